This design comes from an exercise in tuning for small area and a short achievable clock period on the open sky130 flow, not from production work. At most, simulation tests tie the RTL to the original design; equivalence was not proved. Order is by start time. A run may have started before the one above it ended, and the first run may already hold edits. Some runs may be left out. An edit can pass the tests and still lose a function that they never use. No functional check of the RTL was part of runs 2 to 5, 10 and 17.

$ cat flow/design.v
module cam_pixel_packer #(
  parameter logic [31:0] BASE_ADDR   = 32'h0000_1000,
  parameter int          FRAME_BYTES = 4096,
  parameter int          BURST_LEN   = 16,
  parameter int          FIFO_DEPTH  = 64
) (
  input  logic        ACLK,
  input  logic        ARESET,
  input  logic        pix_valid,
  input  logic [7:0]  pix_data,
  input  logic        pix_sof,
  output logic        req_valid,
  input  logic        req_ready,
  output logic [31:0] req_addr,
  output logic [7:0]  req_len,
  output logic        dat_valid,
  input  logic        dat_ready,
  output logic [31:0] dat_data,
  output logic        dat_last,
  output logic        overflow,
  output logic        sync_err,
  output logic        frame_done
);
  localparam int FRAME_WORDS = FRAME_BYTES / 4;
  localparam int NUM_BURSTS  = FRAME_BYTES / (BURST_LEN * 4);
  localparam int PW = (FIFO_DEPTH > 1) ? $clog2(FIFO_DEPTH) : 1;
  localparam int CW = $clog2(FIFO_DEPTH) + 1;
  localparam int BW = (NUM_BURSTS > 1) ? $clog2(NUM_BURSTS) : 1;
  localparam int FW = (FRAME_WORDS > 1) ? $clog2(FRAME_WORDS) : 1;
  localparam int LW = (BURST_LEN > 1) ? $clog2(BURST_LEN) : 1;
  typedef enum logic [1:0] {IDLE, REQ, DATA} state_e;
  state_e        state_q;
  logic [1:0]    phase_q, phase_d;
  logic [23:0]   part_q, part_d;
  logic [FW-1:0] fwords_q, fwords_d;
  logic [PW-1:0] wr_ptr_q, rd_ptr_q;
  logic [CW-1:0] count_q, count_d;
  logic [BW-1:0] burst_idx_q;
  logic [LW-1:0] beat_q;
  logic [31:0]   mem_q [FIFO_DEPTH];
  logic          req_valid_q, dat_valid_q, overflow_q, sync_err_q, frame_done_q;
  logic [31:0]   req_addr_q;
  logic          push, push_ok, pop, drop, sof_err;
  logic [31:0]   push_word;
  always_comb begin
    phase_d   = phase_q;
    part_d    = part_q;
    fwords_d  = fwords_q;
    push      = 1'b0;
    push_word = {pix_data, part_q};
    sof_err   = 1'b0;
    if (pix_valid) begin
      if (pix_sof) begin
        sof_err  = (phase_q != 2'd0) || (fwords_q != '0);
        part_d   = {16'h0, pix_data};
        phase_d  = 2'd1;
        fwords_d = '0;
      end else begin
        phase_d = phase_q + 2'd1;
        case (phase_q)
          2'd0:    part_d[7:0]   = pix_data;
          2'd1:    part_d[15:8]  = pix_data;
          2'd2:    part_d[23:16] = pix_data;
          default: begin
            push     = 1'b1;
            fwords_d = (fwords_q == FW'(FRAME_WORDS - 1)) ? '0 : fwords_q + FW'(1);
          end
        endcase
      end
    end
  end
  assign pop     = dat_valid_q & dat_ready;
  assign drop    = push & (count_q == CW'(FIFO_DEPTH)) & ~pop;
  assign push_ok = push & ~drop;
  always_comb begin
    count_d = count_q;
    if (push_ok && !pop)      count_d = count_q + CW'(1);
    else if (!push_ok && pop) count_d = count_q - CW'(1);
  end
  always_ff @(posedge ACLK) begin
    if (push_ok) mem_q[wr_ptr_q] <= push_word;
  end
  always_ff @(posedge ACLK or posedge ARESET) begin
    if (ARESET) begin
      state_q      <= IDLE;
      phase_q      <= 2'd0;
      part_q       <= '0;
      fwords_q     <= '0;
      wr_ptr_q     <= '0;
      rd_ptr_q     <= '0;
      count_q      <= '0;
      burst_idx_q  <= '0;
      beat_q       <= '0;
      req_valid_q  <= 1'b0;
      req_addr_q   <= '0;
      dat_valid_q  <= 1'b0;
      overflow_q   <= 1'b0;
      sync_err_q   <= 1'b0;
      frame_done_q <= 1'b0;
    end else begin
      phase_q      <= phase_d;
      part_q       <= part_d;
      fwords_q     <= fwords_d;
      count_q      <= count_d;
      frame_done_q <= 1'b0;
      if (push_ok) wr_ptr_q <= wr_ptr_q + PW'(1);
      if (pop)     rd_ptr_q <= rd_ptr_q + PW'(1);
      if (drop)    overflow_q <= 1'b1;
      if (sof_err) sync_err_q <= 1'b1;
      case (state_q)
        IDLE: if (count_q >= CW'(BURST_LEN)) begin
          state_q     <= REQ;
          req_valid_q <= 1'b1;
          req_addr_q  <= BASE_ADDR + 32'(burst_idx_q) * 32'(BURST_LEN * 4);
        end
        REQ: if (req_ready) begin
          state_q     <= DATA;
          req_valid_q <= 1'b0;
          dat_valid_q <= 1'b1;
          beat_q      <= '0;
        end
        DATA: if (dat_ready) begin
          beat_q <= beat_q + LW'(1);
          if (beat_q == LW'(BURST_LEN - 1)) begin
            state_q     <= IDLE;
            dat_valid_q <= 1'b0;
            if (burst_idx_q == BW'(NUM_BURSTS - 1)) begin
              burst_idx_q  <= '0;
              frame_done_q <= 1'b1;
            end else begin
              burst_idx_q <= burst_idx_q + BW'(1);
            end
          end
        end
        default: state_q <= IDLE;
      endcase
    end
  end
  assign req_valid  = req_valid_q;
  assign req_addr   = req_addr_q;
  assign req_len    = 8'(BURST_LEN - 1);
  assign dat_valid  = dat_valid_q;
  assign dat_data   = dat_valid_q ? mem_q[rd_ptr_q] : '0;
  assign dat_last   = dat_valid_q && (beat_q == LW'(BURST_LEN - 1));
  assign overflow   = overflow_q;
  assign sync_err   = sync_err_q;
  assign frame_done = frame_done_q;
endmodule
$ cat flow/run.sh
#!/bin/bash
# synth_recipe.tcl (not shown) runs the flow's synth.tcl, then flattens the netlist and writes it again
# the make line also repeats each setting of config.mk as NAME=value (left out here)
make -C /OpenROAD-flow-scripts/flow DESIGN_CONFIG=/design/flow/config.mk WORK_HOME=/design/flow/orfs CLKGATE_MAP_FILE= SYNTH_SCRIPT=/design/flow/synth_recipe.tcl finish
$ cat flow/config.mk
export PLATFORM = sky130hd
export DESIGN_NAME = cam_pixel_packer
export DESIGN_NICKNAME = cam_pixel_packer
export VERILOG_FILES = /design/flow/design.v
export SDC_FILE = /design/flow/constraint.sdc
export NUM_CORES = 4
export LEC_CHECK = 0
export CAP_MARGIN = 20
export CORE_MARGIN = 2
export CORE_UTILIZATION = 40
export SLEW_MARGIN = 20
$ cat flow/constraint.sdc
create_clock -name core_clock -period 5.5 [get_ports {ACLK}]
set_input_delay 1.1000 -clock core_clock [delete_from_list [all_inputs] [get_ports {ACLK}]]
set_output_delay 1.1000 -clock core_clock [all_outputs]
set_load 0.01 [all_outputs]
==> Implementation_results.wiki, run 1 <==
{| class="wikitable"
! Metric !! Value
|-
| Hold crit path type || flip-flop to flip-flop
|-
| FMAX || 0.188 GHz
|-
| DR DRC count || 0
|-
| Number of violations of the max-capacitance limit || 0
|-
| Antenna violations before repair || 8
|-
| Crit Path Class || flip-flop to primary output
|-
| Post-synth top area share || 0.753
|-
| Total area of multi-input combinational cells || 0.0176 mm2
|-
| Number of setup violations in the final report || 0
|-
| Die Y-Extent || 456 um
|-
| Global-route wire length before repair || 306000 um
|-
| Data required time of the worst path || 4.40 ns
|-
| Total placed cells including tap cells || 6481
|-
| Final non-filler cell total || between 6000 and 7000
|-
| Post-synthesis sequential area ratio || 0.777
|-
| Average wire per standard cell || 31.3 um
|-
| Fraction of layout cells with a size suffix above 1 || 0.284
|-
| Number of distinct standard cells referenced by the synthesized netlist || 58
|-
| Port-buffer cells || 58
|-
| Number of global-route vias before repair || 39700
|-
| Critical path capture point type || primary output
|-
| Top_reg_cell synth || sky130_fd_sc_hd__edfxtp_1
|-
| Largest driver fanout on the critical path || 46
|-
| DRC violation total after the first TritonRoute iteration || 5174
|-
| FF+latch count, synth || 2127
|-
| Number of synthesis warnings || 1
|-
| Transition time at the pin with the least slew margin || 1.09 ns
|-
| Clk sinks || 2127
|-
| Async SR Flop Fraction || 0.0371
|-
| Die outline area || approximately 0.21 mm2
|-
| Cell repeated most along the worst path || sky130_fd_sc_hd__buf_12
|-
| Via-per-instance ratio || 5.80
|-
| Worst slew margin || 0.272
|-
| Gate count of the mapped netlist || 3723
|-
| TritonCTS buffer count || approximately 210
|-
| Clock insertion delay at the later pin of the skew report || approximately 0.88 ns
|-
| Final max-slew violation count || 0
|-
| Floorplan Core Area || 0.203 mm2
|-
| FP Rows || ~170
|-
| Unrepaired setup endpoints after global routing || no
|-
| Accumulated negative setup slack || 0 ns
|-
| Antenna violation net count after detailed routing || 0
|-
| Final period util || 0.969
|-
| Worst-case clock skew || approximately 0.06 ns
|-
| Number of levels the H-tree was split into || 4
|-
| Summed instance area of the synthesized netlist || 0.0817 mm2
|-
| Number of buffers between clock root and the deepest sink || 3
|-
| Startpoint type of the worst setup path || flip-flop
|-
| HPWL Detailed || 133000 um
|-
| Weighted congestion at the end of routability-driven global placement || 0.866
|-
| Slowest CP cell || sky130_fd_sc_hd__o221ai_1
|-
| Clock tree root buffer cell || sky130_fd_sc_hd__clkbuf_16
|-
| Vias post-DR || 40000
|-
| Clock transition at the registers of the reported paths || 0.06 ns
|-
| Aggregate routed wire length || 216000 um
|-
| Number of synthesized flops with an enable pin || slightly above 2000
|-
| Hold Violations, Final || 0
|-
| Number of iterations in the first detailed-routing pass || 7
|-
| Top cell type by total area after synthesis || sky130_fd_sc_hd__edfxtp_1
|-
| Leading cell types by total area after synthesis || sky130_fd_sc_hd__edfxtp_1, sky130_fd_sc_hd__mux4_2, sky130_fd_sc_hd__dfrtp_1, sky130_fd_sc_hd__nand2_1, sky130_fd_sc_hd__mux2i_1
|-
| Min Hold Slack || 0.473 ns
|-
| Crit path largest cell delay || 0.59 ns
|-
| Layout fillers || 16500
|-
| Cts hold-fix bufs || 0
|-
| Pin count of the biggest net entering global routing || 68
|-
| Data arrival time of the critical path || 4.23 ns
|-
| Global Route Usage Sum || 0.206
|-
| Overall die width || 456 um
|-
| CTS tree || done
|-
| Residual overflow from global routing || 0
|-
| IO Pins || 92
|-
| Run status || timing/DRC/antenna clean
|-
| Area taken by flip-flops and latches || 0.0635 mm2
|-
| Ordered list of cells on the worst path || buf_4 > buf_12 > buf_12 > mux4_2 > o221ai_1 > a31oi_1 > a22o_1 > clkdlybuf4s50_1
|-
| Time the final worst path needs with I/O delays and setup || 5.33 ns
|-
| Syn_area_per_cell || 21.9 um2
|-
| Relative area change from synthesis to final layout || 15.7%
|-
| Final nets || roughly 4000
|-
| Effective utilization at floorplan || 0.403
|}
==> kinds of logic (layout without fill, tap and decap cells) <==
| logic type | count (synthesis) | count (layout) | synth area share |
|---|---|---|---|
| AND/OR/NAND/NOR | 346 | 346 | 0.0181 |
| XOR/XNOR | 18 | 18 | 0.00193 |
| other | 2 | 37 | 0.0000919 |
| multiplexers | 593 | 593 | 0.151 |
| buffers and inverters | 255 | 717 | 0.0154 |
| adder cells (fa/ha/maj) | 18 | 18 | 0.00285 |
| flip-flops | 2127 | 2127 | 0.777 |
| AO/OA/AOI/OAI | 364 | 364 | 0.0334 |
==> routing by layer <==
| layer | track usage | up-vias | part of all wire |
|---|---|---|---|
| li1 | - | 16400 | - |
| met1 | 0.291 | 21600 | 0.41 |
| met3 | 0.0383 | 280 | 0.080 |
| met5 | 0 | - | 0.000060 |
| met2 | 0.325 | 1693 | 0.48 |
| met4 | 0.0671 | 2 | 0.032 |
==> state kept, by name, indices dropped and copies added, names as in the netlist, 2 cells and up <==
| signal | cells |
|---|---|
| mem_q | 2048 |
| part_q | 24 |
| fwords_q | 10 |
| count_q | 7 |
| req_addr_q | 7 |
| burst_idx_q | 6 |
| rd_ptr_q | 6 |
| wr_ptr_q | 6 |
| beat_q | 4 |
| phase_q | 2 |
| state_q | 2 |
==> path summary, 6_finish.rpt <==
check	startpoint	endpoint	slack (ns)	cells after the start
setup / recovery	rd_ptr_q[0]$_DFFE_PP0N_	dat_data[10]	0.17	8
hold / removal	sync_err_q$_DFFE_PP0P_	sync_err_q$_DFFE_PP0P_	0.47	1
setup reg to reg	dat_valid_q$_DFFE_PP0P_	count_q[6]$_DFFE_PP0P_	1.39	11
hold reg to reg	sync_err_q$_DFFE_PP0P_	sync_err_q$_DFFE_PP0P_	0.47	1
max in group asynchronous	ARESET	part_q[18]$_DFFE_PP0P_	3.68	3
min in group asynchronous	ARESET	req_addr_q[9]$_DFFE_PP0P_	0.60	2
==> Yosys cell counts, drive strengths merged, types with 8 or more instances <==
cell    number
a22oi       27
a21oi       10
edfxtp    2048
a31oi       41
ha          17
nand2      180
o221ai      64
buf        138
a41oi       27
mux2i       65
nor2        94
a22o        47
dfrtp       79
o21ai       63
nor2b        8
clkbuf     103
a221oi      38
nand3       15
o211ai      27
mux4       512
nand4        8
mux2        16
inv         14
xnor2       14
==> per-stage QoR <==
step	utilization	worst slack (ns)	instance area (um2)
2_1_floorplan	-	1.36	81800
3_3_place_gp	0.432	0.571	87500
3_5_place_dp	0.432	0.576	87500
4_1_cts	0.466	0.000538	94400
5_1_grt	0.467	0.0627	94500
6_report	0.467	0.172	94500
==> area by class of cell <==
class / instances / area share
flip-flops and latches: 2127 / 0.672
multi-input cells: 1372 / 0.186
clock buffers: 260 / 0.0584
well taps: 2672 / 0.0354
repair buffers: 303 / 0.0322
clock inverters: 140 / 0.0146
inverters: 14 / 0.000609
diodes: 4 / 0.000106
==> cells in the final DEF, fill, tap and decap left out, types with 16 or more instances in the layout <==
cell type and n:
sky130_fd_sc_hd__edfxtp_1 2048, sky130_fd_sc_hd__mux4_2 512, sky130_fd_sc_hd__clkbuf_16 213, sky130_fd_sc_hd__buf_4 194
sky130_fd_sc_hd__nand2_1 178, sky130_fd_sc_hd__nor2_4 65, sky130_fd_sc_hd__mux2i_1 63, sky130_fd_sc_hd__o221ai_1 63
sky130_fd_sc_hd__clkinv_1 52, sky130_fd_sc_hd__buf_12 52, sky130_fd_sc_hd__clkinv_2 50, sky130_fd_sc_hd__clkdlybuf4s50_1 50
sky130_fd_sc_hd__dfrtp_1 49, sky130_fd_sc_hd__a22o_1 47, sky130_fd_sc_hd__clkbuf_1 46, sky130_fd_sc_hd__a31oi_1 40
sky130_fd_sc_hd__a221oi_1 38, sky130_fd_sc_hd__o21ai_1 34, sky130_fd_sc_hd__conb_1 33, sky130_fd_sc_hd__o21ai_0 28
sky130_fd_sc_hd__a22oi_1 27, sky130_fd_sc_hd__o211ai_1 27, sky130_fd_sc_hd__nor2_1 26, sky130_fd_sc_hd__a41oi_1 26
sky130_fd_sc_hd__dfrtp_2 21, sky130_fd_sc_hd__ha_1 17, sky130_fd_sc_hd__bufinv_16 17, sky130_fd_sc_hd__mux2_2 16
==> worst max-delay path: cells and delay by family, from the launching register on <==
kind	cells	cell delay, ns
buffers and inverters	4	1.21
AOI/OAI and AO/OA	3	1.04
DFF	1	0.52
muxes	1	0.56
==> timing repair <==
| action | 4_1_cts | 5_1_grt |
|---|---|---|
| resized for setup | 4 | 0 |
| endpoints found under the setup margin | 9 | 8 |
| endpoints found under the hold margin | 0 | 0 |
| setup buffers | 2 | 6 |
| cloned | 0 | 0 |
Power of run 1 is not shown: the default activity estimate is doubtful for this run.
==> inputs of run 2 (changes only) <==
==> flow/design.v (replaced) <==
module cam_pixel_packer #(
  parameter logic [31:0] BASE_ADDR   = 32'h0000_1000,
  parameter int          FRAME_BYTES = 4096,
  parameter int          BURST_LEN   = 16,
  parameter int          FIFO_DEPTH  = 64
) (
  input  logic        ACLK,
  input  logic        ARESET,
  input  logic        pix_valid,
  input  logic [7:0]  pix_data,
  input  logic        pix_sof,
  output logic        req_valid,
  input  logic        req_ready,
  output logic [31:0] req_addr,
  output logic [7:0]  req_len,
  output logic        dat_valid,
  input  logic        dat_ready,
  output logic [31:0] dat_data,
  output logic        dat_last,
  output logic        overflow,
  output logic        sync_err,
  output logic        frame_done
);
  logic [1:0]  phase_q;
  logic [23:0] part_q;
  logic [9:0]  fwords_q;
  logic [6:0]  count_q;
  logic [5:0]  wr_ptr_q;
  logic [5:0]  rp_q;         
  logic [3:0]  bhi_q;        
  logic        wpend_q;      
  logic [7:0]  wbyte_q;
  logic [31:0] head_q;
  logic        last_q;
  logic        req_valid_q, dat_valid_q, overflow_q, sync_err_q, frame_done_q;
  logic [31:0] mem_q [64];
  logic pv_sof, pv_dat, push, pop, full, drop, push_ok, sof_err, enter, last_pop;
  assign pv_sof   = pix_valid & pix_sof;
  assign pv_dat   = pix_valid & ~pix_sof;
  assign push     = pv_dat & (phase_q == 2'd3);
  assign pop      = dat_valid_q & dat_ready;
  assign full     = count_q[6];
  assign drop     = push & full & ~pop;
  assign push_ok  = push & ~drop;
  assign sof_err  = pv_sof & ((phase_q != 2'd0) | (fwords_q != 10'd0));
  assign enter    = req_valid_q & req_ready;
  assign last_pop = pop & last_q;
  always_ff @(posedge ACLK) begin
    if (wpend_q) mem_q[wr_ptr_q] <= {wbyte_q, part_q};
  end
  always_ff @(posedge ACLK) begin
    if (!dat_valid_q || dat_ready) head_q <= mem_q[rp_q];
    if (pix_valid && (pix_sof || phase_q == 2'd0)) part_q[7:0] <= pix_data;
    if (pv_dat && phase_q == 2'd1) part_q[15:8]  <= pix_data;
    if (pv_dat && phase_q == 2'd2) part_q[23:16] <= pix_data;
    if (push) wbyte_q <= pix_data;
  end
  always_ff @(posedge ACLK or posedge ARESET) begin
    if (ARESET) begin
      phase_q      <= 2'd0;
      fwords_q     <= '0;
      count_q      <= '0;
      wr_ptr_q     <= '0;
      rp_q         <= '0;
      bhi_q        <= '0;
      wpend_q      <= 1'b0;
      last_q       <= 1'b0;
      req_valid_q  <= 1'b0;
      dat_valid_q  <= 1'b0;
      overflow_q   <= 1'b0;
      sync_err_q   <= 1'b0;
      frame_done_q <= 1'b0;
    end else begin
      if (pv_sof) begin
        phase_q  <= 2'd1;
        fwords_q <= '0;
      end else if (pix_valid) begin
        phase_q  <= phase_q + 2'd1;
        if (push) fwords_q <= fwords_q + 10'd1;
      end
      if (push_ok && !pop)      count_q <= count_q + 7'd1;
      else if (!push_ok && pop) count_q <= count_q - 7'd1;
      wpend_q <= push_ok;
      if (wpend_q) wr_ptr_q <= wr_ptr_q + 6'd1;
      if (drop)    overflow_q <= 1'b1;
      if (sof_err) sync_err_q <= 1'b1;
      frame_done_q <= last_pop & (rp_q[5:4] == 2'd0) & (bhi_q == 4'hF);
      if (enter || (pop && !last_q)) rp_q <= rp_q + 6'd1;
      if (last_pop && rp_q[5:4] == 2'd0) bhi_q <= bhi_q + 4'd1;
      if (enter) last_q <= 1'b0;
      else if (pop) last_q <= (rp_q[3:0] == 4'hF);
      if (!req_valid_q && !dat_valid_q && count_q[6:4] != 3'd0) req_valid_q <= 1'b1;
      else if (enter) req_valid_q <= 1'b0;
      if (enter) dat_valid_q <= 1'b1;
      else if (last_pop) dat_valid_q <= 1'b0;
    end
  end
  assign req_valid  = req_valid_q;
  assign req_addr   = BASE_ADDR + {20'd0, bhi_q, rp_q[5:4], 6'd0};
  assign req_len    = 8'(BURST_LEN - 1);
  assign dat_valid  = dat_valid_q;
  assign dat_data   = head_q;
  assign dat_last   = last_q;
  assign overflow   = overflow_q;
  assign sync_err   = sync_err_q;
  assign frame_done = frame_done_q;
endmodule
==> Implementation_results.wiki, run 2 <==
{| class="wikitable"
! Metric !! Value
|-
| Run status || timing/DRC/antenna clean
|-
| Via-per-instance ratio || 5.78
|-
| Effective utilization at floorplan || 0.403
|-
| Hold Path Origin || sync_err_q$_DFFE_PP0P_
|-
| Residual overflow from global routing || 0
|-
| Hold crit path type || flip-flop to flip-flop
|-
| Number of synthesized flops with an enable pin || ~2100
|-
| Data required time of the worst path || between 4 and 5 ns
|-
| Layout fillers || 16900
|-
| Number of resized instances in the post-cts repair step || 0
|-
| Gate count of the mapped netlist || 3896
|-
| Final nets || 4138
|-
| Most used cells in the layout excluding fill and tap cells || sky130_fd_sc_hd__edfxtp_1, sky130_fd_sc_hd__mux4_2, sky130_fd_sc_hd__clkbuf_16
|-
| TritonCTS buffer count || 214
|-
| Post-synth top area share || 0.767
|-
| Launching instance or port of the critical path || rp_q[4]$_DFFE_PP0P_
|-
| Antenna violations before repair || 10
|-
| Unrepaired setup endpoints after global routing || no
|-
| Crit Path Class || flip-flop to primary output
|-
| Clk sinks || 2154
|-
| HPWL Detailed || 117000 um
|-
| Data arrival time of the critical path || 2.81 ns
|-
| Max reg flops || 2048
|-
| Global-route wire length before repair || ~300000 um
|-
| Floorplan Core Area || about 0.20 mm2
|-
| Worst slew margin || 0.241
|-
| CTS tree || done
|-
| Async SR Flop Fraction || 0.0195
|-
| Overall die width || 459 um
|-
| Relative area change from synthesis to final layout || 13.8%
|-
| DR DRC count || 0
|-
| Number of violations of the max-capacitance limit || 0
|-
| Top cell type by total area after synthesis || sky130_fd_sc_hd__edfxtp_1
|-
| Post-synthesis sequential area ratio || 0.780
|-
| Number of global-route vias before repair || just over 40000
|-
| Leading cell types by total area after synthesis || sky130_fd_sc_hd__edfxtp_1, sky130_fd_sc_hd__mux4_2, sky130_fd_sc_hd__mux2i_1, sky130_fd_sc_hd__dfrtp_1, sky130_fd_sc_hd__a22oi_1
|-
| Cts hold-fix bufs || 0
|-
| Top_reg_cell synth || sky130_fd_sc_hd__edfxtp_1
|-
| Most common library cell in the layout ignoring fill and taps || sky130_fd_sc_hd__edfxtp_1
|-
| Number of setup buffers added after CTS || 0
|-
| Vias post-DR || 40400
|-
| FP Rows || 166
|-
| Antenna violation net count after detailed routing || 0
|-
| Area taken by flip-flops and latches || 0.0645 mm2
|-
| IO Pins || between 90 and 100
|-
| FMAX || 0.256 GHz
|-
| Final non-filler cell total || 6983
|-
| Fraction of layout cells with a size suffix above 1 || 0.225
|-
| Die Y-Extent || between 400 and 500 um
|-
| Average wire per standard cell || about 30 um
|-
| Final period util || 0.711
|-
| Number of iterations in the first detailed-routing pass || 6
|-
| FF-to-FF Start || rp_q[0]$_DFFE_PP0P_
|-
| Final Core Density || 0.459
|-
| Final Cell Area || 0.0941 mm2
|-
| Clock insertion delay at the later pin of the skew report || 0.86 ns
|-
| Syn_area_per_cell || 21.2 um2
|-
| DRC violation total after the first TritonRoute iteration || 4542
|-
| Summed instance area of the synthesized netlist || 0.0827 mm2
|-
| Largest registers || mem_q (2048), head_q (32), part_q (24)
|-
| Weighted congestion at the end of routability-driven global placement || 0.796
|-
| Register with the most flip-flops || mem_q
|-
| Number of distinct standard cells referenced by the synthesized netlist || 60
|-
| Clock transition at the registers of the reported paths || 0.06 ns
|-
| Critical path capture point type || primary output
|-
| FF+latch count, synth || 2154
|-
| Number of levels the H-tree was split into || 4
|-
| Aggregate routed wire length || 207000 um
|-
| Transition time at the pin with the least slew margin || 1.14 ns
|-
| Accumulated negative setup slack || 0 ns
|-
| Port-buffer cells || 57
|-
| Global Route Usage Sum || 0.196
|-
| Hold Violations, Final || 0
|-
| Total area of multi-input combinational cells || 0.0174 mm2
|-
| Total placed cells including tap cells || 6579
|-
| Pin count of the biggest net entering global routing || 100
|-
| Worst-case clock skew || about 0.06 ns
|-
| Time the final worst path needs with I/O delays and setup || 3.91 ns
|-
| Die outline area || 0.210 mm2
|-
| Top post-synthesis cells by count || sky130_fd_sc_hd__edfxtp_1, sky130_fd_sc_hd__mux4_2, sky130_fd_sc_hd__mux2i_1, sky130_fd_sc_hd__a22oi_1, sky130_fd_sc_hd__nand3_1
|-
| Top-count cell post-synth || sky130_fd_sc_hd__edfxtp_1
|-
| Number of synthesis warnings || 1
|-
| Number of buffers between clock root and the deepest sink || 3
|-
| Placement Cell Area || about 0.087 mm2
|-
| Number of setup violations in the final report || 0
|-
| Clock tree root buffer cell || sky130_fd_sc_hd__clkbuf_16
|-
| Final max-slew violation count || 0
|-
| Largest driver fanout on the critical path || 27
|-
| Startpoint type of the worst setup path || flip-flop
|}
==> run 2: cells by family after synthesis <==
logic type / synth area share
AO/OA/AOI/OAI: 0.0380
multiplexers: 0.139
flip-flops: 0.780
other: 0.0000909
adder cells (fa/ha/maj): 0.00251
XOR/XNOR: 0.00201
buffers and inverters: 0.0179
AND/OR/NAND/NOR: 0.0203
==> run 2: path summary, 6_finish.rpt <==
check	endpoint	slack (ns)	depth (start not counted)
setup / recovery	req_addr[6]	1.59	2
hold / removal	sync_err_q$_DFFE_PP0P_	0.49	1
setup reg to reg	head_q[13]$_DFFE_PP_	1.83	6
hold reg to reg	sync_err_q$_DFFE_PP0P_	0.49	1
max in group asynchronous	rp_q[4]$_DFFE_PP0P_	4.06	2
min in group asynchronous	wr_ptr_q[5]$_DFFE_PP0P_	0.81	2
==> run 2: stage by stage <==
stage / setup slack (ns) / hold slack, ns
global placement: 1.34 / 0.478
finish: 1.59 / 0.493
global route: 1.54 / 0.520
detailed placement: 1.33 / 0.479
CTS: 1.57 / 0.506
floorplan: 2.30 / 0.459
==> run 2: metal layers <==
metal  vias to the layer above  part of all wire  global-route usage
met5                         -           0.00027                   0
met4                         8             0.020              0.0464
met3                       276             0.087              0.0434
met2                      1713              0.47               0.303
met1                     21600              0.43               0.284
li1                      16700                 -                   -
==> run 2: worst max-delay path, stage by stage (launching register included) <==
cell                              delay (ns)
sky130_fd_sc_hd__dfrtp_4                0.87
sky130_fd_sc_hd__buf_4                  0.48
sky130_fd_sc_hd__clkdlybuf4s50_1        0.62
==> run 2: area by class of cell <==
class                   count  share of cell area
flip-flops and latches   2154               0.686
multi-input cells        1510               0.185
clock buffers             264              0.0594
well taps                2688              0.0358
repair buffers            213              0.0208
clock inverters           138              0.0131
inverters                  15            0.000612
diodes                      1           0.0000266
Power of run 2 is not shown: the default activity estimate is doubtful for this run.
==> inputs of run 3 (changes only) <==
--- a/flow/config.mk
+++ b/flow/config.mk
@@ -5,7 +5,9 @@
 export SDC_FILE = /design/flow/constraint.sdc
 export NUM_CORES = 4
 export LEC_CHECK = 0
+export ABC_CLOCK_PERIOD_IN_PS = 2500
 export CAP_MARGIN = 20
 export CORE_MARGIN = 2
 export CORE_UTILIZATION = 40
+export SETUP_SLACK_MARGIN = 3.0
 export SLEW_MARGIN = 20
==> Implementation_results.wiki, run 3 <==
{| class="wikitable"
! Metric !! Value
|-
| Run status || timing/DRC/antenna clean
|-
| Critical path capture point type || primary output
|-
| Layout fillers || 16300
|-
| Startpoint type of the worst setup path || flip-flop
|-
| Summed instance area of the synthesized netlist || around 0.083 mm2
|-
| Leading cell types by total area after synthesis || sky130_fd_sc_hd__edfxtp_1, sky130_fd_sc_hd__mux4_2, sky130_fd_sc_hd__mux2i_1, sky130_fd_sc_hd__dfrtp_1, sky130_fd_sc_hd__a22oi_1
|-
| Global Route Usage Sum || 0.215
|-
| Clock tree root buffer cell || sky130_fd_sc_hd__clkbuf_16
|-
| Slowest CP cell || sky130_fd_sc_hd__edfxtp_1
|-
| Max reg flops || 2048
|-
| Total placed cells including tap cells || 6581
|-
| Number of iterations in the first detailed-routing pass || 5
|-
| Aggregate routed wire length || 231000 um
|-
| Hold crit path type || flip-flop to flip-flop
|-
| Final Core Density || 0.486
|-
| Fraction of layout cells with a size suffix above 1 || 0.338
|-
| Largest driver fanout on the critical path || 1
|-
| Post-synth top area share || 0.767
|-
| Async SR Flop Fraction || 0.0195
|-
| Crit path largest cell delay || 0.56 ns
|-
| Number of distinct standard cells referenced by the synthesized netlist || 60
|-
| DR DRC count || 0
|-
| Worst-case clock skew || 0.0505 ns
|-
| Buf+Inv Stages, Crit Path || 1
|-
| IO Pins || 92
|-
| Top-count cell post-synth || sky130_fd_sc_hd__edfxtp_1
|-
| Pin count of the biggest net entering global routing || 65
|-
| Die Y-Extent || 459 um
|-
| Weighted congestion at the end of routability-driven global placement || 0.779
|-
| Die outline area || 0.210 mm2
|-
| Transition time at the pin with the least slew margin || roughly 1.1 ns
|-
| Most used cells in the layout excluding fill and tap cells || sky130_fd_sc_hd__edfxtp_1, sky130_fd_sc_hd__mux4_2, sky130_fd_sc_hd__buf_4
|-
| CTS tree || done
|-
| Number of synthesized flops with an enable pin || 2112
|-
| Final nets || between 4000 and 5000
|-
| FF+latch count, synth || between 2000 and 2500
|-
| Largest registers || mem_q (2048), head_q (32), part_q (24)
|-
| Clk sinks || 2154
|-
| Number of setup violations in the final report || 0
|-
| Number of synthesis warnings || 1
|-
| FP Rows || 166
|-
| Via-per-instance ratio || 5.92
|-
| Effective utilization at floorplan || 0.403
|-
| Clock transition at the registers of the reported paths || 0.06 ns
|-
| Final non-filler cell total || slightly above 7000
|-
| Cell class contributing the biggest share of worst-path delay || flip-flops
|-
| Average wire per standard cell || around 32 um
|-
| TritonCTS buffer count || 212
|-
| Syn_area_per_cell || 21.2 um2
|-
| DRC violation total after the first TritonRoute iteration || just under 6000
|-
| Residual overflow from global routing || 0
|-
| Top_reg_cell synth || sky130_fd_sc_hd__edfxtp_1
|-
| Cts hold-fix bufs || 0
|-
| Number of global-route vias before repair || 42300
|-
| FMAX || around 0.36 GHz
|-
| Time the final worst path needs with I/O delays and setup || 2.76 ns
|-
| Ordered list of cells on the worst path || buf_2
|-
| Final period util || 0.502
|-
| Number of violations of the max-capacitance limit || 0
|-
| Antenna violations before repair || 8
|-
| Data arrival time of the critical path || 1.66 ns
|-
| Number of levels the H-tree was split into || 4
|-
| Worst slew margin || 0.288
|-
| Final max-slew violation count || 0
|-
| HPWL Detailed || 122000 um
|-
| Most common library cell in the layout ignoring fill and taps || sky130_fd_sc_hd__edfxtp_1
|-
| Unrepaired setup endpoints after global routing || yes
|-
| Gate count of the mapped netlist || 3896
|-
| Antenna violation net count after detailed routing || 0
|-
| Vias post-DR || 43100
|-
| Crit Path Class || flip-flop to primary output
|-
| Hold Violations, Final || 0
|-
| Floorplan Core Area || 0.205 mm2
|-
| Top post-synthesis cells by count || sky130_fd_sc_hd__edfxtp_1, sky130_fd_sc_hd__mux4_2, sky130_fd_sc_hd__mux2i_1, sky130_fd_sc_hd__a22oi_1, sky130_fd_sc_hd__nand3_1
|-
| Data required time of the worst path || around 4.4 ns
|-
| Global-route wire length before repair || 321000 um
|-
| Relative area change from synthesis to final layout || 20.5%
|-
| Overall die width || around 460 um
|-
| Number of buffers between clock root and the deepest sink || 3
|-
| Register with the most flip-flops || mem_q
|-
| Post-synthesis sequential area ratio || 0.780
|-
| Clock insertion delay at the later pin of the skew report || 0.87 ns
|-
| Port-buffer cells || 57
|-
| Top cell type by total area after synthesis || sky130_fd_sc_hd__edfxtp_1
|-
| Accumulated negative setup slack || 0 ns
|}
==> run 3: area by class of cell <==
cell class / count / area, um2 / share of cell area
sequential: 2154 / 64500 / 0.647
multi-input combinational: 1517 / 19100 / 0.192
timing repair buffer: 510 / 5860 / 0.0588
clock buffer: 274 / 5590 / 0.0561
tap: 2688 / 3360 / 0.0338
clock inverter: 115 / 1140 / 0.0115
inverter: 15 / 67.6 / 0.000678
antenna: 5 / 12.5 / 0.000126
==> run 3: worst paths after layout <==
path,start,end,slack [ns],cells past startpoint
worst max-delay path,head_q[1]$_DFFE_PP_,dat_data[1],2.74,1
worst min-delay path,count_q[3]$_DFFE_PP0P_,count_q[3]$_DFFE_PP0P_,0.51,2
worst max register to register,rp_q[0]$_DFFE_PP0P_,head_q[1]$_DFFE_PP_,2.77,9
worst min register to register,count_q[3]$_DFFE_PP0P_,count_q[3]$_DFFE_PP0P_,0.51,2
max in group asynchronous,ARESET,rp_q[2]$_DFFE_PP0P_,4.19,3
min in group asynchronous,ARESET,dat_valid_q$_DFFE_PP0P_,0.76,3
==> run 3: cell families (layout without fill, tap and decap cells) <==
family,count (synthesis),in the layout,share of synthesized area
buffers and inverters,264,914,0.0179
other,2,39,0.0000909
xor gates and xnor gates,19,19,0.00201
AOI/OAI and AO/OA,453,453,0.0380
DFF,2154,2154,0.780
muxes,630,630,0.139
and+or+nand+nor,358,365,0.0203
adders and majority gates,16,16,0.00251
==> run 3: metal layers <==
layer  vias to the layer above  track usage  wire length [um]
met5                         -            0                34
met1                     23200        0.305             93400
met3                       325       0.0397             20800
met4                         4       0.0591              6050
met2                      2150        0.342            110000
li1                      17400            -                 -
==> run 3: worst min-delay path, delay by kind of cell, from the launching register on <==
kind            cells  cell delay, ns
flops               1            0.35
compound gates      1            0.07
simple gates        1            0.05
==> run 3: stage by stage <==
| stage | worst slack, ns | area [um2] | hold slack, ns |
|---|---|---|---|
| after floorplan | 2.52 | 82900 | 0.465 |
| after global placement | 1.68 | 87200 | 0.464 |
| after detailed placement | 1.65 | 87400 | 0.466 |
| after CTS | 2.68 | 97500 | 0.481 |
| after global routing | 2.71 | 99600 | 0.504 |
| final | 2.74 | 99600 | 0.508 |
==> run 3: what timing repair did <==
action,CTS,global route
setup buffers,173,77
setup endpoints to repair,2001,357
hold endpoints to repair,0,0
pin swaps,86,81
gates resized for setup,450,221
cloned,38,15
Power of run 3 is not shown: the default activity estimate is doubtful for this run.
==> inputs of run 4 (changes only) <==
--- a/flow/design.v
+++ b/flow/design.v
@@ -26,7 +26,9 @@
   logic [9:0]  fwords_q;
   logic [6:0]  count_q;
   logic [5:0]  wr_ptr_q;
-  logic [5:0]  rp_q;         
+  logic [15:0] bsel_q;       
+  logic [3:0]  ksel_q;       
+  logic [1:0]  blk_q;        
   logic [3:0]  bhi_q;        
   logic        wpend_q;      
   logic [7:0]  wbyte_q;
@@ -34,6 +36,7 @@
   logic        last_q;
   logic        req_valid_q, dat_valid_q, overflow_q, sync_err_q, frame_done_q;
   logic [31:0] mem_q [64];
+  logic [31:0] rd_word;
   logic pv_sof, pv_dat, push, pop, full, drop, push_ok, sof_err, enter, last_pop;
   assign pv_sof   = pix_valid & pix_sof;
   assign pv_dat   = pix_valid & ~pix_sof;
@@ -48,8 +51,13 @@
   always_ff @(posedge ACLK) begin
     if (wpend_q) mem_q[wr_ptr_q] <= {wbyte_q, part_q};
   end
+  always_comb begin
+    rd_word = '0;
+    for (int i = 0; i < 64; i++)
+      rd_word = rd_word | (mem_q[i] & {32{ksel_q[i / 16] & bsel_q[i % 16]}});
+  end
   always_ff @(posedge ACLK) begin
-    if (!dat_valid_q || dat_ready) head_q <= mem_q[rp_q];
+    if (!dat_valid_q || dat_ready) head_q <= rd_word;
     if (pix_valid && (pix_sof || phase_q == 2'd0)) part_q[7:0] <= pix_data;
     if (pv_dat && phase_q == 2'd1) part_q[15:8]  <= pix_data;
     if (pv_dat && phase_q == 2'd2) part_q[23:16] <= pix_data;
@@ -61,7 +69,9 @@
       fwords_q     <= '0;
       count_q      <= '0;
       wr_ptr_q     <= '0;
-      rp_q         <= '0;
+      bsel_q       <= 16'd1;
+      ksel_q       <= 4'd1;
+      blk_q        <= 2'd0;
       bhi_q        <= '0;
       wpend_q      <= 1'b0;
       last_q       <= 1'b0;
@@ -84,11 +94,17 @@
       if (wpend_q) wr_ptr_q <= wr_ptr_q + 6'd1;
       if (drop)    overflow_q <= 1'b1;
       if (sof_err) sync_err_q <= 1'b1;
-      frame_done_q <= last_pop & (rp_q[5:4] == 2'd0) & (bhi_q == 4'hF);
-      if (enter || (pop && !last_q)) rp_q <= rp_q + 6'd1;
-      if (last_pop && rp_q[5:4] == 2'd0) bhi_q <= bhi_q + 4'd1;
+      frame_done_q <= last_pop & ksel_q[0] & (bhi_q == 4'hF);
+      if (enter || (pop && !last_q)) begin
+        bsel_q <= {bsel_q[14:0], bsel_q[15]};
+        if (bsel_q[15]) begin
+          ksel_q <= {ksel_q[2:0], ksel_q[3]};
+          blk_q  <= blk_q + 2'd1;
+        end
+      end
+      if (last_pop && ksel_q[0]) bhi_q <= bhi_q + 4'd1;
       if (enter) last_q <= 1'b0;
-      else if (pop) last_q <= (rp_q[3:0] == 4'hF);
+      else if (pop) last_q <= bsel_q[15];
       if (!req_valid_q && !dat_valid_q && count_q[6:4] != 3'd0) req_valid_q <= 1'b1;
       else if (enter) req_valid_q <= 1'b0;
       if (enter) dat_valid_q <= 1'b1;
@@ -96,7 +112,7 @@
     end
   end
   assign req_valid  = req_valid_q;
-  assign req_addr   = BASE_ADDR + {20'd0, bhi_q, rp_q[5:4], 6'd0};
+  assign req_addr   = BASE_ADDR + {20'd0, bhi_q, blk_q, 6'd0};
   assign req_len    = 8'(BURST_LEN - 1);
   assign dat_valid  = dat_valid_q;
   assign dat_data   = head_q;
==> Implementation_results.wiki, run 4 <==
{| class="wikitable"
! Metric !! Value
|-
| CTS tree || done
|-
| Clock insertion delay at the later pin of the skew report || 0.89 ns
|-
| Post-synth top area share || 0.800
|-
| Post-synthesis sequential area ratio || 0.819
|-
| Die Y-Extent || between 400 and 500 um
|-
| Final max-slew violation count || 0
|-
| Final nets || around 4800
|-
| Number of violations of the max-capacitance limit || 0
|-
| Antenna violation net count after detailed routing || 0
|-
| Unrepaired setup endpoints after global routing || yes
|-
| Met1 Usage GRT || 0.401
|-
| Data required time of the worst path || 4.40 ns
|-
| Final period util || 0.511
|-
| Global routing's busiest layer || met2
|-
| Ordered list of cells on the worst path || buf_2
|-
| Gate count of the mapped netlist || 4366
|-
| Total area of multi-input combinational cells || 0.0140 mm2
|-
| Startpoint type of the worst setup path || flip-flop
|-
| Top post-synthesis cells by count || sky130_fd_sc_hd__edfxtp_1, sky130_fd_sc_hd__a22oi_1, sky130_fd_sc_hd__clkbuf_1, sky130_fd_sc_hd__nand3_1, sky130_fd_sc_hd__a22o_1
|-
| Most used cells in the layout excluding fill and tap cells || sky130_fd_sc_hd__edfxtp_1, sky130_fd_sc_hd__a22oi_1, sky130_fd_sc_hd__buf_4
|-
| Pin count of the biggest net entering global routing || 80
|-
| Floorplan Core Area || 0.197 mm2
|-
| Slowest CP cell || sky130_fd_sc_hd__edfxtp_1
|-
| Met3 global-route usage || 0.0964
|-
| Vias post-DR || 52200
|-
| Relative area change from synthesis to final layout || 20.0%
|-
| Number of synthesized flops with an enable pin || 2112
|-
| Number of levels the H-tree was split into || 4
|-
| Port-buffer cells || 57
|-
| Hold Violations, Final || 0
|-
| FP Rows || about 160
|-
| Accumulated negative setup slack || 0 ns
|-
| Data arrival time of the critical path || between 1.5 and 2 ns
|-
| Area taken by flip-flops and latches || between 0.06 and 0.07 mm2
|-
| Via-per-instance ratio || ~6.8
|-
| Top_reg_cell synth || sky130_fd_sc_hd__edfxtp_1
|-
| FMAX || 0.356 GHz
|-
| Summed instance area of the synthesized netlist || 0.0793 mm2
|-
| Worst-case clock skew || approximately 0.052 ns
|-
| Top cell type by total area after synthesis || sky130_fd_sc_hd__edfxtp_1
|-
| Crit path setup slack, layout || 2.69 ns
|-
| Effective utilization at floorplan || 0.402
|-
| Number of distinct standard cells referenced by the synthesized netlist || 69
|-
| Time the final worst path needs with I/O delays and setup || 2.81 ns
|-
| Number of global-route vias before repair || 47700
|-
| Largest registers || mem_q (2048), head_q (32), part_q (24)
|-
| Leading cell types by total area after synthesis || sky130_fd_sc_hd__edfxtp_1, sky130_fd_sc_hd__a22oi_1, sky130_fd_sc_hd__dfrtp_1, sky130_fd_sc_hd__a22o_1, sky130_fd_sc_hd__nand3_1
|-
| Layout fillers || 16100
|-
| Number of synthesis warnings || 1
|-
| Number of setup violations in the final report || 0
|-
| Max reg flops || 2048
|-
| Fraction of layout cells with a size suffix above 1 || 0.203
|-
| Global-route wire length before repair || around 410000 um
|-
| Crit path largest cell delay || 0.61 ns
|-
| Clk sinks || 2170
|-
| Weighted congestion at the end of routability-driven global placement || 0.846
|-
| Overall die width || 449 um
|-
| Async SR Flop Fraction || 0.0267
|-
| Die outline area || roughly 0.20 mm2
|-
| Hold crit path type || flip-flop to flip-flop
|-
| TritonCTS buffer count || 212
|-
| Most common library cell in the layout ignoring fill and taps || sky130_fd_sc_hd__edfxtp_1
|-
| Syn_area_per_cell || 18.2 um2
|-
| Global Route Usage Sum || 0.297
|-
| IO Pins || between 90 and 100
|-
| Top-count cell post-synth || sky130_fd_sc_hd__edfxtp_1
|-
| DR DRC count || 0
|-
| HPWL Detailed || about 160000 um
|-
| Worst slew margin || 0.354
|-
| Final Core Density || 0.482
|-
| Register with the most flip-flops || mem_q
|-
| Average wire per standard cell || 41.7 um
|-
| FF+latch count, synth || 2170
|-
| Cell class contributing the biggest share of worst-path delay || flip-flops
|-
| Clock tree root buffer cell || sky130_fd_sc_hd__clkbuf_16
|-
| Routing usage on met2 || 0.432
|-
| Largest driver fanout on the critical path || 1
|-
| Worst slack, placed || 1.62 ns
|-
| Aggregate routed wire length || approximately 320000 um
|-
| Transition time at the pin with the least slew margin || 0.969 ns
|-
| Number of buffers between clock root and the deepest sink || 3
|-
| Number of iterations in the first detailed-routing pass || 7
|-
| Clock transition at the registers of the reported paths || 0.06 ns
|-
| Crit Path Class || flip-flop to primary output
|-
| Critical path capture point type || primary output
|-
| Run status || timing/DRC/antenna clean
|-
| Buf+Inv Stages, Crit Path || 1
|-
| Residual overflow from global routing || 0
|-
| Antenna violations before repair || 12
|-
| DRC violation total after the first TritonRoute iteration || around 11000
|}
==> run 4: cell type report <==
type,count,area share
timing repair buffer,534,0.0626
sequential,2170,0.683
antenna,12,0.000316
tap,2640,0.0347
inverter,26,0.00176
clock inverter,120,0.0124
multi-input combinational,1869,0.147
clock buffer,263,0.0584
==> run 4: metrics by stage <==
stage,cells,instance area (um2),hold slack [ns]
6_report,7634,95100,0.493
5_1_grt,7623,95100,0.502
4_1_cts,7542,93500,0.476
3_5_place_dp,6971,84200,0.457
3_3_place_gp,6967,84100,0.461
2_1_floorplan,4398,79600,0.442
==> run 4: path summary, 6_finish.rpt <==
path,from,to,slack (ns),cells past startpoint
hold / removal,fwords_q[9]$_DFFE_PP0P_,fwords_q[9]$_DFFE_PP0P_,0.49,1
max in group asynchronous,ARESET,ksel_q[3]$_DFFE_PP0P_,3.97,3
setup / recovery,head_q[22]$_DFFE_PP_,dat_data[22],2.69,1
min in group asynchronous,ARESET,fwords_q[8]$_DFFE_PP0P_,0.85,3
hold reg to reg,fwords_q[9]$_DFFE_PP0P_,fwords_q[9]$_DFFE_PP0P_,0.49,1
setup reg to reg,bsel_q[2]$_DFFE_PP0N_,head_q[2]$_DFFE_PP_,2.94,6
==> run 4: layer usage <==
metal,wire length (um),up-vias
met3,53400,1036
met1,108000,26600
li1,-,19200
met2,136000,5380
met4,20600,12
met5,238,-
==> run 4: cells by family (layout without fill, tap and decap cells) <==
group / Yosys count / after routing / synth area share
DFF: 2170 / 2170 / 0.819
buffers and inverters: 359 / 943 / 0.0198
xor gates and xnor gates: 15 / 15 / 0.00166
AOI/OAI and AO/OA: 1252 / 1252 / 0.121
and+or+nand+nor: 545 / 545 / 0.0349
muxes: 8 / 8 / 0.00112
other: 2 / 46 / 0.0000948
adders and majority gates: 15 / 15 / 0.00246
==> run 4: what timing repair did <==
item                                    in CTS  in global routing
endpoints found under the setup margin    1869                550
setup buffers                              184                 62
hold buffers                                 0                  0
pin swaps                                   53                 57
cloned                                       4                 18
resized for setup                          356                110
Power of run 4 is not shown: the default activity estimate is doubtful for this run.
==> inputs of run 5 (changes only) <==
--- a/flow/design.v
+++ b/flow/design.v
@@ -31,11 +31,12 @@
   logic [1:0]  blk_q;        
   logic [3:0]  bhi_q;        
   logic        wpend_q;      
+  logic        wkeep_n_q;    
   logic [7:0]  wbyte_q;
   logic [31:0] head_q;
   logic        last_q;
   logic        req_valid_q, dat_valid_q, overflow_q, sync_err_q, frame_done_q;
-  logic [31:0] mem_q [64];
+  logic [2047:0] mem_q;      
   logic [31:0] rd_word;
   logic pv_sof, pv_dat, push, pop, full, drop, push_ok, sof_err, enter, last_pop;
   assign pv_sof   = pix_valid & pix_sof;
@@ -48,13 +49,17 @@
   assign sof_err  = pv_sof & ((phase_q != 2'd0) | (fwords_q != 10'd0));
   assign enter    = req_valid_q & req_ready;
   assign last_pop = pop & last_q;
+  logic [31:0] wdata;
+  assign wdata = {wbyte_q, part_q};
   always_ff @(posedge ACLK) begin
-    if (wpend_q) mem_q[wr_ptr_q] <= {wbyte_q, part_q};
+    for (int i = 0; i < 64; i++)
+      mem_q[32*i +: 32] <= (mem_q[32*i +: 32] & {32{wkeep_n_q | (wr_ptr_q != 6'(i))}})
+                         | (wdata             & {32{  wpend_q & (wr_ptr_q == 6'(i)) }});
   end
   always_comb begin
     rd_word = '0;
     for (int i = 0; i < 64; i++)
-      rd_word = rd_word | (mem_q[i] & {32{ksel_q[i / 16] & bsel_q[i % 16]}});
+      rd_word = rd_word | (mem_q[32*i +: 32] & {32{ksel_q[i / 16] & bsel_q[i % 16]}});
   end
   always_ff @(posedge ACLK) begin
     if (!dat_valid_q || dat_ready) head_q <= rd_word;
@@ -74,6 +79,7 @@
       blk_q        <= 2'd0;
       bhi_q        <= '0;
       wpend_q      <= 1'b0;
+      wkeep_n_q    <= 1'b1;
       last_q       <= 1'b0;
       req_valid_q  <= 1'b0;
       dat_valid_q  <= 1'b0;
@@ -91,6 +97,7 @@
       if (push_ok && !pop)      count_q <= count_q + 7'd1;
       else if (!push_ok && pop) count_q <= count_q - 7'd1;
       wpend_q <= push_ok;
+      wkeep_n_q <= ~push_ok;
       if (wpend_q) wr_ptr_q <= wr_ptr_q + 6'd1;
       if (drop)    overflow_q <= 1'b1;
       if (sof_err) sync_err_q <= 1'b1;
==> Implementation_results.wiki, run 5 <==
{| class="wikitable"
! Metric !! Value
|-
| Post-synthesis compound-gate area fraction || 0.350
|-
| Largest family of logic cells by synthesized area || compound AO/OA/AOI/OAI gates
|-
| Pin count of the biggest net entering global routing || 80
|-
| Number of distinct standard cells referenced by the synthesized netlist || 70
|-
| Summed instance area of the synthesized netlist || about 0.08 mm2
|-
| Die Y-Extent || 450 um
|-
| Average wire per standard cell || 44.8 um
|-
| Top cell type by total area after synthesis || sky130_fd_sc_hd__dfxtp_1
|-
| Final non-filler cell total || 9936
|-
| Gate count of the mapped netlist || 7082
|-
| Total area of multi-input combinational cells || 0.0339 mm2
|-
| Final period util || 0.589
|-
| FF+latch count, synth || approximately 2200
|-
| Most used cells in the layout excluding fill and tap cells || sky130_fd_sc_hd__a22o_1, sky130_fd_sc_hd__dfxtp_1, sky130_fd_sc_hd__a22oi_1
|-
| Leading cell types by total area after synthesis || sky130_fd_sc_hd__dfxtp_1, sky130_fd_sc_hd__a22o_1, sky130_fd_sc_hd__a22oi_1, sky130_fd_sc_hd__edfxtp_1, sky130_fd_sc_hd__clkbuf_1
|-
| Transition time at the pin with the least slew margin || 1.25 ns
|-
| Worst slew margin || 0.166
|-
| Placement Cell Area || 0.0825 mm2
|-
| DR DRC count || 0
|-
| Critical path capture point type || flip-flop
|-
| FF-to-FF Start || bsel_q[13]$_DFFE_PP0N_
|-
| Number of violations of the max-capacitance limit || 0
|-
| Overall die width || 450 um
|-
| Post-synthesis adder-cell area fraction || 0.00292
|-
| Hold Violations, Final || 0
|-
| Worst-case clock skew || 0.0449 ns
|-
| IO Pins || 92
|-
| Min-Delay Path Depth || 1
|-
| Syn_area_per_cell || about 11 um2
|-
| Port-buffer cells || 57
|-
| Die outline area || approximately 0.2 mm2
|-
| Total placed cells including tap cells || 9110
|-
| Floorplan Core Area || between 0.15 and 0.2 mm2
|-
| HPWL Detailed || 224000 um
|-
| Largest registers || mem_q (2048), head_q (32), part_q (24)
|-
| Clock insertion delay at the later pin of the skew report || ~0.9 ns
|-
| Post-synthesis sequential area ratio || 0.557
|-
| FP Rows || between 150 and 200
|-
| Antenna violations before repair || 41
|-
| Aggregate routed wire length || about 450000 um
|-
| FMAX || 0.309 GHz
|-
| Number of buffers between clock root and the deepest sink || 3
|-
| Clock transition at the registers of the reported paths || 0.07 ns
|-
| Number of iterations in the first detailed-routing pass || 10
|-
| Accumulated negative setup slack || 0 ns
|-
| Xor and xnor fraction of the mapped netlist area || 0.00187
|-
| TritonCTS buffer count || 216
|-
| Clock tree root buffer cell || sky130_fd_sc_hd__clkbuf_16
|-
| Simple-gate share of the synthesized area || 0.0355
|-
| Weighted congestion at the end of routability-driven global placement || around 0.98
|-
| Vias post-DR || 77200
|-
| Time the final worst path needs with I/O delays and setup || 3.24 ns
|-
| Largest driver fanout on the critical path || 3
|-
| Global-route wire length before repair || 593000 um
|-
| Final max-slew violation count || 0
|-
| Via-per-instance ratio || 7.77
|-
| Data arrival time of the critical path || between 3 and 4 ns
|-
| Relative area change from synthesis to final layout || 21.7%
|-
| Number of global-route vias before repair || between 60000 and 70000
|-
| DRC violation total after the first TritonRoute iteration || between 15000 and 20000
|-
| Top post-synthesis cells by count || sky130_fd_sc_hd__a22o_1, sky130_fd_sc_hd__dfxtp_1, sky130_fd_sc_hd__a22oi_1, sky130_fd_sc_hd__clkbuf_1, sky130_fd_sc_hd__buf_2
|-
| Fraction of layout cells with a size suffix above 1 || 0.202
|-
| Worst reg-to-reg path cell count || 6
|-
| Hold crit path type || flip-flop to flip-flop
|-
| Cts hold-fix bufs || 0
|-
| Run status || timing/DRC/antenna clean
|-
| Clk sinks || 2171
|-
| CTS tree || done
|-
| Data required time of the worst path || 6.08 ns
|-
| Number of setup violations in the final report || 0
|-
| Crit Path Class || flip-flop to flip-flop
|-
| Post-synth top area share || 0.514
|-
| Layout fillers || 17100
|-
| Multiplexer share of the synthesized area || 0.000675
|-
| Area taken by flip-flops and latches || between 0.04 and 0.05 mm2
|-
| Async SR Flop Fraction || 0.0272
|-
| Number of levels the H-tree was split into || 4
|-
| Register with the most flip-flops || mem_q
|-
| Final nets || 7099
|-
| Reg2Reg Setup Slack || 2.26 ns
|-
| Number of synthesis warnings || 1
|-
| Residual overflow from global routing || 0
|-
| Top_reg_cell synth || sky130_fd_sc_hd__dfxtp_1
|-
| End point of the worst hold path || mem_q[1783]$_DFF_P_
|-
| Unrepaired setup endpoints after global routing || yes
|-
| Final Cell Area || 0.0970 mm2
|-
| Effective utilization at floorplan || 0.403
|-
| Hold Path Origin || mem_q[1783]$_DFF_P_
|-
| Most common library cell in the layout ignoring fill and taps || sky130_fd_sc_hd__a22o_1
|-
| Global Route Usage Sum || 0.417
|-
| Max reg flops || 2048
|-
| RR Endpoint || head_q[3]$_DFFE_PP_
|-
| Top-count cell post-synth || sky130_fd_sc_hd__a22o_1
|-
| Startpoint type of the worst setup path || flip-flop
|-
| Number of synthesized flops with an enable pin || 64
|-
| Antenna violation net count after detailed routing || 0
|}
[run 5: repair_timing]
item / 4_1_cts / 5_1_grt
hold endpoints to repair: 0 / 0
endpoints found under the setup margin: 1813 / 1057
gates resized for setup: 616 / 187
setup buffers: 266 / 78
gates cloned: 25 / 7
pin swaps: 189 / 135
[run 5: cell families after synthesis]
kind of cell,count (synthesis)
AOI/OAI and AO/OA,3334
and+or+nand+nor,563
adders and majority gates,18
muxes,5
xor gates and xnor gates,17
other,2
DFF,2171
buffers and inverters,972
[run 5: layout make-up]
cell class / count / area share
Antenna cell: 38 / 0.000980
Clock buffer: 340 / 0.0683
Clock inverter: 69 / 0.00688
Timing Repair Buffer: 676 / 0.0801
Sequential cell: 2171 / 0.459
Inverter: 29 / 0.00184
Tap cell: 2640 / 0.0341
Multi-Input combinational cell: 3973 / 0.349
[run 5: critical path, stage by stage (launching register included)]
cell	delay (ns)
sky130_fd_sc_hd__dfrtp_4	0.55
sky130_fd_sc_hd__buf_12	0.16
sky130_fd_sc_hd__buf_12	0.12
sky130_fd_sc_hd__a22oi_2	0.13
sky130_fd_sc_hd__nand4_1	0.57
sky130_fd_sc_hd__a222oi_1	1.19
sky130_fd_sc_hd__nand3_1	0.19
[run 5: worst max path at each step]
stage / from / end / slack (ns) / depth (start not counted)
finish: bsel_q[13]$_DFFE_PP0N_ / head_q[3]$_DFFE_PP_ / 2.26 / 6
global route: bsel_q[8]$_DFFE_PP0N_ / head_q[13]$_DFFE_PP_ / 2.54 / 6
CTS: bsel_q[10]$_DFFE_PP0N_ / head_q[3]$_DFFE_PP_ / 2.55 / 6
detailed placement: pix_valid / count_q[6]$_DFFE_PP0P_ / 1.59 / 14
global placement: pix_valid / count_q[6]$_DFFE_PP0P_ / 1.47 / 14
floorplan: pix_valid / count_q[5]$_DFFE_PP0P_ / 2.43 / 14
[run 5: per-layer routing]
metal / track usage / routed length [um]
met3: 0.226 / 81900
met4: 0.332 / 45800
met2: 0.532 / 165000
met5: 0.0239 / 608
met1: 0.507 / 152000
[run 5: through the flow]
stage	hold WS, ns	util	setup slack [ns]
3_5_place_dp	0.453	0.418	1.59
6_report	0.473	0.491	2.26
3_3_place_gp	0.451	0.417	1.47
4_1_cts	0.468	0.481	2.55
5_1_grt	0.482	0.490	2.54
2_1_floorplan	0.435	-	2.43
Power of run 5 is not shown: the default activity estimate is doubtful for this run.
==> inputs of run 6 (changes only) <==
--- a/flow/design.v
+++ b/flow/design.v
@@ -31,12 +31,12 @@
   logic [1:0]  blk_q;        
   logic [3:0]  bhi_q;        
   logic        wpend_q;      
-  logic        wkeep_n_q;    
   logic [7:0]  wbyte_q;
   logic [31:0] head_q;
   logic        last_q;
+  logic        dv_idle_q;    
   logic        req_valid_q, dat_valid_q, overflow_q, sync_err_q, frame_done_q;
-  logic [2047:0] mem_q;      
+  logic [31:0] mem_q [64];
   logic [31:0] rd_word;
   logic pv_sof, pv_dat, push, pop, full, drop, push_ok, sof_err, enter, last_pop;
   assign pv_sof   = pix_valid & pix_sof;
@@ -49,20 +49,17 @@
   assign sof_err  = pv_sof & ((phase_q != 2'd0) | (fwords_q != 10'd0));
   assign enter    = req_valid_q & req_ready;
   assign last_pop = pop & last_q;
-  logic [31:0] wdata;
-  assign wdata = {wbyte_q, part_q};
   always_ff @(posedge ACLK) begin
-    for (int i = 0; i < 64; i++)
-      mem_q[32*i +: 32] <= (mem_q[32*i +: 32] & {32{wkeep_n_q | (wr_ptr_q != 6'(i))}})
-                         | (wdata             & {32{  wpend_q & (wr_ptr_q == 6'(i)) }});
+    if (wpend_q) mem_q[wr_ptr_q] <= {wbyte_q, part_q};
   end
   always_comb begin
     rd_word = '0;
     for (int i = 0; i < 64; i++)
-      rd_word = rd_word | (mem_q[32*i +: 32] & {32{ksel_q[i / 16] & bsel_q[i % 16]}});
+      rd_word = rd_word | (mem_q[i] & {32{ksel_q[i / 16] & bsel_q[i % 16]}});
   end
   always_ff @(posedge ACLK) begin
-    if (!dat_valid_q || dat_ready) head_q <= rd_word;
+    head_q <= (head_q  & {32{dat_valid_q & ~dat_ready}})
+            | (rd_word & {32{dv_idle_q   |  dat_ready}});
     if (pix_valid && (pix_sof || phase_q == 2'd0)) part_q[7:0] <= pix_data;
     if (pv_dat && phase_q == 2'd1) part_q[15:8]  <= pix_data;
     if (pv_dat && phase_q == 2'd2) part_q[23:16] <= pix_data;
@@ -79,10 +76,10 @@
       blk_q        <= 2'd0;
       bhi_q        <= '0;
       wpend_q      <= 1'b0;
-      wkeep_n_q    <= 1'b1;
       last_q       <= 1'b0;
       req_valid_q  <= 1'b0;
       dat_valid_q  <= 1'b0;
+      dv_idle_q    <= 1'b1;
       overflow_q   <= 1'b0;
       sync_err_q   <= 1'b0;
       frame_done_q <= 1'b0;
@@ -97,7 +94,6 @@
       if (push_ok && !pop)      count_q <= count_q + 7'd1;
       else if (!push_ok && pop) count_q <= count_q - 7'd1;
       wpend_q <= push_ok;
-      wkeep_n_q <= ~push_ok;
       if (wpend_q) wr_ptr_q <= wr_ptr_q + 6'd1;
       if (drop)    overflow_q <= 1'b1;
       if (sof_err) sync_err_q <= 1'b1;
@@ -116,6 +112,8 @@
       else if (enter) req_valid_q <= 1'b0;
       if (enter) dat_valid_q <= 1'b1;
       else if (last_pop) dat_valid_q <= 1'b0;
+      if (enter) dv_idle_q <= 1'b0;
+      else if (last_pop) dv_idle_q <= 1'b1;
     end
   end
   assign req_valid  = req_valid_q;
--- a/flow/config.mk
+++ b/flow/config.mk
@@ -9,5 +9,8 @@
 export CAP_MARGIN = 20
 export CORE_MARGIN = 2
 export CORE_UTILIZATION = 40
+export CTS_BUF_LIST = sky130_fd_sc_hd__clkbuf_16
+export CTS_CLUSTER_DIAMETER = 80
+export CTS_CLUSTER_SIZE = 24
 export SETUP_SLACK_MARGIN = 3.0
 export SLEW_MARGIN = 20
==> Implementation_results.wiki, run 6 <==
{| class="wikitable"
! Metric !! Value
|-
| Run status || timing/DRC/antenna clean
|-
| FP Rows || 163
|-
| Most common library cell in the layout ignoring fill and taps || sky130_fd_sc_hd__edfxtp_1
|-
| Time the final worst path needs with I/O delays and setup || 2.65 ns
|-
| Hold Violations, Final || 0
|-
| Most used cells in the layout excluding fill and tap cells || sky130_fd_sc_hd__edfxtp_1, sky130_fd_sc_hd__a22oi_1, sky130_fd_sc_hd__buf_4
|-
| HPWL Detailed || between 150000 and 200000 um
|-
| Number of buffers between clock root and the deepest sink || 3
|-
| Number of global-route vias before repair || 46600
|-
| Residual overflow from global routing || 0
|-
| Global-route wire length before repair || just over 400000 um
|-
| Number of synthesis warnings || 1
|-
| Max reg flops || 2048
|-
| Largest driver fanout on the critical path || 14
|-
| Clock tree root buffer cell || sky130_fd_sc_hd__clkbuf_16
|-
| Number of setup violations in the final report || 0
|-
| Gate count of the mapped netlist || 4419
|-
| Met2 wirelength from detailed routing || 136000 um
|-
| TritonCTS buffer count || 104
|-
| Number of levels the H-tree was split into || 3
|-
| Die Y-Extent || 450 um
|-
| Buf+Inv Stages, Crit Path || 2
|-
| Largest registers || mem_q (2048), head_q (32), part_q (24)
|-
| Number of iterations in the first detailed-routing pass || 8
|-
| Die outline area || a little over 0.2 mm2
|-
| Hold Path Origin || overflow_q$_DFFE_PP0P_
|-
| Min-Delay Path Depth || 1
|-
| Number of violations of the max-capacitance limit || 0
|-
| CTS tree || done
|-
| Worst-case clock skew || between 0.03 and 0.04 ns
|-
| Via-per-instance ratio || 6.84
|-
| Transition time at the pin with the least slew margin || around 1.2 ns
|-
| Unrepaired setup endpoints after global routing || yes
|-
| Floorplan Core Area || roughly 0.2 mm2
|-
| FMAX || 0.377 GHz
|-
| Reg2Reg Setup Slack || about 2.8 ns
|-
| Uppermost routed layer || met5
|-
| Clock transition at the registers of the reported paths || 0.09 ns
|-
| Data arrival time of the critical path || 3.06 ns
|-
| Data required time of the worst path || 5.91 ns
|-
| Overall die width || 450 um
|-
| Weighted congestion at the end of routability-driven global placement || between 0.8 and 0.9
|-
| Cell class contributing the biggest share of worst-path delay || simple AND/OR/NAND/NOR gates
|-
| Worst reg-to-reg path cell count || 5
|-
| Startpoint type of the worst setup path || flip-flop
|-
| Cell repeated most along the worst path || sky130_fd_sc_hd__buf_4
|-
| Amount of wire on met3 after detailed routing || around 47000 um
|-
| Antenna violation net count after detailed routing || 0
|-
| Clock insertion delay at the later pin of the skew report || 0.77 ns
|-
| Port-buffer cells || 57
|-
| DRC violation total after the first TritonRoute iteration || ~10000
|-
| Final period util || 0.482
|-
| Post-synthesis sequential area ratio || 0.812
|-
| Effective utilization at floorplan || 0.403
|-
| Global Route Usage Sum || 0.292
|-
| Syn_area_per_cell || 18.0 um2
|-
| End point of the worst hold path || overflow_q$_DFFE_PP0P_
|-
| Number of distinct standard cells referenced by the synthesized netlist || 70
|-
| Top_reg_cell synth || sky130_fd_sc_hd__edfxtp_1
|-
| Crit Path Class || flip-flop to flip-flop
|-
| Worst slew margin || 0.202
|-
| Top-count cell post-synth || sky130_fd_sc_hd__edfxtp_1
|-
| Cts hold-fix bufs || 0
|-
| Leading cell types by total area after synthesis || sky130_fd_sc_hd__edfxtp_1, sky130_fd_sc_hd__a22oi_1, sky130_fd_sc_hd__dfrtp_1, sky130_fd_sc_hd__a22o_1, sky130_fd_sc_hd__buf_2
|-
| Post-synth top area share || 0.786
|-
| Ordered list of cells on the worst path || nor2b_2 > nand3_2 > nor2_4 > buf_4 > buf_4
|-
| Summed instance area of the synthesized netlist || 0.0795 mm2
|-
| Slowest CP cell || sky130_fd_sc_hd__dfrtp_1
|-
| Aggregate routed wire length || 308000 um
|-
| Final nets || 4766
|-
| Average wire per standard cell || 41.2 um
|-
| RR Endpoint || mem_q[38][21]$_DFFE_PP_
|-
| Clk sinks || around 2200
|-
| Final max-slew violation count || 0
|-
| IO Pins || 92
|-
| Accumulated negative setup slack || 0 ns
|-
| Async SR Flop Fraction || 0.0272
|-
| Number of synthesized flops with an enable pin || 2080
|-
| Top post-synthesis cells by count || sky130_fd_sc_hd__edfxtp_1, sky130_fd_sc_hd__a22oi_1, sky130_fd_sc_hd__buf_2, sky130_fd_sc_hd__nand3_1, sky130_fd_sc_hd__nor2_1
|-
| FF-to-FF Start || wpend_q$_DFF_PP0_
|-
| Hold crit path type || flip-flop to flip-flop
|-
| Antenna violations before repair || 14
|-
| FF+latch count, synth || 2171
|-
| Crit path largest cell delay || 0.57 ns
|-
| Fraction of layout cells with a size suffix above 1 || 0.175
|-
| DR DRC count || 0
|-
| Relative area change from synthesis to final layout || 14.5%
|-
| Routed met1 length || 106000 um
|-
| Register with the most flip-flops || mem_q
|-
| Pin count of the biggest net entering global routing || 65
|-
| Vias post-DR || 51200
|-
| Top cell type by total area after synthesis || sky130_fd_sc_hd__edfxtp_1
|-
| Critical path capture point type || flip-flop
|}
==> run 6: through the flow <==
step                      instance area (um2)  instances  hold WS, ns  utilization  worst slack (ns)
after floorplan                         79800       4451        0.457            -              2.46
after global placement                  84000       7008        0.464        0.426              1.40
after detailed placement                84200       7014        0.457        0.426              1.42
after CTS                               89900       7413        0.490        0.455              2.66
after global routing                    91000       7465        0.519        0.461              2.78
final                                   91000       7480        0.488        0.461              2.85
==> run 6: per-layer routing <==
metal / GRT usage / vias up
li1: - / 19100
met1: 0.386 / 26300
met2: 0.439 / 4831
met3: 0.0813 / 945
met4: 0.154 / 8
met5: 0 / -
==> run 6: worst max path at each step <==
stage	depth (start not counted)	start	to
after floorplan	12	pix_valid	count_q[6]$_DFFE_PP0P_
after global placement	11	dat_ready	count_q[6]$_DFFE_PP0P_
after detailed placement	11	dat_ready	count_q[6]$_DFFE_PP0P_
after CTS	4	wpend_q$_DFF_PP0_	mem_q[28][26]$_DFFE_PP_
after global routing	5	wpend_q$_DFF_PP0_	mem_q[46][28]$_DFFE_PP_
final	5	wpend_q$_DFF_PP0_	mem_q[38][21]$_DFFE_PP_
==> run 6: what timing repair did <==
| item | CTS | global route |
|---|---|---|
| gates cloned | 6 | 9 |
| setup endpoints to repair | 1975 | 1241 |
| setup buffers | 202 | 40 |
| pin swaps | 66 | 34 |
| gates resized for setup | 328 | 131 |
| hold endpoints to repair | 0 | 0 |
==> run 6: worst reg2reg max path: cells and delay by family, from the launching register on <==
family                 cells  cell delay, ns
and+or+nand+nor            3            1.03
DFF                        1            0.57
buffers and inverters      2            0.65
==> run 6: final cells by class <==
class / count / area, um2
Clock buffer: 106 / 2650
Antenna cell: 18 / 45.0
Fill cell: 16700 / 106000
Timing Repair Buffer: 513 / 5510
Sequential cell: 2171 / 64800
Inverter: 31 / 188
Multi-Input combinational cell: 1916 / 14100
Tap cell: 2640 / 3300
Clock inverter: 85 / 472
==> run 6: kinds of logic after synthesis <==
logic type / Yosys count / synth area share
AOI/OAI and AO/OA: 1349 / 0.127
xor gates and xnor gates: 17 / 0.00187
adders and majority gates: 15 / 0.00246
buffers and inverters: 365 / 0.0233
DFF: 2171 / 0.812
muxes: 4 / 0.000551
other: 2 / 0.0000945
and+or+nand+nor: 496 / 0.0322
Power of run 6 is not shown: the default activity estimate is doubtful for this run.
==> inputs of run 7 (changes only) <==
--- a/flow/config.mk
+++ b/flow/config.mk
@@ -8,7 +8,7 @@
 export ABC_CLOCK_PERIOD_IN_PS = 2500
 export CAP_MARGIN = 20
 export CORE_MARGIN = 2
-export CORE_UTILIZATION = 40
+export CORE_UTILIZATION = 55
 export CTS_BUF_LIST = sky130_fd_sc_hd__clkbuf_16
 export CTS_CLUSTER_DIAMETER = 80
 export CTS_CLUSTER_SIZE = 24
==> Implementation_results.wiki, run 7 <==
{| class="wikitable"
! Metric !! Value
|-
| Top cell type by total area after synthesis || sky130_fd_sc_hd__edfxtp_1
|-
| FMAX || approximately 0.39 GHz
|-
| Global-route wire length before repair || 407000 um
|-
| Number of violations of the max-capacitance limit || 0
|-
| Number of setup violations in the final report || 0
|-
| Residual overflow from global routing || 0
|-
| Hold Violations, Final || 0
|-
| Post-synthesis sequential area ratio || 0.812
|-
| Pin count of the biggest net entering global routing || 71
|-
| Top_reg_cell synth || sky130_fd_sc_hd__edfxtp_1
|-
| Leading cell types by total area after synthesis || sky130_fd_sc_hd__edfxtp_1, sky130_fd_sc_hd__a22oi_1, sky130_fd_sc_hd__dfrtp_1, sky130_fd_sc_hd__a22o_1, sky130_fd_sc_hd__buf_2
|-
| Die outline area || around 0.15 mm2
|-
| Startpoint type of the worst setup path || flip-flop
|-
| Xor and xnor fraction of the mapped netlist area || 0.00187
|-
| Gate count of the mapped netlist || 4419
|-
| Layout fillers || 10200
|-
| Overall die width || 384 um
|-
| HPWL Detailed || 160000 um
|-
| Hold Path Origin || sync_err_q$_DFFE_PP0P_
|-
| Number of synthesis warnings || 1
|-
| Via-per-instance ratio || 7.62
|-
| Final nets || 4753
|-
| Final period util || 0.467
|-
| Fraction of layout cells with a size suffix above 1 || 0.177
|-
| Floorplan Core Area || 0.143 mm2
|-
| Clock transition at the registers of the reported paths || 0.09 ns
|-
| Vias post-DR || 51300
|-
| Most common library cell in the layout ignoring fill and taps || sky130_fd_sc_hd__edfxtp_1
|-
| Final non-filler cell total || 6724
|-
| Clk sinks || 2171
|-
| Total area of multi-input combinational cells || 0.0141 mm2
|-
| Top-count cell post-synth || sky130_fd_sc_hd__edfxtp_1
|-
| Antenna violations before repair || 16
|-
| Weighted congestion at the end of routability-driven global placement || between 0.8 and 0.9
|-
| Unrepaired setup endpoints after global routing || yes
|-
| Number of global-route vias before repair || 46900
|-
| Effective utilization at floorplan || 0.554
|-
| Aggregate routed wire length || roughly 310000 um
|-
| Run status || timing/DRC/antenna clean
|-
| Critical path capture point type || flip-flop
|-
| Post-synthesis compound-gate area fraction || 0.127
|-
| Crit path setup slack, layout || 2.93 ns
|-
| Average wire per standard cell || 45.6 um
|-
| Top post-synthesis cells by count || sky130_fd_sc_hd__edfxtp_1, sky130_fd_sc_hd__a22oi_1, sky130_fd_sc_hd__buf_2, sky130_fd_sc_hd__nand3_1, sky130_fd_sc_hd__nor2_1
|-
| Relative area change from synthesis to final layout || 13.2%
|-
| Min Hold Slack || 0.478 ns
|-
| Die Y-Extent || 384 um
|-
| IO Pins || between 90 and 100
|-
| Post-synth top area share || 0.786
|-
| Clock insertion delay at the later pin of the skew report || 0.79 ns
|-
| Worst slew margin || 0.284
|-
| Total placed cells including tap cells || 6296
|-
| Post-synthesis adder-cell area fraction || 0.00246
|-
| Antenna violation net count after detailed routing || 0
|-
| Launching instance or port of the critical path || wpend_q$_DFF_PP0_
|-
| Data required time of the worst path || around 5.9 ns
|-
| Largest driver fanout on the critical path || 32
|-
| Worst-case clock skew || 0.0453 ns
|-
| Number of iterations in the first detailed-routing pass || 8
|-
| Crit Path Class || flip-flop to flip-flop
|-
| Accumulated negative setup slack || 0 ns
|-
| Number of levels the H-tree was split into || 3
|-
| Async SR Flop Fraction || 0.0272
|-
| Number of synthesized flops with an enable pin || 2080
|-
| Transition time at the pin with the least slew margin || 1.07 ns
|-
| Time the final worst path needs with I/O delays and setup || 2.57 ns
|-
| DR DRC count || 0
|-
| Number of distinct standard cells referenced by the synthesized netlist || 70
|-
| Most used cells in the layout excluding fill and tap cells || sky130_fd_sc_hd__edfxtp_1, sky130_fd_sc_hd__a22oi_1, sky130_fd_sc_hd__buf_4
|-
| Final max-slew violation count || 0
|-
| FF+latch count, synth || 2171
|-
| Largest family of logic cells by synthesized area || compound AO/OA/AOI/OAI gates
|-
| Simple-gate share of the synthesized area || 0.0322
|-
| Clock tree root buffer cell || sky130_fd_sc_hd__clkbuf_16
|-
| TritonCTS buffer count || 108
|-
| Register with the most flip-flops || mem_q
|-
| Data arrival time of the critical path || ~3.0 ns
|-
| Port-buffer cells || 57
|-
| Global Route Usage Sum || 0.411
|-
| Number of buffers between clock root and the deepest sink || 3
|-
| Syn_area_per_cell || between 15 and 20 um2
|-
| Area taken by flip-flops and latches || 0.0648 mm2
|-
| FF-to-FF Start || wpend_q$_DFF_PP0_
|-
| Multiplexer share of the synthesized area || 0.000551
|-
| FP Rows || 139
|-
| Hold crit path type || flip-flop to flip-flop
|-
| Max reg flops || 2048
|-
| Worst slack, placed || about 1.5 ns
|-
| Summed instance area of the synthesized netlist || roughly 0.080 mm2
|-
| CTS tree || done
|-
| DRC violation total after the first TritonRoute iteration || 10200
|-
| Largest registers || mem_q (2048), head_q (32), part_q (24)
|}
[run 7: cell types whose count changed in the layout (fill, tap and decap cells not counted), moves of 4 or more]
cell,previous run,this run
sky130_fd_sc_hd__buf_4,297,308
sky130_fd_sc_hd__clkinvlp_4,8,14
sky130_fd_sc_hd__nor4_1,34,25
sky130_fd_sc_hd__clkinv_4,2,8
sky130_fd_sc_hd__nor4_2,5,12
sky130_fd_sc_hd__a22oi_1,737,741
sky130_fd_sc_hd__inv_1,75,58
sky130_fd_sc_hd__buf_6,47,39
sky130_fd_sc_hd__diode_2,18,11
sky130_fd_sc_hd__clkbuf_8,6,0
sky130_fd_sc_hd__a22oi_2,14,10
[run 7: final timing paths]
check,to,slack (ns),cells past startpoint
worst min register to register,sync_err_q$_DFFE_PP0P_,0.48,1
worst max register to register,mem_q[44][0]$_DFFE_PP_,2.93,4
worst max-delay path,mem_q[44][0]$_DFFE_PP_,2.93,4
worst min-delay path,sync_err_q$_DFFE_PP0P_,0.48,1
max in group asynchronous,ksel_q[1]$_DFFE_PP0P_,3.69,3
min in group asynchronous,bhi_q[1]$_DFFE_PP0P_,0.82,2
[run 7: final cells by class]
| class | instances | share of cell area |
|---|---|---|
| clock inverters | 83 | 0.00653 |
| diodes | 11 | 0.000306 |
| well taps | 1903 | 0.0264 |
| multi-input cells | 1915 | 0.157 |
| inverters | 31 | 0.00227 |
| clock buffers | 113 | 0.0314 |
| flip-flops and latches | 2171 | 0.719 |
| repair buffers | 497 | 0.0569 |
[run 7: through the flow]
| stage | util | cell area, um2 |
|---|---|---|
| after CTS | 0.624 | 89500 |
| after detailed placement | 0.583 | 83600 |
| final | 0.627 | 90000 |
| after global routing | 0.627 | 90000 |
| after floorplan | - | 79800 |
| after global placement | 0.581 | 83300 |
[run 7: kinds of logic after synthesis]
logic type               count (synthesis)
AO/OA/AOI/OAI                         1349
adder cells (fa/ha/maj)                 15
flip-flops                            2171
buffers and inverters                  365
other                                    2
multiplexers                             4
AND/OR/NAND/NOR                        496
XOR/XNOR                                17
[run 7: what timing repair did]
action | 4_1_cts | 5_1_grt
cloned | 1 | 2
pin swaps | 58 | 24
hold buffers | 0 | 0
setup buffers | 202 | 16
gates resized for setup | 337 | 65
setup endpoints to repair | 1978 | 322
[run 7: routing by layer]
| metal | track usage | vias up | part of all wire |
|---|---|---|---|
| met5 | 0 | - | 0.00031 |
| li1 | - | 19000 | - |
| met1 | 0.565 | 26300 | 0.34 |
| met2 | 0.599 | 4957 | 0.43 |
| met4 | 0.202 | 14 | 0.063 |
| met3 | 0.130 | 976 | 0.16 |
[run 7: worst max-delay path, stage by stage (launching register included)]
cell	delay [ns]
sky130_fd_sc_hd__dfrtp_2	0.58
sky130_fd_sc_hd__nor2b_2	0.40
sky130_fd_sc_hd__nand2_2	0.36
sky130_fd_sc_hd__nor2_4	0.19
sky130_fd_sc_hd__buf_6	0.59
Power of run 7 is not shown: the default activity estimate is doubtful for this run.
==> inputs of run 8 (changes only) <==
--- a/flow/design.v
+++ b/flow/design.v
@@ -26,19 +26,18 @@
   logic [9:0]  fwords_q;
   logic [6:0]  count_q;
   logic [5:0]  wr_ptr_q;
-  logic [15:0] bsel_q;       
-  logic [3:0]  ksel_q;       
+  logic [63:0] we_q;         
+  logic [7:0]  wbyte_q;
+  logic [63:0] rsel_q;       
   logic [1:0]  blk_q;        
   logic [3:0]  bhi_q;        
-  logic        wpend_q;      
-  logic [7:0]  wbyte_q;
   logic [31:0] head_q;
   logic        last_q;
   logic        dv_idle_q;    
   logic        req_valid_q, dat_valid_q, overflow_q, sync_err_q, frame_done_q;
   logic [31:0] mem_q [64];
+  logic pv_sof, pv_dat, push, pop, full, drop, push_ok, sof_err, enter, last_pop, advance;
   logic [31:0] rd_word;
-  logic pv_sof, pv_dat, push, pop, full, drop, push_ok, sof_err, enter, last_pop;
   assign pv_sof   = pix_valid & pix_sof;
   assign pv_dat   = pix_valid & ~pix_sof;
   assign push     = pv_dat & (phase_q == 2'd3);
@@ -49,13 +48,15 @@
   assign sof_err  = pv_sof & ((phase_q != 2'd0) | (fwords_q != 10'd0));
   assign enter    = req_valid_q & req_ready;
   assign last_pop = pop & last_q;
+  assign advance  = enter | (pop & ~last_q);
   always_ff @(posedge ACLK) begin
-    if (wpend_q) mem_q[wr_ptr_q] <= {wbyte_q, part_q};
+    for (int i = 0; i < 64; i++)
+      if (we_q[i]) mem_q[i] <= {wbyte_q, part_q};
   end
   always_comb begin
     rd_word = '0;
     for (int i = 0; i < 64; i++)
-      rd_word = rd_word | (mem_q[i] & {32{ksel_q[i / 16] & bsel_q[i % 16]}});
+      rd_word = rd_word | (mem_q[i] & {32{rsel_q[i]}});
   end
   always_ff @(posedge ACLK) begin
     head_q <= (head_q  & {32{dat_valid_q & ~dat_ready}})
@@ -64,6 +65,7 @@
     if (pv_dat && phase_q == 2'd1) part_q[15:8]  <= pix_data;
     if (pv_dat && phase_q == 2'd2) part_q[23:16] <= pix_data;
     if (push) wbyte_q <= pix_data;
+    for (int i = 0; i < 64; i++) we_q[i] <= push_ok && (wr_ptr_q == 6'(i));
   end
   always_ff @(posedge ACLK or posedge ARESET) begin
     if (ARESET) begin
@@ -71,11 +73,9 @@
       fwords_q     <= '0;
       count_q      <= '0;
       wr_ptr_q     <= '0;
-      bsel_q       <= 16'd1;
-      ksel_q       <= 4'd1;
+      rsel_q       <= 64'd1;
       blk_q        <= 2'd0;
       bhi_q        <= '0;
-      wpend_q      <= 1'b0;
       last_q       <= 1'b0;
       req_valid_q  <= 1'b0;
       dat_valid_q  <= 1'b0;
@@ -93,27 +93,26 @@
       end
       if (push_ok && !pop)      count_q <= count_q + 7'd1;
       else if (!push_ok && pop) count_q <= count_q - 7'd1;
-      wpend_q <= push_ok;
-      if (wpend_q) wr_ptr_q <= wr_ptr_q + 6'd1;
+      if (push_ok) wr_ptr_q <= wr_ptr_q + 6'd1;
       if (drop)    overflow_q <= 1'b1;
       if (sof_err) sync_err_q <= 1'b1;
-      frame_done_q <= last_pop & ksel_q[0] & (bhi_q == 4'hF);
-      if (enter || (pop && !last_q)) begin
-        bsel_q <= {bsel_q[14:0], bsel_q[15]};
-        if (bsel_q[15]) begin
-          ksel_q <= {ksel_q[2:0], ksel_q[3]};
-          blk_q  <= blk_q + 2'd1;
-        end
+      frame_done_q <= last_pop & (blk_q == 2'd0) & (bhi_q == 4'hF);
+      if (advance) begin
+        rsel_q <= {rsel_q[62:0], rsel_q[63]};
+        if (rsel_q[15] || rsel_q[31] || rsel_q[47] || rsel_q[63]) blk_q <= blk_q + 2'd1;
       end
-      if (last_pop && ksel_q[0]) bhi_q <= bhi_q + 4'd1;
+      if (last_pop && blk_q == 2'd0) bhi_q <= bhi_q + 4'd1;
       if (enter) last_q <= 1'b0;
-      else if (pop) last_q <= bsel_q[15];
+      else if (pop) last_q <= rsel_q[15] | rsel_q[31] | rsel_q[47] | rsel_q[63];
       if (!req_valid_q && !dat_valid_q && count_q[6:4] != 3'd0) req_valid_q <= 1'b1;
       else if (enter) req_valid_q <= 1'b0;
-      if (enter) dat_valid_q <= 1'b1;
-      else if (last_pop) dat_valid_q <= 1'b0;
-      if (enter) dv_idle_q <= 1'b0;
-      else if (last_pop) dv_idle_q <= 1'b1;
+      if (enter) begin
+        dat_valid_q <= 1'b1;
+        dv_idle_q   <= 1'b0;
+      end else if (last_pop) begin
+        dat_valid_q <= 1'b0;
+        dv_idle_q   <= 1'b1;
+      end
     end
   end
   assign req_valid  = req_valid_q;
--- a/flow/config.mk
+++ b/flow/config.mk
@@ -8,7 +8,7 @@
 export ABC_CLOCK_PERIOD_IN_PS = 2500
 export CAP_MARGIN = 20
 export CORE_MARGIN = 2
-export CORE_UTILIZATION = 55
+export CORE_UTILIZATION = 65
 export CTS_BUF_LIST = sky130_fd_sc_hd__clkbuf_16
 export CTS_CLUSTER_DIAMETER = 80
 export CTS_CLUSTER_SIZE = 24
==> Implementation_results.wiki, run 8 <==
{| class="wikitable"
! Metric !! Value
|-
| Top_reg_cell synth || sky130_fd_sc_hd__edfxtp_1
|-
| Layout fillers || 7701
|-
| Effective utilization at floorplan || 0.653
|-
| Min-Delay Path Depth || 0
|-
| Register with the most flip-flops || mem_q
|-
| Top post-synthesis cells by count || sky130_fd_sc_hd__edfxtp_1, sky130_fd_sc_hd__a22o_1, sky130_fd_sc_hd__a221oi_1, sky130_fd_sc_hd__nand4_1, sky130_fd_sc_hd__buf_6
|-
| Global-route wire length before repair || 424000 um
|-
| Most used cells in the layout excluding fill and tap cells || sky130_fd_sc_hd__edfxtp_1, sky130_fd_sc_hd__a22o_1, sky130_fd_sc_hd__a221oi_1
|-
| Top cell type by total area after synthesis || sky130_fd_sc_hd__edfxtp_1
|-
| Number of global-route vias before repair || 46500
|-
| Area taken by flip-flops and latches || 0.0672 mm2
|-
| Crit path setup slack, layout || slightly below 3 ns
|-
| Overall die width || 359 um
|-
| Post-synth top area share || 0.764
|-
| Number of violations of the max-capacitance limit || 0
|-
| Final Cell Area || 0.0883 mm2
|-
| IO Pins || 92
|-
| Average wire per standard cell || between 50 and 60 um
|-
| Hold Path Origin || we_q[36]$_DFF_P_
|-
| Number of synthesis warnings || 2
|-
| Crit Path Class || flip-flop to flip-flop
|-
| Data arrival time of the critical path || 3.20 ns
|-
| Global Route Usage Sum || 0.510
|-
| Clock insertion delay at the later pin of the skew report || 0.76 ns
|-
| FF-to-FF Start || rsel_q[6]$_DFFE_PP0P_
|-
| Fraction of layout cells with a size suffix above 1 || 0.152
|-
| Hold Violations, Final || 0
|-
| Cts hold-fix bufs || 0
|-
| Number of distinct standard cells referenced by the synthesized netlist || 53
|-
| Hold crit path type || flip-flop to flip-flop
|-
| Run status || timing/DRC/antenna clean
|-
| Clk sinks || 2278
|-
| Number of buffers between clock root and the deepest sink || 3
|-
| Placement Cell Area || 0.0838 mm2
|-
| Worst-case clock skew || 0.0375 ns
|-
| Total area of multi-input combinational cells || 0.0130 mm2
|-
| Global routing's busiest layer || met2
|-
| Worst slack, placed || between 1.5 and 2 ns
|-
| RR Endpoint || head_q[25]$_DFF_P_
|-
| Transition time at the pin with the least slew margin || between 1 and 1.5 ns
|-
| Most common library cell in the layout ignoring fill and taps || sky130_fd_sc_hd__edfxtp_1
|-
| Die Y-Extent || 359 um
|-
| Vias post-DR || 51300
|-
| Final max-slew violation count || 0
|-
| Via-per-instance ratio || 8.48
|-
| DR DRC count || 0
|-
| Worst slew margin || 0.141
|-
| Accumulated negative setup slack || 0 ns
|-
| End point of the worst hold path || mem_q[36][2]$_DFFE_PP_
|-
| Met3 global-route usage || 0.196
|-
| FP Rows || 130
|-
| Worst reg-to-reg path cell count || 6
|-
| Max reg flops || 2048
|-
| Antenna violations before repair || 21
|-
| Die outline area || 0.129 mm2
|-
| Top-count cell post-synth || sky130_fd_sc_hd__edfxtp_1
|-
| Leading cell types by total area after synthesis || sky130_fd_sc_hd__edfxtp_1, sky130_fd_sc_hd__a22o_1, sky130_fd_sc_hd__a221oi_1, sky130_fd_sc_hd__dfrtp_1, sky130_fd_sc_hd__dfxtp_1
|-
| Antenna violation net count after detailed routing || 0
|-
| FMAX || 0.389 GHz
|-
| Syn_area_per_cell || 19.7 um2
|-
| Pin count of the biggest net entering global routing || 66
|-
| Final nets || ~4300
|-
| Clock transition at the registers of the reported paths || 0.10 ns
|-
| Time the final worst path needs with I/O delays and setup || 2.57 ns
|-
| Weighted congestion at the end of routability-driven global placement || 0.931
|-
| TritonCTS buffer count || 106
|-
| Gate count of the mapped netlist || 4156
|-
| Port-buffer cells || 57
|-
| Async SR Flop Fraction || 0.0448
|-
| Unrepaired setup endpoints after global routing || yes
|-
| FF+latch count, synth || 2278
|-
| Relative area change from synthesis to final layout || 8.03%
|-
| Summed instance area of the synthesized netlist || 0.0818 mm2
|-
| Largest registers || mem_q (2048), rsel_q (64), we_q (64)
|-
| Data required time of the worst path || between 6 and 7 ns
|-
| Post-synthesis sequential area ratio || 0.819
|-
| Number of iterations in the first detailed-routing pass || 9
|-
| Met1 Usage GRT || 0.682
|-
| Reg2Reg Setup Slack || 2.93 ns
|-
| Aggregate routed wire length || 326000 um
|-
| Floorplan Core Area || 0.125 mm2
|-
| Final period util || 0.468
|-
| Critical path capture point type || flip-flop
|-
| DRC violation total after the first TritonRoute iteration || 12900
|-
| HPWL Detailed || approximately 160000 um
|-
| Clock tree root buffer cell || sky130_fd_sc_hd__clkbuf_16
|-
| Number of levels the H-tree was split into || 3
|-
| Number of synthesized flops with an enable pin || 2080
|-
| CTS tree || done
|-
| Residual overflow from global routing || 0
|-
| Routing usage on met2 || 0.706
|-
| Startpoint type of the worst setup path || flip-flop
|-
| Largest driver fanout on the critical path || 19
|-
| Number of setup violations in the final report || 0
|}
[run 8: area by class of cell]
class | count | share of cell area
Multi-Input combinational cell | 1580 | 0.147
Tap cell | 1650 | 0.0234
Timing Repair Buffer | 318 | 0.0318
Sequential cell | 2278 | 0.761
Inverter | 12 | 0.000637
Clock inverter | 88 | 0.00443
Antenna cell | 16 | 0.000453
Clock buffer | 111 | 0.0314
[run 8: kinds of logic (layout without fill, tap and decap cells)]
logic type / Yosys count / after routing / share of synthesized area
DFF: 2278 / 2278 / 0.819
AOI/OAI and AO/OA: 1099 / 1099 / 0.115
and+or+nand+nor: 345 / 345 / 0.0222
buffers and inverters: 330 / 529 / 0.0299
muxes: 66 / 66 / 0.00909
adders and majority gates: 19 / 19 / 0.00300
xor gates and xnor gates: 17 / 17 / 0.00182
other: 2 / 50 / 0.0000918
[run 8: per-layer routing]
layer	part of all wire	wire length [um]	vias to the layer above
li1	-	-	17800
met1	0.30	98800	25500
met2	0.41	135000	6367
met3	0.20	64300	1586
met4	0.086	28100	26
met5	0.00081	263	-
[run 8: through the flow]
| step | util | hold WS (ns) | cells |
|---|---|---|---|
| global route | 0.705 | 0.459 | 6038 |
| detailed placement | 0.669 | 0.430 | 5763 |
| global placement | 0.669 | 0.429 | 5763 |
| floorplan | - | 0.451 | 4188 |
| finish | 0.705 | 0.447 | 6053 |
| CTS | 0.702 | 0.453 | 6001 |
[run 8: worst max path at each step]
stage / slack (ns) / endpoint / start / depth (start not counted)
finish: 2.93 / head_q[25]$_DFF_P_ / rsel_q[6]$_DFFE_PP0P_ / 6
global route: 2.90 / count_q[5]$_DFFE_PP0P_ / pix_sof / 12
CTS: 3.00 / req_addr[8] / bhi_q[0]$_DFFE_PP0P_ / 1
detailed placement: 1.58 / count_q[6]$_DFFE_PP0P_ / dat_ready / 11
global placement: 1.62 / count_q[6]$_DFFE_PP0P_ / dat_ready / 11
floorplan: 2.31 / count_q[5]$_DFFE_PP0P_ / pix_valid / 13
[run 8: critical path, stage by stage, from the launching register on]
cell	delay, ns
sky130_fd_sc_hd__dfrtp_2	0.74
sky130_fd_sc_hd__buf_6	0.39
sky130_fd_sc_hd__a22o_1	0.28
sky130_fd_sc_hd__a221oi_1	0.26
sky130_fd_sc_hd__nand4_1	0.20
sky130_fd_sc_hd__nor4_4	0.42
sky130_fd_sc_hd__o21ai_1	0.10
[run 8: timing repair]
action,in CTS,in global routing
gates resized for setup,222,52
pin swaps,11,12
endpoints found under the setup margin,161,91
setup buffers,39,34
Power of run 8 is not shown: the default activity estimate is doubtful for this run.
==> inputs of run 9 (changes only) <==
--- a/flow/config.mk
+++ b/flow/config.mk
@@ -8,7 +8,7 @@
 export ABC_CLOCK_PERIOD_IN_PS = 2500
 export CAP_MARGIN = 20
 export CORE_MARGIN = 2
-export CORE_UTILIZATION = 65
+export CORE_UTILIZATION = 72
 export CTS_BUF_LIST = sky130_fd_sc_hd__clkbuf_16
 export CTS_CLUSTER_DIAMETER = 80
 export CTS_CLUSTER_SIZE = 24
==> Implementation_results.wiki, run 9 <==
{| class="wikitable"
! Metric !! Value
|-
| Weighted congestion at the end of routability-driven global placement || between 0.8 and 0.9
|-
| Time the final worst path needs with I/O delays and setup || 2.61 ns
|-
| Startpoint type of the worst setup path || flip-flop
|-
| Antenna violation net count after detailed routing || 0
|-
| Largest registers || mem_q (2048), rsel_q (64), we_q (64)
|-
| Aggregate routed wire length || 312000 um
|-
| Ordered list of cells on the worst path || buf_8 > a22o_1 > a221oi_1 > nand4_1 > nor4_2 > o21ai_1
|-
| Layout fillers || roughly 5900
|-
| Placement Cell Area || 0.0835 mm2
|-
| Summed instance area of the synthesized netlist || a little over 0.08 mm2
|-
| FMAX || about 0.38 GHz
|-
| DR DRC count || 0
|-
| Data arrival time of the critical path || 3.21 ns
|-
| Via-per-instance ratio || 8.70
|-
| Buf+Inv Stages, Crit Path || 1
|-
| Unrepaired setup endpoints after global routing || yes
|-
| Final nets || approximately 4300
|-
| Critical path capture point type || flip-flop
|-
| Number of iterations in the first detailed-routing pass || 7
|-
| Vias post-DR || 51200
|-
| Clock tree root buffer cell || sky130_fd_sc_hd__clkbuf_16
|-
| Post-synthesis sequential area ratio || 0.819
|-
| Die outline area || 0.116 mm2
|-
| Floorplan Core Area || 0.112 mm2
|-
| Number of global-route vias before repair || 46700
|-
| Slowest CP cell || sky130_fd_sc_hd__dfrtp_4
|-
| Worst slew margin || 0.110
|-
| Residual overflow from global routing || 0
|-
| Hold crit path type || flip-flop to flip-flop
|-
| Number of synthesis warnings || 2
|-
| Data required time of the worst path || approximately 6.1 ns
|-
| Async SR Flop Fraction || 0.0448
|-
| Most used cells in the layout excluding fill and tap cells || sky130_fd_sc_hd__edfxtp_1, sky130_fd_sc_hd__a22o_1, sky130_fd_sc_hd__a221oi_1
|-
| FF+latch count, synth || 2278
|-
| Die Y-Extent || 341 um
|-
| Clock transition at the registers of the reported paths || 0.10 ns
|-
| Gate count of the mapped netlist || between 4000 and 5000
|-
| Top_reg_cell synth || sky130_fd_sc_hd__edfxtp_1
|-
| FP Rows || 123
|-
| Cell class contributing the biggest share of worst-path delay || simple AND/OR/NAND/NOR gates
|-
| Final Cell Area || 0.0876 mm2
|-
| Area taken by flip-flops and latches || 0.0672 mm2
|-
| IO Pins || 92
|-
| Top cell type by total area after synthesis || sky130_fd_sc_hd__edfxtp_1
|-
| Clock insertion delay at the later pin of the skew report || 0.77 ns
|-
| HPWL Detailed || 148000 um
|-
| Relative area change from synthesis to final layout || 7.17%
|-
| Largest driver fanout on the critical path || 25
|-
| Global-route wire length before repair || 403000 um
|-
| Number of buffers between clock root and the deepest sink || 3
|-
| CTS tree || done
|-
| Number of levels the H-tree was split into || 3
|-
| Crit Path Class || flip-flop to flip-flop
|-
| Accumulated negative setup slack || 0 ns
|-
| Run status || timing/DRC/antenna clean
|-
| Max reg flops || just over 2000
|-
| Number of violations of the max-capacitance limit || 0
|-
| Leading cell types by total area after synthesis || sky130_fd_sc_hd__edfxtp_1, sky130_fd_sc_hd__a22o_1, sky130_fd_sc_hd__a221oi_1, sky130_fd_sc_hd__dfrtp_1, sky130_fd_sc_hd__dfxtp_1
|-
| Register with the most flip-flops || mem_q
|-
| Most common library cell in the layout ignoring fill and taps || sky130_fd_sc_hd__edfxtp_1
|-
| Average wire per standard cell || 53.1 um
|-
| Total area of multi-input combinational cells || 0.0128 mm2
|-
| Overall die width || 341 um
|-
| TritonCTS buffer count || between 100 and 150
|-
| Final max-slew violation count || 0
|-
| Worst-case clock skew || 0.0287 ns
|-
| Top post-synthesis cells by count || sky130_fd_sc_hd__edfxtp_1, sky130_fd_sc_hd__a22o_1, sky130_fd_sc_hd__a221oi_1, sky130_fd_sc_hd__nand4_1, sky130_fd_sc_hd__buf_6
|-
| Clk sinks || 2278
|-
| Transition time at the pin with the least slew margin || around 1.3 ns
|-
| Syn_area_per_cell || 19.7 um2
|-
| Effective utilization at floorplan || 0.727
|-
| DRC violation total after the first TritonRoute iteration || 12300
|-
| Hold Violations, Final || 0
|-
| Final period util || 0.475
|-
| Number of setup violations in the final report || 0
|-
| Antenna violations before repair || 19
|-
| Reg2Reg Setup Slack || ~2.9 ns
|-
| Post-synth top area share || 0.764
|-
| Port-buffer cells || 57
|-
| Global Route Usage Sum || 0.533
|-
| Crit path largest cell delay || 0.68 ns
|-
| Top-count cell post-synth || sky130_fd_sc_hd__edfxtp_1
|-
| Fraction of layout cells with a size suffix above 1 || 0.140
|-
| Number of distinct standard cells referenced by the synthesized netlist || 53
|-
| Pin count of the biggest net entering global routing || between 100 and 150
|-
| Number of synthesized flops with an enable pin || 2080
|}
## run 9: cell counts after synthesis
No cell type changed its count.
## run 9: kinds of logic after synthesis
family                     Yosys count  share of synthesized area
AOI/OAI and AO/OA                 1099                      0.115
xor gates and xnor gates            17                    0.00182
adders and majority gates           19                    0.00300
buffers and inverters              330                     0.0299
DFF                               2278                      0.819
muxes                               66                    0.00909
other                                2                  0.0000918
and+or+nand+nor                    345                     0.0222
## run 9: worst paths after layout
check / endpoint / depth (start not counted) / startpoint
setup / recovery: head_q[0]$_DFF_P_ / 6 / rsel_q[61]$_DFFE_PP0P_
hold reg to reg: head_q[25]$_DFF_P_ / 2 / head_q[25]$_DFF_P_
max in group asynchronous: rsel_q[6]$_DFFE_PP0P_ / 3 / ARESET
min in group asynchronous: bhi_q[0]$_DFFE_PP0P_ / 3 / ARESET
setup reg to reg: head_q[0]$_DFF_P_ / 6 / rsel_q[61]$_DFFE_PP0P_
hold / removal: head_q[25]$_DFF_P_ / 2 / head_q[25]$_DFF_P_
## run 9: layer usage
metal  share of wire  global-route usage
met5          0.0013             0.00776
met4           0.095               0.364
met3            0.22               0.255
met1            0.28               0.678
met2            0.40               0.731
## run 9: timing repair
action	in CTS	in global routing
gates cloned	1	0
setup buffers	22	46
endpoints found under the setup margin	151	28
pin swaps	5	6
gates resized for setup	176	45
hold buffers	0	0
## run 9: layout make-up
type | instances | share of cell area
Sequential cell | 2278 | 0.767
Antenna cell | 26 | 0.000742
Tap cell | 1500 | 0.0214
Timing Repair Buffer | 296 | 0.0304
Clock inverter | 84 | 0.00385
Multi-Input combinational cell | 1580 | 0.146
Clock buffer | 106 | 0.0303
Inverter | 12 | 0.000614
## run 9: tightest hold or removal path, cell delays in order (launching register included)
cell,delay [ns]
sky130_fd_sc_hd__dfxtp_1,0.32
sky130_fd_sc_hd__nand2_1,0.05
sky130_fd_sc_hd__o21ai_1,0.05
## run 9: per-stage QoR
stage / hold WS, ns / cells / utilization / setup slack [ns]
floorplan: 0.451 / 4188 / - / 2.31
finish: 0.456 / 5882 / 0.779 / 2.89
global placement: 0.442 / 5596 / 0.742 / 1.24
detailed placement: 0.441 / 5597 / 0.743 / 1.32
global route: 0.467 / 5856 / 0.778 / 2.91
CTS: 0.451 / 5810 / 0.773 / 2.94
Power of run 9 is not shown: the default activity estimate is doubtful for this run.
==> inputs of run 10 (changes only) <==
--- a/flow/design.v
+++ b/flow/design.v
@@ -26,8 +26,6 @@
   logic [9:0]  fwords_q;
   logic [6:0]  count_q;
   logic [5:0]  wr_ptr_q;
-  logic [63:0] we_q;         
-  logic [7:0]  wbyte_q;
   logic [63:0] rsel_q;       
   logic [1:0]  blk_q;        
   logic [3:0]  bhi_q;        
@@ -38,6 +36,8 @@
   logic [31:0] mem_q [64];
   logic pv_sof, pv_dat, push, pop, full, drop, push_ok, sof_err, enter, last_pop, advance;
   logic [31:0] rd_word;
+  logic [6:0]  cnt_inc, cnt_dec;
+  logic        cnt_up, cnt_dn;
   assign pv_sof   = pix_valid & pix_sof;
   assign pv_dat   = pix_valid & ~pix_sof;
   assign push     = pv_dat & (phase_q == 2'd3);
@@ -49,9 +49,12 @@
   assign enter    = req_valid_q & req_ready;
   assign last_pop = pop & last_q;
   assign advance  = enter | (pop & ~last_q);
+  assign cnt_inc  = count_q + 7'd1;
+  assign cnt_dec  = count_q - 7'd1;
+  assign cnt_up   = push_ok & ~pop;
+  assign cnt_dn   = pop & ~push_ok;
   always_ff @(posedge ACLK) begin
-    for (int i = 0; i < 64; i++)
-      if (we_q[i]) mem_q[i] <= {wbyte_q, part_q};
+    if (push_ok) mem_q[wr_ptr_q] <= {pix_data, part_q};
   end
   always_comb begin
     rd_word = '0;
@@ -64,8 +67,6 @@
     if (pix_valid && (pix_sof || phase_q == 2'd0)) part_q[7:0] <= pix_data;
     if (pv_dat && phase_q == 2'd1) part_q[15:8]  <= pix_data;
     if (pv_dat && phase_q == 2'd2) part_q[23:16] <= pix_data;
-    if (push) wbyte_q <= pix_data;
-    for (int i = 0; i < 64; i++) we_q[i] <= push_ok && (wr_ptr_q == 6'(i));
   end
   always_ff @(posedge ACLK or posedge ARESET) begin
     if (ARESET) begin
@@ -91,8 +92,8 @@
         phase_q  <= phase_q + 2'd1;
         if (push) fwords_q <= fwords_q + 10'd1;
       end
-      if (push_ok && !pop)      count_q <= count_q + 7'd1;
-      else if (!push_ok && pop) count_q <= count_q - 7'd1;
+      count_q <= ({7{cnt_up}} & cnt_inc) | ({7{cnt_dn}} & cnt_dec)
+               | ({7{~cnt_up & ~cnt_dn}} & count_q);
       if (push_ok) wr_ptr_q <= wr_ptr_q + 6'd1;
       if (drop)    overflow_q <= 1'b1;
       if (sof_err) sync_err_q <= 1'b1;
--- a/flow/config.mk
+++ b/flow/config.mk
@@ -8,7 +8,7 @@
 export ABC_CLOCK_PERIOD_IN_PS = 2500
 export CAP_MARGIN = 20
 export CORE_MARGIN = 2
-export CORE_UTILIZATION = 72
+export CORE_UTILIZATION = 55
 export CTS_BUF_LIST = sky130_fd_sc_hd__clkbuf_16
 export CTS_CLUSTER_DIAMETER = 80
 export CTS_CLUSTER_SIZE = 24
==> Implementation_results.wiki, run 10 <==
{| class="wikitable"
! Metric !! Value
|-
| Clock insertion delay at the later pin of the skew report || around 0.8 ns
|-
| Time the final worst path needs with I/O delays and setup || approximately 2.7 ns
|-
| Fraction of layout cells with a size suffix above 1 || 0.200
|-
| Post-synthesis sequential area ratio || 0.821
|-
| Number of iterations in the first detailed-routing pass || 17
|-
| Port-buffer cells || 57
|-
| Number of global-route vias before repair || between 40000 and 50000
|-
| Worst-case clock skew || 0.0375 ns
|-
| FF-to-FF Start || rsel_q[35]$_DFFE_PP0P_
|-
| Top post-synthesis cells by count || sky130_fd_sc_hd__edfxtp_1, sky130_fd_sc_hd__a221oi_1, sky130_fd_sc_hd__a22o_1, sky130_fd_sc_hd__nand2_1, sky130_fd_sc_hd__nand4_1
|-
| Overall die width || slightly below 400 um
|-
| Leading cell types by total area after synthesis || sky130_fd_sc_hd__edfxtp_1, sky130_fd_sc_hd__a221oi_1, sky130_fd_sc_hd__a22o_1, sky130_fd_sc_hd__dfrtp_1, sky130_fd_sc_hd__nand2_1
|-
| Largest driver fanout on the critical path || 14
|-
| Global Route Usage Sum || 0.450
|-
| Weighted congestion at the end of routability-driven global placement || around 0.95
|-
| Uppermost routed layer || met5
|-
| Number of distinct standard cells referenced by the synthesized netlist || 49
|-
| IO Pins || between 90 and 100
|-
| Max reg flops || approximately 2000
|-
| Clock tree root buffer cell || sky130_fd_sc_hd__clkbuf_16
|-
| Ordered list of cells on the worst path || buf_6 > a22o_1 > a221oi_2 > nand4_1 > nor4_4 > o21ai_1
|-
| Amount of wire on met3 after detailed routing || 56400 um
|-
| Antenna violations before repair || 18
|-
| Clk sinks || about 2200
|-
| Async SR Flop Fraction || 0.0462
|-
| Transition time at the pin with the least slew margin || 1.08 ns
|-
| Stages on the worst setup path || 6
|-
| Floorplan Core Area || roughly 0.14 mm2
|-
| Vias post-DR || 50700
|-
| FF+latch count, synth || 2206
|-
| Final nets || 4531
|-
| Post-synth top area share || 0.781
|-
| Xor and xnor fraction of the mapped netlist area || 0.00198
|-
| Critical path capture point type || flip-flop
|-
| Data required time of the worst path || 6.16 ns
|-
| FMAX || between 0.3 and 0.4 GHz
|-
| Multiplexer share of the synthesized area || 0.000424
|-
| TritonCTS buffer count || about 110
|-
| Crit Path Class || flip-flop to flip-flop
|-
| Antenna violation net count after detailed routing || 0
|-
| DRC violation total after the first TritonRoute iteration || 11200
|-
| Top_reg_cell synth || sky130_fd_sc_hd__edfxtp_1
|-
| Relative area change from synthesis to final layout || 13.4%
|-
| Hold crit path type || flip-flop to flip-flop
|-
| Accumulated negative setup slack || 0 ns
|-
| Clock transition at the registers of the reported paths || 0.09 ns
|-
| Number of buffers between clock root and the deepest sink || 3
|-
| Buf+Inv Stages, Crit Path || 1
|-
| Summed instance area of the synthesized netlist || roughly 0.080 mm2
|-
| CTS tree || done
|-
| FP Rows || between 100 and 150
|-
| Largest family of logic cells by synthesized area || compound AO/OA/AOI/OAI gates
|-
| Last element of the critical path || head_q[21]$_DFF_P_
|-
| Post-synthesis compound-gate area fraction || 0.117
|-
| Register with the most flip-flops || mem_q
|-
| Number of levels the H-tree was split into || 3
|-
| Number of violations of the max-capacitance limit || 0
|-
| Global-route wire length before repair || 433000 um
|-
| Die outline area || 0.148 mm2
|-
| Met2 wirelength from detailed routing || 141000 um
|-
| Reg2Reg Setup Slack || 2.82 ns
|-
| Pin count of the biggest net entering global routing || around 100
|-
| Final Core Density || 0.629
|-
| Crit path largest cell delay || 0.62 ns
|-
| Most common library cell in the layout ignoring fill and taps || sky130_fd_sc_hd__edfxtp_1
|-
| Post-synthesis adder-cell area fraction || 0.00173
|-
| Routed met1 length || 109000 um
|-
| Syn_area_per_cell || 19.0 um2
|-
| Die Y-Extent || roughly 380 um
|-
| Worst reg-to-reg path cell count || 6
|-
| Top-count cell post-synth || sky130_fd_sc_hd__edfxtp_1
|-
| Residual overflow from global routing || 0
|-
| Run status || timing/DRC/antenna clean
|-
| Gate count of the mapped netlist || ~4200
|-
| Top cell type by total area after synthesis || sky130_fd_sc_hd__edfxtp_1
|-
| Launching instance or port of the critical path || rsel_q[35]$_DFFE_PP0P_
|-
| Hold Violations, Final || 0
|-
| Number of synthesized flops with an enable pin || 2072
|-
| RR Endpoint || head_q[21]$_DFF_P_
|-
| Final period util || 0.487
|-
| Unrepaired setup endpoints after global routing || yes
|-
| Cell class contributing the biggest share of worst-path delay || simple AND/OR/NAND/NOR gates
|-
| Simple-gate share of the synthesized area || 0.0321
|-
| Average wire per standard cell || 51.1 um
|-
| Worst slew margin || 0.282
|-
| Slowest CP cell || sky130_fd_sc_hd__dfrtp_4
|-
| Effective utilization at floorplan || 0.555
|-
| Startpoint type of the worst setup path || flip-flop
|-
| Data arrival time of the critical path || 3.34 ns
|-
| DR DRC count || 0
|-
| Via-per-instance ratio || approximately 7.8
|-
| Final max-slew violation count || 0
|-
| Number of synthesis warnings || 1
|-
| HPWL Detailed || 193000 um
|-
| Largest registers || mem_q (2048), rsel_q (64), head_q (32)
|-
| Most used cells in the layout excluding fill and tap cells || sky130_fd_sc_hd__edfxtp_1, sky130_fd_sc_hd__a22o_1, sky130_fd_sc_hd__a221oi_1
|-
| Number of setup violations in the final report || 0
|-
| Aggregate routed wire length || around 330000 um
|}
==> run 10: changes by cell type after synthesis, moves of 14 or more <==
| cell | delta |
|---|---|
| sky130_fd_sc_hd__buf_2 | +53 |
| sky130_fd_sc_hd__nand2_1 | +194 |
| sky130_fd_sc_hd__clkbuf_1 | +14 |
| sky130_fd_sc_hd__buf_6 | -62 |
| sky130_fd_sc_hd__mux2_2 | -63 |
| sky130_fd_sc_hd__dfxtp_1 | -64 |
==> run 10: how the worst min path moves through the flow <==
stage	cells after the start	endpoint	start
floorplan	2	head_q[0]$_DFF_P_	head_q[0]$_DFF_P_
global placement	2	head_q[23]$_DFF_P_	head_q[23]$_DFF_P_
detailed placement	2	head_q[6]$_DFF_P_	head_q[6]$_DFF_P_
CTS	2	head_q[6]$_DFF_P_	head_q[6]$_DFF_P_
global route	2	head_q[29]$_DFF_P_	head_q[29]$_DFF_P_
finish	2	head_q[11]$_DFF_P_	head_q[11]$_DFF_P_
==> run 10: worst min-delay path, cell delays in order, from the launching register on <==
cell and delay [ns]:
sky130_fd_sc_hd__dfxtp_1 0.32, sky130_fd_sc_hd__nand2_1 0.05, sky130_fd_sc_hd__o21ai_1 0.05
==> run 10: cell families (layout without fill, tap and decap cells) <==
logic type	count (synthesis)	after routing
mux	3	3
compound gates	1090	1090
simple gates	537	537
fa+ha+maj	11	11
flops	2206	2206
buf+inv	332	692
xor+xnor	18	18
other cells	2	41
==> run 10: stage by stage <==
stage / cell area (um2) / hold slack, ns / setup WS, ns / instances
after global routing: 90400 / 0.469 / 2.89 / 6496
after CTS: 89600 / 0.457 / 3.00 / 6460
after detailed placement: 83700 / 0.444 / 0.824 / 6139
after floorplan: 80100 / 0.474 / 1.86 / 4231
after global placement: 83700 / 0.437 / 0.852 / 6138
final: 90400 / 0.451 / 2.82 / 6501
==> run 10: repair_timing <==
item,CTS,global route
hold buffers,0,0
gates cloned,5,0
setup buffers,122,34
gates resized for setup,420,124
pin swaps,58,46
setup endpoints to repair,2164,1102
==> run 10: layout make-up <==
cell class	count	area [um2]
fillers	10100	53300
well taps	1903	2380
inverters	11	47.5
diodes	7	17.5
clock inverters	84	547
multi-input cells	1693	14100
flip-flops and latches	2206	65600
repair buffers	487	4950
clock buffers	110	2750
==> run 10: per-layer routing <==
layer  up-vias  global-route usage
met4        18               0.269
met5         -                   0
met2      5543               0.640
met3      1107               0.157
li1      18200                   -
met1     25900               0.600
Power of run 10 is not shown: the default activity estimate is doubtful for this run.
==> inputs of run 11 (changes only) <==
--- a/flow/design.v
+++ b/flow/design.v
@@ -26,6 +26,8 @@
   logic [9:0]  fwords_q;
   logic [6:0]  count_q;
   logic [5:0]  wr_ptr_q;
+  logic [63:0] we_q;         
+  logic [7:0]  wbyte_q;
   logic [63:0] rsel_q;       
   logic [1:0]  blk_q;        
   logic [3:0]  bhi_q;        
@@ -36,8 +38,6 @@
   logic [31:0] mem_q [64];
   logic pv_sof, pv_dat, push, pop, full, drop, push_ok, sof_err, enter, last_pop, advance;
   logic [31:0] rd_word;
-  logic [6:0]  cnt_inc, cnt_dec;
-  logic        cnt_up, cnt_dn;
   assign pv_sof   = pix_valid & pix_sof;
   assign pv_dat   = pix_valid & ~pix_sof;
   assign push     = pv_dat & (phase_q == 2'd3);
@@ -49,12 +49,9 @@
   assign enter    = req_valid_q & req_ready;
   assign last_pop = pop & last_q;
   assign advance  = enter | (pop & ~last_q);
-  assign cnt_inc  = count_q + 7'd1;
-  assign cnt_dec  = count_q - 7'd1;
-  assign cnt_up   = push_ok & ~pop;
-  assign cnt_dn   = pop & ~push_ok;
   always_ff @(posedge ACLK) begin
-    if (push_ok) mem_q[wr_ptr_q] <= {pix_data, part_q};
+    for (int i = 0; i < 64; i++)
+      if (we_q[i]) mem_q[i] <= {wbyte_q, part_q};
   end
   always_comb begin
     rd_word = '0;
@@ -67,6 +64,8 @@
     if (pix_valid && (pix_sof || phase_q == 2'd0)) part_q[7:0] <= pix_data;
     if (pv_dat && phase_q == 2'd1) part_q[15:8]  <= pix_data;
     if (pv_dat && phase_q == 2'd2) part_q[23:16] <= pix_data;
+    if (push) wbyte_q <= pix_data;
+    for (int i = 0; i < 64; i++) we_q[i] <= push_ok && (wr_ptr_q == 6'(i));
   end
   always_ff @(posedge ACLK or posedge ARESET) begin
     if (ARESET) begin
@@ -92,8 +91,8 @@
         phase_q  <= phase_q + 2'd1;
         if (push) fwords_q <= fwords_q + 10'd1;
       end
-      count_q <= ({7{cnt_up}} & cnt_inc) | ({7{cnt_dn}} & cnt_dec)
-               | ({7{~cnt_up & ~cnt_dn}} & count_q);
+      if (push_ok && !pop)      count_q <= count_q + 7'd1;
+      else if (!push_ok && pop) count_q <= count_q - 7'd1;
       if (push_ok) wr_ptr_q <= wr_ptr_q + 6'd1;
       if (drop)    overflow_q <= 1'b1;
       if (sof_err) sync_err_q <= 1'b1;
==> Implementation_results.wiki, run 11 <==
{| class="wikitable"
! Metric !! Value
|-
| Run status || timing/DRC/antenna clean
|-
| Stages on the worst setup path || 6
|-
| Pin count of the biggest net entering global routing || 103
|-
| DR DRC count || 0
|-
| Most used cells in the layout excluding fill and tap cells || sky130_fd_sc_hd__edfxtp_1, sky130_fd_sc_hd__a22o_1, sky130_fd_sc_hd__a221oi_1
|-
| Clock insertion delay at the later pin of the skew report || roughly 0.78 ns
|-
| IO Pins || a little over 90
|-
| Fraction of layout cells with a size suffix above 1 || 0.153
|-
| Buf+Inv Stages, Crit Path || 1
|-
| Floorplan Core Area || 0.148 mm2
|-
| Gate count of the mapped netlist || ~4200
|-
| Critical path capture point type || flip-flop
|-
| Launching instance or port of the critical path || rsel_q[18]$_DFFE_PP0P_
|-
| Effective utilization at floorplan || 0.554
|-
| Worst slew margin || 0.103
|-
| Weighted congestion at the end of routability-driven global placement || between 0.8 and 0.9
|-
| Hold Violations, Final || 0
|-
| Transition time at the pin with the least slew margin || 1.35 ns
|-
| Most common library cell in the layout ignoring fill and taps || sky130_fd_sc_hd__edfxtp_1
|-
| Antenna violations before repair || 13
|-
| Top cell type by total area after synthesis || sky130_fd_sc_hd__edfxtp_1
|-
| FF+latch count, synth || 2278
|-
| Async SR Flop Fraction || 0.0448
|-
| Average wire per standard cell || 52.5 um
|-
| Number of synthesis warnings || 2
|-
| Number of setup violations in the final report || 0
|-
| Ordered list of cells on the worst path || buf_6 > a22o_1 > a221oi_1 > nand4_1 > nor4_2 > o21ai_1
|-
| Cts hold-fix bufs || 0
|-
| Antenna violation net count after detailed routing || 0
|-
| CTS tree || done
|-
| Syn_area_per_cell || ~20 um2
|-
| Post-synth top area share || 0.764
|-
| Max reg flops || 2048
|-
| Top_reg_cell synth || sky130_fd_sc_hd__edfxtp_1
|-
| Crit Path Class || flip-flop to flip-flop
|-
| Reg2Reg Setup Slack || 2.95 ns
|-
| Overall die width || 390 um
|-
| TritonCTS buffer count || between 100 and 150
|-
| Crit path largest cell delay || between 0.6 and 0.7 ns
|-
| Final period util || 0.464
|-
| Number of levels the H-tree was split into || 3
|-
| Number of violations of the max-capacitance limit || 0
|-
| Die outline area || about 0.15 mm2
|-
| Aggregate routed wire length || 331000 um
|-
| Worst-case clock skew || 0.0390 ns
|-
| Post-synthesis compound-gate area fraction || 0.115
|-
| Clock tree root buffer cell || sky130_fd_sc_hd__clkbuf_16
|-
| Register with the most flip-flops || mem_q
|-
| Unrepaired setup endpoints after global routing || yes
|-
| Final nets || 4307
|-
| Cell class contributing the biggest share of worst-path delay || simple AND/OR/NAND/NOR gates
|-
| Number of buffers between clock root and the deepest sink || 3
|-
| Time the final worst path needs with I/O delays and setup || 2.55 ns
|-
| RR Endpoint || head_q[20]$_DFF_P_
|-
| Worst reg-to-reg path cell count || 6
|-
| DRC violation total after the first TritonRoute iteration || roughly 11000
|-
| FF-to-FF Start || rsel_q[18]$_DFFE_PP0P_
|-
| Port-buffer cells || 57
|-
| Largest driver fanout on the critical path || 20
|-
| Post-synthesis adder-cell area fraction || 0.00300
|-
| Number of synthesized flops with an enable pin || 2080
|-
| Number of distinct standard cells referenced by the synthesized netlist || 53
|-
| Via-per-instance ratio || 7.99
|-
| Multiplexer share of the synthesized area || 0.00909
|-
| Leading cell types by total area after synthesis || sky130_fd_sc_hd__edfxtp_1, sky130_fd_sc_hd__a22o_1, sky130_fd_sc_hd__a221oi_1, sky130_fd_sc_hd__dfrtp_1, sky130_fd_sc_hd__dfxtp_1
|-
| Slowest CP cell || sky130_fd_sc_hd__dfrtp_4
|-
| Clk sinks || 2278
|-
| Relative area change from synthesis to final layout || 8.43%
|-
| Data arrival time of the critical path || 3.20 ns
|-
| Data required time of the worst path || 6.15 ns
|-
| Summed instance area of the synthesized netlist || 0.0818 mm2
|-
| FMAX || just under 0.4 GHz
|-
| Final max-slew violation count || 0
|-
| Top-count cell post-synth || sky130_fd_sc_hd__edfxtp_1
|-
| Startpoint type of the worst setup path || flip-flop
|-
| Xor and xnor fraction of the mapped netlist area || 0.00182
|-
| Number of global-route vias before repair || 44900
|-
| Last element of the critical path || head_q[20]$_DFF_P_
|-
| Global-route wire length before repair || 427000 um
|-
| Global Route Usage Sum || 0.431
|-
| Clock transition at the registers of the reported paths || roughly 0.1 ns
|-
| Residual overflow from global routing || 0
|-
| Simple-gate share of the synthesized area || 0.0222
|-
| Largest family of logic cells by synthesized area || compound AO/OA/AOI/OAI gates
|-
| HPWL Detailed || between 150000 and 200000 um
|-
| Post-synthesis sequential area ratio || 0.819
|-
| Accumulated negative setup slack || 0 ns
|-
| Die Y-Extent || 390 um
|-
| Number of iterations in the first detailed-routing pass || 6
|-
| Vias post-DR || approximately 50000
|-
| Largest registers || mem_q (2048), rsel_q (64), we_q (64)
|-
| Hold crit path type || flip-flop to flip-flop
|-
| FP Rows || 141
|-
| Top post-synthesis cells by count || sky130_fd_sc_hd__edfxtp_1, sky130_fd_sc_hd__a22o_1, sky130_fd_sc_hd__a221oi_1, sky130_fd_sc_hd__nand4_1, sky130_fd_sc_hd__buf_6
|}
## run 11: worst min path at each step
stage	from	endpoint	slack [ns]	cells after the start
2_1_floorplan	fwords_q[9]$_DFFE_PP0P_	fwords_q[9]$_DFFE_PP0P_	0.45	1
3_3_place_gp	head_q[26]$_DFF_P_	head_q[26]$_DFF_P_	0.44	2
3_5_place_dp	head_q[21]$_DFF_P_	head_q[21]$_DFF_P_	0.44	2
4_1_cts	head_q[21]$_DFF_P_	head_q[21]$_DFF_P_	0.45	2
5_1_grt	we_q[28]$_DFF_P_	mem_q[28][0]$_DFFE_PP_	0.47	0
6_report	head_q[24]$_DFF_P_	head_q[24]$_DFF_P_	0.46	2
## run 11: repair_timing
item                                    in CTS  in global routing
endpoints found under the setup margin     161                 55
setup buffers                               31                 45
pin swaps                                    3                  9
resized for setup                          248                 67
## run 11: area by class of cell
class                   instances  area (um2)
fillers                     10700       59000
well taps                    1930        2410
clock inverters                91         554
diodes                          9        22.5
flip-flops and latches       2278       67400
multi-input cells            1580       12800
clock buffers                 113        2830
repair buffers                292        2600
inverters                      12        52.6
## run 11: tightest hold or removal path: cells and delay by family (launching register included)
family / cells / cell delay [ns]
AO/OA/AOI/OAI: 1 / 0.05
flip-flops: 1 / 0.32
AND/OR/NAND/NOR: 1 / 0.05
## run 11: metal layers
| layer | GRT usage | part of all wire | vias up | routed length (um) |
|---|---|---|---|---|
| met1 | 0.609 | 0.34 | 26100 | 111000 |
| met4 | 0.201 | 0.064 | 10 | 21100 |
| met2 | 0.619 | 0.42 | 5374 | 140000 |
| met3 | 0.131 | 0.18 | 1089 | 58500 |
| li1 | - | - | 17700 | - |
| met5 | 0 | 0.00035 | - | 115 |
## run 11: cells by family (layout without fill, tap and decap cells)
| kind of cell | count (synthesis) | in the layout |
|---|---|---|
| other | 2 | 43 |
| AOI/OAI and AO/OA | 1099 | 1099 |
| muxes | 66 | 66 |
| DFF | 2278 | 2278 |
| xor gates and xnor gates | 17 | 17 |
| adders and majority gates | 19 | 19 |
| buffers and inverters | 330 | 508 |
| and+or+nand+nor | 345 | 345 |
## run 11: stage by stage
| stage | hold slack [ns] | util | std cells | area (um2) | worst slack (ns) |
|---|---|---|---|---|---|
| 4_1_cts | 0.454 | 0.597 | 6248 | 88100 | 2.80 |
| 3_3_place_gp | 0.438 | 0.569 | 6013 | 84000 | 1.64 |
| 5_1_grt | 0.469 | 0.600 | 6297 | 88600 | 2.98 |
| 3_5_place_dp | 0.444 | 0.569 | 6013 | 84000 | 1.64 |
| 6_report | 0.456 | 0.600 | 6305 | 88700 | 2.95 |
| 2_1_floorplan | 0.451 | - | 4188 | 81900 | 2.31 |
Power of run 11 is not shown: the default activity estimate is doubtful for this run.
==> inputs of run 12 (changes only) <==
--- a/flow/config.mk
+++ b/flow/config.mk
@@ -10,7 +10,7 @@
 export CORE_MARGIN = 2
 export CORE_UTILIZATION = 55
 export CTS_BUF_LIST = sky130_fd_sc_hd__clkbuf_16
-export CTS_CLUSTER_DIAMETER = 80
-export CTS_CLUSTER_SIZE = 24
+export CTS_CLUSTER_DIAMETER = 90
+export CTS_CLUSTER_SIZE = 28
 export SETUP_SLACK_MARGIN = 3.0
 export SLEW_MARGIN = 20
==> Implementation_results.wiki, run 12 <==
{| class="wikitable"
! Metric !! Value
|-
| Run status || timing/DRC/antenna clean
|-
| Port-buffer cells || 57
|-
| FF-to-FF Start || rsel_q[13]$_DFFE_PP0P_
|-
| Number of synthesis warnings || 2
|-
| Time the final worst path needs with I/O delays and setup || about 2.6 ns
|-
| Global-route wire length before repair || 426000 um
|-
| Post-synthesis compound-gate area fraction || 0.115
|-
| Clk sinks || 2278
|-
| Number of global-route vias before repair || 44700
|-
| Summed instance area of the synthesized netlist || 0.0818 mm2
|-
| Accumulated negative setup slack || 0 ns
|-
| Critical path capture point type || flip-flop
|-
| Largest registers || mem_q (2048), rsel_q (64), we_q (64)
|-
| Ordered list of cells on the worst path || buf_4 > a22o_1 > a221oi_1 > nand4_1 > nor4_4 > o21ai_1
|-
| Clock transition at the registers of the reported paths || 0.11 ns
|-
| Residual overflow from global routing || 0
|-
| Post-synthesis adder-cell area fraction || 0.00300
|-
| Clock insertion delay at the later pin of the skew report || 0.76 ns
|-
| Aggregate routed wire length || around 330000 um
|-
| Worst-case clock skew || 0.0266 ns
|-
| Syn_area_per_cell || 19.7 um2
|-
| Fraction of layout cells with a size suffix above 1 || 0.143
|-
| Total area of multi-input combinational cells || 0.0128 mm2
|-
| Post-synthesis sequential area ratio || 0.819
|-
| Most common library cell in the layout ignoring fill and taps || sky130_fd_sc_hd__edfxtp_1
|-
| Cts hold-fix bufs || 0
|-
| CTS tree || done
|-
| Unrepaired setup endpoints after global routing || yes
|-
| Average wire per standard cell || 52.9 um
|-
| Vias post-DR || 50100
|-
| Number of distinct standard cells referenced by the synthesized netlist || 53
|-
| Data arrival time of the critical path || approximately 3.2 ns
|-
| Pin count of the biggest net entering global routing || around 100
|-
| TritonCTS buffer count || between 90 and 100
|-
| Overall die width || 390 um
|-
| Floorplan Core Area || 0.148 mm2
|-
| Async SR Flop Fraction || 0.0448
|-
| FP Rows || approximately 140
|-
| Hold Path Origin || head_q[21]$_DFF_P_
|-
| Simple-gate share of the synthesized area || 0.0222
|-
| Register with the most flip-flops || mem_q
|-
| Slowest CP cell || sky130_fd_sc_hd__dfrtp_4
|-
| Effective utilization at floorplan || 0.554
|-
| Final max-slew violation count || 0
|-
| Transition time at the pin with the least slew margin || 1.34 ns
|-
| Top post-synthesis cells by count || sky130_fd_sc_hd__edfxtp_1, sky130_fd_sc_hd__a22o_1, sky130_fd_sc_hd__a221oi_1, sky130_fd_sc_hd__nand4_1, sky130_fd_sc_hd__buf_6
|-
| IO Pins || 92
|-
| Crit Path Class || flip-flop to flip-flop
|-
| Launching instance or port of the critical path || rsel_q[13]$_DFFE_PP0P_
|-
| FF+latch count, synth || ~2300
|-
| Placement Cell Area || around 0.084 mm2
|-
| Number of levels the H-tree was split into || 3
|-
| Clock tree root buffer cell || sky130_fd_sc_hd__clkbuf_16
|-
| Relative area change from synthesis to final layout || 7.65%
|-
| Top_reg_cell synth || sky130_fd_sc_hd__edfxtp_1
|-
| Largest family of logic cells by synthesized area || compound AO/OA/AOI/OAI gates
|-
| Antenna violations before repair || 19
|-
| Antenna violation net count after detailed routing || 0
|-
| Top cell type by total area after synthesis || sky130_fd_sc_hd__edfxtp_1
|-
| DRC violation total after the first TritonRoute iteration || 11500
|-
| Xor and xnor fraction of the mapped netlist area || 0.00182
|-
| Number of setup violations in the final report || 0
|-
| Gate count of the mapped netlist || slightly above 4000
|-
| Weighted congestion at the end of routability-driven global placement || 0.826
|-
| Multiplexer share of the synthesized area || 0.00909
|-
| Most used cells in the layout excluding fill and tap cells || sky130_fd_sc_hd__edfxtp_1, sky130_fd_sc_hd__a22o_1, sky130_fd_sc_hd__a221oi_1
|-
| Final period util || 0.464
|-
| Number of synthesized flops with an enable pin || 2080
|-
| Top-count cell post-synth || sky130_fd_sc_hd__edfxtp_1
|-
| Die outline area || about 0.15 mm2
|-
| Final Cell Area || 0.0880 mm2
|-
| Global Route Usage Sum || 0.431
|-
| Via-per-instance ratio || 7.99
|-
| Die Y-Extent || 390 um
|-
| Layout fillers || 10800
|-
| Number of buffers between clock root and the deepest sink || 3
|-
| Number of violations of the max-capacitance limit || 0
|-
| Max reg flops || between 2000 and 2500
|-
| Crit path largest cell delay || 0.73 ns
|-
| Data required time of the worst path || 6.13 ns
|-
| Final Core Density || 0.596
|-
| Number of iterations in the first detailed-routing pass || 8
|-
| Worst slew margin || 0.108
|-
| HPWL Detailed || 160000 um
|-
| Area taken by flip-flops and latches || around 0.067 mm2
|-
| Largest driver fanout on the critical path || 14
|-
| Startpoint type of the worst setup path || flip-flop
|-
| Post-synth top area share || 0.764
|-
| FMAX || 0.391 GHz
|-
| Leading cell types by total area after synthesis || sky130_fd_sc_hd__edfxtp_1, sky130_fd_sc_hd__a22o_1, sky130_fd_sc_hd__a221oi_1, sky130_fd_sc_hd__dfrtp_1, sky130_fd_sc_hd__dfxtp_1
|-
| Final nets || 4282
|-
| Hold crit path type || flip-flop to flip-flop
|-
| Min Hold Slack || 0.455 ns
|-
| Hold Violations, Final || 0
|-
| DR DRC count || 0
|}
==> run 12: cell counts after synthesis <==
No cell type changed its count.
==> run 12: final timing paths <==
| path | endpoint | slack, ns | cells past startpoint |
|---|---|---|---|
| worst max-delay path | head_q[15]$_DFF_P_ | 2.95 | 6 |
| worst min-delay path | head_q[21]$_DFF_P_ | 0.46 | 2 |
| worst max register to register | head_q[15]$_DFF_P_ | 2.95 | 6 |
| worst min register to register | head_q[21]$_DFF_P_ | 0.46 | 2 |
| max in group asynchronous | rsel_q[24]$_DFFE_PP0P_ | 4.04 | 3 |
| min in group asynchronous | bhi_q[3]$_DFFE_PP0P_ | 0.79 | 3 |
==> run 12: kinds of logic (layout without fill, tap and decap cells) <==
group / after synthesis / after routing
adder cells (fa/ha/maj): 19 / 19
XOR/XNOR: 17 / 17
multiplexers: 66 / 66
AO/OA/AOI/OAI: 1099 / 1099
flip-flops: 2278 / 2278
AND/OR/NAND/NOR: 345 / 345
buffers and inverters: 330 / 469
other: 2 / 42
==> run 12: what timing repair did <==
action | 4_1_cts | 5_1_grt
endpoints found under the setup margin | 162 | 36
resized for setup | 249 | 44
setup buffers | 31 | 38
pin swaps | 5 | 15
==> run 12: per-stage QoR <==
step,instances,setup WS (ns)
2_1_floorplan,4188,2.31
3_3_place_gp,6013,1.64
3_5_place_dp,6013,1.64
4_1_cts,6216,2.80
5_1_grt,6258,2.94
6_report,6265,2.95
==> run 12: metal layers <==
layer,wire (um),GRT usage,vias up
met1,111000,0.606,26000
met5,153,0,-
met4,20200,0.206,20
met2,140000,0.617,5381
li1,-,-,17600
met3,60000,0.136,1036
==> run 12: worst max-delay path: cells and delay by family, from the launching register on <==
kind	cells	cell delay, ns
compound gates	3	0.60
buf+inv	1	0.38
flops	1	0.73
simple gates	2	0.68
==> run 12: cell type report <==
| type | instances | area share |
|---|---|---|
| Clock buffer | 97 | 0.0276 |
| Antenna cell | 8 | 0.000227 |
| Sequential cell | 2278 | 0.765 |
| Timing Repair Buffer | 285 | 0.0290 |
| Inverter | 12 | 0.000583 |
| Clock inverter | 75 | 0.00387 |
| Multi-Input combinational cell | 1580 | 0.146 |
| Tap cell | 1930 | 0.0274 |
Power of run 12 is not shown: the default activity estimate is doubtful for this run.
==> inputs of run 13 (changes only) <==
--- a/flow/config.mk
+++ b/flow/config.mk
@@ -10,7 +10,7 @@
 export CORE_MARGIN = 2
 export CORE_UTILIZATION = 55
 export CTS_BUF_LIST = sky130_fd_sc_hd__clkbuf_16
-export CTS_CLUSTER_DIAMETER = 90
-export CTS_CLUSTER_SIZE = 28
-export SETUP_SLACK_MARGIN = 3.0
+export CTS_CLUSTER_DIAMETER = 80
+export CTS_CLUSTER_SIZE = 24
+export SETUP_SLACK_MARGIN = 3.2
 export SLEW_MARGIN = 20
==> Implementation_results.wiki, run 13 <==
{| class="wikitable"
! Metric !! Value
|-
| Unrepaired setup endpoints after global routing || yes
|-
| Clock insertion delay at the later pin of the skew report || 0.80 ns
|-
| FP Rows || 141
|-
| Ordered list of cells on the worst path || buf_6
|-
| Port-buffer cells || 57
|-
| HPWL Detailed || 161000 um
|-
| Final period util || 0.447
|-
| Number of synthesis warnings || 2
|-
| Crit Path Class || flip-flop to primary output
|-
| Hold Violations, Final || 0
|-
| Number of levels the H-tree was split into || 3
|-
| Hold crit path type || flip-flop to flip-flop
|-
| Largest family of logic cells by synthesized area || compound AO/OA/AOI/OAI gates
|-
| Weighted congestion at the end of routability-driven global placement || 0.834
|-
| Floorplan Core Area || 0.148 mm2
|-
| Number of distinct standard cells referenced by the synthesized netlist || 53
|-
| Reg2Reg Setup Slack || around 3 ns
|-
| Crit path setup slack, layout || 3.04 ns
|-
| Layout fillers || 10500
|-
| Data required time of the worst path || about 4.4 ns
|-
| Top cell type by total area after synthesis || sky130_fd_sc_hd__edfxtp_1
|-
| Top_reg_cell synth || sky130_fd_sc_hd__edfxtp_1
|-
| Worst slew margin || 0.114
|-
| DR DRC count || 0
|-
| Number of setup violations in the final report || 0
|-
| Global Route Usage Sum || 0.433
|-
| TritonCTS buffer count || ~110
|-
| Cts hold-fix bufs || 0
|-
| DRC violation total after the first TritonRoute iteration || 11300
|-
| Most common library cell in the layout ignoring fill and taps || sky130_fd_sc_hd__edfxtp_1
|-
| Worst slack, placed || ~1.3 ns
|-
| Clock tree root buffer cell || sky130_fd_sc_hd__clkbuf_16
|-
| Time the final worst path needs with I/O delays and setup || 2.46 ns
|-
| Post-synthesis compound-gate area fraction || 0.115
|-
| Top post-synthesis cells by count || sky130_fd_sc_hd__edfxtp_1, sky130_fd_sc_hd__a22o_1, sky130_fd_sc_hd__a221oi_1, sky130_fd_sc_hd__nand4_1, sky130_fd_sc_hd__buf_6
|-
| FF+latch count, synth || 2278
|-
| Die outline area || about 0.15 mm2
|-
| Accumulated negative setup slack || 0 ns
|-
| Fraction of layout cells with a size suffix above 1 || 0.184
|-
| Vias post-DR || 50900
|-
| Run status || timing/DRC/antenna clean
|-
| Slowest CP cell || sky130_fd_sc_hd__dfrtp_2
|-
| Syn_area_per_cell || 19.7 um2
|-
| Post-synthesis adder-cell area fraction || 0.00300
|-
| Worst-case clock skew || 0.0454 ns
|-
| Gate count of the mapped netlist || 4156
|-
| Clock transition at the registers of the reported paths || about 0.10 ns
|-
| Startpoint type of the worst setup path || flip-flop
|-
| Number of global-route vias before repair || 45300
|-
| Number of violations of the max-capacitance limit || 0
|-
| Number of buffers between clock root and the deepest sink || 3
|-
| Data arrival time of the critical path || 1.36 ns
|-
| Most used cells in the layout excluding fill and tap cells || sky130_fd_sc_hd__edfxtp_1, sky130_fd_sc_hd__a22o_1, sky130_fd_sc_hd__a221oi_1
|-
| Critical path capture point type || primary output
|-
| Clk sinks || 2278
|-
| Crit path largest cell delay || 0.44 ns
|-
| Simple-gate share of the synthesized area || 0.0222
|-
| Aggregate routed wire length || 331000 um
|-
| Buf+Inv Stages, Crit Path || 1
|-
| Max reg flops || a little over 2000
|-
| Largest registers || mem_q (2048), rsel_q (64), we_q (64)
|-
| Residual overflow from global routing || 0
|-
| Xor and xnor fraction of the mapped netlist area || 0.00182
|-
| Final nets || between 4000 and 5000
|-
| Global-route wire length before repair || 429000 um
|-
| Final max-slew violation count || 0
|-
| Effective utilization at floorplan || 0.554
|-
| CTS tree || done
|-
| Cell class contributing the biggest share of worst-path delay || flip-flops
|-
| Number of synthesized flops with an enable pin || 2080
|-
| Antenna violation net count after detailed routing || 0
|-
| Relative area change from synthesis to final layout || 10.4%
|-
| Average wire per standard cell || just over 50 um
|-
| Leading cell types by total area after synthesis || sky130_fd_sc_hd__edfxtp_1, sky130_fd_sc_hd__a22o_1, sky130_fd_sc_hd__a221oi_1, sky130_fd_sc_hd__dfrtp_1, sky130_fd_sc_hd__dfxtp_1
|-
| Post-synthesis sequential area ratio || 0.819
|-
| Die Y-Extent || 390 um
|-
| Multiplexer share of the synthesized area || 0.00909
|-
| Antenna violations before repair || 20
|-
| Largest driver fanout on the critical path || 2
|-
| Async SR Flop Fraction || 0.0448
|-
| Number of iterations in the first detailed-routing pass || 7
|-
| Min Hold Slack || 0.456 ns
|-
| Top-count cell post-synth || sky130_fd_sc_hd__edfxtp_1
|-
| FMAX || 0.407 GHz
|-
| Summed instance area of the synthesized netlist || 0.0818 mm2
|-
| Register with the most flip-flops || mem_q
|-
| Overall die width || between 300 and 400 um
|-
| Via-per-instance ratio || 7.97
|-
| Pin count of the biggest net entering global routing || 65
|-
| Transition time at the pin with the least slew margin || 1.33 ns
|-
| Post-synth top area share || 0.764
|-
| IO Pins || 92
|}
[run 13: cell types whose count changed in the layout (fill, tap and decap cells not counted), sizes merged]
cell,before,now
clkbuf,98,116
bufbuf,0,1
clkinvlp,2,8
inv,80,78
buf,246,364
clkdlybuf4s15,21,0
clkinv,4,17
bufinv,1,5
dlygate4sd2,7,0
[run 13: kinds of logic after synthesis]
logic type      after synthesis
fa+ha+maj                    19
other cells                   2
flops                      2278
xor+xnor                     17
compound gates             1099
simple gates                345
buf+inv                     330
mux                          66
[run 13: what timing repair did]
action	4_1_cts	5_1_grt
cloned	1	0
setup buffers	120	28
resized for setup	449	67
setup endpoints to repair	174	78
pin swaps	31	40
[run 13: per-stage QoR]
stage,util,instance area (um2),instances
5_1_grt,0.611,90300,6387
4_1_cts,0.607,89600,6357
3_5_place_dp,0.570,84200,6025
6_report,0.611,90300,6395
2_1_floorplan,-,82000,4188
3_3_place_gp,0.570,84100,6023
[run 13: final timing paths]
path / from / end / depth (start not counted)
hold reg to reg: head_q[3]$_DFF_P_ / head_q[3]$_DFF_P_ / 2
max in group asynchronous: ARESET / rsel_q[9]$_DFFE_PP0P_ / 4
hold / removal: head_q[3]$_DFF_P_ / head_q[3]$_DFF_P_ / 2
min in group asynchronous: ARESET / blk_q[0]$_DFFE_PP0P_ / 2
setup reg to reg: dat_valid_q$_DFFE_PP0P_ / count_q[5]$_DFFE_PP0P_ / 12
setup / recovery: dat_valid_q$_DFFE_PP0P_ / dat_valid / 1
[run 13: layer usage]
metal	wire, um	GRT usage	share of wire	vias to the layer above
met1	110000	0.603	0.33	26300
met3	58400	0.130	0.18	1207
met5	177	0	0.00054	-
met4	22100	0.219	0.067	28
li1	-	-	-	17900
met2	140000	0.624	0.42	5465
[run 13: layout make-up]
| class | instances | area (um2) | area share |
|---|---|---|---|
| inverters | 12 | 60.1 | 0.000665 |
| clock inverters | 96 | 616 | 0.00682 |
| well taps | 1930 | 2410 | 0.0267 |
| multi-input cells | 1580 | 13100 | 0.146 |
| flip-flops and latches | 2278 | 67400 | 0.747 |
| diodes | 8 | 20.0 | 0.000222 |
| repair buffers | 376 | 3730 | 0.0413 |
| clock buffers | 115 | 2880 | 0.0319 |
[run 13: tightest hold or removal path, delay by kind of cell, from the launching register on]
kind	cells	cell delay, ns
flip-flops	1	0.33
AO/OA/AOI/OAI	1	0.05
AND/OR/NAND/NOR	1	0.04
Power of run 13 is not shown: the default activity estimate is doubtful for this run.
==> inputs of run 14 (changes only) <==
--- a/flow/config.mk
+++ b/flow/config.mk
@@ -10,7 +10,7 @@
 export CORE_MARGIN = 2
 export CORE_UTILIZATION = 55
 export CTS_BUF_LIST = sky130_fd_sc_hd__clkbuf_16
-export CTS_CLUSTER_DIAMETER = 80
-export CTS_CLUSTER_SIZE = 24
-export SETUP_SLACK_MARGIN = 3.2
+export CTS_CLUSTER_DIAMETER = 90
+export CTS_CLUSTER_SIZE = 28
+export SETUP_SLACK_MARGIN = 3.4
 export SLEW_MARGIN = 20
==> Implementation_results.wiki, run 14 <==
{| class="wikitable"
! Metric !! Value
|-
| Crit path largest cell delay || about 0.43 ns
|-
| Number of setup violations in the final report || 0
|-
| Number of synthesized flops with an enable pin || 2080
|-
| Simple-gate share of the synthesized area || 0.0222
|-
| Most common library cell in the layout ignoring fill and taps || sky130_fd_sc_hd__edfxtp_1
|-
| FF+latch count, synth || approximately 2300
|-
| Via-per-instance ratio || about 8.0
|-
| Final Core Density || 0.634
|-
| Final max-slew violation count || 0
|-
| Global Route Usage Sum || 0.451
|-
| Hold Violations, Final || 0
|-
| Top-count cell post-synth || sky130_fd_sc_hd__edfxtp_1
|-
| Startpoint type of the worst setup path || flip-flop
|-
| Buf+Inv Stages, Crit Path || 1
|-
| Port-buffer cells || 57
|-
| Clk sinks || 2278
|-
| Top post-synthesis cells by count || sky130_fd_sc_hd__edfxtp_1, sky130_fd_sc_hd__a22o_1, sky130_fd_sc_hd__a221oi_1, sky130_fd_sc_hd__nand4_1, sky130_fd_sc_hd__buf_6
|-
| Ordered list of cells on the worst path || buf_2
|-
| Worst-case clock skew || 0.0458 ns
|-
| IO Pins || 92
|-
| Final period util || 0.442
|-
| Die outline area || 0.152 mm2
|-
| Antenna violation net count after detailed routing || 0
|-
| Largest family of logic cells by synthesized area || compound AO/OA/AOI/OAI gates
|-
| Crit Path Class || flip-flop to primary output
|-
| Die Y-Extent || between 300 and 400 um
|-
| Transition time at the pin with the least slew margin || 1.33 ns
|-
| Final Cell Area || 0.0936 mm2
|-
| Residual overflow from global routing || 0
|-
| DR DRC count || 0
|-
| Placement Cell Area || 0.0842 mm2
|-
| Vias post-DR || 52200
|-
| Hold crit path type || flip-flop to flip-flop
|-
| Post-synthesis adder-cell area fraction || 0.00300
|-
| Register with the most flip-flops || mem_q
|-
| Max reg flops || 2048
|-
| Layout fillers || 10100
|-
| Syn_area_per_cell || ~20 um2
|-
| FP Rows || 141
|-
| Worst slew margin || 0.111
|-
| Multiplexer share of the synthesized area || 0.00909
|-
| Largest driver fanout on the critical path || 2
|-
| CTS tree || done
|-
| Xor and xnor fraction of the mapped netlist area || 0.00182
|-
| Data arrival time of the critical path || 1.33 ns
|-
| Slowest CP cell || sky130_fd_sc_hd__dfrtp_1
|-
| Unrepaired setup endpoints after global routing || yes
|-
| Top cell type by total area after synthesis || sky130_fd_sc_hd__edfxtp_1
|-
| Time the final worst path needs with I/O delays and setup || approximately 2.4 ns
|-
| Floorplan Core Area || 0.148 mm2
|-
| Min Hold Slack || 0.459 ns
|-
| Clock tree root buffer cell || sky130_fd_sc_hd__clkbuf_16
|-
| Run status || timing/DRC/antenna clean
|-
| Effective utilization at floorplan || 0.554
|-
| Leading cell types by total area after synthesis || sky130_fd_sc_hd__edfxtp_1, sky130_fd_sc_hd__a22o_1, sky130_fd_sc_hd__a221oi_1, sky130_fd_sc_hd__dfrtp_1, sky130_fd_sc_hd__dfxtp_1
|-
| Top_reg_cell synth || sky130_fd_sc_hd__edfxtp_1
|-
| Number of levels the H-tree was split into || 3
|-
| TritonCTS buffer count || 91
|-
| Post-synthesis sequential area ratio || 0.819
|-
| DRC violation total after the first TritonRoute iteration || 12200
|-
| Average wire per standard cell || 54.0 um
|-
| Overall die width || 390 um
|-
| Clock transition at the registers of the reported paths || 0.11 ns
|-
| Relative area change from synthesis to final layout || 14.4%
|-
| Async SR Flop Fraction || 0.0448
|-
| Largest registers || mem_q (2048), rsel_q (64), we_q (64)
|-
| HPWL Detailed || 167000 um
|-
| Number of violations of the max-capacitance limit || 0
|-
| Summed instance area of the synthesized netlist || between 0.08 and 0.09 mm2
|-
| Post-synthesis compound-gate area fraction || 0.115
|-
| Number of synthesis warnings || 2
|-
| Cell class contributing the biggest share of worst-path delay || flip-flops
|-
| Number of buffers between clock root and the deepest sink || 3
|-
| Final nets || roughly 4500
|-
| Antenna violations before repair || 23
|-
| Weighted congestion at the end of routability-driven global placement || 0.854
|-
| Number of distinct standard cells referenced by the synthesized netlist || 53
|-
| FMAX || 0.412 GHz
|-
| Number of iterations in the first detailed-routing pass || 6
|-
| Fraction of layout cells with a size suffix above 1 || 0.246
|-
| Global-route wire length before repair || about 440000 um
|-
| Data required time of the worst path || 4.40 ns
|-
| Critical path capture point type || primary output
|-
| Most used cells in the layout excluding fill and tap cells || sky130_fd_sc_hd__edfxtp_1, sky130_fd_sc_hd__a22o_1, sky130_fd_sc_hd__a221oi_1
|-
| Gate count of the mapped netlist || 4156
|-
| Aggregate routed wire length || 352000 um
|-
| Pin count of the biggest net entering global routing || 65
|-
| Post-synth top area share || 0.764
|-
| Number of global-route vias before repair || 46100
|-
| Accumulated negative setup slack || 0 ns
|-
| Clock insertion delay at the later pin of the skew report || 0.78 ns
|}
## run 14: cell counts after synthesis
Identical to the previous run, type by type.
## run 14: logic make-up (layout without fill, tap and decap cells)
family	after synthesis	count (layout)
buffers and inverters	330	721
other	2	48
and+or+nand+nor	345	345
xor gates and xnor gates	17	17
muxes	66	66
adders and majority gates	19	19
AOI/OAI and AO/OA	1099	1101
DFF	2278	2278
## run 14: per-stage QoR
stage / setup WS, ns / cells
final: 3.07 / 6525
after global placement: 1.30 / 6035
after CTS: 3.04 / 6414
after floorplan: 2.32 / 4188
after global routing: 3.02 / 6512
after detailed placement: 1.23 / 6036
## run 14: repair_timing
action                                 in CTS  in global routing
hold buffers                                0                  0
endpoints found under the hold margin       0                  0
gates resized for setup                   719                185
setup buffers                             192                 83
setup endpoints to repair                 268                100
pin swaps                                  99                 98
gates cloned                               16                 14
## run 14: layout make-up
cell class | instances | area [um2] | share of cell area
sequential | 2278 | 67400 | 0.720
multi-input combinational | 1582 | 14400 | 0.153
timing repair buffer | 539 | 6600 | 0.0706
tap | 1930 | 2410 | 0.0258
clock buffer | 96 | 2400 | 0.0257
clock inverter | 74 | 312 | 0.00333
inverter | 12 | 55.1 | 0.000588
antenna | 14 | 35.0 | 0.000374
## run 14: path summary, 6_finish.rpt
path | from | to | slack [ns] | cells past startpoint
setup / recovery | overflow_q$_DFFE_PP0P_ | overflow | 3.07 | 1
hold reg to reg | head_q[21]$_DFF_P_ | head_q[21]$_DFF_P_ | 0.46 | 2
hold / removal | head_q[21]$_DFF_P_ | head_q[21]$_DFF_P_ | 0.46 | 2
max in group asynchronous | ARESET | rsel_q[39]$_DFFE_PP0P_ | 3.57 | 3
min in group asynchronous | ARESET | frame_done_q$_DFF_PP0_ | 0.79 | 2
setup reg to reg | dat_valid_q$_DFFE_PP0P_ | count_q[6]$_DFFE_PP0P_ | 3.15 | 11
## run 14: routing by layer
metal  vias up  global-route usage  share of wire
met5         -                   0        0.00043
met4        20               0.282          0.085
met3      1444               0.160           0.17
met2      5716               0.648           0.42
met1     26800               0.589           0.32
li1      18200                   -              -
Power of run 14 is not shown: the default activity estimate is doubtful for this run.
==> inputs of run 15 (changes only) <==
--- a/flow/config.mk
+++ b/flow/config.mk
@@ -12,5 +12,5 @@
 export CTS_BUF_LIST = sky130_fd_sc_hd__clkbuf_16
 export CTS_CLUSTER_DIAMETER = 90
 export CTS_CLUSTER_SIZE = 28
-export SETUP_SLACK_MARGIN = 3.4
+export SETUP_SLACK_MARGIN = 3.2
 export SLEW_MARGIN = 20
==> Implementation_results.wiki, run 15 <==
{| class="wikitable"
! Metric !! Value
|-
| FMAX || between 0.4 and 0.5 GHz
|-
| Startpoint type of the worst setup path || input pin
|-
| Most used cells in the layout excluding fill and tap cells || sky130_fd_sc_hd__edfxtp_1, sky130_fd_sc_hd__a22o_1, sky130_fd_sc_hd__a221oi_1
|-
| Run status || timing/DRC/antenna clean
|-
| FF-to-FF Start || dat_valid_q$_DFFE_PP0P_
|-
| Total placed cells including tap cells || 6025
|-
| Time the final worst path needs with I/O delays and setup || 2.44 ns
|-
| Leading cell types by total area after synthesis || sky130_fd_sc_hd__edfxtp_1, sky130_fd_sc_hd__a22o_1, sky130_fd_sc_hd__a221oi_1, sky130_fd_sc_hd__dfrtp_1, sky130_fd_sc_hd__dfxtp_1
|-
| Global Route Usage Sum || 0.432
|-
| DRC violation total after the first TritonRoute iteration || 11100
|-
| Number of synthesized flops with an enable pin || 2080
|-
| Top_reg_cell synth || sky130_fd_sc_hd__edfxtp_1
|-
| Number of synthesis warnings || 2
|-
| Worst-case clock skew || 0.0476 ns
|-
| Area taken by flip-flops and latches || 0.0674 mm2
|-
| Reg2Reg Setup Slack || 3.07 ns
|-
| Antenna violations before repair || 18
|-
| Post-synth top area share || 0.764
|-
| Clock transition at the registers of the reported paths || 0.11 ns
|-
| End point of the worst hold path || head_q[3]$_DFF_P_
|-
| RR Endpoint || count_q[5]$_DFFE_PP0P_
|-
| Cts hold-fix bufs || 0
|-
| Effective utilization at floorplan || 0.554
|-
| Number of violations of the max-capacitance limit || 0
|-
| Accumulated negative setup slack || 0 ns
|-
| Final nets || about 4400
|-
| Residual overflow from global routing || 0
|-
| Min-Delay Path Depth || 2
|-
| Die outline area || between 0.15 and 0.2 mm2
|-
| Largest registers || mem_q (2048), rsel_q (64), we_q (64)
|-
| Port-buffer cells || 57
|-
| Gate count of the mapped netlist || 4156
|-
| FF+latch count, synth || 2278
|-
| TritonCTS buffer count || 93
|-
| Via-per-instance ratio || roughly 7.9
|-
| Register with the most flip-flops || mem_q
|-
| Final period util || 0.444
|-
| CTS tree || done
|-
| Vias post-DR || 50400
|-
| Number of distinct standard cells referenced by the synthesized netlist || 53
|-
| Antenna violation net count after detailed routing || 0
|-
| DR DRC count || 0
|-
| Layout fillers || approximately 11000
|-
| Top cell type by total area after synthesis || sky130_fd_sc_hd__edfxtp_1
|-
| Fraction of layout cells with a size suffix above 1 || 0.176
|-
| Number of levels the H-tree was split into || 3
|-
| Die Y-Extent || 390 um
|-
| Hold Violations, Final || 0
|-
| Number of setup violations in the final report || 0
|-
| IO Pins || 92
|-
| Aggregate routed wire length || 330000 um
|-
| Amount of wire on met3 after detailed routing || 58700 um
|-
| Crit Path Class || input pin to flip-flop
|-
| Most common library cell in the layout ignoring fill and taps || sky130_fd_sc_hd__edfxtp_1
|-
| Clock tree root buffer cell || sky130_fd_sc_hd__clkbuf_16
|-
| Worst reg-to-reg path cell count || 12
|-
| Max reg flops || 2048
|-
| Data arrival time of the critical path || 3.15 ns
|-
| Post-synthesis sequential area ratio || 0.819
|-
| Final max-slew violation count || 0
|-
| Met2 wirelength from detailed routing || approximately 140000 um
|-
| Hold crit path type || flip-flop to flip-flop
|-
| FP Rows || 141
|-
| Weighted congestion at the end of routability-driven global placement || about 0.83
|-
| Global-route wire length before repair || 427000 um
|-
| Average wire per standard cell || 52.1 um
|-
| Clk sinks || 2278
|-
| Floorplan Core Area || approximately 0.15 mm2
|-
| Number of iterations in the first detailed-routing pass || 6
|-
| HPWL Detailed || between 150000 and 200000 um
|-
| Unrepaired setup endpoints after global routing || yes
|-
| Total area of multi-input combinational cells || 0.0131 mm2
|-
| Final non-filler cell total || 6344
|-
| Uppermost routed layer || met5
|-
| Data required time of the worst path || 6.21 ns
|-
| Critical path capture point type || flip-flop
|-
| Relative area change from synthesis to final layout || 9.47%
|-
| Clock insertion delay at the later pin of the skew report || 0.79 ns
|-
| Worst slew margin || 0.0936
|-
| Top post-synthesis cells by count || sky130_fd_sc_hd__edfxtp_1, sky130_fd_sc_hd__a22o_1, sky130_fd_sc_hd__a221oi_1, sky130_fd_sc_hd__nand4_1, sky130_fd_sc_hd__buf_6
|-
| Async SR Flop Fraction || 0.0448
|-
| Routed met1 length || 110000 um
|-
| Syn_area_per_cell || 19.7 um2
|-
| Pin count of the biggest net entering global routing || 65
|-
| Overall die width || 390 um
|-
| Transition time at the pin with the least slew margin || 1.36 ns
|-
| Number of global-route vias before repair || around 45000
|-
| Number of buffers between clock root and the deepest sink || 3
|-
| Hold Path Origin || head_q[3]$_DFF_P_
|-
| Largest driver fanout on the critical path || 6
|-
| Summed instance area of the synthesized netlist || 0.0818 mm2
|-
| Top-count cell post-synth || sky130_fd_sc_hd__edfxtp_1
|}
-- run 15: cell counts after synthesis --
No cell type changed its count.
-- run 15: cell families (layout without fill, tap and decap cells) --
logic type / count (synthesis) / count (layout) / share of synthesized area
muxes: 66 / 66 / 0.00909
xor gates and xnor gates: 17 / 17 / 0.00182
other: 2 / 41 / 0.0000918
buffers and inverters: 330 / 549 / 0.0299
adders and majority gates: 19 / 19 / 0.00300
and+or+nand+nor: 345 / 345 / 0.0222
AOI/OAI and AO/OA: 1099 / 1099 / 0.115
DFF: 2278 / 2278 / 0.819
-- run 15: layer usage --
layer,GRT usage,vias to the layer above
met4,0.218,16
met5,0,-
met1,0.600,26100
met3,0.136,1132
met2,0.620,5393
li1,-,17800
-- run 15: per-stage QoR --
step                      instance area [um2]  hold slack, ns  utilization  worst slack, ns
final                                   89500           0.458        0.606             3.06
after global routing                    89500           0.476        0.606             2.99
after CTS                               88900           0.460        0.602             3.04
after detailed placement                84200           0.440        0.570             1.32
after global placement                  84100           0.437        0.570             1.35
after floorplan                         82000           0.451            -             2.32
-- run 15: layout make-up --
| cell class | count | share of cell area |
|---|---|---|
| Sequential cell | 2278 | 0.753 |
| Timing Repair Buffer | 362 | 0.0410 |
| Multi-Input combinational cell | 1580 | 0.146 |
| Inverter | 12 | 0.000671 |
| Tap cell | 1930 | 0.0270 |
| Clock buffer | 96 | 0.0268 |
| Antenna cell | 7 | 0.000196 |
| Clock inverter | 79 | 0.00467 |
-- run 15: repair_timing --
| item | CTS | global route |
|---|---|---|
| resized for setup | 434 | 75 |
| setup endpoints to repair | 175 | 82 |
| pin swaps | 25 | 33 |
| setup buffers | 112 | 19 |
| gates cloned | 1 | 1 |
-- run 15: worst max-delay path by stage --
stage                      startpoint                     end  slack, ns  depth (start not counted)
3_3_place_gp                dat_ready  count_q[5]$_DFFE_PP0P_       1.35                         12
3_5_place_dp                dat_ready  count_q[6]$_DFFE_PP0P_       1.32                         11
4_1_cts          bhi_q[0]$_DFFE_PP0P_             req_addr[8]       3.04                          1
2_1_floorplan               pix_valid  count_q[5]$_DFFE_PP0P_       2.32                         13
6_report                      pix_sof  count_q[5]$_DFFE_PP0P_       3.06                         13
5_1_grt        phase_q[1]$_DFFE_PP0P_  count_q[5]$_DFFE_PP0P_       2.99                         12
-- run 15: worst max-delay path: stages --
cell and delay [ns]:
sky130_fd_sc_hd__buf_6 0.10, sky130_fd_sc_hd__and2b_2 0.23, sky130_fd_sc_hd__nand2_4 0.07, sky130_fd_sc_hd__a21oi_4 0.15
sky130_fd_sc_hd__buf_12 0.12, sky130_fd_sc_hd__ha_4 0.15, sky130_fd_sc_hd__inv_8 0.05, sky130_fd_sc_hd__ha_4 0.20
sky130_fd_sc_hd__a21o_1 0.16, sky130_fd_sc_hd__a21oi_2 0.16, sky130_fd_sc_hd__nor2_2 0.05, sky130_fd_sc_hd__or4b_1 0.52
sky130_fd_sc_hd__nand3_1 0.08
Power of run 15 is not shown: the default activity estimate is doubtful for this run.
==> inputs of run 16 (changes only) <==
--- a/flow/design.v
+++ b/flow/design.v
@@ -38,6 +38,8 @@
   logic [31:0] mem_q [64];
   logic pv_sof, pv_dat, push, pop, full, drop, push_ok, sof_err, enter, last_pop, advance;
   logic [31:0] rd_word;
+  logic [6:0]  cnt_inc, cnt_dec;
+  logic        cnt_up, cnt_dn;
   assign pv_sof   = pix_valid & pix_sof;
   assign pv_dat   = pix_valid & ~pix_sof;
   assign push     = pv_dat & (phase_q == 2'd3);
@@ -49,6 +51,10 @@
   assign enter    = req_valid_q & req_ready;
   assign last_pop = pop & last_q;
   assign advance  = enter | (pop & ~last_q);
+  assign cnt_inc  = count_q + 7'd1;
+  assign cnt_dec  = count_q - 7'd1;
+  assign cnt_up   = push_ok & ~pop;
+  assign cnt_dn   = pop & ~push_ok;
   always_ff @(posedge ACLK) begin
     for (int i = 0; i < 64; i++)
       if (we_q[i]) mem_q[i] <= {wbyte_q, part_q};
@@ -91,8 +97,8 @@
         phase_q  <= phase_q + 2'd1;
         if (push) fwords_q <= fwords_q + 10'd1;
       end
-      if (push_ok && !pop)      count_q <= count_q + 7'd1;
-      else if (!push_ok && pop) count_q <= count_q - 7'd1;
+      count_q <= ({7{cnt_up}} & cnt_inc) | ({7{cnt_dn}} & cnt_dec)
+               | ({7{~cnt_up & ~cnt_dn}} & count_q);
       if (push_ok) wr_ptr_q <= wr_ptr_q + 6'd1;
       if (drop)    overflow_q <= 1'b1;
       if (sof_err) sync_err_q <= 1'b1;
==> Implementation_results.wiki, run 16 <==
{| class="wikitable"
! Metric !! Value
|-
| Run status || timing/DRC/antenna clean
|-
| FP Rows || 140
|-
| Worst reg-to-reg path cell count || 6
|-
| Weighted congestion at the end of routability-driven global placement || about 0.84
|-
| Vias post-DR || 50500
|-
| Register with the most flip-flops || mem_q
|-
| Buf+Inv Stages, Crit Path || 1
|-
| Largest driver fanout on the critical path || 3
|-
| Post-synthesis compound-gate area fraction || 0.116
|-
| Clk sinks || roughly 2300
|-
| Hold Path Origin || we_q[30]$_DFF_P_
|-
| Startpoint type of the worst setup path || flip-flop
|-
| Most used cells in the layout excluding fill and tap cells || sky130_fd_sc_hd__edfxtp_1, sky130_fd_sc_hd__a22o_1, sky130_fd_sc_hd__a221oi_1
|-
| DR DRC count || 0
|-
| Data required time of the worst path || 4.40 ns
|-
| RR Endpoint || head_q[1]$_DFF_P_
|-
| DRC violation total after the first TritonRoute iteration || 11100
|-
| Final max-slew violation count || 0
|-
| Residual overflow from global routing || 0
|-
| FF-to-FF Start || rsel_q[24]$_DFFE_PP0P_
|-
| Number of setup violations in the final report || 0
|-
| Number of buffers between clock root and the deepest sink || 3
|-
| FF+latch count, synth || 2278
|-
| Xor and xnor fraction of the mapped netlist area || 0.00152
|-
| Largest family of logic cells by synthesized area || compound AO/OA/AOI/OAI gates
|-
| Slowest CP cell || sky130_fd_sc_hd__dfrtp_1
|-
| Crit path largest cell delay || approximately 0.43 ns
|-
| Number of global-route vias before repair || 45000
|-
| Clock transition at the registers of the reported paths || 0.10 ns
|-
| Port-buffer cells || 57
|-
| Multiplexer share of the synthesized area || 0.00972
|-
| Async SR Flop Fraction || 0.0448
|-
| Die Y-Extent || 387 um
|-
| Antenna violation net count after detailed routing || 0
|-
| Final nets || 4365
|-
| Aggregate routed wire length || ~330000 um
|-
| IO Pins || 92
|-
| Number of levels the H-tree was split into || 3
|-
| Top cell type by total area after synthesis || sky130_fd_sc_hd__edfxtp_1
|-
| Final period util || 0.445
|-
| FMAX || 0.409 GHz
|-
| Stages on the worst setup path || 1
|-
| Cell class contributing the biggest share of worst-path delay || flip-flops
|-
| Number of synthesized flops with an enable pin || roughly 2100
|-
| Top_reg_cell synth || sky130_fd_sc_hd__edfxtp_1
|-
| Crit Path Class || flip-flop to primary output
|-
| Relative area change from synthesis to final layout || 10.3%
|-
| Unrepaired setup endpoints after global routing || yes
|-
| CTS tree || done
|-
| Worst slew margin || 0.120
|-
| Die outline area || 0.150 mm2
|-
| Global Route Usage Sum || 0.434
|-
| Fraction of layout cells with a size suffix above 1 || 0.169
|-
| Top post-synthesis cells by count || sky130_fd_sc_hd__edfxtp_1, sky130_fd_sc_hd__a221oi_1, sky130_fd_sc_hd__a22o_1, sky130_fd_sc_hd__clkbuf_1, sky130_fd_sc_hd__nand4_1
|-
| Post-synth top area share || 0.774
|-
| End point of the worst hold path || mem_q[30][21]$_DFFE_PP_
|-
| HPWL Detailed || ~160000 um
|-
| Global-route wire length before repair || about 430000 um
|-
| Top-count cell post-synth || sky130_fd_sc_hd__edfxtp_1
|-
| Most common library cell in the layout ignoring fill and taps || sky130_fd_sc_hd__edfxtp_1
|-
| Summed instance area of the synthesized netlist || 0.0807 mm2
|-
| Leading cell types by total area after synthesis || sky130_fd_sc_hd__edfxtp_1, sky130_fd_sc_hd__a221oi_1, sky130_fd_sc_hd__a22o_1, sky130_fd_sc_hd__dfrtp_1, sky130_fd_sc_hd__dfxtp_1
|-
| Overall die width || 387 um
|-
| Time the final worst path needs with I/O delays and setup || 2.45 ns
|-
| Number of iterations in the first detailed-routing pass || 8
|-
| Launching instance or port of the critical path || blk_q[1]$_DFFE_PP0P_
|-
| Reg2Reg Setup Slack || 3.17 ns
|-
| TritonCTS buffer count || 93
|-
| Ordered list of cells on the worst path || buf_2
|-
| Post-synthesis adder-cell area fraction || 0.00217
|-
| Average wire per standard cell || between 50 and 60 um
|-
| Gate count of the mapped netlist || between 4000 and 5000
|-
| Clock tree root buffer cell || sky130_fd_sc_hd__clkbuf_16
|-
| Worst-case clock skew || about 0.055 ns
|-
| Number of distinct standard cells referenced by the synthesized netlist || 45
|-
| Clock insertion delay at the later pin of the skew report || 0.79 ns
|-
| Antenna violations before repair || 12
|-
| Accumulated negative setup slack || 0 ns
|-
| Floorplan Core Area || 0.146 mm2
|-
| Hold Violations, Final || 0
|-
| Effective utilization at floorplan || 0.554
|-
| Number of violations of the max-capacitance limit || 0
|-
| Transition time at the pin with the least slew margin || between 1 and 1.5 ns
|-
| Min-Delay Path Depth || 0
|-
| Placement Cell Area || between 0.08 and 0.09 mm2
|-
| Cts hold-fix bufs || 0
|-
| Max reg flops || 2048
|-
| Syn_area_per_cell || 19.4 um2
|-
| Pin count of the biggest net entering global routing || 89
|-
| Simple-gate share of the synthesized area || 0.0233
|-
| Critical path capture point type || primary output
|-
| Final Cell Area || 0.0890 mm2
|-
| Via-per-instance ratio || 7.95
|-
| Number of synthesis warnings || 2
|-
| Post-synthesis sequential area ratio || 0.829
|-
| Hold crit path type || flip-flop to flip-flop
|-
| Data arrival time of the critical path || 1.35 ns
|-
| Layout fillers || ~10000
|-
| Largest registers || mem_q (2048), rsel_q (64), we_q (64)
|}
==> run 16: changes by cell type in the layout (fill, tap and decap cells not counted), moves of 7 or more <==
cell                      delta
sky130_fd_sc_hd__nand3_1     +7
sky130_fd_sc_hd__inv_1      +16
sky130_fd_sc_hd__buf_12     -14
sky130_fd_sc_hd__nor4_1      +9
sky130_fd_sc_hd__o21ai_1    -27
sky130_fd_sc_hd__buf_4      +17
sky130_fd_sc_hd__o22ai_1     +9
sky130_fd_sc_hd__o21ai_0    +15
==> run 16: logic make-up (layout without fill, tap and decap cells) <==
kind of cell,count (synthesis),count (layout)
and+or+nand+nor,353,353
muxes,70,70
other,2,47
DFF,2278,2278
buffers and inverters,338,563
xor gates and xnor gates,14,14
AOI/OAI and AO/OA,1092,1092
adders and majority gates,14,14
==> run 16: how the worst max path moves through the flow <==
stage / to / slack (ns)
final: req_addr[7] / 3.05
after global routing: req_addr[7] / 3.01
after CTS: req_addr[7] / 3.02
after detailed placement: count_q[6]$_DFF_PP0_ / 2.04
after global placement: count_q[6]$_DFF_PP0_ / 2.01
after floorplan: bhi_q[0]$_DFFE_PP0P_ / 3.18
==> run 16: layer usage <==
metal	part of all wire	global-route usage	vias up
met3	0.17	0.132	1230
met2	0.43	0.638	5333
met1	0.33	0.587	26100
li1	-	-	17900
met4	0.073	0.233	8
met5	0.00018	0	-
==> run 16: area by class of cell <==
| type | count | area (um2) | share of cell area |
|---|---|---|---|
| well taps | 1917 | 2400 | 0.0269 |
| diodes | 13 | 32.5 | 0.000365 |
| repair buffers | 366 | 3460 | 0.0389 |
| flip-flops and latches | 2278 | 67400 | 0.757 |
| inverters | 21 | 82.6 | 0.000927 |
| clock inverters | 80 | 409 | 0.00459 |
| multi-input cells | 1577 | 12800 | 0.144 |
| clock buffers | 96 | 2400 | 0.0270 |
==> run 16: through the flow <==
step	cells	hold WS (ns)	utilization	worst slack (ns)
final	6348	0.455	0.611	3.05
after global routing	6335	0.467	0.611	3.01
after CTS	6326	0.453	0.609	3.02
after detailed placement	6036	0.430	0.578	2.04
after global placement	6036	0.429	0.578	2.01
after floorplan	4193	0.474	-	3.18
==> run 16: what timing repair did <==
action | 4_1_cts | 5_1_grt
endpoints found under the setup margin | 231 | 66
pin swaps | 12 | 31
setup buffers | 113 | 9
gates cloned | 1 | 0
gates resized for setup | 398 | 44
Power of run 16 is not shown: the default activity estimate is doubtful for this run.
==> inputs of run 17 (changes only) <==
--- a/flow/design.v
+++ b/flow/design.v
@@ -28,7 +28,8 @@
   logic [5:0]  wr_ptr_q;
   logic [63:0] we_q;         
   logic [7:0]  wbyte_q;
-  logic [63:0] rsel_q;       
+  logic [15:0] bsel_q;       
+  logic [3:0]  ksel_q;       
   logic [1:0]  blk_q;        
   logic [3:0]  bhi_q;        
   logic [31:0] head_q;
@@ -62,7 +63,7 @@
   always_comb begin
     rd_word = '0;
     for (int i = 0; i < 64; i++)
-      rd_word = rd_word | (mem_q[i] & {32{rsel_q[i]}});
+      rd_word = rd_word | (mem_q[i] & {32{ksel_q[i / 16] & bsel_q[i % 16]}});
   end
   always_ff @(posedge ACLK) begin
     head_q <= (head_q  & {32{dat_valid_q & ~dat_ready}})
@@ -79,7 +80,8 @@
       fwords_q     <= '0;
       count_q      <= '0;
       wr_ptr_q     <= '0;
-      rsel_q       <= 64'd1;
+      bsel_q       <= 16'd1;
+      ksel_q       <= 4'd1;
       blk_q        <= 2'd0;
       bhi_q        <= '0;
       last_q       <= 1'b0;
@@ -104,12 +106,15 @@
       if (sof_err) sync_err_q <= 1'b1;
       frame_done_q <= last_pop & (blk_q == 2'd0) & (bhi_q == 4'hF);
       if (advance) begin
-        rsel_q <= {rsel_q[62:0], rsel_q[63]};
-        if (rsel_q[15] || rsel_q[31] || rsel_q[47] || rsel_q[63]) blk_q <= blk_q + 2'd1;
+        bsel_q <= {bsel_q[14:0], bsel_q[15]};
+        if (bsel_q[15]) begin
+          ksel_q <= {ksel_q[2:0], ksel_q[3]};
+          blk_q  <= blk_q + 2'd1;
+        end
       end
       if (last_pop && blk_q == 2'd0) bhi_q <= bhi_q + 4'd1;
       if (enter) last_q <= 1'b0;
-      else if (pop) last_q <= rsel_q[15] | rsel_q[31] | rsel_q[47] | rsel_q[63];
+      else if (pop) last_q <= bsel_q[15];
       if (!req_valid_q && !dat_valid_q && count_q[6:4] != 3'd0) req_valid_q <= 1'b1;
       else if (enter) req_valid_q <= 1'b0;
       if (enter) begin
==> Implementation_results.wiki, run 17 <==
{| class="wikitable"
! Metric !! Value
|-
| Max reg flops || roughly 2000
|-
| Final max-slew violation count || 0
|-
| Stages on the worst setup path || 7
|-
| Critical path capture point type || flip-flop
|-
| Antenna violations before repair || 11
|-
| CTS tree || done
|-
| Largest registers || mem_q (2048), we_q (64), head_q (32)
|-
| Data required time of the worst path || 6.16 ns
|-
| Post-synthesis adder-cell area fraction || 0.00218
|-
| Met1 Usage GRT || 0.591
|-
| Number of violations of the max-capacitance limit || 0
|-
| Cell repeated most along the worst path || sky130_fd_sc_hd__nand4_1
|-
| Xor and xnor fraction of the mapped netlist area || 0.00174
|-
| Syn_area_per_cell || 18.1 um2
|-
| IO Pins || 92
|-
| Pin count of the biggest net entering global routing || 65
|-
| Fraction of layout cells with a size suffix above 1 || 0.169
|-
| Top cell type by total area after synthesis || sky130_fd_sc_hd__edfxtp_1
|-
| Startpoint type of the worst setup path || flip-flop
|-
| Simple-gate share of the synthesized area || 0.0333
|-
| Data arrival time of the critical path || 3.12 ns
|-
| Largest driver fanout on the critical path || 10
|-
| Floorplan Core Area || 0.145 mm2
|-
| Aggregate routed wire length || 319000 um
|-
| Worst reg-to-reg path cell count || 7
|-
| Crit path largest cell delay || 0.60 ns
|-
| Async SR Flop Fraction || 0.0260
|-
| Number of setup violations in the final report || 0
|-
| Hold Violations, Final || 0
|-
| Final period util || 0.447
|-
| Most used cells in the layout excluding fill and tap cells || sky130_fd_sc_hd__edfxtp_1, sky130_fd_sc_hd__a22oi_1, sky130_fd_sc_hd__buf_4
|-
| Leading cell types by total area after synthesis || sky130_fd_sc_hd__edfxtp_1, sky130_fd_sc_hd__a22oi_1, sky130_fd_sc_hd__dfxtp_1, sky130_fd_sc_hd__a22o_1, sky130_fd_sc_hd__dfrtp_1
|-
| Transition time at the pin with the least slew margin || 1.29 ns
|-
| Number of synthesis warnings || 2
|-
| Top-count cell post-synth || sky130_fd_sc_hd__edfxtp_1
|-
| Weighted congestion at the end of routability-driven global placement || 0.807
|-
| Post-synth top area share || 0.777
|-
| Gate count of the mapped netlist || 4450
|-
| Buf+Inv Stages, Crit Path || 2
|-
| Routing usage on met2 || 0.593
|-
| Effective utilization at floorplan || 0.553
|-
| Slowest CP cell || sky130_fd_sc_hd__dfrtp_4
|-
| Worst-case clock skew || between 0.03 and 0.04 ns
|-
| Summed instance area of the synthesized netlist || 0.0804 mm2
|-
| Reg2Reg Setup Slack || 3.04 ns
|-
| Clock transition at the registers of the reported paths || ~0.12 ns
|-
| DR DRC count || 0
|-
| Cell class contributing the biggest share of worst-path delay || compound AO/OA/AOI/OAI gates
|-
| Die Y-Extent || 386 um
|-
| Clock tree root buffer cell || sky130_fd_sc_hd__clkbuf_16
|-
| Run status || timing/DRC/antenna clean
|-
| Hold crit path type || flip-flop to flip-flop
|-
| Number of distinct standard cells referenced by the synthesized netlist || 65
|-
| Worst slew margin || 0.137
|-
| Residual overflow from global routing || 0
|-
| Multiplexer share of the synthesized area || 0.00207
|-
| Largest family of logic cells by synthesized area || compound AO/OA/AOI/OAI gates
|-
| Number of iterations in the first detailed-routing pass || 8
|-
| Final nets || between 4000 and 5000
|-
| HPWL Detailed || about 130000 um
|-
| Clock insertion delay at the later pin of the skew report || 0.77 ns
|-
| Ordered list of cells on the worst path || buf_16 > buf_4 > a22oi_1 > nand4_1 > a222oi_1 > nand4_1 > a22o_1
|-
| Overall die width || 386 um
|-
| Global Route Usage Sum || 0.416
|-
| Register with the most flip-flops || mem_q
|-
| TritonCTS buffer count || 90
|-
| DRC violation total after the first TritonRoute iteration || 10600
|-
| Die outline area || 0.149 mm2
|-
| Top_reg_cell synth || sky130_fd_sc_hd__edfxtp_1
|-
| Global routing's busiest layer || met2
|-
| Clk sinks || between 2000 and 2500
|-
| Relative area change from synthesis to final layout || 13.2%
|-
| Port-buffer cells || 57
|-
| Cts hold-fix bufs || 0
|-
| Vias post-DR || 51600
|-
| Average wire per standard cell || 48.0 um
|-
| Number of levels the H-tree was split into || 3
|-
| Number of synthesized flops with an enable pin || 2080
|-
| FMAX || 0.406 GHz
|-
| Most common library cell in the layout ignoring fill and taps || sky130_fd_sc_hd__edfxtp_1
|-
| Global-route wire length before repair || approximately 410000 um
|-
| Min-Delay Path Depth || 2
|-
| FF+latch count, synth || 2234
|-
| Antenna violation net count after detailed routing || 0
|-
| Time the final worst path needs with I/O delays and setup || 2.46 ns
|-
| Met3 global-route usage || 0.118
|-
| Number of buffers between clock root and the deepest sink || 3
|-
| Number of global-route vias before repair || 46200
|-
| Top post-synthesis cells by count || sky130_fd_sc_hd__edfxtp_1, sky130_fd_sc_hd__a22oi_1, sky130_fd_sc_hd__nand3_1, sky130_fd_sc_hd__a22o_1, sky130_fd_sc_hd__clkbuf_1
|-
| Via-per-instance ratio || 7.76
|-
| Accumulated negative setup slack || 0 ns
|-
| Unrepaired setup endpoints after global routing || yes
|-
| Post-synthesis compound-gate area fraction || 0.121
|-
| Crit Path Class || flip-flop to flip-flop
|-
| Post-synthesis sequential area ratio || 0.819
|-
| FP Rows || between 100 and 150
|}
[run 17: logic make-up (layout without fill, tap and decap cells)]
kind of cell,Yosys count,in the layout
flip-flops,2234,2234
AO/OA/AOI/OAI,1272,1272
AND/OR/NAND/NOR,536,536
buffers and inverters,361,607
XOR/XNOR,16,16
multiplexers,15,15
adder cells (fa/ha/maj),14,14
other,2,42
[run 17: final timing paths]
| check | from | to |
|---|---|---|
| max | bsel_q[4]$_DFFE_PP0N_ | head_q[16]$_DFF_P_ |
| min | head_q[22]$_DFF_P_ | head_q[22]$_DFF_P_ |
| max reg2reg | bsel_q[4]$_DFFE_PP0N_ | head_q[16]$_DFF_P_ |
| min reg2reg | head_q[22]$_DFF_P_ | head_q[22]$_DFF_P_ |
| max in group asynchronous | ARESET | bsel_q[0]$_DFFE_PP1N_ |
| min in group asynchronous | ARESET | fwords_q[2]$_DFFE_PP0P_ |
[run 17: metrics by stage]
stage / utilization / area, um2 / hold slack, ns / instances / worst slack (ns)
2_1_floorplan: - / 80500 / 0.474 / 4482 / 3.19
5_1_grt: 0.626 / 91000 / 0.532 / 6647 / 3.04
4_1_cts: 0.614 / 89300 / 0.470 / 6578 / 3.02
3_5_place_dp: 0.574 / 83500 / 0.445 / 6252 / 1.94
3_3_place_gp: 0.574 / 83400 / 0.449 / 6251 / 1.87
6_report: 0.626 / 91000 / 0.515 / 6653 / 3.04
[run 17: final cells by class]
cell class / count / area (um2)
multi-input cells: 1887 / 13900
repair buffers: 424 / 5680
clock inverters: 64 / 268
flip-flops and latches: 2234 / 66200
clock buffers: 97 / 2430
inverters: 22 / 150
fillers: 10300 / 54400
well taps: 1917 / 2400
diodes: 8 / 20.0
[run 17: tightest hold or removal path, cell delays in order, from the launching register on]
cell and delay (ns):
sky130_fd_sc_hd__dfxtp_4 0.38, sky130_fd_sc_hd__nand2_1 0.06, sky130_fd_sc_hd__o21ai_1 0.05
[run 17: metal layers]
| layer | routed length, um | up-vias |
|---|---|---|
| met4 | 21200 | 10 |
| met3 | 55100 | 991 |
| li1 | - | 18900 |
| met1 | 109000 | 26700 |
| met2 | 134000 | 4985 |
| met5 | 69 | - |
[run 17: repair_timing]
item                                    4_1_cts  5_1_grt
cloned                                       31       19
gates resized for setup                     430      197
pin swaps                                    44      101
endpoints found under the setup margin      166       98
setup buffers                               134       48
Power of run 17 is not shown: the default activity estimate is doubtful for this run.
==> inputs of run 18 (changes only) <==
--- a/flow/design.v
+++ b/flow/design.v
@@ -28,8 +28,7 @@
   logic [5:0]  wr_ptr_q;
   logic [63:0] we_q;         
   logic [7:0]  wbyte_q;
-  logic [15:0] bsel_q;       
-  logic [3:0]  ksel_q;       
+  logic [63:0] rsel_q;       
   logic [1:0]  blk_q;        
   logic [3:0]  bhi_q;        
   logic [31:0] head_q;
@@ -63,7 +62,7 @@
   always_comb begin
     rd_word = '0;
     for (int i = 0; i < 64; i++)
-      rd_word = rd_word | (mem_q[i] & {32{ksel_q[i / 16] & bsel_q[i % 16]}});
+      rd_word = rd_word | (mem_q[i] & {32{rsel_q[i]}});
   end
   always_ff @(posedge ACLK) begin
     head_q <= (head_q  & {32{dat_valid_q & ~dat_ready}})
@@ -80,8 +79,7 @@
       fwords_q     <= '0;
       count_q      <= '0;
       wr_ptr_q     <= '0;
-      bsel_q       <= 16'd1;
-      ksel_q       <= 4'd1;
+      rsel_q       <= 64'd1;
       blk_q        <= 2'd0;
       bhi_q        <= '0;
       last_q       <= 1'b0;
@@ -106,15 +104,12 @@
       if (sof_err) sync_err_q <= 1'b1;
       frame_done_q <= last_pop & (blk_q == 2'd0) & (bhi_q == 4'hF);
       if (advance) begin
-        bsel_q <= {bsel_q[14:0], bsel_q[15]};
-        if (bsel_q[15]) begin
-          ksel_q <= {ksel_q[2:0], ksel_q[3]};
-          blk_q  <= blk_q + 2'd1;
-        end
+        rsel_q <= {rsel_q[62:0], rsel_q[63]};
+        if (rsel_q[15] || rsel_q[31] || rsel_q[47] || rsel_q[63]) blk_q <= blk_q + 2'd1;
       end
       if (last_pop && blk_q == 2'd0) bhi_q <= bhi_q + 4'd1;
       if (enter) last_q <= 1'b0;
-      else if (pop) last_q <= bsel_q[15];
+      else if (pop) last_q <= rsel_q[15] | rsel_q[31] | rsel_q[47] | rsel_q[63];
       if (!req_valid_q && !dat_valid_q && count_q[6:4] != 3'd0) req_valid_q <= 1'b1;
       else if (enter) req_valid_q <= 1'b0;
       if (enter) begin
==> flow/flow/run.sh (new file) <==
#!/bin/bash
# The standard layout (standard.sh: standard synthesis, floorplan, placement, CTS, routing)
# with one change: the clock tree is built from clkbuf_16 with 28-sink / 90 um clusters and no
# dummy loads. make's full output goes to standard.log; ORFS keeps its per-step logs in orfs/logs.
set -euo pipefail
export CTS_ARGS="-sink_clustering_enable -repair_clock_nets -buf_list sky130_fd_sc_hd__clkbuf_16 -sink_clustering_size 28 -sink_clustering_max_diameter 90 -dont_use_dummy_load"
bash standard.sh finish > standard.log 2>&1
==> flow/standard.sh (new file) <==
#!/bin/bash
# synth_recipe.tcl (not shown) runs the flow's synth.tcl, then flattens the netlist and writes it again
# the make line also repeats each setting of config.mk as NAME=value (left out here)
make -C /OpenROAD-flow-scripts/flow DESIGN_CONFIG=/design/flow/config.mk WORK_HOME=/design/flow/orfs CLKGATE_MAP_FILE= SYNTH_SCRIPT=/design/flow/synth_recipe.tcl "${@:-finish}"
removed: flow/run.sh
==> Implementation_results.wiki, run 18 <==
{| class="wikitable"
! Metric !! Value
|-
| Top_reg_cell synth || sky130_fd_sc_hd__edfxtp_1
|-
| Post-synthesis sequential area ratio || 0.829
|-
| Async SR Flop Fraction || 0.0448
|-
| Launching instance or port of the critical path || last_q$_DFFE_PP0P_
|-
| Fraction of layout cells with a size suffix above 1 || 0.170
|-
| CTS tree || done
|-
| Top-count cell post-synth || sky130_fd_sc_hd__edfxtp_1
|-
| Number of iterations in the first detailed-routing pass || 6
|-
| Vias post-DR || 50100
|-
| Pin count of the biggest net entering global routing || 89
|-
| Most common library cell in the layout ignoring fill and taps || sky130_fd_sc_hd__edfxtp_1
|-
| Data arrival time of the critical path || around 1.3 ns
|-
| TritonCTS buffer count || 93
|-
| Weighted congestion at the end of routability-driven global placement || 0.843
|-
| HPWL Detailed || around 160000 um
|-
| Hold Path Origin || req_valid_q$_DFFE_PP0P_
|-
| Startpoint type of the worst setup path || flip-flop
|-
| Relative area change from synthesis to final layout || 9.71%
|-
| Run status || timing/DRC/antenna clean
|-
| Final max-slew violation count || 0
|-
| Via-per-instance ratio || roughly 8.0
|-
| Hold crit path type || flip-flop to flip-flop
|-
| Port-buffer cells || 57
|-
| Floorplan Core Area || 0.146 mm2
|-
| Die outline area || 0.150 mm2
|-
| Time the final worst path needs with I/O delays and setup || 2.42 ns
|-
| Critical path capture point type || primary output
|-
| Clock tree root buffer cell || sky130_fd_sc_hd__clkbuf_16
|-
| FP Rows || 140
|-
| Worst-case clock skew || 0.0929 ns
|-
| Summed instance area of the synthesized netlist || 0.0807 mm2
|-
| Data required time of the worst path || 4.40 ns
|-
| Top cell type by total area after synthesis || sky130_fd_sc_hd__edfxtp_1
|-
| Number of violations of the max-capacitance limit || 0
|-
| Final period util || 0.440
|-
| Number of buffers between clock root and the deepest sink || 3
|-
| Residual overflow from global routing || 0
|-
| Number of global-route vias before repair || 44900
|-
| Crit Path Class || flip-flop to primary output
|-
| DR DRC count || 0
|-
| Number of levels the H-tree was split into || 3
|-
| Ordered list of cells on the worst path || buf_6
|-
| Clock insertion delay at the later pin of the skew report || 0.77 ns
|-
| Layout fillers || 10500
|-
| Largest registers || mem_q (2048), rsel_q (64), we_q (64)
|-
| Gate count of the mapped netlist || 4161
|-
| Most used cells in the layout excluding fill and tap cells || sky130_fd_sc_hd__edfxtp_1, sky130_fd_sc_hd__a22o_1, sky130_fd_sc_hd__a221oi_1
|-
| Antenna violations before repair || 14
|-
| Number of distinct standard cells referenced by the synthesized netlist || 45
|-
| Die Y-Extent || about 390 um
|-
| Largest driver fanout on the critical path || 2
|-
| Worst slew margin || 0.123
|-
| Buf+Inv Stages, Crit Path || 1
|-
| Final nets || 4370
|-
| Top post-synthesis cells by count || sky130_fd_sc_hd__edfxtp_1, sky130_fd_sc_hd__a221oi_1, sky130_fd_sc_hd__a22o_1, sky130_fd_sc_hd__clkbuf_1, sky130_fd_sc_hd__nand4_1
|-
| FF+latch count, synth || 2278
|-
| Global Route Usage Sum || 0.434
|-
| Aggregate routed wire length || approximately 330000 um
|-
| Cell class contributing the biggest share of worst-path delay || flip-flops
|-
| Post-synth top area share || 0.774
|-
| Number of setup violations in the final report || 0
|-
| FF-to-FF Start || rsel_q[9]$_DFFE_PP0P_
|-
| Register with the most flip-flops || mem_q
|-
| Global-route wire length before repair || between 400000 and 500000 um
|-
| Cts hold-fix bufs || 0
|-
| IO Pins || 92
|-
| Effective utilization at floorplan || 0.554
|-
| Average wire per standard cell || 52.6 um
|-
| Max reg flops || ~2000
|-
| Accumulated negative setup slack || 0 ns
|-
| Antenna violation net count after detailed routing || 0
|-
| FMAX || 0.414 GHz
|-
| Number of synthesized flops with an enable pin || 2080
|-
| Leading cell types by total area after synthesis || sky130_fd_sc_hd__edfxtp_1, sky130_fd_sc_hd__a221oi_1, sky130_fd_sc_hd__a22o_1, sky130_fd_sc_hd__dfrtp_1, sky130_fd_sc_hd__dfxtp_1
|-
| Syn_area_per_cell || 19.4 um2
|-
| Clk sinks || ~2300
|-
| Overall die width || 387 um
|-
| Crit path largest cell delay || about 0.44 ns
|-
| Unrepaired setup endpoints after global routing || yes
|-
| Number of synthesis warnings || 2
|-
| DRC violation total after the first TritonRoute iteration || 10900
|-
| Clock transition at the registers of the reported paths || 0.11 ns
|-
| Transition time at the pin with the least slew margin || between 1 and 1.5 ns
|-
| Slowest CP cell || sky130_fd_sc_hd__dfrtp_2
|-
| Hold Violations, Final || 0
|}
[run 18: worst paths after layout]
check | cells after the start | endpoint | slack, ns
max reg2reg | 6 | head_q[25]$_DFF_P_ | 3.16
max | 1 | dat_last | 3.08
min | 2 | dv_idle_q$_DFFE_PP1P_ | 0.45
max in group asynchronous | 3 | rsel_q[3]$_DFFE_PP0P_ | 3.88
min reg2reg | 2 | dv_idle_q$_DFFE_PP1P_ | 0.45
min in group asynchronous | 2 | blk_q[1]$_DFFE_PP0P_ | 0.67
[run 18: area by class of cell]
type	count	area [um2]	share of cell area
Inverter	21	82.6	0.000932
Tap cell	1917	2400	0.0271
Sequential cell	2278	67400	0.761
Timing Repair Buffer	371	3490	0.0394
Antenna cell	4	10.0	0.000113
Multi-Input combinational cell	1577	12900	0.145
Clock buffer	93	2330	0.0263
[run 18: what timing repair did]
item / 4_1_cts / 5_1_grt
setup buffers: 114 / 12
pin swaps: 8 / 24
resized for setup: 398 / 51
gates cloned: 1 / 1
endpoints found under the setup margin: 233 / 68
[run 18: kinds of logic (layout without fill, tap and decap cells)]
group | after synthesis | count (layout) | synth area share
flops | 2278 | 2278 | 0.829
simple gates | 353 | 353 | 0.0233
fa+ha+maj | 14 | 14 | 0.00217
mux | 70 | 70 | 0.00972
xor+xnor | 14 | 14 | 0.00152
compound gates | 1092 | 1092 | 0.116
other cells | 2 | 38 | 0.0000930
buf+inv | 338 | 485 | 0.0184
[run 18: metal layers]
layer | wire length, um | track usage | vias up
met4 | 24500 | 0.237 | 10
met5 | 69 | 0 | -
met2 | 141000 | 0.636 | 5113
met3 | 55100 | 0.129 | 1150
met1 | 109000 | 0.590 | 26000
li1 | - | - | 17800
[run 18: per-stage QoR]
| step | hold slack (ns) | std cells | util | worst slack (ns) | area (um2) |
|---|---|---|---|---|---|
| floorplan | 0.474 | 4193 | - | 3.18 | 80900 |
| global placement | 0.429 | 6036 | 0.578 | 2.01 | 84200 |
| detailed placement | 0.430 | 6036 | 0.578 | 2.04 | 84200 |
| CTS | 0.440 | 6244 | 0.605 | 3.05 | 88200 |
| global route | 0.464 | 6257 | 0.608 | 3.04 | 88600 |
| finish | 0.450 | 6261 | 0.608 | 3.08 | 88600 |
[run 18: worst reg2reg max path, delay by kind of cell, from the launching register on]
| family | cells | cell delay [ns] |
|---|---|---|
| flops | 1 | 0.50 |
| buf+inv | 1 | 0.24 |
| simple gates | 2 | 0.71 |
| compound gates | 3 | 0.73 |
Power of run 18 is not shown: the default activity estimate is doubtful for this run.
==> inputs of run 19 (changes only) <==
==> flow/run.sh (new file) <==
#!/bin/bash
# synth_recipe.tcl (not shown) runs the flow's synth.tcl, then flattens the netlist and writes it again
# the make line also repeats each setting of config.mk as NAME=value (left out here)
make -C /OpenROAD-flow-scripts/flow DESIGN_CONFIG=/design/flow/config.mk WORK_HOME=/design/flow/orfs CLKGATE_MAP_FILE= SYNTH_SCRIPT=/design/flow/synth_recipe.tcl finish
--- a/flow/config.mk
+++ b/flow/config.mk
@@ -12,5 +12,5 @@
 export CTS_BUF_LIST = sky130_fd_sc_hd__clkbuf_16
 export CTS_CLUSTER_DIAMETER = 90
 export CTS_CLUSTER_SIZE = 28
-export SETUP_SLACK_MARGIN = 3.2
+export SETUP_SLACK_MARGIN = 3.1
 export SLEW_MARGIN = 20
removed: flow/flow/run.sh
removed: flow/standard.sh
==> Implementation_results.wiki, run 19 <==
{| class="wikitable"
! Metric !! Value
|-
| Top post-synthesis cells by count || sky130_fd_sc_hd__edfxtp_1, sky130_fd_sc_hd__a221oi_1, sky130_fd_sc_hd__a22o_1, sky130_fd_sc_hd__clkbuf_1, sky130_fd_sc_hd__nand4_1
|-
| Global Route Usage Sum || 0.435
|-
| Post-synthesis sequential area ratio || 0.829
|-
| Number of distinct standard cells referenced by the synthesized netlist || 45
|-
| HPWL Detailed || between 150000 and 200000 um
|-
| Pin count of the biggest net entering global routing || 103
|-
| Fraction of layout cells with a size suffix above 1 || 0.162
|-
| Antenna violation net count after detailed routing || 0
|-
| Slowest CP cell || sky130_fd_sc_hd__dfrtp_2
|-
| Crit path largest cell delay || approximately 0.44 ns
|-
| Number of global-route vias before repair || 44400
|-
| Leading cell types by total area after synthesis || sky130_fd_sc_hd__edfxtp_1, sky130_fd_sc_hd__a221oi_1, sky130_fd_sc_hd__a22o_1, sky130_fd_sc_hd__dfrtp_1, sky130_fd_sc_hd__dfxtp_1
|-
| DR DRC count || 0
|-
| Cell class contributing the biggest share of worst-path delay || flip-flops
|-
| FMAX || 0.411 GHz
|-
| IO Pins || 92
|-
| Clock tree root buffer cell || sky130_fd_sc_hd__clkbuf_16
|-
| Global-route wire length before repair || 423000 um
|-
| Residual overflow from global routing || 0
|-
| CTS tree || done
|-
| Transition time at the pin with the least slew margin || 1.36 ns
|-
| Buf+Inv Stages, Crit Path || 1
|-
| Crit Path Class || flip-flop to primary output
|-
| Number of iterations in the first detailed-routing pass || 6
|-
| DRC violation total after the first TritonRoute iteration || 11300
|-
| Ordered list of cells on the worst path || buf_6
|-
| Simple-gate share of the synthesized area || 0.0233
|-
| Via-per-instance ratio || 7.92
|-
| Clk sinks || around 2300
|-
| Floorplan Core Area || 0.146 mm2
|-
| Number of setup violations in the final report || 0
|-
| Antenna violations before repair || 22
|-
| Summed instance area of the synthesized netlist || 0.0807 mm2
|-
| Time the final worst path needs with I/O delays and setup || 2.43 ns
|-
| Top_reg_cell synth || sky130_fd_sc_hd__edfxtp_1
|-
| Vias post-DR || 50000
|-
| TritonCTS buffer count || 92
|-
| Top cell type by total area after synthesis || sky130_fd_sc_hd__edfxtp_1
|-
| Port-buffer cells || 57
|-
| Top-count cell post-synth || sky130_fd_sc_hd__edfxtp_1
|-
| Number of synthesis warnings || 2
|-
| Post-synthesis compound-gate area fraction || 0.116
|-
| Multiplexer share of the synthesized area || 0.00972
|-
| Average wire per standard cell || 52.1 um
|-
| Reg2Reg Setup Slack || 3.08 ns
|-
| Most used cells in the layout excluding fill and tap cells || sky130_fd_sc_hd__edfxtp_1, sky130_fd_sc_hd__a22o_1, sky130_fd_sc_hd__a221oi_1
|-
| Stages on the worst setup path || 1
|-
| Data arrival time of the critical path || 1.33 ns
|-
| Hold crit path type || flip-flop to flip-flop
|-
| Accumulated negative setup slack || 0 ns
|-
| Number of violations of the max-capacitance limit || 0
|-
| Startpoint type of the worst setup path || flip-flop
|-
| FF+latch count, synth || 2278
|-
| Die outline area || approximately 0.15 mm2
|-
| Most common library cell in the layout ignoring fill and taps || sky130_fd_sc_hd__edfxtp_1
|-
| Final period util || 0.442
|-
| Largest registers || mem_q (2048), rsel_q (64), we_q (64)
|-
| Gate count of the mapped netlist || between 4000 and 5000
|-
| Hold Violations, Final || 0
|-
| Async SR Flop Fraction || 0.0448
|-
| Number of levels the H-tree was split into || 3
|-
| Post-synth top area share || 0.774
|-
| Register with the most flip-flops || mem_q
|-
| Clock insertion delay at the later pin of the skew report || 0.80 ns
|-
| FP Rows || 140
|-
| Relative area change from synthesis to final layout || 9.51%
|-
| Final nets || 4333
|-
| Syn_area_per_cell || a little under 20 um2
|-
| Final max-slew violation count || 0
|-
| Run status || timing/DRC/antenna clean
|-
| Weighted congestion at the end of routability-driven global placement || 0.840
|-
| Number of synthesized flops with an enable pin || 2080
|-
| Max reg flops || about 2000
|-
| Worst slew margin || 0.0958
|-
| Worst-case clock skew || about 0.057 ns
|-
| Critical path capture point type || primary output
|-
| Number of buffers between clock root and the deepest sink || 3
|-
| Die Y-Extent || 387 um
|-
| Clock transition at the registers of the reported paths || 0.11 ns
|-
| Largest family of logic cells by synthesized area || compound AO/OA/AOI/OAI gates
|-
| Worst reg-to-reg path cell count || 6
|-
| Data required time of the worst path || 4.40 ns
|-
| Min-Delay Path Depth || 2
|-
| Overall die width || 387 um
|-
| Unrepaired setup endpoints after global routing || yes
|-
| Post-synthesis adder-cell area fraction || 0.00217
|-
| Largest driver fanout on the critical path || 2
|-
| Xor and xnor fraction of the mapped netlist area || 0.00152
|-
| Cts hold-fix bufs || 0
|-
| Aggregate routed wire length || around 330000 um
|-
| Effective utilization at floorplan || 0.554
|}
## run 19: cell counts after synthesis
No cell type changed its count.
## run 19: worst paths after layout
| path | from | end |
|---|---|---|
| min | head_q[27]$_DFF_P_ | head_q[27]$_DFF_P_ |
| max | last_q$_DFFE_PP0P_ | dat_last |
| max in group asynchronous | ARESET | rsel_q[52]$_DFFE_PP0P_ |
| min in group asynchronous | ARESET | frame_done_q$_DFF_PP0_ |
| max reg2reg | rsel_q[10]$_DFFE_PP0P_ | head_q[5]$_DFF_P_ |
| min reg2reg | head_q[27]$_DFF_P_ | head_q[27]$_DFF_P_ |
## run 19: final cells by class
class,instances,area [um2]
Fill cell,10500,57300
Clock inverter,81,385
Sequential cell,2278,67400
Antenna cell,12,30.0
Tap cell,1917,2400
Inverter,21,82.6
Timing Repair Buffer,335,2980
Multi-Input combinational cell,1577,12800
Clock buffer,93,2330
## run 19: logic make-up (layout without fill, tap and decap cells)
kind of cell	count (synthesis)	count (layout)
XOR/XNOR	14	14
adder cells (fa/ha/maj)	14	14
AND/OR/NAND/NOR	353	353
multiplexers	70	70
other	2	46
buffers and inverters	338	530
AO/OA/AOI/OAI	1092	1092
flip-flops	2278	2278
## run 19: through the flow
| stage | utilization | hold WS, ns | worst slack (ns) | instance area [um2] | instances |
|---|---|---|---|---|---|
| after floorplan | - | 0.474 | 3.18 | 80900 | 4193 |
| after CTS | 0.603 | 0.457 | 3.04 | 87900 | 6272 |
| after global placement | 0.577 | 0.438 | 1.86 | 84000 | 6019 |
| after detailed placement | 0.577 | 0.443 | 1.84 | 84000 | 6019 |
| after global routing | 0.607 | 0.473 | 3.05 | 88400 | 6302 |
| final | 0.607 | 0.454 | 3.07 | 88400 | 6314 |
## run 19: what timing repair did
action	in CTS	in global routing
endpoints found under the setup margin	218	75
resized for setup	348	48
hold endpoints to repair	0	0
setup buffers	79	30
pin swaps	9	10
## run 19: layer usage
| metal | track usage | vias up | part of all wire |
|---|---|---|---|
| met3 | 0.135 | 1146 | 0.17 |
| met5 | 0 | - | 0.00029 |
| met4 | 0.246 | 14 | 0.075 |
| met1 | 0.594 | 25800 | 0.33 |
| li1 | - | 17800 | - |
| met2 | 0.624 | 5251 | 0.42 |
Power of run 19 is not shown: the default activity estimate is doubtful for this run.

==> afterwards: timing with drivers on the ports <==
The results above use ideal ports. As a check the final layouts listed here were re-extracted and re-timed, cells and wires unchanged.
Step 1 (the two cells are an assumption about what drives the block):
set clk [get_ports {ACLK}]
set_driving_cell -lib_cell sky130_fd_sc_hd__clkbuf_16 $clk
set_driving_cell -lib_cell sky130_fd_sc_hd__buf_2 [delete_from_list [all_inputs] $clk]
Step 2, shift: input delay + t, output delay - t, t = (earliest + latest rising clock arrival at the registers) / 2. This alone moves slack from input paths to output paths.
Three values: ideal, step 1, step 2; two values: the first two.
run	t, ns	setup WS [ns]	worst setup path after step 2	pins driven straight from the clock port
run 1	0.927	0.172 / 0.092 / 0.469	input to register	1
run 2	0.909	1.591 / 1.513 / 1.287	input to register	1
run 3	0.926	2.742 / 2.660 / 2.208	input to register	1
run 4	0.948	2.690 / 2.602 / 2.263	input to register	1
run 5	0.966	2.263 / 2.263 / 2.254	input to register	1
run 6	0.849	2.849 / 2.849 / 2.308	input to register	1
run 7	0.856	2.930 / 2.889 / 2.280	input to register	1
run 8	0.820	2.928 / 2.928 / 2.178	input to register	1
run 9	0.833	2.887 / 2.887 / 2.215	input to register	1
run 10	0.875	2.820 / 2.820 / 2.164	input to register	1
run 11	0.845	2.946 / 2.946 / 2.297	input to register	1
run 12	0.835	2.945 / 2.912 / 2.307	input to register	1
run 13	0.855	3.043 / 2.954 / 2.265	input to register	1
run 14	0.843	3.072 / 2.989 / 2.319	input to register	1
run 15	0.849	3.059 / 2.987 / 2.259	input to register	1
run 16	0.845	3.052 / 2.972 / 2.528	input to register	1
run 17	0.844	3.040 / 2.958 / 2.578	input to register	1
run 18	0.819	3.083 / 2.992 / 2.468	input to register	1
run 19	0.861	3.068 / 2.980 / 2.486	input to register	1
After both steps every run listed still meets setup and hold. The setup slack of run 15, which loses most, moves by -0.072 ns with the drivers and by -0.800 ns with both steps.
